What follows belongs to an exercise in optimizing a design on an open flow for small area, a short achievable clock period and few clock cycles per item; a production flow would make more cautious choices. Where RTL was checked, it was by simulation tests only, not by an equivalence proof against the original. The runs stand in the order in which they began. Some may have run side by side, so a run need not build on the results above it, and the first need not be the original design. The series may have gaps, and a smaller design here may also do less where the tests do not look. Only the layout flow was run in runs 3 to 7, 9 and 15; the RTL was not checked for function there.

**design/flow/design.v**
```verilog
package wafp_pkg;
  localparam int unsigned WINDOW_DEPTH = 64;
  localparam int unsigned SAMPLE_BITS  = 32;
  localparam int unsigned ADDR_BITS  = (WINDOW_DEPTH > 1) ? $clog2(WINDOW_DEPTH) : 1;
  localparam int unsigned COUNT_BITS = $clog2(WINDOW_DEPTH + 1);
  localparam int unsigned SUM_BITS   = SAMPLE_BITS + ADDR_BITS;
  localparam int unsigned STEP_BITS  = $clog2(SUM_BITS);
  localparam int unsigned FLOOR_BITS = 6;
  localparam int unsigned BIAS_BITS  = 14;
  localparam int unsigned IN_BYTES   = (2 * SAMPLE_BITS + 7) / 8;
  localparam int unsigned OUT_BYTES  = (FLOOR_BITS + BIAS_BITS + 7) / 8;
  localparam int unsigned POOL_TIER_4 = 1500;
  localparam int unsigned POOL_TIER_3 = 800;
  localparam int unsigned POOL_TIER_2 = 400;
  localparam int unsigned POOL_TIER_1 = 150;
  localparam int unsigned POOL_LOW    = 40;
  localparam int unsigned BONUS_4 = 25;
  localparam int unsigned BONUS_3 = 14;
  localparam int unsigned BONUS_2 = 8;
  localparam int unsigned BONUS_1 = 4;
  localparam int unsigned BIAS_4   = 9800;
  localparam int unsigned BIAS_3   = 9900;
  localparam int unsigned BIAS_2   = 9950;
  localparam int unsigned BIAS_MID = 10000;
  localparam int unsigned BIAS_LOW = 10100;
  localparam int unsigned FEE_DIV       = 50;
  localparam int unsigned FEE_CAP       = 32;
  localparam int unsigned FEE_CAP_START = FEE_CAP * FEE_DIV;
  localparam int unsigned FEE_IN_BITS   = $clog2(FEE_CAP_START);
  localparam int unsigned FEE_RECIP       = 1311;
  localparam int unsigned FEE_RECIP_BITS  = 11;
  localparam int unsigned FEE_RECIP_SHIFT = 16;
  localparam int unsigned FEE_PROD_BITS   = FEE_IN_BITS + FEE_RECIP_BITS;
endpackage
module wafp_ram #(
  parameter int unsigned Width = 8,
  parameter int unsigned Depth = 16
) (
  input  logic                          clk_i,
  input  logic                          we_i,
  input  logic [$clog2(Depth > 1 ? Depth : 2)-1:0] waddr_i,
  input  logic [Width-1:0]              wdata_i,
  input  logic [$clog2(Depth > 1 ? Depth : 2)-1:0] raddr_i,
  output logic [Width-1:0]              rdata_o
);
  logic [Width-1:0] mem_q [Depth];
  always_ff @(posedge clk_i) begin
    if (we_i) begin
      mem_q[waddr_i] <= wdata_i;
    end
    rdata_o <= mem_q[raddr_i];
  end
endmodule
module windowed_average_fee_policy (
  input  logic                             clk_i,
  input  logic                             rst_ni,
  input  logic                             s_axis_tvalid,
  output logic                             s_axis_tready,
  input  logic [8*wafp_pkg::IN_BYTES-1:0]  s_axis_tdata,
  output logic                             m_axis_tvalid,
  input  logic                             m_axis_tready,
  output logic [8*wafp_pkg::OUT_BYTES-1:0] m_axis_tdata
);
  localparam int unsigned SB = wafp_pkg::SAMPLE_BITS;
  localparam int unsigned AB = wafp_pkg::ADDR_BITS;
  localparam int unsigned CB = wafp_pkg::COUNT_BITS;
  localparam int unsigned UB = wafp_pkg::SUM_BITS;
  localparam int unsigned TB = wafp_pkg::STEP_BITS;
  localparam int unsigned FB = wafp_pkg::FLOOR_BITS;
  localparam int unsigned BB = wafp_pkg::BIAS_BITS;
  localparam int unsigned OW = 8 * wafp_pkg::OUT_BYTES;
  typedef enum logic [1:0] {
    ST_IDLE,
    ST_EVICT,
    ST_DIV,
    ST_DONE
  } state_e;
  state_e          state_q, state_d;
  logic [AB-1:0]   slot_q, slot_d;
  logic [CB-1:0]   fill_cnt_q, fill_cnt_d;
  logic [UB-1:0]   pool_sum_q, pool_sum_d;
  logic [UB-1:0]   fee_sum_q, fee_sum_d;
  logic [TB-1:0]   step_q, step_d;
  logic            out_valid_q, out_valid_d;
  logic [SB-1:0]   pool_in_q, fee_in_q;
  logic [UB-1:0]   div_pool_q, div_pool_d;
  logic [UB-1:0]   div_fee_q, div_fee_d;
  logic [CB-1:0]   rem_pool_q, rem_pool_d;
  logic [CB-1:0]   rem_fee_q, rem_fee_d;
  logic [OW-1:0]   out_data_q, out_data_d;
  logic            in_fire;
  logic            win_full;
  logic [2*SB-1:0] ram_rdata;
  logic [SB-1:0]   old_pool, old_fee;
  logic            ram_we;
  logic [CB:0]     trial_pool, trial_fee;
  logic            qbit_pool, qbit_fee;
  logic [FB-1:0]   bonus;
  logic [BB-1:0]   bias;
  logic [FB-1:0]   fee_term;
  logic [wafp_pkg::FEE_PROD_BITS-1:0] fee_prod;
  assign in_fire   = s_axis_tvalid && s_axis_tready;
  assign s_axis_tready = (state_q == ST_IDLE);
  assign m_axis_tvalid = out_valid_q;
  assign m_axis_tdata  = out_data_q;
  assign win_full  = (fill_cnt_q == CB'(wafp_pkg::WINDOW_DEPTH));
  assign ram_we    = (state_q == ST_EVICT);
  assign old_pool  = ram_rdata[SB-1:0];
  assign old_fee   = ram_rdata[2*SB-1:SB];
  wafp_ram #(
    .Width (2 * SB),
    .Depth (wafp_pkg::WINDOW_DEPTH)
  ) u_window (
    .clk_i   (clk_i),
    .we_i    (ram_we),
    .waddr_i (slot_q),
    .wdata_i ({fee_in_q, pool_in_q}),
    .raddr_i (slot_q),
    .rdata_o (ram_rdata)
  );
  assign trial_pool = {rem_pool_q, div_pool_q[UB-1]};
  assign trial_fee  = {rem_fee_q, div_fee_q[UB-1]};
  assign qbit_pool  = (trial_pool >= {1'b0, fill_cnt_q});
  assign qbit_fee   = (trial_fee >= {1'b0, fill_cnt_q});
  always_comb begin
    if (div_pool_q > UB'(wafp_pkg::POOL_TIER_4)) begin
      bonus = FB'(wafp_pkg::BONUS_4);
      bias  = BB'(wafp_pkg::BIAS_4);
    end else if (div_pool_q > UB'(wafp_pkg::POOL_TIER_3)) begin
      bonus = FB'(wafp_pkg::BONUS_3);
      bias  = BB'(wafp_pkg::BIAS_3);
    end else if (div_pool_q > UB'(wafp_pkg::POOL_TIER_2)) begin
      bonus = FB'(wafp_pkg::BONUS_2);
      bias  = BB'(wafp_pkg::BIAS_2);
    end else if (div_pool_q > UB'(wafp_pkg::POOL_TIER_1)) begin
      bonus = FB'(wafp_pkg::BONUS_1);
      bias  = BB'(wafp_pkg::BIAS_MID);
    end else if (div_pool_q < UB'(wafp_pkg::POOL_LOW)) begin
      bonus = '0;
      bias  = BB'(wafp_pkg::BIAS_LOW);
    end else begin
      bonus = '0;
      bias  = BB'(wafp_pkg::BIAS_MID);
    end
  end
  assign fee_prod = wafp_pkg::FEE_PROD_BITS'(div_fee_q[wafp_pkg::FEE_IN_BITS-1:0])
                  * wafp_pkg::FEE_PROD_BITS'(wafp_pkg::FEE_RECIP);
  always_comb begin
    if (div_fee_q >= UB'(wafp_pkg::FEE_CAP_START)) begin
      fee_term = FB'(wafp_pkg::FEE_CAP);
    end else begin
      fee_term = FB'(fee_prod >> wafp_pkg::FEE_RECIP_SHIFT);
    end
  end
  always_comb begin
    state_d     = state_q;
    slot_d      = slot_q;
    fill_cnt_d  = fill_cnt_q;
    pool_sum_d  = pool_sum_q;
    fee_sum_d   = fee_sum_q;
    step_d      = step_q;
    out_valid_d = out_valid_q;
    div_pool_d  = div_pool_q;
    div_fee_d   = div_fee_q;
    rem_pool_d  = rem_pool_q;
    rem_fee_d   = rem_fee_q;
    out_data_d  = out_data_q;
    if (out_valid_q && m_axis_tready) begin
      out_valid_d = 1'b0;
    end
    case (state_q)
      ST_IDLE: begin
        if (in_fire) begin
          state_d = ST_EVICT;
        end
      end
      ST_EVICT: begin
        if (win_full) begin
          pool_sum_d = pool_sum_q - UB'(old_pool) + UB'(pool_in_q);
          fee_sum_d  = fee_sum_q - UB'(old_fee) + UB'(fee_in_q);
        end else begin
          pool_sum_d = pool_sum_q + UB'(pool_in_q);
          fee_sum_d  = fee_sum_q + UB'(fee_in_q);
          fill_cnt_d = fill_cnt_q + CB'(1);
        end
        if (slot_q == AB'(wafp_pkg::WINDOW_DEPTH - 1)) begin
          slot_d = '0;
        end else begin
          slot_d = slot_q + AB'(1);
        end
        div_pool_d = pool_sum_d;
        div_fee_d  = fee_sum_d;
        rem_pool_d = '0;
        rem_fee_d  = '0;
        step_d     = '0;
        state_d    = ST_DIV;
      end
      ST_DIV: begin
        rem_pool_d = qbit_pool ? CB'(trial_pool - {1'b0, fill_cnt_q}) : CB'(trial_pool);
        rem_fee_d  = qbit_fee ? CB'(trial_fee - {1'b0, fill_cnt_q}) : CB'(trial_fee);
        div_pool_d = {div_pool_q[UB-2:0], qbit_pool};
        div_fee_d  = {div_fee_q[UB-2:0], qbit_fee};
        step_d     = step_q + TB'(1);
        if (step_q == TB'(UB - 1)) begin
          state_d = ST_DONE;
        end
      end
      ST_DONE: begin
        if (!out_valid_q || m_axis_tready) begin
          out_valid_d = 1'b1;
          out_data_d  = OW'({bias, FB'(FB'(1) + bonus + fee_term)});
          state_d     = ST_IDLE;
        end
      end
      default: begin
        state_d = ST_IDLE;
      end
    endcase
  end
  always_ff @(posedge clk_i or negedge rst_ni) begin
    if (!rst_ni) begin
      state_q     <= ST_IDLE;
      slot_q      <= '0;
      fill_cnt_q  <= '0;
      pool_sum_q  <= '0;
      fee_sum_q   <= '0;
      step_q      <= '0;
      out_valid_q <= 1'b0;
    end else begin
      state_q     <= state_d;
      slot_q      <= slot_d;
      fill_cnt_q  <= fill_cnt_d;
      pool_sum_q  <= pool_sum_d;
      fee_sum_q   <= fee_sum_d;
      step_q      <= step_d;
      out_valid_q <= out_valid_d;
    end
  end
  always_ff @(posedge clk_i) begin
    if (in_fire) begin
      pool_in_q <= s_axis_tdata[SB-1:0];
      fee_in_q  <= s_axis_tdata[2*SB-1:SB];
    end
    div_pool_q <= div_pool_d;
    div_fee_q  <= div_fee_d;
    rem_pool_q <= rem_pool_d;
    rem_fee_q  <= rem_fee_d;
    out_data_q <= out_data_d;
  end
endmodule
```
**design/flow/run.sh**
```bash
#!/bin/bash
# synth_recipe.tcl (not shown) runs the flow's synth.tcl, then flattens the netlist and writes it again
# the make line also repeats each setting of config.mk as NAME=value (left out here)
make -C /OpenROAD-flow-scripts/flow DESIGN_CONFIG=/design/flow/config.mk WORK_HOME=/design/flow/orfs CLKGATE_MAP_FILE= SYNTH_SCRIPT=/design/flow/synth_recipe.tcl finish
```
**design/flow/config.mk**
```make
export PLATFORM = sky130hd
export DESIGN_NAME = windowed_average_fee_policy
export DESIGN_NICKNAME = windowed_average_fee_policy
export VERILOG_FILES = /design/flow/design.v
export SDC_FILE = /design/flow/constraint.sdc
export NUM_CORES = 4
export LEC_CHECK = 0
export CAP_MARGIN = 20
export CORE_MARGIN = 2
export CORE_UTILIZATION = 40
export SLEW_MARGIN = 20
```
**design/flow/constraint.sdc**
```tcl
create_clock -name core_clock -period 8.0 [get_ports {clk_i}]
set_input_delay 1.6000 -clock core_clock [delete_from_list [all_inputs] [get_ports {clk_i}]]
set_output_delay 1.6000 -clock core_clock [all_outputs]
set_load 0.01 [all_outputs]
```
==> results of run 1 <==
[synthesized netlist by cell type (64+ instances only)]
library cell     n  share of area, %
xnor2_1        106              0.54
a22oi_1       1333               5.8
a31oi_1        404               1.5
a21oi_1        341              0.99
buf_1          100              0.22
dfxtp_1         64              0.75
o21ai_0        124              0.36
fa_1           106               1.2
nand2_1        185              0.40
nor2_1         245              0.54
nor4_1          87              0.32
dfrtp_1         98               1.4
inv_1          421              0.92
edfxtp_1      4264                75
nand3_1        119              0.35
a221oi_1       367               1.9
clkbuf_1       490               1.1
nand4_1        152              0.55
ha_1           264               1.9
a22o_1         361               1.8
[how the worst min path moves through the flow]
stage	start	to	slack (ps)	cells past startpoint
finish	fee_sum_q[37]$_DFFE_PN0P_	fee_sum_q[37]$_DFFE_PN0P_	500	1
CTS	fee_sum_q[37]$_DFFE_PN0P_	fee_sum_q[37]$_DFFE_PN0P_	500	1
detailed placement	fee_sum_q[37]$_DFFE_PN0P_	fee_sum_q[37]$_DFFE_PN0P_	490	1
global placement	fee_sum_q[37]$_DFFE_PN0P_	fee_sum_q[37]$_DFFE_PN0P_	480	1
global route	fee_sum_q[37]$_DFFE_PN0P_	fee_sum_q[37]$_DFFE_PN0P_	510	1
floorplan	fee_sum_q[37]$_DFFE_PN0P_	fee_sum_q[37]$_DFFE_PN0P_	470	1
[routing by layer]
layer | global-route usage [%] | up-vias | share of wire, %
met2 | 42.4 | 8278 | 45
met1 | 38.1 | 55800 | 38
li1 | - | 42500 | -
met5 | 0 | - | 0.063
met3 | 7.43 | 1319 | 13
met4 | 10.3 | 16 | 4.2
[cell type report]
cell class / instances / share of cell area, %
Multi-Input combinational cell: 4776 / 18.7
Clock buffer: 557 / 5.97
Timing Repair Buffer: 436 / 2.24
Clock inverter: 247 / 1.29
Sequential cell: 4426 / 67.3
Inverter: 422 / 0.810
Antenna cell: 27 / 0.0345
Tap cell: 5687 / 3.64
[placed cells by master, fill, tap and decap left out, types with 64 or more instances in the layout]
master / n
xnor2_1: 106
nor2_4: 66
a21oi_1: 341
inv_1: 421
clkinv_1: 81
a221oi_1: 367
clkinv_2: 81
a22o_1: 361
ha_1: 261
buf_4: 286
nor4_1: 87
dfxtp_1: 64
a31oi_1: 404
nand3_1: 116
dfrtp_1: 98
nand4_1: 152
clkbuf_1: 97
nor2_1: 179
clkdlybuf4s50_1: 82
edfxtp_1: 4264
nand2_1: 183
a22oi_1: 1333
o21ai_0: 124
fa_1: 106
clkbuf_16: 443
[flip-flops by register name (all words and copies together) (netlist names), 14 cells and up]
| signal | flops |
|---|---|
| div_pool_q | 38 |
| pool_sum_q | 38 |
| u_window.rdata_o | 64 |
| fee_in_q | 32 |
| div_fee_q | 38 |
| u_window.mem_q | 4096 |
| fee_sum_q | 38 |
| pool_in_q | 32 |
| out_data_q | 14 |
[cells by family (layout without fill, tap and decap cells)]
kind of cell | Yosys count | count (layout) | synth area share, %
compound gates | 3211 | 3211 | 13.7
xor+xnor | 153 | 153 | 0.781
fa+ha+maj | 370 | 370 | 3.16
buf+inv | 1032 | 1662 | 2.31
flops | 4426 | 4426 | 76.8
mux | 78 | 78 | 0.499
other cells | 2 | 37 | 0.00438
simple gates | 954 | 954 | 2.78
[worst reg2reg max path: cells and delay by family (launching register included)]
family / cells / cell delay (ps)
simple gates: 3 / 260
buf+inv: 6 / 560
xor+xnor: 2 / 270
fa+ha+maj: 7 / 2640
flops: 1 / 570
compound gates: 7 / 1750
[through the flow]
stage / instances / hold slack [ps]
after floorplan: 10200 / 465
after global placement: 15700 / 481
after detailed placement: 15700 / 491
after CTS: 16500 / 501
after global routing: 16600 / 509
final: 16600 / 502
==> impl_metrics.csv, run 1 <==
group,metric,value,unit
routing,drc,0,
routing,vias,108000,
timing,fin_crit_sh,78.6,%
global_routing,grt_antenna_before_repair,38,
timing,relSlewSlack,15.4,%
logic_synthesis,synth_seq_cells,4426,
routing,wl_per_cell,37.4,um
finish,ff_latch_area,132000,um2
cts,cts_tree,"done",
setup_path,crit_buf_inv,6,
floorplan,pin_count,94,
min_path,hp-class,"reg2reg",
logic_synthesis,ys_types,93,
finish,stdcell_area,196000,um2
setup_path,rr_startpoint,"div_fee_q[7]$_DFFE_PN_",
setup_path,cp.depth,25,
finish,multiInputGateArea,36600,um2
floorplan,floorplan.initialDensity,40.2,%
logic_synthesis,synth_edf_count,4264,
timing,fin_ws,1710,ps
setup_path,end_kind,"flop",
cts,clkSlewWorstSetupHoldPaths,70,ps
setup_path,critPathKind,"reg2reg",
global_routing,grt_pass1_vias,102000,
global_routing,grt_max_degree,111,
logic_synthesis,syn-instance-count,10200,
finish,drive_above_1_share,10.8,%
floorplan,die-area,434000,um2
placement,port_buffers,83,
placement,dp_slack,1410,ps
cts,clkLatencyLatePin,1020,ps
setup_path,critical-path-max-stage-delay,680,ps
cts,htreeDepth,5,
setup_path,ff2ff_setup_slack,1710,ps
floorplan,fp.dieH,659,um
routing,viasPerCell,6.51,
setup_path,setup.worst_path.start,"div_fee_q[7]$_DFFE_PN_",
setup_path,cp_common_cell,"inv_1",
timing,rsz0062_at_grt,"no",
cts,cts_hold_buf,0,
timing,hold_viol_final,0,
run_status,status,"complete, no violations",
logic_synthesis,yosysWarnings,2,
floorplan,num_rows,240,
logic_synthesis,ys_seq_area_share,76.8,%
logic_synthesis,async_flop_share,2.21,%
cts,numCtsBuffers,437,
setup_path,worstPathArrival,7060,ps
logic_synthesis,synthFlopType,"edfxtp_1",
timing,setup_viol_count_final,0,
floorplan,die-width,659,um
timing,slew_violations,0,
routing,drt-initial-drc-count,19400,
global_routing,grt_usage,27.7,%
setup_path,required,8770,ps
job,drv_cap,0,
setup_path,crit_slowest_cell,"a2111oi_1",
logic_synthesis,synth_area,172000,um2
routing,drt_wl_total,620000,um
cts,cts.sinks,4426,
finish,syn_to_final_growth,14.0,%
timing,finalClockSkew,82.4,ps
timing,setup_tns,0,ps
routing,ant_nets,0,
placement,dpl-instance-area,181000,um2
routing,firstDrtPassIters,8,
setup_path,path_delay_family,"adder cells",
floorplan,core_area,427000,um2
cts,cts_buffer_depth,4,
finish,fin_util,45.8,%
timing,max_freq,159,MHz
setup_path,worst_setup_path_start_kind,"flop",
setup_path,r2r_cells,25,
finish,layout.nets,10900,
logic_synthesis,syn_avg_cell_area,16.8,um2
timing,worstMarginPinSlew,1270,ps
cts,cts_setup_buffers,0,
timing,fin_crit,6290,ps
setup_path,crit_path_end,"out_data_q[5]$_DFFE_PP_",
placement,gp_congestion,0.899,
finish,fill_cells,36200,
global_routing,grt_pass1_wl,841000,um
setup_path,r2r_end,"out_data_q[5]$_DFFE_PP_",
placement,dp_hpwl,331000,um
cts,post_cts_resized,0,
global_routing,overflow,0,
cts,cts_root_buf,"clkbuf_16",
setup_path,crit_fanout,6,
Testbench counts, summed over its fixed seeds: cycles 196,808, items 4,800.
Power of run 1 is not shown: the default activity estimate is doubtful for this run.
==> inputs of run 2 (changes only) <==
==> design/flow/design.v (replaced) <==
package wafp_pkg;
  localparam int unsigned WINDOW_DEPTH = 64;
  localparam int unsigned SAMPLE_BITS  = 32;
  localparam int unsigned ADDR_BITS  = (WINDOW_DEPTH > 1) ? $clog2(WINDOW_DEPTH) : 1;
  localparam int unsigned COUNT_BITS = $clog2(WINDOW_DEPTH + 1);
  localparam int unsigned SUM_BITS   = SAMPLE_BITS + ADDR_BITS;
  localparam int unsigned STEP_BITS  = $clog2(SUM_BITS);
  localparam int unsigned FLOOR_BITS = 6;
  localparam int unsigned BIAS_BITS  = 14;
  localparam int unsigned IN_BYTES   = (2 * SAMPLE_BITS + 7) / 8;
  localparam int unsigned OUT_BYTES  = (FLOOR_BITS + BIAS_BITS + 7) / 8;
  localparam int unsigned POOL_TIER_4 = 1500;
  localparam int unsigned POOL_TIER_3 = 800;
  localparam int unsigned POOL_TIER_2 = 400;
  localparam int unsigned POOL_TIER_1 = 150;
  localparam int unsigned POOL_LOW    = 40;
  localparam int unsigned BONUS_4 = 25;
  localparam int unsigned BONUS_3 = 14;
  localparam int unsigned BONUS_2 = 8;
  localparam int unsigned BONUS_1 = 4;
  localparam int unsigned BIAS_4   = 9800;
  localparam int unsigned BIAS_3   = 9900;
  localparam int unsigned BIAS_2   = 9950;
  localparam int unsigned BIAS_MID = 10000;
  localparam int unsigned BIAS_LOW = 10100;
  localparam int unsigned FEE_DIV       = 50;
  localparam int unsigned FEE_CAP       = 32;
  localparam int unsigned FEE_CAP_START = FEE_CAP * FEE_DIV;
  localparam int unsigned FEE_IN_BITS   = $clog2(FEE_CAP_START);
  localparam int unsigned FEE_RECIP       = 1311;
  localparam int unsigned FEE_RECIP_BITS  = 11;
  localparam int unsigned FEE_RECIP_SHIFT = 16;
  localparam int unsigned FEE_PROD_BITS   = FEE_IN_BITS + FEE_RECIP_BITS;
endpackage
module wafp_ram #(
  parameter int unsigned Width = 8,
  parameter int unsigned Depth = 16
) (
  input  logic             clk_i,
  input  logic             we_i,
  input  logic [Width-1:0] wdata_i,
  output logic [Width-1:0] rdata_o
);
  logic [Depth*Width-1:0] ring_q;
  assign rdata_o = ring_q[Depth*Width-1 -: Width];
  always_ff @(posedge clk_i) begin
    ring_q <= {ring_q[(Depth-1)*Width-1:0], we_i ? wdata_i : rdata_o};
  end
endmodule
module windowed_average_fee_policy (
  input  logic                             clk_i,
  input  logic                             rst_ni,
  input  logic                             s_axis_tvalid,
  output logic                             s_axis_tready,
  input  logic [8*wafp_pkg::IN_BYTES-1:0]  s_axis_tdata,
  output logic                             m_axis_tvalid,
  input  logic                             m_axis_tready,
  output logic [8*wafp_pkg::OUT_BYTES-1:0] m_axis_tdata
);
  localparam int unsigned SB = wafp_pkg::SAMPLE_BITS;
  localparam int unsigned XB = 17;                    
  localparam int unsigned UB = XB + 6;                
  localparam int unsigned CB = wafp_pkg::COUNT_BITS;  
  localparam int unsigned QD = 5;                     
  localparam int unsigned OB = 3;                     
  localparam logic [2:0] BC_LOW = 3'd0;
  localparam logic [2:0] BC_MID = 3'd1;
  localparam logic [2:0] BC_2   = 3'd2;
  localparam logic [2:0] BC_3   = 3'd3;
  localparam logic [2:0] BC_4   = 3'd4;
  logic [5:0]    phase_q;       
  logic          started_q;     
  logic [OB-1:0] owed_q;        
  logic          in_fire, out_fire;
  logic [XB-1:0] xp_q, xf_q;
  logic          xv_q;
  assign s_axis_tready = (phase_q == '0) && (owed_q < OB'(QD));
  assign in_fire       = s_axis_tvalid && s_axis_tready;
  always_ff @(posedge clk_i or negedge rst_ni) begin
    if (!rst_ni) begin
      phase_q   <= '0;
      started_q <= 1'b0;
      owed_q    <= '0;
      xv_q      <= 1'b0;
    end else begin
      phase_q   <= (in_fire || !started_q) ? '0 : phase_q + 6'd1;
      started_q <= started_q || in_fire;
      owed_q    <= owed_q + OB'(in_fire) - OB'(out_fire);
      xv_q      <= in_fire;
    end
  end
  logic [SB-1:0] in_p, in_f;
  assign in_p = s_axis_tdata[SB-1:0];
  assign in_f = s_axis_tdata[2*SB-1:SB];
  always_ff @(posedge clk_i) begin
    xp_q <= (|in_p[SB-1:XB]) ? {XB{1'b1}} : in_p[XB-1:0];
    xf_q <= (|in_f[SB-1:XB]) ? {XB{1'b1}} : in_f[XB-1:0];
  end
  logic [2*XB-1:0] old_pair;
  logic [XB-1:0]   old_p, old_f;
  logic [UB-1:0]   psum_q, fsum_q;
  logic [CB-1:0]   n_q;
  logic            full;
  logic            v1_q;
  wafp_ram #(
    .Width (2 * XB),
    .Depth (wafp_pkg::WINDOW_DEPTH)
  ) u_window (
    .clk_i   (clk_i),
    .we_i    (xv_q),
    .wdata_i ({xf_q, xp_q}),
    .rdata_o (old_pair)
  );
  assign full  = n_q[CB-1];
  assign old_p = full ? old_pair[XB-1:0] : '0;
  assign old_f = full ? old_pair[2*XB-1:XB] : '0;
  always_ff @(posedge clk_i or negedge rst_ni) begin
    if (!rst_ni) begin
      psum_q <= '0;
      fsum_q <= '0;
      n_q    <= '0;
      v1_q   <= 1'b0;
    end else begin
      v1_q <= xv_q;
      if (xv_q) begin
        psum_q <= psum_q + UB'(xp_q) - UB'(old_p);
        fsum_q <= fsum_q + UB'(xf_q) - UB'(old_f);
        if (!full) n_q <= n_q + CB'(1);
      end
    end
  end
  localparam int unsigned DB = 12;   
  localparam int unsigned RB = 17;   
  logic [DB-1:0] dv;
  logic [2:0]    bc2;
  logic [5:0]    bonus2;
  logic          cap;
  logic [RB-1:0] r1, r2;
  logic          q4, q3;
  assign dv = DB'(n_q) * DB'(50);
  always_comb begin
    if (UB'(psum_q) >= UB'(n_q) * UB'(wafp_pkg::POOL_TIER_4 + 1)) begin
      bc2 = BC_4;   bonus2 = 6'(wafp_pkg::BONUS_4);
    end else if (UB'(psum_q) >= UB'(n_q) * UB'(wafp_pkg::POOL_TIER_3 + 1)) begin
      bc2 = BC_3;   bonus2 = 6'(wafp_pkg::BONUS_3);
    end else if (UB'(psum_q) >= UB'(n_q) * UB'(wafp_pkg::POOL_TIER_2 + 1)) begin
      bc2 = BC_2;   bonus2 = 6'(wafp_pkg::BONUS_2);
    end else if (UB'(psum_q) >= UB'(n_q) * UB'(wafp_pkg::POOL_TIER_1 + 1)) begin
      bc2 = BC_MID; bonus2 = 6'(wafp_pkg::BONUS_1);
    end else if (UB'(psum_q) < UB'(n_q) * UB'(wafp_pkg::POOL_LOW)) begin
      bc2 = BC_LOW; bonus2 = '0;
    end else begin
      bc2 = BC_MID; bonus2 = '0;
    end
  end
  assign cap = (fsum_q >= UB'(dv) * UB'(32));
  assign q4  = (RB'(fsum_q) >= RB'(dv) * RB'(16));
  assign r1  = q4 ? RB'(fsum_q) - RB'(dv) * RB'(16) : RB'(fsum_q);
  assign q3  = (r1 >= RB'(dv) * RB'(8));
  assign r2  = q3 ? r1 - RB'(dv) * RB'(8) : r1;
  logic          v2_q;
  logic [2:0]    bc2_q;
  logic [5:0]    base2_q;    
  logic          cap2_q;
  logic [1:0]    qh2_q;
  logic [RB-3:0] r2_q;       
  logic [DB-1:0] dv2_q;
  always_ff @(posedge clk_i or negedge rst_ni) begin
    if (!rst_ni) v2_q <= 1'b0;
    else         v2_q <= v1_q;
  end
  always_ff @(posedge clk_i) begin
    bc2_q   <= bc2;
    base2_q <= 6'd1 + bonus2;
    cap2_q  <= cap;
    qh2_q   <= {q4, q3};
    r2_q    <= (RB-2)'(r2);
    dv2_q   <= dv;
  end
  logic [RB-3:0] r3, r4;
  logic          q2, q1, q0;
  logic [5:0]    fee_term, min_fee;
  assign q2 = (r2_q >= (RB-2)'(dv2_q) * (RB-2)'(4));
  assign r3 = q2 ? r2_q - (RB-2)'(dv2_q) * (RB-2)'(4) : r2_q;
  assign q1 = (r3 >= (RB-2)'(dv2_q) * (RB-2)'(2));
  assign r4 = q1 ? r3 - (RB-2)'(dv2_q) * (RB-2)'(2) : r3;
  assign q0 = (r4 >= (RB-2)'(dv2_q));
  assign fee_term = cap2_q ? 6'(wafp_pkg::FEE_CAP) : {1'b0, qh2_q, q2, q1, q0};
  assign min_fee  = base2_q + fee_term;
  logic [8:0]    qd_q [QD];
  logic [OB-1:0] qn_q;
  logic [OB-1:0] wpos;
  assign out_fire = m_axis_tvalid && m_axis_tready;
  assign wpos     = qn_q - OB'(out_fire);
  always_ff @(posedge clk_i or negedge rst_ni) begin
    if (!rst_ni) qn_q <= '0;
    else         qn_q <= qn_q + OB'(v2_q) - OB'(out_fire);
  end
  always_ff @(posedge clk_i) begin
    for (int i = 0; i < QD; i++) begin
      if (v2_q && wpos == OB'(i)) begin
        qd_q[i] <= {bc2_q, min_fee};
      end else if (out_fire) begin
        if (i < QD - 1) qd_q[i] <= qd_q[i+1];
      end
    end
  end
  logic [13:0] bias;
  always_comb begin
    case (qd_q[0][8:6])
      BC_4:    bias = 14'(wafp_pkg::BIAS_4);
      BC_3:    bias = 14'(wafp_pkg::BIAS_3);
      BC_2:    bias = 14'(wafp_pkg::BIAS_2);
      BC_LOW:  bias = 14'(wafp_pkg::BIAS_LOW);
      default: bias = 14'(wafp_pkg::BIAS_MID);
    endcase
  end
  assign m_axis_tvalid = (qn_q != '0);
  assign m_axis_tdata  = {4'b0, bias, qd_q[0][5:0]};
endmodule
==> run 2 against run 1 <==
  * Wire length fell by 85%
  * Register-to-register slack got worse by 1300 ps
  * Hold slack got worse by 210 ps
  * Critical path type unchanged
  * Die area fell by 63%
  * Clock-buffer cell count fell by 279
==> impl_metrics.csv, run 2 <==
group,metric,value,unit
logic_synthesis,syn_avg_cell_area,14.6,um2
routing,viasPerCell,4.19,
logic_synthesis,synth.most_common_cell,"dfxtp_1",
logic_synthesis,ys_types,83,
timing,fin_crit_sh,94.4,%
timing,setup_tns,0,ps
timing,setup_viol_count_final,0,
job,drv_cap,0,
routing,drt-initial-drc-count,1184,
min_path,hp-class,"reg2reg",
finish,diodes,0,
finish,top_register,"u_window.ring_q",
logic_synthesis,synthFlopType,"dfxtp_1",
setup_path,crit_slowest_cell,"fa_1",
cts,cts.sinks,2362,
logic_synthesis,yosysWarnings,3,
finish,final_common_cell,"dfxtp_1",
cts,clkSlewWorstSetupHoldPaths,60,ps
finish,largestRegisters,"u_window.ring_q (2176), qd_q (45)",
global_routing,grt_max_degree,69,
finish,fin_util,47.2,%
cts,cts_buffer_depth,3,
finish,syn_to_final_growth,17.5,%
finish,mostFrequentLayoutCells,"2248 x dfxtp_1, 336 x inv_1, 332 x ha_1, 213 x clkbuf_16, 123 x a21oi_1",
finish,drive_above_1_share,11.1,%
routing,vias,28500,
floorplan,num_rows,145,
routing,firstDrtPassIters,5,
placement,port_buffers,83,
logic_synthesis,synth_seq_cells,2362,
global_routing,overflow,0,
logic_synthesis,async_flop_share,2.92,%
timing,hold_viol_final,0,
setup_path,crit_fanout,11,
setup_path,worst_setup_path_start_kind,"flop",
placement,dp_hpwl,59000,um
cts,cts_hold_buf,0,
finish,fin_cells,6810,
routing,drc,0,
finish,largest_reg_flops,2176,
run_status,status,"complete, no violations",
floorplan,fp.dieH,400,um
timing,fin_ws,444,ps
cts,numCtsBuffers,208,
routing,drt_wl_total,93300,um
setup_path,critPathKind,"reg2reg",
floorplan,pin_count,94,
setup_path,end_kind,"flop",
global_routing,grt_pass1_wl,150000,um
floorplan,core_area,156000,um2
timing,finalClockSkew,41.8,ps
floorplan,die-area,160000,um2
placement,dp_slack,43.4,ps
logic_synthesis,synth_edf_count,45,
placement,place_inst,6413,
routing,wl_per_cell,13.7,um
cts,cts_root_buf,"clkbuf_16",
global_routing,grt_usage,11.8,%
logic_synthesis,syn-instance-count,4300,
logic_synthesis,synthTopCellsByArea,"dfxtp_1 72%, ha_1 6.6%, dfrtp_1 2.8%",
timing,max_freq,132,MHz
cts,htreeDepth,4,
setup_path,worstPathArrival,8110,ps
logic_synthesis,yosys.area.top_type_share,71.7,%
timing,slew_violations,0,
routing,ant_nets,0,
timing,relSlewSlack,37.0,%
floorplan,floorplan.initialDensity,40.2,%
logic_synthesis,ys_seq_area_share,76.6,%
placement,gp_congestion,0.833,
finish,layout.nets,5050,
setup_path,required,8550,ps
logic_synthesis,ys_top_cells_by_count,"2248 x dfxtp_1, 336 x inv_1, 332 x ha_1, 124 x a21oi_1, 108 x o21ai_0",
timing,fin_crit,7560,ps
logic_synthesis,synth.largest_area_cell,"dfxtp_1",
global_routing,grt_pass1_vias,28300,
global_routing,grt_antenna_before_repair,9,
cts,clkLatencyLatePin,810,ps
cts,cts_tree,"done",
floorplan,die-width,400,um
logic_synthesis,synth_area,62700,um2
timing,worstMarginPinSlew,939,ps
setup_path,cp_common_cell,"ha_1",
setup_path,critical-path-max-stage-delay,410,ps
==> run 2: logic make-up after synthesis <==
logic type | share of synthesized area, %
buffers and inverters | 2.45
flip-flops | 76.6
AND/OR/NAND/NOR | 3.96
other | 0.0120
XOR/XNOR | 1.75
adder cells (fa/ha/maj) | 9.11
multiplexers | 1.57
AO/OA/AOI/OAI | 4.52
==> run 2: layout make-up <==
| type | count | area (um2) |
|---|---|---|
| clock inverters | 112 | 1600 |
| multi-input cells | 1560 | 13200 |
| well taps | 2058 | 2570 |
| repair buffers | 104 | 1020 |
| inverters | 336 | 1260 |
| clock buffers | 278 | 5930 |
| fillers | 13600 | 82300 |
| flip-flops and latches | 2362 | 48100 |
==> run 2: stage by stage <==
step	instance area [um2]	hold slack (ps)
final	73700	293
after global routing	73700	290
after CTS	73600	284
after detailed placement	66000	312
after global placement	66000	310
after floorplan	62800	310
==> run 2: repair_timing <==
item | 4_1_cts | 5_1_grt
setup buffers | 0 | 5
endpoints found under the setup margin | 0 | 24
resized for setup | 0 | 9
==> run 2: layer usage <==
metal  part of all wire (%)  routed length (um)  track usage [%]  vias to the layer above
met5                      0                   0                0                        -
met4                    2.4                2200             4.30                        0
met3                    4.1                3800             2.78                      161
met2                     41               38200             16.8                      396
met1                     53               49100             17.5                    13400
li1                       -                   -                -                    14600
==> run 2: worst max-delay path, delay by kind of cell, from the launching register on <==
kind / cells / cell delay [ps]
compound gates: 18 / 3370
fa+ha+maj: 6 / 1860
simple gates: 6 / 1110
flops: 1 / 340
mux: 1 / 270
buf+inv: 2 / 230
xor+xnor: 1 / 110
==> run 2: final timing paths <==
check | startpoint | endpoint | slack (ps) | cells past startpoint
min | u_window.ring_q[2030]$_DFF_P_ | u_window.ring_q[2064]$_DFF_P_ | 290 | 0
max reg2reg | r2_q[3]$_DFF_P_ | qd_q[0][4]$_DFFE_PP_ | 440 | 34
min in group asynchronous | rst_ni | phase_q[2]$_DFF_PN0_ | 760 | 1
max | r2_q[3]$_DFF_P_ | qd_q[0][4]$_DFFE_PP_ | 440 | 34
max in group asynchronous | rst_ni | fsum_q[9]$_DFFE_PN0P_ | 6210 | 2
min reg2reg | u_window.ring_q[2030]$_DFF_P_ | u_window.ring_q[2064]$_DFF_P_ | 290 | 0
Testbench counts for the RTL of run 2, summed over its fixed seeds: cycles 4,832, items 4,800.
Power of run 2 is not shown: the default activity estimate is doubtful for this run.
==> inputs of run 3 (changes only) <==
--- a/design/flow/design.v
+++ b/design/flow/design.v
@@ -63,9 +63,10 @@
   localparam int unsigned CB = wafp_pkg::COUNT_BITS;  
-  localparam int unsigned QD = 5;                     
+  localparam int unsigned QD = 6;                     
   localparam int unsigned OB = 3;                     
-  localparam logic [2:0] BC_LOW = 3'd0;
-  localparam logic [2:0] BC_MID = 3'd1;
-  localparam logic [2:0] BC_2   = 3'd2;
-  localparam logic [2:0] BC_3   = 3'd3;
-  localparam logic [2:0] BC_4   = 3'd4;
+  localparam logic [2:0] TC_LOW = 3'd0;
+  localparam logic [2:0] TC_MID = 3'd1;
+  localparam logic [2:0] TC_1   = 3'd2;
+  localparam logic [2:0] TC_2   = 3'd3;
+  localparam logic [2:0] TC_3   = 3'd4;
+  localparam logic [2:0] TC_4   = 3'd5;
   logic [5:0]    phase_q;       
@@ -73,7 +74,12 @@
   logic [OB-1:0] owed_q;        
+  logic          ready_q;
   logic          in_fire, out_fire;
+  logic [5:0]    phase_d;
+  logic [OB-1:0] owed_d;
   logic [XB-1:0] xp_q, xf_q;
   logic          xv_q;
-  assign s_axis_tready = (phase_q == '0) && (owed_q < OB'(QD));
-  assign in_fire       = s_axis_tvalid && s_axis_tready;
+  assign s_axis_tready = ready_q;
+  assign in_fire       = s_axis_tvalid && ready_q;
+  assign phase_d = (in_fire || !(started_q || in_fire)) ? '0 : phase_q + 6'd1;
+  assign owed_d  = owed_q + OB'(in_fire) - OB'(out_fire);
   always_ff @(posedge clk_i or negedge rst_ni) begin
@@ -83,7 +89,9 @@
       owed_q    <= '0;
+      ready_q   <= 1'b0;
       xv_q      <= 1'b0;
     end else begin
-      phase_q   <= (in_fire || !started_q) ? '0 : phase_q + 6'd1;
+      phase_q   <= phase_d;
       started_q <= started_q || in_fire;
-      owed_q    <= owed_q + OB'(in_fire) - OB'(out_fire);
+      owed_q    <= owed_d;
+      ready_q   <= (phase_d == '0) && (owed_d < OB'(QD));
       xv_q      <= in_fire;
@@ -98,2 +106,3 @@
   end
+  localparam int unsigned DB = 12;   
   logic [2*XB-1:0] old_pair;
@@ -102,2 +111,9 @@
   logic [CB-1:0]   n_q;
+  logic [DB-1:0]   d_q;              
+  logic [DB+1:0]   d3_q;             
+  logic [16:0]     t4_q;             
+  logic [15:0]     t3_q;             
+  logic [14:0]     t2_q;             
+  logic [13:0]     t1_q;             
+  logic [11:0]     t0_q;             
   logic            full;
@@ -121,2 +137,9 @@
       n_q    <= '0;
+      d_q    <= '0;
+      d3_q   <= '0;
+      t4_q   <= '0;
+      t3_q   <= '0;
+      t2_q   <= '0;
+      t1_q   <= '0;
+      t0_q   <= '0;
       v1_q   <= 1'b0;
@@ -127,42 +150,50 @@
         fsum_q <= fsum_q + UB'(xf_q) - UB'(old_f);
-        if (!full) n_q <= n_q + CB'(1);
       end
-    end
-  end
-  localparam int unsigned DB = 12;   
+      if (xv_q && !full) begin
+        n_q  <= n_q + CB'(1);
+        d_q  <= d_q + DB'(50);
+        d3_q <= d3_q + 14'd150;
+        t4_q <= t4_q + 17'(wafp_pkg::POOL_TIER_4 + 1);
+        t3_q <= t3_q + 16'(wafp_pkg::POOL_TIER_3 + 1);
+        t2_q <= t2_q + 15'(wafp_pkg::POOL_TIER_2 + 1);
+        t1_q <= t1_q + 14'(wafp_pkg::POOL_TIER_1 + 1);
+        t0_q <= t0_q + 12'(wafp_pkg::POOL_LOW);
+      end
+    end
+  end
   localparam int unsigned RB = 17;   
-  logic [DB-1:0] dv;
-  logic [2:0]    bc2;
-  logic [5:0]    bonus2;
+  logic [2:0]    tc2;
   logic          cap;
-  logic [RB-1:0] r1, r2;
-  logic          q4, q3;
-  assign dv = DB'(n_q) * DB'(50);
-  always_comb begin
-    if (UB'(psum_q) >= UB'(n_q) * UB'(wafp_pkg::POOL_TIER_4 + 1)) begin
-      bc2 = BC_4;   bonus2 = 6'(wafp_pkg::BONUS_4);
-    end else if (UB'(psum_q) >= UB'(n_q) * UB'(wafp_pkg::POOL_TIER_3 + 1)) begin
-      bc2 = BC_3;   bonus2 = 6'(wafp_pkg::BONUS_3);
-    end else if (UB'(psum_q) >= UB'(n_q) * UB'(wafp_pkg::POOL_TIER_2 + 1)) begin
-      bc2 = BC_2;   bonus2 = 6'(wafp_pkg::BONUS_2);
-    end else if (UB'(psum_q) >= UB'(n_q) * UB'(wafp_pkg::POOL_TIER_1 + 1)) begin
-      bc2 = BC_MID; bonus2 = 6'(wafp_pkg::BONUS_1);
-    end else if (UB'(psum_q) < UB'(n_q) * UB'(wafp_pkg::POOL_LOW)) begin
-      bc2 = BC_LOW; bonus2 = '0;
-    end else begin
-      bc2 = BC_MID; bonus2 = '0;
-    end
-  end
-  assign cap = (fsum_q >= UB'(dv) * UB'(32));
-  assign q4  = (RB'(fsum_q) >= RB'(dv) * RB'(16));
-  assign r1  = q4 ? RB'(fsum_q) - RB'(dv) * RB'(16) : RB'(fsum_q);
-  assign q3  = (r1 >= RB'(dv) * RB'(8));
-  assign r2  = q3 ? r1 - RB'(dv) * RB'(8) : r1;
+  logic          fbig;
+  logic [RB-1:0] fl;
+  logic [RB:0]   s8, s16, s24;
+  logic [1:0]    q43;
+  logic [14:0]   r1;                 
+  always_comb begin
+    if (psum_q >= UB'(t4_q))      tc2 = TC_4;
+    else if (psum_q >= UB'(t3_q)) tc2 = TC_3;
+    else if (psum_q >= UB'(t2_q)) tc2 = TC_2;
+    else if (psum_q >= UB'(t1_q)) tc2 = TC_1;
+    else if (psum_q < UB'(t0_q))  tc2 = TC_LOW;
+    else                          tc2 = TC_MID;
+  end
+  assign fbig = |fsum_q[UB-1:RB];
+  assign fl   = fsum_q[RB-1:0];
+  assign cap  = fbig || (fl >= {d_q, 5'b0});
+  assign s8   = {1'b0, fl} - (RB+1)'({d_q, 3'b0});
+  assign s16  = {1'b0, fl} - (RB+1)'({d_q, 4'b0});
+  assign s24  = {1'b0, fl} - (RB+1)'({d3_q, 3'b0});
+  always_comb begin
+    if (!s24[RB])      begin q43 = 2'd3; r1 = 15'(s24); end
+    else if (!s16[RB]) begin q43 = 2'd2; r1 = 15'(s16); end
+    else if (!s8[RB])  begin q43 = 2'd1; r1 = 15'(s8);  end
+    else               begin q43 = 2'd0; r1 = 15'(fl);  end
+  end
   logic          v2_q;
-  logic [2:0]    bc2_q;
-  logic [5:0]    base2_q;    
+  logic [2:0]    tc2_q;
   logic          cap2_q;
-  logic [1:0]    qh2_q;
-  logic [RB-3:0] r2_q;       
-  logic [DB-1:0] dv2_q;
+  logic [1:0]    q43_2_q;
+  logic [14:0]   r1_q;
+  logic [DB-1:0] d2_q;
+  logic [DB+1:0] d3_2_q;
   always_ff @(posedge clk_i or negedge rst_ni) begin
@@ -172,27 +203,67 @@
   always_ff @(posedge clk_i) begin
-    bc2_q   <= bc2;
-    base2_q <= 6'd1 + bonus2;
+    tc2_q   <= tc2;
     cap2_q  <= cap;
-    qh2_q   <= {q4, q3};
-    r2_q    <= (RB-2)'(r2);
-    dv2_q   <= dv;
-  end
-  logic [RB-3:0] r3, r4;
-  logic          q2, q1, q0;
-  logic [5:0]    fee_term, min_fee;
-  assign q2 = (r2_q >= (RB-2)'(dv2_q) * (RB-2)'(4));
-  assign r3 = q2 ? r2_q - (RB-2)'(dv2_q) * (RB-2)'(4) : r2_q;
-  assign q1 = (r3 >= (RB-2)'(dv2_q) * (RB-2)'(2));
-  assign r4 = q1 ? r3 - (RB-2)'(dv2_q) * (RB-2)'(2) : r3;
-  assign q0 = (r4 >= (RB-2)'(dv2_q));
-  assign fee_term = cap2_q ? 6'(wafp_pkg::FEE_CAP) : {1'b0, qh2_q, q2, q1, q0};
-  assign min_fee  = base2_q + fee_term;
+    q43_2_q <= q43;
+    r1_q    <= r1;
+    d2_q    <= d_q;
+    d3_2_q  <= d3_q;
+  end
+  logic [15:0] u2, u4, u6;   
+  logic [1:0]  q21;
+  logic [12:0] r2;                   
+  assign u2 = {1'b0, r1_q} - 16'({d2_q, 1'b0});
+  assign u4 = {1'b0, r1_q} - 16'({d2_q, 2'b0});
+  assign u6 = {1'b0, r1_q} - 16'({d3_2_q, 1'b0});
+  always_comb begin
+    if (!u6[15])      begin q21 = 2'd3; r2 = 13'(u6); end
+    else if (!u4[15]) begin q21 = 2'd2; r2 = 13'(u4); end
+    else if (!u2[15]) begin q21 = 2'd1; r2 = 13'(u2); end
+    else              begin q21 = 2'd0; r2 = 13'(r1_q); end
+  end
+  logic          v3_q;
+  logic [2:0]    tc3_q;
+  logic          cap3_q;
+  logic [3:0]    q4_1_q;
+  logic [12:0]   r2_q;
+  logic [DB-1:0] d3r_q;
+  always_ff @(posedge clk_i or negedge rst_ni) begin
+    if (!rst_ni) v3_q <= 1'b0;
+    else         v3_q <= v2_q;
+  end
+  always_ff @(posedge clk_i) begin
+    tc3_q  <= tc2_q;
+    cap3_q <= cap2_q;
+    q4_1_q <= {q43_2_q, q21};
+    r2_q   <= r2;
+    d3r_q  <= d2_q;
+  end
+  logic       q0;
+  logic [5:0] fee_term, bonus, min_fee;
+  assign q0       = (r2_q >= 13'(d3r_q));
+  assign fee_term = cap3_q ? 6'(wafp_pkg::FEE_CAP) : {1'b0, q4_1_q, q0};
+  always_comb begin
+    case (tc3_q)
+      TC_4:    bonus = 6'(wafp_pkg::BONUS_4);
+      TC_3:    bonus = 6'(wafp_pkg::BONUS_3);
+      TC_2:    bonus = 6'(wafp_pkg::BONUS_2);
+      TC_1:    bonus = 6'(wafp_pkg::BONUS_1);
+      default: bonus = '0;
+    endcase
+  end
+  assign min_fee = 6'd1 + bonus + fee_term;
   logic [8:0]    qd_q [QD];
   logic [OB-1:0] qn_q;
-  logic [OB-1:0] wpos;
-  assign out_fire = m_axis_tvalid && m_axis_tready;
+  logic          mv_q;
+  logic [OB-1:0] wpos, qn_d;
+  assign out_fire = mv_q && m_axis_tready;
   assign wpos     = qn_q - OB'(out_fire);
-  always_ff @(posedge clk_i or negedge rst_ni) begin
-    if (!rst_ni) qn_q <= '0;
-    else         qn_q <= qn_q + OB'(v2_q) - OB'(out_fire);
+  assign qn_d     = qn_q + OB'(v3_q) - OB'(out_fire);
+  always_ff @(posedge clk_i or negedge rst_ni) begin
+    if (!rst_ni) begin
+      qn_q <= '0;
+      mv_q <= 1'b0;
+    end else begin
+      qn_q <= qn_d;
+      mv_q <= (qn_d != '0);
+    end
   end
@@ -200,4 +271,4 @@
     for (int i = 0; i < QD; i++) begin
-      if (v2_q && wpos == OB'(i)) begin
-        qd_q[i] <= {bc2_q, min_fee};
+      if (v3_q && wpos == OB'(i)) begin
+        qd_q[i] <= {tc3_q, min_fee};
       end else if (out_fire) begin
@@ -210,10 +281,10 @@
     case (qd_q[0][8:6])
-      BC_4:    bias = 14'(wafp_pkg::BIAS_4);
-      BC_3:    bias = 14'(wafp_pkg::BIAS_3);
-      BC_2:    bias = 14'(wafp_pkg::BIAS_2);
-      BC_LOW:  bias = 14'(wafp_pkg::BIAS_LOW);
-      default: bias = 14'(wafp_pkg::BIAS_MID);
+      TC_4:         bias = 14'(wafp_pkg::BIAS_4);
+      TC_3:         bias = 14'(wafp_pkg::BIAS_3);
+      TC_2:         bias = 14'(wafp_pkg::BIAS_2);
+      TC_LOW:       bias = 14'(wafp_pkg::BIAS_LOW);
+      default:      bias = 14'(wafp_pkg::BIAS_MID);
     endcase
   end
-  assign m_axis_tvalid = (qn_q != '0);
+  assign m_axis_tvalid = mv_q;
   assign m_axis_tdata  = {4'b0, bias, qd_q[0][5:0]};
--- a/design/flow/config.mk
+++ b/design/flow/config.mk
@@ -7,2 +7,3 @@
 export LEC_CHECK = 0
+export ABC_CLOCK_PERIOD_IN_PS = 3000
 export CAP_MARGIN = 20
==> run 3 against run 2 <==
  * Via count is 4.3% higher
  * Final cell count grew 4.8%
  * Flip-flop and latch count grew 146
  * Critical path type is now in2reg
==> impl_metrics.csv, run 3 <==
group,metric,value,unit
timing,hold_viol_final,0,
min_path,hp-class,"reg2reg",
placement,dp_slack,3290,ps
setup_path,crit_chain,"clkdlybuf4s50_1 -> nand2_1 -> inv_1 -> ha_1 -> ha_1 -> xnor2_1 -> nand4_1 -> nand2_1",
logic_synthesis,synth.most_common_cell,"dfxtp_1",
setup_path,path_delay_family,"simple AND/OR/NAND/NOR gates",
logic_synthesis,synth_compound_area_share,4.49,%
routing,viasPerCell,4.17,
global_routing,grt_max_degree,64,
setup_path,ff2ff_setup_slack,4360,ps
logic_synthesis,synth-xor-area-share,2.40,%
timing,finalClockSkew,52.2,ps
finish,largestRegisters,"u_window.ring_q (2176), qd_q (54)",
timing,fin_crit_sh,48.4,%
logic_synthesis,synthAdderAreaFrac,5.87,%
logic_synthesis,syn_avg_cell_area,14.5,um2
global_routing,grt_usage,11.2,%
global_routing,overflow,0,
floorplan,num_rows,148,
routing,drt_wl_total,90800,um
logic_synthesis,synth_seq_cells,2508,
timing,setup_viol_count_final,0,
logic_synthesis,ys_seq_area_share,78.9,%
timing,worstMarginPinSlew,955,ps
routing,firstDrtPassIters,5,
finish,largest_reg_flops,2176,
finish,final_common_cell,"dfxtp_1",
setup_path,crit_slowest_cell,"nand4_1",
setup_path,worstPathArrival,4330,ps
setup_path,required,8460,ps
cts,clkSlewWorstSetupHoldPaths,60,ps
setup_path,cp.depth,8,
finish,mostFrequentLayoutCells,"2287 x dfxtp_1, 323 x inv_1, 238 x ha_1, 232 x clkbuf_16, 183 x nand2_1",
logic_synthesis,async_flop_share,6.66,%
timing,relSlewSlack,34.7,%
routing,ant_nets,0,
logic_synthesis,ys_types,87,
floorplan,pin_count,94,
logic_synthesis,synth_area,65400,um2
routing,wl_per_cell,12.7,um
logic_synthesis,synthTopCellsByArea,"dfxtp_1 70%, dfrtp_1 6.4%, ha_1 4.6%",
cts,cts_buffer_depth,3,
floorplan,die-area,167000,um2
routing,drt-initial-drc-count,1361,
logic_synthesis,synthMuxAreaShare,1.32,%
global_routing,grt_antenna_before_repair,9,
logic_synthesis,synth_edf_count,54,
global_routing,grt_pass1_vias,30400,
cts,cts_root_buf,"clkbuf_16",
finish,top_register,"u_window.ring_q",
logic_synthesis,synth_comb_area_leader,"adder cells",
cts,cts_tree,"done",
floorplan,fp.dieH,408,um
timing,fin_crit,3870,ps
cts,cts_setup_buffers,0,
setup_path,end_kind,"flop",
logic_synthesis,synthFlopType,"dfxtp_1",
logic_synthesis,synth-simple-area-share,4.70,%
placement,gp_congestion,0.792,
timing,hold_slack,293,ps
job,drv_cap,0,
placement,dp_hpwl,55500,um
global_routing,grt_pass1_wl,153000,um
min_path,hold_depth,0,
timing,slew_violations,0,
routing,drc,0,
cts,htreeDepth,4,
cts,clkLatencyLatePin,820,ps
logic_synthesis,syn-instance-count,4502,
floorplan,die-width,408,um
logic_synthesis,yosysWarnings,3,
cts,cts.sinks,2508,
setup_path,r2r_cells,12,
logic_synthesis,ys_top_cells_by_count,"2287 x dfxtp_1, 323 x inv_1, 238 x ha_1, 183 x nand2_1, 167 x dfrtp_1",
timing,setup_tns,0,ps
floorplan,core_area,163000,um2
finish,syn_to_final_growth,16.8,%
setup_path,worst_setup_path_start_kind,"input port",
setup_path,crit_fanout,13,
cts,cts_hold_buf,0,
timing,rsz0062_at_grt,"no",
cts,post_cts_resized,0,
cts,numCtsBuffers,225,
finish,layout.nets,5117,
logic_synthesis,synth.largest_area_cell,"dfxtp_1",
setup_path,critPathKind,"in2reg",
run_status,status,"complete, no violations",
setup_path,crit_buf_inv,2,
setup_path,critical-path-max-stage-delay,530,ps
finish,fill_cells,14100,
timing,max_freq,258,MHz
timing,fin_ws,4130,ps
floorplan,floorplan.initialDensity,40.2,%
logic_synthesis,yosys.area.top_type_share,70.0,%
finish,drive_above_1_share,10.1,%
routing,vias,29800,
placement,port_buffers,83,
## run 3: layer usage
layer	vias up	GRT usage [%]	part of all wire (%)
li1	15200	-	-
met1	14000	15.6	51
met2	376	16.3	41
met3	192	3.16	4.7
met4	12	4.45	2.6
met5	-	0	0.088
## run 3: layout make-up
| type | instances | area [um2] | area share (%) |
|---|---|---|---|
| timing repair buffer | 92 | 900 | 1.18 |
| multi-input combinational | 1618 | 12300 | 16.1 |
| clock buffer | 318 | 6520 | 8.53 |
| clock inverter | 101 | 1090 | 1.43 |
| inverter | 323 | 1210 | 1.59 |
| antenna | 3 | 7.51 | 0.00983 |
| tap | 2175 | 2720 | 3.56 |
| sequential | 2508 | 51600 | 67.6 |
## run 3: worst paths after layout
check,from,to
max,m_axis_tready,qd_q[2][3]$_DFFE_PP_
min,u_window.ring_q[1054]$_DFF_P_,u_window.ring_q[1088]$_DFF_P_
max reg2reg,n_q[6]$_DFFE_PN0P_,psum_q[22]$_DFFE_PN0P_
min reg2reg,u_window.ring_q[1054]$_DFF_P_,u_window.ring_q[1088]$_DFF_P_
max in group asynchronous,rst_ni,fsum_q[14]$_DFFE_PN0P_
min in group asynchronous,rst_ni,phase_q[3]$_DFF_PN0_
## run 3: logic make-up (layout without fill, tap and decap cells)
family	after synthesis	in the layout
adder cells (fa/ha/maj)	281	281
AND/OR/NAND/NOR	615	615
buffers and inverters	384	834
XOR/XNOR	179	179
other	2	13
multiplexers	79	79
flip-flops	2508	2508
AO/OA/AOI/OAI	454	454
## run 3: stage by stage
stage	util [%]	std cells	area (um2)
floorplan	-	4510	65400
global placement	42.3	6716	68700
detailed placement	42.3	6716	68700
CTS	47.0	7135	76300
global route	47.0	7135	76300
finish	47.0	7138	76400
Power of run 3 is not shown: the default activity estimate is doubtful for this run.
==> inputs of run 4 (changes only) <==
--- a/design/flow/config.mk
+++ b/design/flow/config.mk
@@ -11,2 +11,3 @@
 export CORE_UTILIZATION = 40
+export SETUP_SLACK_MARGIN = 4.5
 export SLEW_MARGIN = 20
==> run 4 against run 3 <==
  * Sequential share of layout area down 0.77 points
  * Setup slack better by 360 ps
  * Utilization increased by 0.56 points
  * Final cell count rose by 0.21%
  * Register-to-register slack improved by 230 ps
  * Synthesized area unchanged
  * Critical path depth shrank 4
  * Clock skew increased by 9.4 ps
  * Non-clock buffer count up 22
  * Synthesized cell count is the same
  * Flip-flop and latch count did not move
  * Via count rose by 0.61%
  * Critical endpoint is now m_axis_tdata[12]
  * Highest routed layer unchanged
==> impl_metrics.csv, run 4 <==
group,metric,value,unit
logic_synthesis,async_flop_share,6.66,%
placement,gp_congestion,0.819,
timing,relSlewSlack,39.0,%
finish,top_register,"u_window.ring_q",
timing,setup_viol_count_final,0,
floorplan,core_area,163000,um2
logic_synthesis,ys_seq_area_share,78.9,%
logic_synthesis,yosysWarnings,3,
cts,cts_tree,"done",
timing,worstMarginPinSlew,893,ps
finish,fill_cells,14000,
logic_synthesis,synthFlopType,"dfxtp_1",
floorplan,die-width,408,um
routing,firstDrtPassIters,5,
timing,setup_tns,0,ps
cts,htreeDepth,4,
floorplan,num_rows,148,
setup_path,crit_fanout,4,
timing,hold_viol_final,0,
cts,clkLatencyLatePin,850,ps
logic_synthesis,syn-instance-count,4502,
logic_synthesis,yosys.area.top_type_share,70.0,%
routing,viasPerCell,4.19,
global_routing,grt_max_degree,100,
logic_synthesis,ys_top_cells_by_count,"2287 x dfxtp_1, 323 x inv_1, 238 x ha_1, 183 x nand2_1, 167 x dfrtp_1",
floorplan,fp.dieH,408,um
finish,mostFrequentLayoutCells,"2287 x dfxtp_1, 319 x inv_1, 230 x clkbuf_16, 227 x ha_1, 176 x nand2_1",
global_routing,grt_usage,11.4,%
placement,dp_hpwl,55700,um
finish,largest_reg_flops,2176,
min_path,hp-class,"reg2reg",
logic_synthesis,synth_area,65400,um2
routing,wl_per_cell,13.0,um
finish,fin_util,47.5,%
setup_path,required,6400,ps
global_routing,overflow,0,
logic_synthesis,synth.largest_area_cell,"dfxtp_1",
logic_synthesis,ys_types,87,
logic_synthesis,synth_edf_count,54,
finish,layout.nets,5138,
cts,cts_buffer_depth,3,
finish,drive_above_1_share,12.2,%
cts,clkSlewWorstSetupHoldPaths,60,ps
global_routing,grt_antenna_before_repair,10,
floorplan,pin_count,94,
cts,cts.sinks,2508,
setup_path,end_kind,"output pin",
placement,port_buffers,83,
setup_path,critPathKind,"reg2out",
setup_path,worst_setup_path_start_kind,"flop",
cts,numCtsBuffers,223,
timing,max_freq,285,MHz
routing,drt-initial-drc-count,1408,
logic_synthesis,synth.most_common_cell,"dfxtp_1",
routing,drt_wl_total,92700,um
timing,slew_violations,0,
routing,vias,29900,
logic_synthesis,synth_seq_cells,2508,
cts,cts_root_buf,"clkbuf_16",
logic_synthesis,syn_avg_cell_area,14.5,um2
run_status,status,"complete, no violations",
finish,largestRegisters,"u_window.ring_q (2176), qd_q (54)",
global_routing,grt_pass1_wl,155000,um
finish,syn_to_final_growth,18.2,%
timing,fin_crit,3510,ps
floorplan,floorplan.initialDensity,40.2,%
floorplan,die-area,167000,um2
finish,final_common_cell,"dfxtp_1",
global_routing,grt_pass1_vias,30500,
timing,finalClockSkew,61.7,ps
timing,fin_crit_sh,43.8,%
job,drv_cap,0,
logic_synthesis,synthTopCellsByArea,"dfxtp_1 70%, dfrtp_1 6.4%, ha_1 4.6%",
routing,drc,0,
routing,ant_nets,0,
timing,rsz0062_at_grt,"yes",
setup_path,worstPathArrival,1910,ps
-- run 4: changes by cell type in the layout (fill, tap and decap cells not counted), moves of 7 or more --
cell	change
clkbuf_8	+21
buf_4	+18
dfrtp_1	-17
dfrtp_2	+17
clkbuf_1	-15
ha_1	-11
bufinv_16	+9
clkinv_2	-9
clkdlybuf4s50_1	-8
ha_2	+7
nand2_1	-7
-- run 4: routing by layer --
| metal | vias to the layer above | GRT usage, % | wire length (um) |
|---|---|---|---|
| li1 | 15200 | - | - |
| met1 | 14100 | 15.8 | 47200 |
| met2 | 375 | 16.6 | 38500 |
| met3 | 220 | 3.12 | 4270 |
| met4 | 14 | 4.91 | 2680 |
| met5 | - | 0 | 104 |
-- run 4: cell families after synthesis --
kind of cell	after synthesis	share of synthesized area, %
flops	2508	78.9
xor+xnor	179	2.40
simple gates	615	4.70
other cells	2	0.0115
mux	79	1.32
compound gates	454	4.49
buf+inv	384	2.31
fa+ha+maj	281	5.87
-- run 4: metrics by stage --
step | hold slack (ps) | cell area, um2 | cells | worst slack, ps
global placement | 310 | 68800 | 6716 | 3590
global route | 289 | 77300 | 7152 | 4390
detailed placement | 312 | 68800 | 6716 | 3520
finish | 284 | 77300 | 7153 | 4490
CTS | 283 | 76900 | 7141 | 4340
floorplan | 310 | 65400 | 4510 | 4450
-- run 4: area by class of cell --
cell class | instances | area [um2] | share of cell area, %
sequential | 2508 | 51600 | 66.8
multi-input combinational | 1619 | 12600 | 16.4
clock buffer | 318 | 6650 | 8.60
tap | 2175 | 2720 | 3.52
clock inverter | 95 | 1330 | 1.72
inverter | 323 | 1220 | 1.57
timing repair buffer | 114 | 1110 | 1.43
antenna | 1 | 2.50 | 0.00324
-- run 4: final timing paths --
path / slack [ps] / to / depth (start not counted) / start
max: 4490 / m_axis_tdata[12] / 4 / qd_q[0][7]$_DFFE_PP_
max in group asynchronous: 5560 / n_q[6]$_DFFE_PN0P_ / 2 / rst_ni
min: 280 / u_window.ring_q[1377]$_DFF_P_ / 0 / u_window.ring_q[1343]$_DFF_P_
min in group asynchronous: 880 / t1_q[3]$_DFFE_PN0P_ / 1 / rst_ni
max reg2reg: 4590 / fsum_q[13]$_DFFE_PN0P_ / 13 / n_q[6]$_DFFE_PN0P_
min reg2reg: 280 / u_window.ring_q[1377]$_DFF_P_ / 0 / u_window.ring_q[1343]$_DFF_P_
-- run 4: critical path, stage by stage, from the launching register on --
cell and delay, ps:
edfxtp_1 430, buf_4 160, nand2b_4 170, a31oi_4 200, buf_6 130
-- run 4: repair_timing --
item                                    CTS  global route
setup buffers                            12             9
endpoints found under the setup margin   76            75
gates cloned                              0             2
pin swaps                                 9            20
hold buffers                              0             0
gates resized for setup                  54            65
Power of run 4 is not shown: the default activity estimate is doubtful for this run.
==> inputs of run 5 (changes only) <==
==> design/flow/design.v (replaced) <==
package wafp_pkg;
  localparam int unsigned WINDOW_DEPTH = 64;
  localparam int unsigned SAMPLE_BITS  = 32;
  localparam int unsigned ADDR_BITS  = (WINDOW_DEPTH > 1) ? $clog2(WINDOW_DEPTH) : 1;
  localparam int unsigned COUNT_BITS = $clog2(WINDOW_DEPTH + 1);
  localparam int unsigned SUM_BITS   = SAMPLE_BITS + ADDR_BITS;
  localparam int unsigned STEP_BITS  = $clog2(SUM_BITS);
  localparam int unsigned FLOOR_BITS = 6;
  localparam int unsigned BIAS_BITS  = 14;
  localparam int unsigned IN_BYTES   = (2 * SAMPLE_BITS + 7) / 8;
  localparam int unsigned OUT_BYTES  = (FLOOR_BITS + BIAS_BITS + 7) / 8;
  localparam int unsigned POOL_TIER_4 = 1500;
  localparam int unsigned POOL_TIER_3 = 800;
  localparam int unsigned POOL_TIER_2 = 400;
  localparam int unsigned POOL_TIER_1 = 150;
  localparam int unsigned POOL_LOW    = 40;
  localparam int unsigned BONUS_4 = 25;
  localparam int unsigned BONUS_3 = 14;
  localparam int unsigned BONUS_2 = 8;
  localparam int unsigned BONUS_1 = 4;
  localparam int unsigned BIAS_4   = 9800;
  localparam int unsigned BIAS_3   = 9900;
  localparam int unsigned BIAS_2   = 9950;
  localparam int unsigned BIAS_MID = 10000;
  localparam int unsigned BIAS_LOW = 10100;
  localparam int unsigned FEE_DIV       = 50;
  localparam int unsigned FEE_CAP       = 32;
  localparam int unsigned FEE_CAP_START = FEE_CAP * FEE_DIV;
  localparam int unsigned FEE_IN_BITS   = $clog2(FEE_CAP_START);
  localparam int unsigned FEE_RECIP       = 1311;
  localparam int unsigned FEE_RECIP_BITS  = 11;
  localparam int unsigned FEE_RECIP_SHIFT = 16;
  localparam int unsigned FEE_PROD_BITS   = FEE_IN_BITS + FEE_RECIP_BITS;
endpackage
module wafp_ram #(
  parameter int unsigned Width = 8,
  parameter int unsigned Depth = 16
) (
  input  logic             clk_i,
  input  logic             we_i,
  input  logic [Width-1:0] wdata_i,
  output logic [Width-1:0] rdata_o
);
  logic [Depth*Width-1:0] ring_q;
  assign rdata_o = ring_q[Depth*Width-1 -: Width];
  always_ff @(posedge clk_i) begin
    ring_q <= {ring_q[(Depth-1)*Width-1:0], we_i ? wdata_i : rdata_o};
  end
endmodule
module windowed_average_fee_policy (
  input  logic                             clk_i,
  input  logic                             rst_ni,
  input  logic                             s_axis_tvalid,
  output logic                             s_axis_tready,
  input  logic [8*wafp_pkg::IN_BYTES-1:0]  s_axis_tdata,
  output logic                             m_axis_tvalid,
  input  logic                             m_axis_tready,
  output logic [8*wafp_pkg::OUT_BYTES-1:0] m_axis_tdata
);
  localparam int unsigned SB = wafp_pkg::SAMPLE_BITS;
  localparam int unsigned XB = 17;                    
  localparam int unsigned UB = XB + 6;                
  localparam int unsigned CB = wafp_pkg::COUNT_BITS;  
  localparam int unsigned QD = 6;                     
  localparam int unsigned OB = 3;                     
  localparam logic [2:0] TC_LOW = 3'd0;
  localparam logic [2:0] TC_MID = 3'd1;
  localparam logic [2:0] TC_1   = 3'd2;
  localparam logic [2:0] TC_2   = 3'd3;
  localparam logic [2:0] TC_3   = 3'd4;
  localparam logic [2:0] TC_4   = 3'd5;
  logic [5:0]    phase_q;       
  logic          started_q;     
  logic [OB-1:0] owed_q;        
  logic          ready_q, ready_out_q;
  logic          in_fire, out_fire;
  logic [5:0]    phase_d;
  logic [OB-1:0] owed_d;
  logic          ready_d;
  logic [XB-1:0] xp_q, xf_q;
  logic          xv_q;
  assign s_axis_tready = ready_out_q;
  assign in_fire       = s_axis_tvalid && ready_q;
  assign phase_d = (in_fire || !started_q) ? '0 : phase_q + 6'd1;
  assign owed_d  = owed_q + OB'(in_fire) - OB'(out_fire);
  assign ready_d = (phase_d == '0) && (owed_d < OB'(QD));
  always_ff @(posedge clk_i or negedge rst_ni) begin
    if (!rst_ni) begin
      phase_q     <= '0;
      started_q   <= 1'b0;
      owed_q      <= '0;
      ready_q     <= 1'b0;
      ready_out_q <= 1'b0;
      xv_q        <= 1'b0;
    end else begin
      phase_q     <= phase_d;
      started_q   <= started_q || in_fire;
      owed_q      <= owed_d;
      ready_q     <= ready_d;
      ready_out_q <= ready_d;
      xv_q        <= in_fire;
    end
  end
  logic [SB-1:0] in_p, in_f;
  assign in_p = s_axis_tdata[SB-1:0];
  assign in_f = s_axis_tdata[2*SB-1:SB];
  always_ff @(posedge clk_i) begin
    xp_q <= (|in_p[SB-1:XB]) ? {XB{1'b1}} : in_p[XB-1:0];
    xf_q <= (|in_f[SB-1:XB]) ? {XB{1'b1}} : in_f[XB-1:0];
  end
  logic [2*XB-1:0] old_pair;
  logic [XB-1:0]   old_p, old_f;
  logic [CB-1:0]   n1_q;             
  logic            full1;
  logic            v1_q, grow1_q;
  logic [XB:0]     dp_q, df_q;       
  wafp_ram #(
    .Width (2 * XB),
    .Depth (wafp_pkg::WINDOW_DEPTH)
  ) u_window (
    .clk_i   (clk_i),
    .we_i    (xv_q),
    .wdata_i ({xf_q, xp_q}),
    .rdata_o (old_pair)
  );
  assign full1 = n1_q[CB-1];
  assign old_p = full1 ? old_pair[XB-1:0] : '0;
  assign old_f = full1 ? old_pair[2*XB-1:XB] : '0;
  always_ff @(posedge clk_i or negedge rst_ni) begin
    if (!rst_ni) begin
      n1_q    <= '0;
      v1_q    <= 1'b0;
      grow1_q <= 1'b0;
    end else begin
      v1_q    <= xv_q;
      grow1_q <= xv_q && !full1;
      if (xv_q && !full1) n1_q <= n1_q + CB'(1);
    end
  end
  always_ff @(posedge clk_i) begin
    dp_q <= {1'b0, xp_q} + {1'b1, ~old_p} + (XB+1)'(full1);
    df_q <= {1'b0, xf_q} - {1'b0, old_f};
  end
  localparam int unsigned DB = 12;   
  logic [UB:0]     pn_q;             
  logic [UB-1:0]   fsum_q;
  logic [DB-1:0]   d_q;              
  logic [DB+1:0]   d3_q;             
  logic [16:0]     d30_q;            
  logic [11:0]     l39_q;            
  logic            v2_q;
  always_ff @(posedge clk_i or negedge rst_ni) begin
    if (!rst_ni) begin
      pn_q   <= '0;
      fsum_q <= '0;
      d_q    <= '0;
      d3_q   <= '0;
      d30_q  <= '0;
      l39_q  <= '0;
      v2_q   <= 1'b0;
    end else begin
      v2_q <= v1_q;
      if (v1_q) begin
        pn_q   <= pn_q + {{(UB-XB){dp_q[XB]}}, dp_q};
        fsum_q <= fsum_q + {{(UB-XB-1){df_q[XB]}}, df_q};
      end
      if (grow1_q) begin
        d_q   <= d_q + DB'(50);
        d3_q  <= d3_q + 14'd150;
        d30_q <= d30_q + 17'd1500;
        l39_q <= l39_q + 12'd39;
      end
    end
  end
  localparam int unsigned RB = 17;   
  logic          pneg, pbig;
  logic [16:0]   pl;
  logic [2:0]    tc1;
  logic          cap;
  logic          fbig;
  logic [RB-1:0] fl;
  logic [RB:0]   s8, s16, s24;
  logic [1:0]    qhi;
  logic [14:0]   r1;                 
  assign pneg = pn_q[UB];
  assign pbig = |pn_q[UB-1:17];
  assign pl   = pn_q[16:0];
  always_comb begin
    if (pneg)                              tc1 = TC_LOW;
    else if (pbig || pl >= d30_q)          tc1 = TC_4;
    else if (pl >= 17'({d_q, 4'b0}))       tc1 = TC_3;
    else if (pl >= 17'({d_q, 3'b0}))       tc1 = TC_2;
    else if (pl >= 17'(d3_q))              tc1 = TC_1;
    else if (pl < 17'(l39_q))              tc1 = TC_LOW;
    else                                   tc1 = TC_MID;
  end
  assign fbig = |fsum_q[UB-1:RB];
  assign fl   = fsum_q[RB-1:0];
  assign cap  = fbig || (fl >= {d_q, 5'b0});
  assign s8   = {1'b0, fl} - (RB+1)'({d_q, 3'b0});
  assign s16  = {1'b0, fl} - (RB+1)'({d_q, 4'b0});
  assign s24  = {1'b0, fl} - (RB+1)'({d3_q, 3'b0});
  always_comb begin
    if (!s24[RB])      begin qhi = 2'd3; r1 = 15'(s24); end
    else if (!s16[RB]) begin qhi = 2'd2; r1 = 15'(s16); end
    else if (!s8[RB])  begin qhi = 2'd1; r1 = 15'(s8);  end
    else               begin qhi = 2'd0; r1 = 15'(fl);  end
  end
  logic          v3_q;
  logic [2:0]    tc3_q;
  logic          cap3_q;
  logic [1:0]    qhi3_q;
  logic [14:0]   r1_q;
  logic [DB-1:0] m1_q;               
  logic [DB+1:0] m3_q;               
  logic [DB+2:0] m5_q, m7_q;         
  always_ff @(posedge clk_i or negedge rst_ni) begin
    if (!rst_ni) v3_q <= 1'b0;
    else         v3_q <= v2_q;
  end
  always_ff @(posedge clk_i) begin
    tc3_q  <= tc1;
    cap3_q <= cap;
    qhi3_q <= qhi;
    r1_q   <= r1;
    m1_q   <= d_q;
    m3_q   <= d3_q;
    m5_q   <= {1'b0, d_q, 2'b0} + 15'(d_q);
    m7_q   <= {d_q, 3'b0} - 15'(d_q);
  end
  logic [7:1] ge;
  logic [2:0] qlo;
  logic [5:0] fee_term, base, min_fee;
  assign ge[1] = (r1_q >= 15'(m1_q));
  assign ge[2] = (r1_q >= 15'({m1_q, 1'b0}));
  assign ge[3] = (r1_q >= 15'(m3_q));
  assign ge[4] = (r1_q >= 15'({m1_q, 2'b0}));
  assign ge[5] = (r1_q >= m5_q);
  assign ge[6] = (r1_q >= 15'({m3_q, 1'b0}));
  assign ge[7] = (r1_q >= m7_q);
  always_comb begin
    qlo = '0;
    for (int k = 1; k <= 7; k++) begin
      if (ge[k]) qlo = 3'(k);
    end
  end
  always_comb begin
    case (tc3_q)
      TC_4:    base = 6'(wafp_pkg::BONUS_4 + 1);
      TC_3:    base = 6'(wafp_pkg::BONUS_3 + 1);
      TC_2:    base = 6'(wafp_pkg::BONUS_2 + 1);
      TC_1:    base = 6'(wafp_pkg::BONUS_1 + 1);
      default: base = 6'd1;
    endcase
  end
  assign fee_term = cap3_q ? 6'(wafp_pkg::FEE_CAP) : {1'b0, qhi3_q, qlo};
  assign min_fee  = base + fee_term;
  logic [8:0]    qd_q [1:QD-1];
  logic [OB-1:0] qn_q;
  logic          mv_q, mv_out_q;
  logic [OB-1:0] wpos, qn_d;
  logic [5:0]    hfee_q;
  logic [8:0]    hbias_q;            
  logic [8:0] bias_new, bias_next;
  logic [13:0] bn, bx;
  always_comb begin
    case (tc3_q)
      TC_4:    bn = 14'(wafp_pkg::BIAS_4);
      TC_3:    bn = 14'(wafp_pkg::BIAS_3);
      TC_2:    bn = 14'(wafp_pkg::BIAS_2);
      TC_LOW:  bn = 14'(wafp_pkg::BIAS_LOW);
      default: bn = 14'(wafp_pkg::BIAS_MID);
    endcase
    case (qd_q[1][8:6])
      TC_4:    bx = 14'(wafp_pkg::BIAS_4);
      TC_3:    bx = 14'(wafp_pkg::BIAS_3);
      TC_2:    bx = 14'(wafp_pkg::BIAS_2);
      TC_LOW:  bx = 14'(wafp_pkg::BIAS_LOW);
      default: bx = 14'(wafp_pkg::BIAS_MID);
    endcase
  end
  assign bias_new  = bn[8:0];
  assign bias_next = bx[8:0];
  assign out_fire = mv_q && m_axis_tready;
  assign wpos     = qn_q - OB'(out_fire);
  assign qn_d     = qn_q + OB'(v3_q) - OB'(out_fire);
  always_ff @(posedge clk_i or negedge rst_ni) begin
    if (!rst_ni) begin
      qn_q     <= '0;
      mv_q     <= 1'b0;
      mv_out_q <= 1'b0;
    end else begin
      qn_q     <= qn_d;
      mv_q     <= (qn_d != '0);
      mv_out_q <= (qn_d != '0);
    end
  end
  always_ff @(posedge clk_i) begin
    if (v3_q && wpos == '0) begin
      hfee_q  <= min_fee;
      hbias_q <= bias_new;
    end else if (out_fire) begin
      hfee_q  <= qd_q[1][5:0];
      hbias_q <= bias_next;
    end
    for (int i = 1; i < QD; i++) begin
      if (v3_q && wpos == OB'(i)) begin
        qd_q[i] <= {tc3_q, min_fee};
      end else if (out_fire) begin
        if (i < QD - 1) qd_q[i] <= qd_q[i+1];
      end
    end
  end
  assign m_axis_tvalid = mv_out_q;
  assign m_axis_tdata  = {4'b0, 5'b10011, hbias_q, hfee_q};
endmodule
--- a/design/flow/config.mk
+++ b/design/flow/config.mk
@@ -7,3 +7,3 @@
 export LEC_CHECK = 0
-export ABC_CLOCK_PERIOD_IN_PS = 3000
+export ABC_CLOCK_PERIOD_IN_PS = 2500
 export CAP_MARGIN = 20
@@ -11,3 +11,3 @@
 export CORE_UTILIZATION = 40
-export SETUP_SLACK_MARGIN = 4.5
+export SETUP_SLACK_MARGIN = 5
 export SLEW_MARGIN = 20
==> run 5 against run 4 <==
  * Utilization grew 0.60 points
  * Setup slack worse by 160 ps
  * Critical endpoint is now qd_q[4][2]$_DFFE_PP_
  * Fmax fell by 4.4%
  * Flip-flop and latch count is 8 lower
  * Hold slack got worse by 19 ps
  * Wire length is 1.8% higher
  * Clock skew grew 33 ps
==> impl_metrics.csv, run 5 <==
group,metric,value,unit
setup_path,critical-path-max-stage-delay,350,ps
global_routing,grt_pass1_wl,155000,um
floorplan,die-area,165000,um2
finish,fin_util,48.1,%
logic_synthesis,yosysWarnings,3,
timing,slew_violations,0,
logic_synthesis,synth.largest_area_cell,"dfxtp_1",
min_path,hold_depth,0,
timing,setup_tns,0,ps
run_status,status,"complete, no violations",
timing,rsz0062_at_grt,"yes",
routing,ant_nets,0,
timing,fin_crit,3670,ps
timing,setup_viol_count_final,0,
cts,cts_hold_buf,0,
routing,drc,0,
setup_path,path_delay_family,"compound AO/OA/AOI/OAI gates",
finish,largest_reg_flops,2176,
finish,syn_to_final_growth,19.5,%
logic_synthesis,syn_avg_cell_area,14.8,um2
timing,worstMarginPinSlew,905,ps
timing,max_freq,273,MHz
logic_synthesis,synth_compound_area_share,4.82,%
cts,cts.sinks,2500,
min_path,hp-class,"reg2reg",
setup_path,end_kind,"flop",
finish,top_register,"u_window.ring_q",
cts,clkLatencyLatePin,830,ps
logic_synthesis,synth-simple-area-share,4.22,%
setup_path,ff2ff_setup_slack,4330,ps
logic_synthesis,synthFlopType,"dfxtp_1",
setup_path,required,8490,ps
placement,dp_hpwl,56000,um
cts,cts_buffer_depth,3,
cts,htreeDepth,4,
logic_synthesis,synthMuxAreaShare,1.84,%
setup_path,crit_slowest_cell,"fa_2",
job,drv_cap,0,
logic_synthesis,synth_area,64800,um2
logic_synthesis,synth_seq_cells,2500,
timing,fin_crit_sh,45.9,%
cts,cts_tree,"done",
setup_path,crit_fanout,6,
cts,cts_root_buf,"clkbuf_16",
logic_synthesis,synthTopCellsByArea,"dfxtp_1 72%, ha_1 5.9%, dfrtp_1 4.8%",
cts,clkSlewWorstSetupHoldPaths,60,ps
global_routing,grt_antenna_before_repair,2,
setup_path,rr_startpoint,"r1_q[1]$_DFF_P_",
routing,drt-initial-drc-count,1329,
timing,fin_ws,4330,ps
routing,vias,29800,
setup_path,worst_setup_path_start_kind,"flop",
finish,layout.nets,5103,
logic_synthesis,ys_types,82,
floorplan,floorplan.initialDensity,40.3,%
logic_synthesis,ys_seq_area_share,79.2,%
global_routing,overflow,0,
logic_synthesis,synth-xor-area-share,2.27,%
global_routing,grt_max_degree,80,
setup_path,worstPathArrival,4160,ps
logic_synthesis,async_flop_share,5.00,%
routing,viasPerCell,4.22,
logic_synthesis,ys_top_cells_by_count,"2316 x dfxtp_1, 304 x ha_1, 185 x inv_1, 184 x nand2_1, 134 x a21oi_1",
finish,drive_above_1_share,15.6,%
logic_synthesis,synth_edf_count,59,
global_routing,grt_usage,11.6,%
logic_synthesis,syn-instance-count,4369,
setup_path,crit_chain,"inv_2 -> ha_1 -> nand2b_1 -> a21boi_1 -> o21ai_1 -> a21oi_2 -> nor3_2 -> o21ai_1 -> o211a_1 -> o21bai_1 -> a311oi_2 -> ha_4 -> inv_2 -> fa_2 -> buf_4 -> buf_6 -> buf_6 -> xnor2_4 -> mux2_2",
setup_path,r2r_end,"qd_q[4][2]$_DFFE_PP_",
finish,largestRegisters,"u_window.ring_q (2176), qd_q (45), pn_q (24)",
global_routing,grt_pass1_vias,29900,
floorplan,pin_count,94,
floorplan,die-width,406,um
min_path,min_from,"u_window.ring_q[1681]$_DFF_P_",
min_path,min_to,"u_window.ring_q[1715]$_DFF_P_",
floorplan,num_rows,147,
placement,port_buffers,83,
logic_synthesis,synthAdderAreaFrac,6.24,%
logic_synthesis,synth.most_common_cell,"dfxtp_1",
finish,mostFrequentLayoutCells,"2304 x dfxtp_1, 292 x ha_1, 230 x clkbuf_16, 177 x nand2_1, 167 x inv_1",
logic_synthesis,synth_comb_area_leader,"adder cells",
setup_path,critPathKind,"reg2reg",
setup_path,r2r_cells,19,
finish,final_common_cell,"dfxtp_1",
timing,hold_viol_final,0,
routing,firstDrtPassIters,5,
routing,drt_wl_total,94400,um
timing,finalClockSkew,94.7,ps
floorplan,core_area,161000,um2
setup_path,crit_buf_inv,5,
routing,wl_per_cell,13.3,um
timing,relSlewSlack,39.7,%
placement,dp_slack,3590,ps
cts,numCtsBuffers,225,
placement,gp_congestion,0.801,
floorplan,fp.dieH,406,um
logic_synthesis,yosys.area.top_type_share,71.6,%
-- run 5: changes by cell type after synthesis, moves of 31 or more --
cell	delta
dfrtp_1	-42
inv_1	-138
and2_1	-31
fa_1	-31
ha_1	+66
mux2_2	+41
-- run 5: cell type report --
cell class	instances	area, um2
Clock buffer	313	6460
Inverter	186	721
Sequential cell	2500	51300
Multi-Input combinational cell	1645	13300
Clock inverter	107	1460
Tap cell	2160	2700
Timing Repair Buffer	161	1420
Antenna cell	2	5.00
Fill cell	13800	83400
-- run 5: repair_timing --
action                                  in CTS  in global routing
hold endpoints to repair                     0                  0
pin swaps                                   44                 33
gates resized for setup                    157                 75
endpoints found under the setup margin     164                132
gates cloned                                 0                  1
setup buffers                               47                 24
-- run 5: worst max-delay path by stage --
stage                           end            start  depth (start not counted)
5_1_grt        qd_q[1][5]$_DFFE_PP_  r1_q[2]$_DFF_P_                         18
4_1_cts        qd_q[1][4]$_DFFE_PP_  r1_q[2]$_DFF_P_                         18
3_3_place_gp   hbias_q[2]$_DFFE_PP_    m_axis_tready                         11
6_report       qd_q[4][2]$_DFFE_PP_  r1_q[1]$_DFF_P_                         19
2_1_floorplan  hbias_q[2]$_DFFE_PP_    m_axis_tready                         11
3_5_place_dp   hbias_q[2]$_DFFE_PP_    m_axis_tready                         11
-- run 5: cells by family (layout without fill, tap and decap cells) --
group           Yosys count  after routing
compound gates          490            490
buf+inv                 232            767
mux                     106            106
xor+xnor                168            168
flops                  2500           2500
fa+ha+maj               316            316
other cells               2             12
simple gates            555            555
-- run 5: metal layers --
layer	wire, um	vias to the layer above	global-route usage, %
li1	-	15200	-
met1	48500	14000	16.5
met2	39300	439	17.0
met3	3890	214	2.81
met4	2650	0	4.57
met5	0	-	0
-- run 5: metrics by stage --
step,hold WS [ps],instances,instance area (um2)
finish,265,7074,77400
global placement,310,6580,68300
CTS,257,7047,76900
floorplan,310,4377,65000
detailed placement,312,6580,68300
global route,266,7072,77400
Power of run 5 is not shown: the default activity estimate is doubtful for this run.
==> inputs of run 6 (changes only) <==
--- a/design/flow/design.v
+++ b/design/flow/design.v
@@ -91,4 +91,4 @@
       owed_q      <= '0;
-      ready_q     <= 1'b0;
-      ready_out_q <= 1'b0;
+      ready_q     <= 1'b1;
+      ready_out_q <= 1'b1;
       xv_q        <= 1'b0;
@@ -231,4 +231,3 @@
   logic [7:1] ge;
-  logic [2:0] qlo;
-  logic [5:0] fee_term, base, min_fee;
+  logic [5:0] base, min_fee;
   assign ge[1] = (r1_q >= 15'(m1_q));
@@ -241,8 +240,2 @@
   always_comb begin
-    qlo = '0;
-    for (int k = 1; k <= 7; k++) begin
-      if (ge[k]) qlo = 3'(k);
-    end
-  end
-  always_comb begin
     case (tc3_q)
@@ -255,4 +248,14 @@
   end
-  assign fee_term = cap3_q ? 6'(wafp_pkg::FEE_CAP) : {1'b0, qhi3_q, qlo};
-  assign min_fee  = base + fee_term;
+  logic [5:0] cand0;
+  logic [7:0] pick;
+  assign cand0 = base + (cap3_q ? 6'(wafp_pkg::FEE_CAP) : {1'b0, qhi3_q, 3'b0});
+  always_comb begin
+    pick[0] = cap3_q || !ge[1];
+    for (int k = 1; k < 7; k++) pick[k] = !cap3_q && ge[k] && !ge[k+1];
+    pick[7] = !cap3_q && ge[7];
+    min_fee = '0;
+    for (int k = 0; k < 8; k++) begin
+      min_fee = min_fee | ({6{pick[k]}} & (cand0 + 6'(k)));
+    end
+  end
   logic [8:0]    qd_q [1:QD-1];
--- a/design/flow/config.mk
+++ b/design/flow/config.mk
@@ -10,3 +10,6 @@
 export CORE_MARGIN = 2
-export CORE_UTILIZATION = 40
+export CORE_UTILIZATION = 55
+export CTS_BUF_LIST = sky130_fd_sc_hd__clkbuf_4 sky130_fd_sc_hd__clkbuf_8
+export CTS_CLUSTER_DIAMETER = 50
+export CTS_CLUSTER_SIZE = 20
 export SETUP_SLACK_MARGIN = 5
==> run 6 against run 5 <==
  * Critical path type unchanged
  * Wire length is 0.16% higher
  * Clock skew is 60 ps lower
  * Highest routed layer is now met5
  * Clock-buffer cell count is 120 lower
  * Largest cell class unchanged
==> impl_metrics.csv, run 6 <==
group,metric,value,unit
placement,gp_congestion,0.814,
placement,port_buffers,83,
timing,fin_crit,3310,ps
global_routing,grt_usage,15.9,%
logic_synthesis,syn_avg_cell_area,14.7,um2
cts,clkLatencyLatePin,890,ps
cts,cts_root_buf,"clkbuf_8",
routing,firstDrtPassIters,5,
logic_synthesis,async_flop_share,5.00,%
timing,setup_viol_count_final,0,
cts,clkSlewWorstSetupHoldPaths,100,ps
floorplan,die-width,349,um
job,drv_cap,0,
placement,dp_hpwl,57500,um
setup_path,worst_setup_path_start_kind,"flop",
logic_synthesis,synthTopCellsByArea,"dfxtp_1 71%, ha_1 5.9%, dfrtp_1 4.8%",
finish,mostFrequentLayoutCells,"2299 x dfxtp_1, 294 x ha_1, 182 x clkbuf_8, 179 x inv_1, 146 x nand2_1",
logic_synthesis,synth.largest_area_cell,"dfxtp_1",
floorplan,core_area,118000,um2
cts,htreeDepth,4,
setup_path,critPathKind,"reg2reg",
routing,ant_nets,0,
finish,largest_reg_flops,2176,
timing,hold_viol_final,0,
logic_synthesis,synth_edf_count,59,
finish,syn_to_final_growth,12.8,%
global_routing,grt_antenna_before_repair,5,
cts,numCtsBuffers,169,
setup_path,end_kind,"flop",
timing,fin_crit_sh,41.4,%
setup_path,worstPathArrival,3910,ps
min_path,hp-class,"reg2reg",
logic_synthesis,synth_area,65300,um2
routing,drc,0,
finish,ff_latch_area,51300,um2
routing,drt-initial-drc-count,1584,
routing,wl_per_cell,14.8,um
cts,cts_tree,"done",
timing,max_freq,302,MHz
floorplan,die-area,121000,um2
timing,relSlewSlack,41.2,%
logic_synthesis,ys_top_cells_by_count,"2316 x dfxtp_1, 309 x ha_1, 197 x inv_1, 153 x nand2_1, 141 x xnor2_1",
finish,fin_cells,6396,
global_routing,grt_pass1_wl,155000,um
finish,largestRegisters,"u_window.ring_q (2176), qd_q (45), pn_q (24)",
global_routing,overflow,0,
logic_synthesis,synthFlopType,"dfxtp_1",
finish,fill_cells,8928,
timing,worstMarginPinSlew,879,ps
routing,drt_wl_total,94500,um
finish,layout.nets,5159,
run_status,status,"complete, no violations",
floorplan,num_rows,126,
floorplan,pin_count,94,
finish,multiInputGateArea,14300,um2
global_routing,grt_pass1_vias,29700,
timing,finalClockSkew,35.2,ps
routing,vias,30100,
cts,cts.sinks,2500,
timing,rsz0062_at_grt,"yes",
cts,cts_buffer_depth,3,
timing,setup_tns,0,ps
setup_path,crit_fanout,7,
logic_synthesis,ys_types,87,
logic_synthesis,ys_seq_area_share,78.5,%
logic_synthesis,syn-instance-count,4436,
finish,drive_above_1_share,15.7,%
logic_synthesis,yosysWarnings,3,
global_routing,grt_max_degree,66,
placement,place_inst,6017,
finish,top_register,"u_window.ring_q",
logic_synthesis,synth.most_common_cell,"dfxtp_1",
floorplan,fp.dieH,349,um
logic_synthesis,yosys.area.top_type_share,71.0,%
routing,viasPerCell,4.71,
logic_synthesis,synth_seq_cells,2500,
setup_path,required,8600,ps
timing,slew_violations,0,
floorplan,floorplan.initialDensity,55.4,%
cts,cts_hold_buf,0,
finish,final_common_cell,"dfxtp_1",
run 6: per-stage QoR:
| step | hold slack (ps) | util (%) | setup WS (ps) | cell area [um2] |
|---|---|---|---|---|
| after detailed placement | 312 | 57.8 | 3530 | 68100 |
| after floorplan | 310 | - | 4590 | 65600 |
| after global routing | 307 | 62.4 | 4620 | 73600 |
| after global placement | 309 | 57.8 | 3520 | 68100 |
| after CTS | 289 | 61.7 | 4660 | 72700 |
| final | 299 | 62.4 | 4690 | 73600 |
run 6: repair_timing:
item | in CTS | in global routing
endpoints found under the setup margin | 154 | 108
setup buffers | 56 | 59
resized for setup | 236 | 105
pin swaps | 55 | 40
cloned | 2 | 1
run 6: worst paths after layout:
check                      slack [ps]  cells past startpoint                            end                          start
max in group asynchronous        5940                      2            pn_q[2]$_DFFE_PN0P_                         rst_ni
setup reg to reg                 4690                     13           qd_q[1][3]$_DFFE_PP_                r1_q[2]$_DFF_P_
hold reg to reg                   300                      0  u_window.ring_q[1426]$_DFF_P_  u_window.ring_q[1392]$_DFF_P_
min in group asynchronous         710                      1             d_q[2]$_DFFE_PN0P_                         rst_ni
hold / removal                    300                      0  u_window.ring_q[1426]$_DFF_P_  u_window.ring_q[1392]$_DFF_P_
setup / recovery                 4690                     13           qd_q[1][3]$_DFFE_PP_                r1_q[2]$_DFF_P_
run 6: kinds of logic after synthesis:
group / after synthesis / synth area share [%]
DFF: 2500 / 78.5
and+or+nand+nor: 587 / 4.57
AOI/OAI and AO/OA: 508 / 5.12
adders and majority gates: 321 / 6.29
buffers and inverters: 251 / 1.52
xor gates and xnor gates: 165 / 2.21
muxes: 102 / 1.75
other: 2 / 0.0115
run 6: area by class of cell:
cell class | count | share of cell area (%)
sequential | 2500 | 69.7
tap | 1536 | 2.61
clock inverter | 66 | 1.22
inverter | 198 | 1.08
multi-input combinational | 1695 | 19.4
clock buffer | 193 | 3.51
timing repair buffer | 206 | 2.47
antenna | 2 | 0.00680
run 6: worst max-delay path: stages (launching register included):
cell and delay, ps:
dfxtp_4 380, inv_4 50, ha_4 220, nor4bb_4 160, or4_4 510, a21oi_4 210, buf_6 120, buf_6 90
o22ai_4 60, or3b_4 310, o211ai_1 130, a222oi_1 450, o211a_4 300, o21ai_2 60
run 6: metal layers:
layer	vias up	GRT usage [%]	share of wire, %
met4	2	6.22	2.7
met2	417	22.7	41
li1	15400	-	-
met5	-	0	0.0085
met1	14100	23.7	52
met3	177	3.21	3.8
Power of run 6 is not shown: the default activity estimate is doubtful for this run.
==> inputs of run 7 (changes only) <==
--- a/design/flow/config.mk
+++ b/design/flow/config.mk
@@ -7,2 +7,3 @@
 export LEC_CHECK = 0
+export ABC_AREA = 1
 export ABC_CLOCK_PERIOD_IN_PS = 2500
==> run 7 against run 6 <==
  * Fmax rose by 4.2%
  * Setup slack better by 130 ps
  * Critical endpoint is now s_axis_tready
  * Synthesized area rose by 2.9%
  * Global-route usage increased by 1.0 points
  * Register-to-register slack better by 510 ps
  * Die area up 2.8%
  * Critical path type is now reg2out
==> impl_metrics.csv, run 7 <==
group,metric,value,unit
run_status,status,"complete, no violations",
logic_synthesis,synth_seq_cells,2500,
setup_path,required,6400,ps
global_routing,grt_antenna_before_repair,3,
finish,drive_above_1_share,7.56,%
floorplan,die-width,353,um
timing,worstMarginPinSlew,934,ps
timing,rsz0062_at_grt,"yes",
min_path,hp-class,"reg2reg",
logic_synthesis,synth_area,67100,um2
logic_synthesis,syn-instance-count,5292,
routing,wl_per_cell,14.2,um
timing,fin_crit_sh,39.7,%
cts,htreeDepth,4,
logic_synthesis,syn_avg_cell_area,12.7,um2
timing,fin_crit,3180,ps
cts,cts_hold_buf,0,
logic_synthesis,async_flop_share,5.00,%
logic_synthesis,ys_seq_area_share,76.4,%
setup_path,worst_setup_path_start_kind,"flop",
timing,setup_tns,0,ps
global_routing,grt_use_met3,3.62,%
timing,slew_violations,0,
global_routing,grt_max_degree,69,
timing,relSlewSlack,37.7,%
setup_path,critical-path-max-stage-delay,570,ps
global_routing,use_met2,25.1,%
global_routing,grt_usage,16.9,%
finish,layout.nets,5922,
cts,numCtsBuffers,168,
routing,drt-initial-drc-count,1611,
cts,cts_buffer_depth,3,
logic_synthesis,ys_top_cells_by_count,"2316 x dfxtp_1, 837 x nand2_1, 411 x inv_1, 309 x ha_1, 188 x nor2_1",
floorplan,fp.dieH,353,um
setup_path,setup.worst_path.start,"ready_out_q$_DFF_PN1_",
logic_synthesis,yosysWarnings,3,
logic_synthesis,synth_edf_count,59,
cts,cts_root_buf,"clkbuf_8",
floorplan,floorplan.initialDensity,55.3,%
timing,hold_viol_final,0,
timing,max_freq,315,MHz
global_routing,overflow,0,
global_routing,use_met1,24.8,%
job,drv_cap,0,
setup_path,crit_chain,"buf_6",
logic_synthesis,synth.most_common_cell,"dfxtp_1",
logic_synthesis,synth.largest_area_cell,"dfxtp_1",
setup_path,ff2ff_setup_slack,5200,ps
routing,vias,33100,
floorplan,die-area,125000,um2
min_path,min_from,"u_window.ring_q[511]$_DFF_P_",
setup_path,path_delay_family,"flip-flops",
logic_synthesis,synthFlopType,"dfxtp_1",
routing,drc,0,
setup_path,crit_fanout,2,
setup_path,crit_buf_inv,1,
finish,top_register,"u_window.ring_q",
placement,gp_congestion,0.859,
routing,drt_wl_total,103000,um
setup_path,crit_slowest_cell,"dfstp_2",
timing,finalClockSkew,57.3,ps
finish,largest_reg_flops,2176,
global_routing,grt_pass1_wl,169000,um
cts,cts.sinks,2500,
cts,cts_tree,"done",
finish,mostFrequentLayoutCells,"2313 x dfxtp_1, 829 x nand2_1, 398 x inv_1, 306 x ha_1, 186 x a21oi_1",
cts,clkLatencyLatePin,900,ps
finish,syn_to_final_growth,9.56,%
routing,viasPerCell,4.57,
setup_path,rr_startpoint,"d_q[1]$_DFFE_PN0P_",
floorplan,core_area,121000,um2
floorplan,num_rows,128,
routing,firstDrtPassIters,5,
global_routing,grt_pass1_vias,32300,
setup_path,end_kind,"output pin",
placement,dp_hpwl,67100,um
cts,clkSlewWorstSetupHoldPaths,110,ps
routing,ant_nets,0,
logic_synthesis,ys_types,74,
global_routing,grt_busiest_layer,"met2",
placement,port_buffers,83,
setup_path,critPathKind,"reg2out",
timing,setup_viol_count_final,0,
setup_path,worstPathArrival,1580,ps
finish,largestRegisters,"u_window.ring_q (2176), qd_q (45), pn_q (24)",
logic_synthesis,synthTopCellsByArea,"dfxtp_1 69%, ha_1 5.8%, nand2_1 4.7%",
floorplan,pin_count,94,
logic_synthesis,yosys.area.top_type_share,69.1,%
finish,final_common_cell,"dfxtp_1",
finish,fill_cells,9778,
run 7: cell families after synthesis:
group	count (synthesis)	synth area share [%]
AOI/OAI and AO/OA	455	3.79
xor gates and xnor gates	153	2.02
adders and majority gates	321	6.12
buffers and inverters	479	2.77
DFF	2500	76.4
other	2	0.0112
and+or+nand+nor	1382	8.94
run 7: per-layer routing:
layer | vias to the layer above | wire [um]
met4 | 2 | 2380
li1 | 17300 | -
met5 | - | 13
met1 | 15100 | 54300
met3 | 183 | 4110
met2 | 427 | 42300
run 7: layout make-up:
| cell class | count | area, um2 | share of cell area, % |
|---|---|---|---|
| Tap cell | 1625 | 2030 | 2.76 |
| Timing Repair Buffer | 112 | 982 | 1.34 |
| Sequential cell | 2500 | 51300 | 69.7 |
| Clock inverter | 61 | 887 | 1.21 |
| Inverter | 430 | 1650 | 2.24 |
| Multi-Input combinational cell | 2321 | 14200 | 19.3 |
| Clock buffer | 185 | 2500 | 3.39 |
| Antenna cell | 3 | 7.51 | 0.0102 |
run 7: per-stage QoR:
| stage | cell area (um2) | worst slack (ps) | hold slack (ps) | cells | utilization (%) |
|---|---|---|---|---|---|
| final | 73600 | 4820 | 304 | 7237 | 60.6 |
| after global routing | 73600 | 4680 | 301 | 7237 | 60.6 |
| after CTS | 73400 | 4680 | 300 | 7220 | 60.5 |
| after detailed placement | 70000 | 3870 | 312 | 6967 | 57.7 |
| after global placement | 70000 | 3900 | 310 | 6966 | 57.7 |
| after floorplan | 67400 | 4660 | 310 | 5300 | - |
run 7: worst paths after layout:
check                                                to  cells after the start
min in group asynchronous         fsum_q[3]$_DFFE_PN0P_                      1
max in group asynchronous            d_q[9]$_DFFE_PN0P_                      2
min                        u_window.ring_q[545]$_DFF_P_                      0
min reg2reg                u_window.ring_q[545]$_DFF_P_                      0
max                                       s_axis_tready                      1
max reg2reg                            r1_q[12]$_DFF_P_                     11
run 7: what timing repair did:
action / CTS / global route
gates cloned: 0 / 0
pin swaps: 3 / 3
setup endpoints to repair: 57 / 100
gates resized for setup: 71 / 24
setup buffers: 7 / 14
endpoints found under the hold margin: 0 / 0
Power of run 7 is not shown: the default activity estimate is doubtful for this run.
==> inputs of run 8 (changes only) <==
--- a/design/flow/design.v
+++ b/design/flow/design.v
@@ -91,4 +91,4 @@
       owed_q      <= '0;
-      ready_q     <= 1'b1;
-      ready_out_q <= 1'b1;
+      ready_q     <= 1'b0;
+      ready_out_q <= 1'b0;
       xv_q        <= 1'b0;
@@ -139,5 +139,13 @@
   end
-  always_ff @(posedge clk_i) begin
-    dp_q <= {1'b0, xp_q} + {1'b1, ~old_p} + (XB+1)'(full1);
-    df_q <= {1'b0, xf_q} - {1'b0, old_f};
+  always_ff @(posedge clk_i or negedge rst_ni) begin
+    if (!rst_ni) begin
+      dp_q <= '0;
+      df_q <= '0;
+    end else if (xv_q) begin
+      dp_q <= {1'b0, xp_q} + {1'b1, ~old_p} + (XB+1)'(full1);
+      df_q <= {1'b0, xf_q} - {1'b0, old_f};
+    end else begin
+      dp_q <= '0;
+      df_q <= '0;
+    end
   end
@@ -162,6 +170,4 @@
       v2_q <= v1_q;
-      if (v1_q) begin
-        pn_q   <= pn_q + {{(UB-XB){dp_q[XB]}}, dp_q};
-        fsum_q <= fsum_q + {{(UB-XB-1){df_q[XB]}}, df_q};
-      end
+      pn_q   <= pn_q + {{(UB-XB){dp_q[XB]}}, dp_q};
+      fsum_q <= fsum_q + {{(UB-XB-1){df_q[XB]}}, df_q};
       if (grow1_q) begin
==> run 8 against run 7 <==
  * Global-route usage is 0.092 points lower
  * First-iteration DRC count is 8.9% higher
  * Final cell count decreased by 0.98%
  * Clock-buffer cell count increased by 5
  * Die area fell by 0.78%
  * Via count shrank 0.60%
  * Critical path depth stayed put
  * Clock skew decreased by 25 ps
  * Utilization grew 0.37 points
  * Setup slack improved by 84 ps
  * Critical endpoint is now m_axis_tdata[8]
==> impl_metrics.csv, run 8 <==
group,metric,value,unit
finish,final_common_cell,"dfxtp_1",
routing,drt_wl_total,102000,um
finish,largest_reg_flops,2176,
finish,drive_above_1_share,7.38,%
floorplan,die-area,124000,um2
routing,vias,32900,
setup_path,rr_startpoint,"tc3_q[2]$_SDFF_PP0_",
logic_synthesis,async_flop_share,6.44,%
run_status,status,"complete, no violations",
setup_path,crit_chain,"buf_2",
timing,worstMarginPinSlew,896,ps
floorplan,fp.dieH,352,um
floorplan,floorplan.initialDensity,55.5,%
timing,setup_tns,0,ps
timing,max_freq,323,MHz
setup_path,crit_path_end,"m_axis_tdata[8]",
finish,ff_latch_area,51500,um2
cts,cts.sinks,2500,
logic_synthesis,synth_seq_cells,2500,
cts,clkSlewWorstSetupHoldPaths,110,ps
setup_path,r2r_cells,16,
logic_synthesis,synthTopCellsByArea,"dfxtp_1 69%, dfrtp_1 6.0%, ha_1 5.8%",
logic_synthesis,syn-instance-count,5213,
setup_path,path_delay_family,"flip-flops",
setup_path,ff2ff_setup_slack,5190,ps
timing,rsz0062_at_grt,"yes",
placement,port_buffers,83,
logic_synthesis,synthMuxAreaShare,0.0169,%
cts,cts_tree,"done",
floorplan,num_rows,127,
setup_path,end_kind,"output pin",
logic_synthesis,syn_avg_cell_area,12.8,um2
timing,hold_viol_final,0,
setup_path,worst_setup_path_start_kind,"flop",
finish,largestRegisters,"u_window.ring_q (2176), qd_q (45), pn_q (24)",
finish,multiInputGateArea,13600,um2
global_routing,grt_pass1_wl,167000,um
finish,stdcell_area,73100,um2
timing,relSlewSlack,40.2,%
logic_synthesis,yosysWarnings,3,
logic_synthesis,synth_comb_area_leader,"simple AND/OR/NAND/NOR gates",
logic_synthesis,synth_compound_area_share,3.47,%
cts,cts_buffer_depth,3,
routing,wl_per_cell,14.3,um
finish,fill_cells,9569,
placement,gp_congestion,0.881,
placement,dp_hpwl,67100,um
finish,top_register,"u_window.ring_q",
cts,htreeDepth,4,
placement,place_inst,6882,
timing,fin_crit,3090,ps
cts,cts_root_buf,"clkbuf_8",
routing,drt-initial-drc-count,1754,
routing,ant_nets,0,
floorplan,core_area,120000,um2
finish,syn_to_final_growth,9.80,%
routing,drc,0,
timing,finalClockSkew,32.3,ps
logic_synthesis,ys_top_cells_by_count,"2280 x dfxtp_1, 843 x nand2_1, 404 x inv_1, 309 x ha_1, 223 x nor2_1",
cts,clkLatencyLatePin,900,ps
job,drv_cap,0,
global_routing,grt_pass1_vias,32100,
logic_synthesis,yosys.area.top_type_share,68.5,%
logic_synthesis,synth-xor-area-share,1.97,%
logic_synthesis,synth.most_common_cell,"dfxtp_1",
min_path,hp-class,"reg2reg",
logic_synthesis,synth_edf_count,59,
global_routing,grt_antenna_before_repair,2,
setup_path,crit_slowest_cell,"edfxtp_1",
logic_synthesis,synthFlopType,"dfxtp_1",
cts,cts_hold_buf,0,
finish,layout.nets,5858,
setup_path,critical-path-max-stage-delay,430,ps
timing,fin_crit_sh,38.7,%
finish,mostFrequentLayoutCells,"2267 x dfxtp_1, 835 x nand2_1, 388 x inv_1, 307 x ha_1, 216 x nor2_1",
logic_synthesis,synth_area,66600,um2
setup_path,critPathKind,"reg2out",
logic_synthesis,ys_types,58,
floorplan,pin_count,94,
setup_path,crit_fanout,1,
setup_path,crit_buf_inv,1,
global_routing,grt_max_degree,65,
logic_synthesis,synth.largest_area_cell,"dfxtp_1",
logic_synthesis,ys_seq_area_share,77.2,%
timing,setup_viol_count_final,0,
setup_path,setup.worst_path.start,"hbias_q[2]$_DFFE_PP_",
routing,firstDrtPassIters,5,
global_routing,grt_usage,16.8,%
setup_path,r2r_end,"qd_q[1][5]$_DFFE_PP_",
logic_synthesis,synthAdderAreaFrac,6.16,%
setup_path,required,6400,ps
setup_path,worstPathArrival,1490,ps
placement,dpl-instance-area,69500,um2
finish,fin_util,61.0,%
setup_path,cp.depth,1,
cts,numCtsBuffers,169,
finish,fin_cells,7166,
routing,viasPerCell,4.59,
global_routing,overflow,0,
logic_synthesis,synth-simple-area-share,8.47,%
floorplan,die-width,352,um
timing,slew_violations,0,
run 8: cell count changes in the layout (fill, tap and decap cells not counted), moves of 7 or more:
| cell | delta |
|---|---|
| buf_4 | +10 |
| o21ai_1 | -31 |
| dfxtp_2 | +10 |
| nor2_1 | +31 |
| dfxtp_1 | -46 |
| dfrtp_1 | +37 |
| a31oi_1 | -14 |
| inv_1 | -10 |
| a21oi_1 | +29 |
| nor3_1 | -9 |
| or2_1 | -7 |
| nand4_1 | -18 |
| inv_2 | -7 |
run 8: cell families (layout without fill, tap and decap cells):
kind of cell,after synthesis,count (layout)
and+or+nand+nor,1359,1359
muxes,1,1
DFF,2500,2500
other,2,12
buffers and inverters,455,786
adders and majority gates,321,321
xor gates and xnor gates,149,149
AOI/OAI and AO/OA,426,426
run 8: worst min path at each step:
stage,slack [ps],start,cells after the start,end
2_1_floorplan,310,u_window.ring_q[966]$_DFF_P_,0,u_window.ring_q[1000]$_DFF_P_
3_3_place_gp,310,u_window.ring_q[72]$_DFF_P_,0,u_window.ring_q[106]$_DFF_P_
3_5_place_dp,310,u_window.ring_q[90]$_DFF_P_,0,u_window.ring_q[124]$_DFF_P_
4_1_cts,310,u_window.ring_q[753]$_DFF_P_,0,u_window.ring_q[787]$_DFF_P_
5_1_grt,310,u_window.ring_q[1969]$_DFF_P_,0,u_window.ring_q[2003]$_DFF_P_
6_report,310,u_window.ring_q[1730]$_DFF_P_,0,u_window.ring_q[1764]$_DFF_P_
run 8: repair_timing:
action / 4_1_cts / 5_1_grt
setup buffers: 15 / 13
setup endpoints to repair: 90 / 144
gates resized for setup: 83 / 34
pin swaps: 4 / 3
gates cloned: 0 / 0
run 8: stage by stage:
stage / setup slack [ps] / hold slack (ps)
2_1_floorplan: 4670 / 310
3_3_place_gp: 3870 / 310
3_5_place_dp: 3860 / 312
4_1_cts: 4750 / 310
5_1_grt: 4800 / 311
6_report: 4910 / 313
run 8: layer usage:
metal  vias to the layer above  wire length [um]  global-route usage [%]  share of wire [%]
met3                       186              3960                    3.22                3.9
met1                     15100             53900                    24.9                 53
met2                       501             41800                    24.5                 41
met4                         0              2750                    6.27                2.7
li1                      17100                 -                       -                  -
met5                         -                 0                       0                  0
run 8: area by class of cell:
cell class	instances	area share, %
diodes	2	0.00684
clock buffers	190	3.48
clock inverters	64	1.13
inverters	411	2.16
multi-input cells	2266	18.6
flip-flops and latches	2500	70.4
well taps	1612	2.76
repair buffers	121	1.45
Testbench counts for the RTL of run 8, summed over its fixed seeds: cycles 4,840, items 4,800.
Power of run 8 is not shown: the default activity estimate is doubtful for this run.
==> inputs of run 9 (changes only) <==
--- a/design/flow/design.v
+++ b/design/flow/design.v
@@ -63,3 +63,3 @@
   localparam int unsigned CB = wafp_pkg::COUNT_BITS;  
-  localparam int unsigned QD = 6;                     
+  localparam int unsigned QD = 5;                     
   localparam int unsigned OB = 3;                     
@@ -107,11 +107,17 @@
   always_ff @(posedge clk_i) begin
-    xp_q <= (|in_p[SB-1:XB]) ? {XB{1'b1}} : in_p[XB-1:0];
-    xf_q <= (|in_f[SB-1:XB]) ? {XB{1'b1}} : in_f[XB-1:0];
+    xp_q <= !in_fire ? '0 : (|in_p[SB-1:XB]) ? {XB{1'b1}} : in_p[XB-1:0];
+    xf_q <= !in_fire ? '0 : (|in_f[SB-1:XB]) ? {XB{1'b1}} : in_f[XB-1:0];
   end
+  localparam int unsigned DB = 12;   
   logic [2*XB-1:0] old_pair;
   logic [XB-1:0]   old_p, old_f;
-  logic [CB-1:0]   n1_q;             
-  logic            full1;
-  logic            v1_q, grow1_q;
-  logic [XB:0]     dp_q, df_q;       
+  logic [CB-1:0]   n_q;              
+  logic            full, evict, grow;
+  logic [UB:0]     pn_q;             
+  logic [UB-1:0]   fsum_q;
+  logic [DB-1:0]   d_q;              
+  logic [DB+1:0]   d3_q;             
+  logic [16:0]     d30_q;            
+  logic [11:0]     l39_q;            
+  logic            v2_q;
   wafp_ram #(
@@ -125,38 +131,10 @@
   );
-  assign full1 = n1_q[CB-1];
-  assign old_p = full1 ? old_pair[XB-1:0] : '0;
-  assign old_f = full1 ? old_pair[2*XB-1:XB] : '0;
-  always_ff @(posedge clk_i or negedge rst_ni) begin
-    if (!rst_ni) begin
-      n1_q    <= '0;
-      v1_q    <= 1'b0;
-      grow1_q <= 1'b0;
-    end else begin
-      v1_q    <= xv_q;
-      grow1_q <= xv_q && !full1;
-      if (xv_q && !full1) n1_q <= n1_q + CB'(1);
-    end
-  end
-  always_ff @(posedge clk_i or negedge rst_ni) begin
-    if (!rst_ni) begin
-      dp_q <= '0;
-      df_q <= '0;
-    end else if (xv_q) begin
-      dp_q <= {1'b0, xp_q} + {1'b1, ~old_p} + (XB+1)'(full1);
-      df_q <= {1'b0, xf_q} - {1'b0, old_f};
-    end else begin
-      dp_q <= '0;
-      df_q <= '0;
-    end
-  end
-  localparam int unsigned DB = 12;   
-  logic [UB:0]     pn_q;             
-  logic [UB-1:0]   fsum_q;
-  logic [DB-1:0]   d_q;              
-  logic [DB+1:0]   d3_q;             
-  logic [16:0]     d30_q;            
-  logic [11:0]     l39_q;            
-  logic            v2_q;
+  assign full  = n_q[CB-1];
+  assign evict = xv_q && full;
+  assign grow  = xv_q && !full;
+  assign old_p = evict ? old_pair[XB-1:0] : '0;
+  assign old_f = evict ? old_pair[2*XB-1:XB] : '0;
   always_ff @(posedge clk_i or negedge rst_ni) begin
     if (!rst_ni) begin
+      n_q    <= '0;
       pn_q   <= '0;
@@ -169,6 +147,7 @@
     end else begin
-      v2_q <= v1_q;
-      pn_q   <= pn_q + {{(UB-XB){dp_q[XB]}}, dp_q};
-      fsum_q <= fsum_q + {{(UB-XB-1){df_q[XB]}}, df_q};
-      if (grow1_q) begin
+      v2_q   <= xv_q;
+      pn_q   <= pn_q + (UB+1)'(xp_q) - (UB+1)'(old_p) - (UB+1)'(grow);
+      fsum_q <= fsum_q + UB'(xf_q) - UB'(old_f);
+      if (grow) begin
+        n_q   <= n_q + CB'(1);
         d_q   <= d_q + DB'(50);
--- a/design/flow/config.mk
+++ b/design/flow/config.mk
@@ -12,5 +12,5 @@
 export CORE_UTILIZATION = 55
-export CTS_BUF_LIST = sky130_fd_sc_hd__clkbuf_4 sky130_fd_sc_hd__clkbuf_8
-export CTS_CLUSTER_DIAMETER = 50
-export CTS_CLUSTER_SIZE = 20
+export CTS_BUF_LIST = sky130_fd_sc_hd__clkbuf_8 sky130_fd_sc_hd__clkbuf_16
+export CTS_CLUSTER_DIAMETER = 70
+export CTS_CLUSTER_SIZE = 30
 export SETUP_SLACK_MARGIN = 5
==> run 9 against run 8 <==
  * Utilization up 2.0 points
  * Setup slack worse by 100 ps
  * Final cell count down 5.8%
  * Clock skew up 3.7 ps
  * Still clean
  * Largest cell class unchanged
  * Wire length down 2.8%
==> impl_metrics.csv, run 9 <==
group,metric,value,unit
setup_path,required,8590,ps
logic_synthesis,synth-xor-area-share,2.14,%
cts,cts_tree,"done",
logic_synthesis,synth-simple-area-share,6.36,%
timing,setup_tns,0,ps
routing,drt_wl_total,99500,um
logic_synthesis,syn-instance-count,4894,
global_routing,grt_busiest_layer,"met1",
floorplan,num_rows,125,
logic_synthesis,synth_compound_area_share,3.50,%
timing,fin_crit_sh,40.0,%
finish,final_common_cell,"dfxtp_1",
min_path,hp-class,"reg2reg",
timing,fin_crit,3200,ps
setup_path,end_kind,"flop",
floorplan,pin_count,94,
logic_synthesis,syn_avg_cell_area,13.2,um2
cts,clkLatencyLatePin,720,ps
logic_synthesis,ys_top_cells_by_count,"2280 x dfxtp_1, 526 x inv_1, 525 x nand2_1, 299 x ha_1, 183 x nor2_1",
logic_synthesis,synth.largest_area_cell,"dfxtp_1",
finish,fill_cells,8984,
finish,largestRegisters,"u_window.ring_q (2176), qd_q (36), pn_q (24)",
setup_path,crit_fanout,4,
cts,cts.sinks,2453,
finish,stdcell_area,73400,um2
logic_synthesis,synth_comb_area_leader,"adder cells",
global_routing,grt_usage,16.6,%
timing,rsz0062_at_grt,"yes",
floorplan,die-width,347,um
global_routing,overflow,0,
global_routing,use_met2,24.8,%
logic_synthesis,synthMuxAreaShare,0.0154,%
finish,syn_to_final_growth,13.2,%
logic_synthesis,synth_seq_cells,2453,
global_routing,grt_pass1_vias,29900,
finish,drive_above_1_share,10.7,%
timing,slew_violations,0,
logic_synthesis,ys_types,62,
logic_synthesis,synth_area,64800,um2
routing,viasPerCell,4.57,
placement,port_buffers,83,
logic_synthesis,async_flop_share,5.01,%
timing,max_freq,313,MHz
finish,ff_latch_area,50200,um2
placement,gp_congestion,0.856,
finish,layout.nets,5589,
routing,vias,30900,
global_routing,grt_pass1_wl,160000,um
cts,numCtsBuffers,106,
timing,relSlewSlack,50.6,%
logic_synthesis,synth.most_common_cell,"dfxtp_1",
finish,mostFrequentLayoutCells,"2272 x dfxtp_1, 497 x inv_1, 486 x nand2_1, 264 x ha_1, 166 x nor2_1",
finish,multiInputGateArea,13700,um2
setup_path,worst_setup_path_start_kind,"flop",
cts,clkSlewWorstSetupHoldPaths,110,ps
floorplan,floorplan.initialDensity,55.6,%
routing,firstDrtPassIters,8,
routing,ant_nets,0,
logic_synthesis,synthTopCellsByArea,"dfxtp_1 70%, ha_1 5.8%, dfrtp_1 4.7%",
logic_synthesis,ys_seq_area_share,77.5,%
timing,hold_viol_final,0,
routing,drc,0,
routing,drt-initial-drc-count,1548,
cts,cts_buffer_depth,3,
finish,diodes,0,
floorplan,core_area,117000,um2
placement,dp_hpwl,63300,um
logic_synthesis,synth_edf_count,50,
global_routing,grt_antenna_before_repair,2,
logic_synthesis,yosys.area.top_type_share,70.4,%
timing,worstMarginPinSlew,738,ps
setup_path,worstPathArrival,3790,ps
logic_synthesis,synthAdderAreaFrac,7.07,%
logic_synthesis,yosysWarnings,3,
global_routing,grt_max_degree,44,
floorplan,fp.dieH,347,um
setup_path,critPathKind,"reg2reg",
cts,htreeDepth,3,
floorplan,die-area,121000,um2
run_status,status,"complete, no violations",
finish,largest_reg_flops,2176,
timing,finalClockSkew,36.0,ps
timing,setup_viol_count_final,0,
global_routing,grt_use_met3,2.29,%
cts,cts_root_buf,"clkbuf_16",
job,drv_cap,0,
global_routing,use_met1,25.5,%
finish,top_register,"u_window.ring_q",
logic_synthesis,synthFlopType,"dfxtp_1",
placement,dpl-instance-area,67600,um2
routing,wl_per_cell,14.7,um
==> run 9: timing repair <==
item,in CTS,in global routing
pin swaps,70,73
resized for setup,194,152
hold endpoints to repair,0,0
hold buffers,0,0
gates cloned,7,0
setup buffers,57,56
setup endpoints to repair,184,88
==> run 9: worst paths after layout <==
kind                                       startpoint                     endpoint  slack [ps]  cells past startpoint
min in group asynchronous                      rst_ni          fsum_q[5]$_DFF_PN0_         900                      1
hold reg to reg            u_window.ring_q[9]$_DFF_P_  u_window.ring_q[43]$_DFF_P_         300                      0
setup / recovery                       xv_q$_DFF_PN0_           pn_q[18]$_DFF_PN0_        4800                     16
setup reg to reg                       xv_q$_DFF_PN0_           pn_q[18]$_DFF_PN0_        4800                     16
max in group asynchronous                      rst_ni           n_q[6]$_DFFE_PN0P_        5450                      3
hold / removal             u_window.ring_q[9]$_DFF_P_  u_window.ring_q[43]$_DFF_P_         300                      0
==> run 9: cell families after synthesis <==
family,Yosys count
other cells,2
mux,1
compound gates,409
xor+xnor,156
flops,2453
buf+inv,573
fa+ha+maj,341
simple gates,959
==> run 9: cell type report <==
cell class | instances | area share (%)
repair buffers | 207 | 2.60
repair inverters | 2 | 0.0222
clock inverters | 46 | 0.976
well taps | 1524 | 2.60
clock buffers | 111 | 3.74
multi-input cells | 1878 | 18.7
flip-flops and latches | 2453 | 68.5
inverters | 532 | 2.82
==> run 9: routing by layer <==
metal / wire length [um] / vias up
li1: - / 15900
met1: 52400 / 14400
met2: 41700 / 402
met3: 3640 / 121
met4: 1820 / 0
met5: 0 / -
==> run 9: through the flow <==
stage	utilization (%)	cells	hold slack, ps	setup WS (ps)
floorplan	-	4902	310	4640
global placement	58.1	6476	310	3510
detailed placement	58.1	6476	312	3450
CTS	62.1	6697	303	4820
global route	63.0	6753	302	4690
finish	63.0	6753	297	4800
==> run 9: worst max-delay path: stages, from the launching register on <==
cell	delay, ps
dfrtp_2	440
buf_12	150
nand2_8	100
inv_16	30
fa_2	530
fa_1	410
inv_2	80
ha_4	140
inv_2	40
fa_2	360
o21ai_4	190
a21oi_2	90
o21ai_2	130
nand3_1	90
nand2_2	100
a21oi_2	60
xnor2_1	120
Power of run 9 is not shown: the default activity estimate is doubtful for this run.
==> inputs of run 10 (changes only) <==
==> design/flow/design.v: back to that of run 8 <==
==> run 10 against run 9 <==
  * Utilization is 1.8 points lower
  * First-iteration DRC count grew 22%
  * Sequential share of layout area up 1.7 points
  * Largest cell class unchanged
  * Synthesized cell count increased by 6.5%
  * Still clean
  * Die area up 2.7%
==> impl_metrics.csv, run 10 <==
group,metric,value,unit
setup_path,crit_fanout,1,
cts,clkLatencyLatePin,740,ps
setup_path,critical-path-max-stage-delay,370,ps
logic_synthesis,ys_types,58,
logic_synthesis,syn-instance-count,5213,
logic_synthesis,synthAdderAreaFrac,6.16,%
logic_synthesis,ys_top_cells_by_count,"2280 x dfxtp_1, 843 x nand2_1, 404 x inv_1, 309 x ha_1, 223 x nor2_1",
finish,stdcell_area,73300,um2
finish,final_common_cell,"dfxtp_1",
run_status,status,"complete, no violations",
setup_path,critPathKind,"reg2out",
placement,gp_congestion,0.881,
placement,dp_hpwl,67100,um
routing,firstDrtPassIters,7,
logic_synthesis,synth_compound_area_share,3.47,%
logic_synthesis,synthFlopType,"dfxtp_1",
placement,port_buffers,83,
placement,dpl-instance-area,69500,um2
logic_synthesis,synth.largest_area_cell,"dfxtp_1",
logic_synthesis,yosys.area.top_type_share,68.5,%
finish,drive_above_1_share,5.71,%
global_routing,overflow,0,
cts,cts_tree,"done",
finish,fill_cells,9511,
timing,setup_tns,0,ps
logic_synthesis,syn_avg_cell_area,12.8,um2
floorplan,core_area,120000,um2
logic_synthesis,synth-xor-area-share,1.97,%
routing,drc,0,
logic_synthesis,synth.most_common_cell,"dfxtp_1",
setup_path,crit_chain,"clkdlybuf4s15_1",
logic_synthesis,synthMuxAreaShare,0.0169,%
timing,hold_viol_final,0,
finish,top_register,"u_window.ring_q",
routing,drt-initial-drc-count,1881,
logic_synthesis,synth_comb_area_leader,"simple AND/OR/NAND/NOR gates",
timing,fin_crit,2910,ps
global_routing,grt_usage,16.5,%
finish,mostFrequentLayoutCells,"2268 x dfxtp_1, 834 x nand2_1, 397 x inv_1, 306 x ha_1, 216 x nor2_1",
setup_path,crit_slowest_cell,"edfxtp_1",
logic_synthesis,async_flop_share,6.44,%
setup_path,crit_buf_inv,1,
timing,max_freq,344,MHz
timing,fin_crit_sh,36.3,%
logic_synthesis,synth_edf_count,59,
logic_synthesis,synth_seq_cells,2500,
cts,cts_buffer_depth,3,
cts,numCtsBuffers,109,
routing,vias,32500,
floorplan,fp.dieH,352,um
finish,layout.nets,5803,
finish,largest_reg_flops,2176,
setup_path,rr_startpoint,"tc3_q[1]$_SDFF_PP0_",
cts,cts.sinks,2500,
timing,hold_slack,307,ps
setup_path,required,6400,ps
timing,fin_ws,5090,ps
cts,clkSlewWorstSetupHoldPaths,100,ps
routing,viasPerCell,4.59,
finish,syn_to_final_growth,10.1,%
global_routing,grt_pass1_vias,31600,
logic_synthesis,synthTopCellsByArea,"dfxtp_1 69%, dfrtp_1 6.0%, ha_1 5.8%",
job,drv_cap,0,
routing,drt_wl_total,102000,um
floorplan,num_rows,127,
timing,finalClockSkew,53.2,ps
setup_path,end_kind,"output pin",
floorplan,floorplan.initialDensity,55.5,%
floorplan,die-area,124000,um2
routing,wl_per_cell,14.4,um
logic_synthesis,yosysWarnings,3,
floorplan,die-width,352,um
timing,setup_viol_count_final,0,
cts,cts_root_buf,"clkbuf_16",
cts,cts_hold_buf,0,
min_path,min_from,"u_window.ring_q[887]$_DFF_P_",
timing,worstMarginPinSlew,895,ps
global_routing,grt_antenna_before_repair,1,
logic_synthesis,synth_area,66600,um2
min_path,hp-class,"reg2reg",
timing,slew_violations,0,
setup_path,path_delay_family,"flip-flops",
setup_path,worstPathArrival,1310,ps
global_routing,grt_max_degree,65,
logic_synthesis,synth-simple-area-share,8.47,%
placement,dp_slack,3860,ps
setup_path,setup.worst_path.start,"hbias_q[4]$_DFFE_PP_",
global_routing,grt_pass1_wl,166000,um
setup_path,worst_setup_path_start_kind,"flop",
cts,htreeDepth,3,
logic_synthesis,ys_seq_area_share,77.2,%
floorplan,pin_count,94,
timing,rsz0062_at_grt,"yes",
timing,relSlewSlack,40.3,%
finish,largestRegisters,"u_window.ring_q (2176), qd_q (45), pn_q (24)",
routing,ant_nets,0,
[run 10: cell families (layout without fill, tap and decap cells)]
group           after synthesis  count (layout)
simple gates               1359            1359
fa+ha+maj                   321             321
compound gates              426             426
other cells                   2              12
xor+xnor                    149             149
flops                      2500            2500
buf+inv                     455             697
mux                           1               1
[run 10: worst reg2reg max path, delay by kind of cell (launching register included)]
| kind | cells | cell delay, ps |
|---|---|---|
| DFF | 1 | 380 |
| buffers and inverters | 4 | 490 |
| adders and majority gates | 2 | 810 |
| AOI/OAI and AO/OA | 1 | 80 |
| xor gates and xnor gates | 1 | 150 |
| and+or+nand+nor | 7 | 680 |
[run 10: routing by layer]
layer | vias up | global-route usage (%) | wire [um]
met4 | 0 | 5.05 | 2860
met1 | 14900 | 25.0 | 54200
met3 | 167 | 2.52 | 3430
met5 | - | 0 | 0
met2 | 440 | 24.5 | 41600
li1 | 16900 | - | -
[run 10: through the flow]
stage / util (%) / std cells
after floorplan: - / 5221
after global placement: 57.9 / 6882
after detailed placement: 57.9 / 6882
after CTS: 61.0 / 7062
after global routing: 61.1 / 7075
final: 61.1 / 7077
[run 10: final timing paths]
kind                                                 to  slack, ps  depth (start not counted)
max                                    m_axis_tdata[10]       5090                          1
min                        u_window.ring_q[921]$_DFF_P_        310                          0
max reg2reg                        qd_q[5][5]$_DFFE_PP_       5170                         15
min reg2reg                u_window.ring_q[921]$_DFF_P_        310                          0
max in group asynchronous            d_q[5]$_DFFE_PN0P_       5920                          2
min in group asynchronous            dp_q[12]$_DFF_PN0_        760                          1
[run 10: repair_timing]
item,4_1_cts,5_1_grt
gates resized for setup,70,38
cloned,1,0
pin swaps,6,9
hold endpoints to repair,0,0
setup endpoints to repair,149,102
setup buffers,19,13
[run 10: area by class of cell]
type                       instances  area, um2  area share, %
antenna                            2       5.00        0.00682
clock buffer                     113       2790           3.81
clock inverter                    47        732          0.998
inverter                         411       1570           2.14
multi-input combinational       2266      13700           18.6
sequential                      2500      51500           70.2
tap                             1612       2020           2.75
timing repair buffer             125       1090           1.48
timing repair inverter             1       7.51         0.0102
Testbench counts for the RTL of run 10, summed over its fixed seeds: cycles 4,840, items 4,800.
Power of run 10 is not shown: the default activity estimate is doubtful for this run.
==> inputs of run 11 (changes only) <==
==> design/flow/flow/run.sh (new file) <==
#!/bin/bash
set -euo pipefail
export BUFFER_PORTS_ARGS="-buffer_cell sky130_fd_sc_hd__buf_4"
export CTS_ARGS="-sink_clustering_enable -repair_clock_nets -sink_clustering_size 30 -sink_clustering_max_diameter 70 -buf_list {sky130_fd_sc_hd__clkbuf_8 sky130_fd_sc_hd__clkbuf_16} -dont_use_dummy_load"
bash standard.sh finish > flow_make.log 2>&1
==> design/flow/standard.sh (new file) <==
#!/bin/bash
# synth_recipe.tcl (not shown) runs the flow's synth.tcl, then flattens the netlist and writes it again
# the make line also repeats each setting of config.mk as NAME=value (left out here)
make -C /OpenROAD-flow-scripts/flow DESIGN_CONFIG=/design/flow/config.mk WORK_HOME=/design/flow/orfs CLKGATE_MAP_FILE= SYNTH_SCRIPT=/design/flow/synth_recipe.tcl "${@:-finish}"
removed: design/flow/run.sh
==> run 11 against run 10 <==
  * Global-route usage up 0.086 points
  * Final area down 1.4%
  * Critical path depth did not move
  * Register-to-register slack lost 40 ps
  * Synthesized cell count did not move
  * Utilization down 0.88 points
  * Die area is the same
  * Final cell count shrank 0.88%
  * Critical path type unchanged
==> impl_metrics.csv, run 11 <==
group,metric,value,unit
timing,setup_tns,0,ps
logic_synthesis,synth-simple-area-share,8.47,%
logic_synthesis,ys_top_cells_by_count,"2280 x dfxtp_1, 843 x nand2_1, 404 x inv_1, 309 x ha_1, 223 x nor2_1",
global_routing,grt_busiest_layer,"met1",
cts,cts_buffer_depth,3,
setup_path,critPathKind,"reg2out",
placement,port_buffers,83,
finish,largestRegisters,"u_window.ring_q (2176), qd_q (45), pn_q (24)",
setup_path,worstPathArrival,1310,ps
logic_synthesis,synth_compound_area_share,3.47,%
cts,clkSlewWorstSetupHoldPaths,100,ps
routing,vias,32300,
setup_path,crit_fanout,2,
floorplan,core_area,120000,um2
cts,cts_tree,"done",
finish,largest_reg_flops,2176,
setup_path,required,6400,ps
timing,fin_crit,2910,ps
cts,numCtsBuffers,110,
routing,wl_per_cell,14.6,um
floorplan,floorplan.initialDensity,55.5,%
setup_path,crit_buf_inv,1,
logic_synthesis,async_flop_share,6.44,%
logic_synthesis,synth_comb_area_leader,"simple AND/OR/NAND/NOR gates",
global_routing,overflow,0,
routing,viasPerCell,4.61,
setup_path,ff2ff_setup_slack,5130,ps
logic_synthesis,synth_area,66600,um2
finish,layout.nets,5792,
logic_synthesis,synth.most_common_cell,"dfxtp_1",
logic_synthesis,ys_seq_area_share,77.2,%
timing,rsz0062_at_grt,"yes",
setup_path,setup.worst_path.start,"mv_out_q$_DFF_PN0_",
logic_synthesis,yosys.area.top_type_share,68.5,%
floorplan,die-width,352,um
logic_synthesis,synth_seq_cells,2500,
timing,worstMarginPinSlew,747,ps
logic_synthesis,synth-xor-area-share,1.97,%
timing,setup_viol_count_final,0,
floorplan,pin_count,94,
timing,relSlewSlack,50.2,%
routing,firstDrtPassIters,5,
floorplan,num_rows,127,
logic_synthesis,synthFlopType,"dfxtp_1",
timing,slew_violations,0,
finish,syn_to_final_growth,8.52,%
floorplan,fp.dieH,352,um
setup_path,worst_setup_path_start_kind,"flop",
routing,drc,0,
finish,final_common_cell,"dfxtp_1",
logic_synthesis,syn-instance-count,5213,
setup_path,r2r_cells,11,
global_routing,grt_pass1_wl,166000,um
cts,cts.sinks,2500,
logic_synthesis,synthAdderAreaFrac,6.16,%
global_routing,grt_pass1_vias,31800,
floorplan,die-area,124000,um2
routing,drt-initial-drc-count,1680,
placement,dp_hpwl,68100,um
setup_path,crit_slowest_cell,"dfrtp_2",
timing,hold_viol_final,0,
cts,clkLatencyLatePin,710,ps
finish,mostFrequentLayoutCells,"2272 x dfxtp_1, 834 x nand2_1, 388 x inv_1, 306 x ha_1, 216 x nor2_1",
setup_path,crit_chain,"buf_6",
finish,top_register,"u_window.ring_q",
cts,cts_root_buf,"clkbuf_16",
timing,fin_crit_sh,36.4,%
job,drv_cap,0,
min_path,min_to,"u_window.ring_q[371]$_DFF_P_",
logic_synthesis,synthMuxAreaShare,0.0169,%
setup_path,rr_startpoint,"r1_q[12]$_DFF_P_",
global_routing,grt_usage,16.6,%
global_routing,grt_antenna_before_repair,2,
min_path,hp-class,"reg2reg",
logic_synthesis,syn_avg_cell_area,12.8,um2
global_routing,grt_max_degree,65,
min_path,hold_depth,0,
timing,max_freq,344,MHz
min_path,min_from,"u_window.ring_q[337]$_DFF_P_",
logic_synthesis,ys_types,58,
logic_synthesis,synthTopCellsByArea,"dfxtp_1 69%, dfrtp_1 6.0%, ha_1 5.8%",
run_status,status,"complete, no violations",
placement,gp_congestion,0.874,
global_routing,grt_use_met3,2.42,%
cts,cts_hold_buf,0,
global_routing,use_met2,24.7,%
setup_path,end_kind,"output pin",
timing,finalClockSkew,77.7,ps
global_routing,use_met1,25.0,%
setup_path,path_delay_family,"flip-flops",
cts,htreeDepth,3,
routing,drt_wl_total,103000,um
logic_synthesis,synth.largest_area_cell,"dfxtp_1",
setup_path,critical-path-max-stage-delay,470,ps
routing,ant_nets,0,
logic_synthesis,yosysWarnings,3,
logic_synthesis,synth_edf_count,59,
setup_path,r2r_end,"qd_q[3][0]$_DFFE_PP_",
finish,drive_above_1_share,5.89,%
-- run 11: cell counts after synthesis --
No cell type changed its count.
-- run 11: through the flow --
stage	utilization [%]	cell area (um2)	worst slack, ps	instances	hold WS, ps
finish	60.3	72300	5090	7015	263
floorplan	-	66800	4670	5221	310
global route	60.2	72300	4980	7013	262
detailed placement	57.7	69300	4320	6881	312
global placement	57.7	69300	4340	6881	309
CTS	60.1	72100	4990	6994	269
-- run 11: layout make-up --
type                       count  area (um2)
sequential                  2500       51500
fill                        9609       47700
multi-input combinational   2266       13600
clock buffer                 110        2750
tap                         1612        2020
inverter                     411        1570
timing repair buffer         114         867
antenna                        2        5.00
-- run 11: logic make-up after synthesis --
family / Yosys count
xor gates and xnor gates: 149
DFF: 2500
buffers and inverters: 455
muxes: 1
and+or+nand+nor: 1359
other: 2
adders and majority gates: 321
AOI/OAI and AO/OA: 426
-- run 11: how the worst max path moves through the flow --
stage | cells after the start | to | slack (ps)
floorplan | 10 | qd_q[3][0]$_DFFE_PP_ | 4670
global placement | 9 | qd_q[5][6]$_DFFE_PP_ | 4340
detailed placement | 9 | qd_q[5][6]$_DFFE_PP_ | 4320
CTS | 9 | tc3_q[1]$_SDFF_PP0_ | 4990
global route | 15 | qd_q[3][4]$_DFFE_PP_ | 4980
finish | 1 | m_axis_tvalid | 5090
-- run 11: timing repair --
action / 4_1_cts / 5_1_grt
setup endpoints to repair: 33 / 57
resized for setup: 14 / 28
setup buffers: 3 / 19
pin swaps: 2 / 2
-- run 11: per-layer routing --
layer,up-vias,routed length (um)
met2,433,42200
met5,-,0
met3,158,3770
met1,14900,54000
li1,16900,-
met4,0,2610
-- run 11: worst reg2reg max path, stage by stage, from the launching register on --
cell     delay (ps)
dfxtp_1         670
ha_1            360
a21oi_1         140
o21ai_0          80
nor2_1          100
nand3_1         380
nand2_1         230
nand2_1          70
nor2_1          150
nand2_1         240
nand3_1         130
nand2_1          60
Power of run 11 is not shown: the default activity estimate is doubtful for this run.
==> inputs of run 12 (changes only) <==
==> design/flow/flow/run.sh (replaced) <==
#!/bin/bash
set -euo pipefail
export BUFFER_PORTS_ARGS="-buffer_cell sky130_fd_sc_hd__buf_4"
export CTS_ARGS="-sink_clustering_enable -repair_clock_nets -sink_clustering_size 30 -sink_clustering_max_diameter 70 -buf_list {sky130_fd_sc_hd__clkbuf_8 sky130_fd_sc_hd__clkbuf_16} -dont_use_dummy_load"
sed "s/SETUP_SLACK_MARGIN=5 /SETUP_SLACK_MARGIN=5.3 /" standard.sh > standard_m.sh
bash standard_m.sh finish > flow_make.log 2>&1
==> run 12 against run 11 <==
  * Hold slack worse by 16 ps
  * Global-route usage down 0.21 points
  * Critical path depth unchanged
  * Final area up 0.92%
  * Synthesized area unchanged
  * Still clean on timing, DRC and antenna
==> impl_metrics.csv, run 12 <==
group,metric,value,unit
logic_synthesis,yosysWarnings,3,
finish,multiInputGateArea,13800,um2
floorplan,die-width,352,um
global_routing,grt_pass1_vias,31700,
min_path,hp-class,"reg2reg",
timing,fin_crit,2860,ps
global_routing,grt_max_degree,63,
logic_synthesis,syn_avg_cell_area,12.8,um2
setup_path,ff2ff_setup_slack,5340,ps
timing,setup_viol_count_final,0,
logic_synthesis,syn-instance-count,5213,
setup_path,path_delay_family,"flip-flops",
floorplan,num_rows,127,
floorplan,pin_count,94,
setup_path,critical-path-max-stage-delay,450,ps
logic_synthesis,synth_seq_cells,2500,
placement,gp_congestion,0.867,
logic_synthesis,ys_seq_area_share,77.2,%
logic_synthesis,synth_edf_count,59,
routing,vias,32500,
timing,max_freq,350,MHz
setup_path,r2r_cells,19,
setup_path,r2r_end,"qd_q[1][5]$_DFFE_PP_",
floorplan,die-area,124000,um2
setup_path,worstPathArrival,1260,ps
logic_synthesis,ys_types,58,
timing,relSlewSlack,46.0,%
finish,syn_to_final_growth,9.51,%
finish,largest_reg_flops,2176,
cts,numCtsBuffers,110,
logic_synthesis,synth.most_common_cell,"dfxtp_1",
routing,ant_nets,0,
setup_path,crit_buf_inv,1,
min_path,min_from,"u_window.ring_q[1786]$_DFF_P_",
setup_path,critPathKind,"reg2out",
setup_path,rr_startpoint,"tc3_q[2]$_SDFF_PP0_",
routing,drc,0,
finish,top_register,"u_window.ring_q",
routing,drt-initial-drc-count,1772,
floorplan,floorplan.initialDensity,55.5,%
setup_path,crit_chain,"buf_6",
cts,cts_root_buf,"clkbuf_16",
placement,dp_slack,4330,ps
cts,cts_tree,"done",
finish,diodes,0,
logic_synthesis,async_flop_share,6.44,%
placement,dp_hpwl,66800,um
min_path,hold_depth,0,
timing,rsz0062_at_grt,"yes",
finish,mostFrequentLayoutCells,"2264 x dfxtp_1, 831 x nand2_1, 380 x inv_1, 300 x ha_1, 212 x a21oi_1",
floorplan,core_area,120000,um2
floorplan,fp.dieH,352,um
run_status,status,"complete, no violations",
placement,port_buffers,83,
finish,ff_latch_area,51500,um2
cts,cts_buffer_depth,3,
setup_path,crit_fanout,1,
setup_path,end_kind,"output pin",
timing,fin_crit_sh,35.7,%
min_path,min_to,"u_window.ring_q[1820]$_DFF_P_",
cts,clkLatencyLatePin,710,ps
logic_synthesis,yosys.area.top_type_share,68.5,%
finish,largestRegisters,"u_window.ring_q (2176), qd_q (45), pn_q (24)",
routing,wl_per_cell,14.5,um
finish,final_common_cell,"dfxtp_1",
finish,fill_cells,9543,
cts,cts.sinks,2500,
logic_synthesis,synthTopCellsByArea,"dfxtp_1 69%, dfrtp_1 6.0%, ha_1 5.8%",
logic_synthesis,synth_area,66600,um2
logic_synthesis,synthFlopType,"dfxtp_1",
finish,drive_above_1_share,7.49,%
cts,htreeDepth,3,
timing,hold_viol_final,0,
job,drv_cap,0,
logic_synthesis,synth.largest_area_cell,"dfxtp_1",
global_routing,overflow,0,
setup_path,cp.depth,1,
global_routing,grt_antenna_before_repair,0,
timing,setup_tns,0,ps
routing,viasPerCell,4.61,
timing,finalClockSkew,97.0,ps
timing,fin_ws,5140,ps
routing,drt_wl_total,102000,um
routing,firstDrtPassIters,5,
global_routing,grt_usage,16.4,%
setup_path,required,6400,ps
setup_path,worst_setup_path_start_kind,"flop",
cts,clkSlewWorstSetupHoldPaths,80,ps
logic_synthesis,ys_top_cells_by_count,"2280 x dfxtp_1, 843 x nand2_1, 404 x inv_1, 309 x ha_1, 223 x nor2_1",
timing,worstMarginPinSlew,810,ps
global_routing,grt_pass1_wl,165000,um
setup_path,crit_slowest_cell,"edfxtp_1",
timing,slew_violations,0,
finish,layout.nets,5823,
run 12: cell counts after synthesis:
Identical to the previous run, type by type.
run 12: cell type report:
type,count,share of cell area [%]
timing repair buffer,144,1.67
multi-input combinational,2266,19.0
tap,1612,2.76
sequential,2500,70.6
timing repair inverter,1,0.0103
inverter,411,2.21
clock buffer,110,3.77
run 12: worst max path at each step:
stage,start,endpoint,slack [ps]
floorplan,m_axis_tready,qd_q[3][0]$_DFFE_PP_,4670
global route,hbias_q[2]$_DFFE_PP_,m_axis_tdata[8],5060
detailed placement,m_axis_tready,qd_q[3][8]$_DFFE_PP_,4330
global placement,m_axis_tready,qd_q[5][8]$_DFFE_PP_,4360
CTS,hbias_q[2]$_DFFE_PP_,m_axis_tdata[8],5050
finish,hbias_q[2]$_DFFE_PP_,m_axis_tdata[8],5140
run 12: logic make-up after synthesis:
logic type	after synthesis	share of synthesized area, %
mux	1	0.0169
fa+ha+maj	321	6.16
buf+inv	455	2.67
compound gates	426	3.47
other cells	2	0.0113
simple gates	1359	8.47
xor+xnor	149	1.97
flops	2500	77.2
run 12: stage by stage:
step                instances  hold slack [ps]  util [%]  instance area, um2
finish                   7044              247      60.8               73000
global route             7044              253      60.8               73000
CTS                      7018              243      60.4               72500
detailed placement       6881              312      57.7               69300
global placement         6881              310      57.7               69300
floorplan                5221              310         -               66800
run 12: metal layers:
metal | vias up | track usage [%] | routed length [um]
met4 | 0 | 4.45 | 2550
met5 | - | 0 | 0
met3 | 173 | 2.38 | 3300
met2 | 418 | 24.5 | 42100
li1 | 16900 | - | -
met1 | 15000 | 25.0 | 53900
run 12: what timing repair did:
item | CTS | global route
pin swaps | 14 | 21
gates resized for setup | 72 | 83
hold buffers | 0 | 0
cloned | 1 | 1
endpoints found under the setup margin | 151 | 109
setup buffers | 26 | 25
Power of run 12 is not shown: the default activity estimate is doubtful for this run.
==> inputs of run 13 (changes only) <==
--- a/design/flow/design.v
+++ b/design/flow/design.v
@@ -85,3 +85,9 @@
   assign owed_d  = owed_q + OB'(in_fire) - OB'(out_fire);
-  assign ready_d = (phase_d == '0) && (owed_d < OB'(QD));
+  logic phase_wrap, rdy_in, rdy_in_out, rdy_none;
+  assign phase_wrap = !started_q || (phase_q == 6'd63);
+  assign rdy_in     = (owed_q < OB'(QD - 1));
+  assign rdy_in_out = (owed_q < OB'(QD));
+  assign rdy_none   = phase_wrap && (owed_q < OB'(QD));
+  assign ready_d    = in_fire ? (out_fire ? rdy_in_out : rdy_in)
+                              : (out_fire ? phase_wrap : rdy_none);
   always_ff @(posedge clk_i or negedge rst_ni) begin
@@ -269,3 +275,2 @@
   logic          mv_q, mv_out_q;
-  logic [OB-1:0] wpos, qn_d;
   logic [5:0]    hfee_q;
@@ -293,4 +298,23 @@
   assign out_fire = mv_q && m_axis_tready;
-  assign wpos     = qn_q - OB'(out_fire);
-  assign qn_d     = qn_q + OB'(v3_q) - OB'(out_fire);
+  logic [OB-1:0] qn_keep, qn_take;
+  logic          mv_keep, mv_take;
+  logic [5:0]    hfee_keep, hfee_take;
+  logic [8:0]    hbias_keep, hbias_take;
+  logic [8:0]    qd_keep [1:QD-1];
+  logic [8:0]    qd_take [1:QD-1];
+  assign qn_keep = qn_q + OB'(v3_q);
+  assign qn_take = qn_q + OB'(v3_q) - OB'(1);
+  assign mv_keep = v3_q || (qn_q != '0);
+  assign mv_take = v3_q || (qn_q > OB'(1));
+  always_comb begin
+    hfee_keep  = (v3_q && qn_q == '0) ? min_fee : hfee_q;
+    hbias_keep = (v3_q && qn_q == '0) ? bias_new : hbias_q;
+    hfee_take  = (v3_q && qn_q == OB'(1)) ? min_fee : qd_q[1][5:0];
+    hbias_take = (v3_q && qn_q == OB'(1)) ? bias_new : bias_next;
+    for (int i = 1; i < QD; i++) begin
+      qd_keep[i] = (v3_q && qn_q == OB'(i)) ? {tc3_q, min_fee} : qd_q[i];
+      if (i < QD - 1) qd_take[i] = (v3_q && qn_q == OB'(i + 1)) ? {tc3_q, min_fee} : qd_q[i+1];
+      else            qd_take[i] = qd_q[i];
+    end
+  end
   always_ff @(posedge clk_i or negedge rst_ni) begin
@@ -301,5 +325,5 @@
     end else begin
-      qn_q     <= qn_d;
-      mv_q     <= (qn_d != '0);
-      mv_out_q <= (qn_d != '0);
+      qn_q     <= out_fire ? qn_take : qn_keep;
+      mv_q     <= out_fire ? mv_take : mv_keep;
+      mv_out_q <= out_fire ? mv_take : mv_keep;
     end
@@ -307,16 +331,5 @@
   always_ff @(posedge clk_i) begin
-    if (v3_q && wpos == '0) begin
-      hfee_q  <= min_fee;
-      hbias_q <= bias_new;
-    end else if (out_fire) begin
-      hfee_q  <= qd_q[1][5:0];
-      hbias_q <= bias_next;
-    end
-    for (int i = 1; i < QD; i++) begin
-      if (v3_q && wpos == OB'(i)) begin
-        qd_q[i] <= {tc3_q, min_fee};
-      end else if (out_fire) begin
-        if (i < QD - 1) qd_q[i] <= qd_q[i+1];
-      end
-    end
+    hfee_q  <= out_fire ? hfee_take : hfee_keep;
+    hbias_q <= out_fire ? hbias_take : hbias_keep;
+    for (int i = 1; i < QD; i++) qd_q[i] <= out_fire ? qd_take[i] : qd_keep[i];
   end
==> design/flow/flow/run.sh (replaced) <==
#!/bin/bash
set -euo pipefail
export BUFFER_PORTS_ARGS="-buffer_cell sky130_fd_sc_hd__buf_4"
export CTS_ARGS="-sink_clustering_enable -repair_clock_nets -sink_clustering_size 30 -sink_clustering_max_diameter 70 -buf_list {sky130_fd_sc_hd__clkbuf_8 sky130_fd_sc_hd__clkbuf_16} -dont_use_dummy_load"
sed "s/SETUP_SLACK_MARGIN=5 /SETUP_SLACK_MARGIN=5.5 /" standard.sh > standard_m.sh
bash standard_m.sh finish > flow_make.log 2>&1
==> run 13 against run 12 <==
  * Still clean on timing, DRC and antenna
  * Clock skew is 1.3 ps higher
  * Fmax is 1.2% lower
  * Synthesized cell count is 0.48% lower
  * Die area hardly changed
  * Utilization is 1.1 points higher
  * Global-route usage is 0.24 points higher
  * Setup slack worse by 34 ps
  * Highest routed layer unchanged
  * First-iteration DRC count is 1.7% higher
  * Non-clock buffer count is 86 higher
==> impl_metrics.csv, run 13 <==
group,metric,value,unit
logic_synthesis,syn_avg_cell_area,12.9,um2
floorplan,die-area,124000,um2
timing,fin_crit_sh,36.1,%
min_path,hp-class,"reg2reg",
setup_path,crit_slowest_cell,"edfxtp_1",
min_path,min_from,"u_window.ring_q[1564]$_DFF_P_",
floorplan,die-width,352,um
logic_synthesis,synthFlopType,"dfxtp_1",
timing,setup_viol_count_final,0,
routing,ant_nets,0,
global_routing,grt_antenna_before_repair,3,
logic_synthesis,yosys.area.top_type_share,69.3,%
timing,hold_viol_final,0,
timing,rsz0062_at_grt,"yes",
global_routing,overflow,0,
finish,layout.nets,5875,
setup_path,crit_chain,"buf_6",
finish,final_common_cell,"dfxtp_1",
run_status,status,"complete, no violations",
logic_synthesis,synth_edf_count,32,
finish,top_register,"u_window.ring_q",
routing,firstDrtPassIters,7,
cts,cts_root_buf,"clkbuf_16",
global_routing,grt_pass1_wl,167000,um
timing,relSlewSlack,44.2,%
logic_synthesis,yosysWarnings,5,
timing,setup_tns,0,ps
timing,max_freq,346,MHz
job,drv_cap,0,
logic_synthesis,synth_seq_cells,2500,
finish,diodes,0,
placement,dpl-instance-area,69200,um2
setup_path,ff2ff_setup_slack,5110,ps
logic_synthesis,async_flop_share,6.44,%
floorplan,floorplan.initialDensity,55.5,%
global_routing,grt_max_degree,95,
timing,slew_violations,0,
setup_path,r2r_cells,13,
floorplan,fp.dieH,352,um
timing,fin_crit,2890,ps
logic_synthesis,synth.largest_area_cell,"dfxtp_1",
placement,port_buffers,83,
setup_path,worstPathArrival,1290,ps
setup_path,worst_setup_path_start_kind,"flop",
logic_synthesis,synth_area,66700,um2
finish,syn_to_final_growth,11.6,%
timing,worstMarginPinSlew,837,ps
finish,largestRegisters,"u_window.ring_q (2176), qd_q (45), pn_q (24)",
logic_synthesis,ys_seq_area_share,76.8,%
min_path,hold_depth,0,
setup_path,end_kind,"output pin",
routing,wl_per_cell,14.7,um
global_routing,grt_pass1_vias,32000,
finish,mostFrequentLayoutCells,"2289 x dfxtp_1, 704 x nand2_1, 358 x inv_1, 284 x ha_1, 218 x a21oi_1",
finish,fin_util,61.9,%
min_path,min_to,"u_window.ring_q[1598]$_DFF_P_",
floorplan,core_area,120000,um2
timing,finalClockSkew,98.3,ps
logic_synthesis,synth.most_common_cell,"dfxtp_1",
floorplan,num_rows,127,
finish,largest_reg_flops,2176,
logic_synthesis,ys_types,63,
finish,drive_above_1_share,12.5,%
cts,numCtsBuffers,107,
setup_path,crit_buf_inv,1,
finish,stdcell_area,74400,um2
setup_path,crit_fanout,1,
cts,clkLatencyLatePin,740,ps
setup_path,r2r_end,"qd_q[5][5]$_DFFE_PN_",
cts,clkSlewWorstSetupHoldPaths,80,ps
logic_synthesis,ys_top_cells_by_count,"2307 x dfxtp_1, 734 x nand2_1, 382 x inv_1, 310 x ha_1, 234 x a21oi_1",
logic_synthesis,syn-instance-count,5188,
setup_path,required,6400,ps
setup_path,critical-path-max-stage-delay,440,ps
placement,dp_hpwl,65300,um
setup_path,rr_startpoint,"cap3_q$_DFF_P_",
setup_path,critPathKind,"reg2out",
routing,viasPerCell,4.68,
global_routing,grt_usage,16.6,%
routing,vias,33200,
setup_path,cp.depth,1,
routing,drc,0,
placement,gp_congestion,0.861,
routing,drt-initial-drc-count,1803,
cts,cts_hold_buf,0,
routing,drt_wl_total,104000,um
setup_path,path_delay_family,"flip-flops",
logic_synthesis,synthTopCellsByArea,"dfxtp_1 69%, dfrtp_1 6.0%, ha_1 5.8%",
cts,htreeDepth,3,
cts,cts.sinks,2500,
cts,cts_buffer_depth,3,
cts,cts_tree,"done",
floorplan,pin_count,94,
[run 13: cell types whose count changed in the layout (fill, tap and decap cells not counted), moves of 25 or more]
cell and change:
dfxtp_1 +25, nand3_2 +30, nor2_1 -39, buf_4 +51
or2_2 +27, edfxtp_1 -27, buf_6 +32, nand2_1 -127
[run 13: per-layer routing]
metal / part of all wire [%] / GRT usage [%]
met1: 52 / 25.2
met4: 2.9 / 5.15
met3: 3.8 / 2.71
met5: 0 / 0
met2: 41 / 24.5
[run 13: area by class of cell]
class                           count  area, um2
Sequential cell                  2500      51300
Fill cell                        9533      45700
Multi-Input combinational cell   2254      14800
Clock buffer                      107       2680
Timing Repair Buffer              230       2020
Tap cell                         1612       2020
Inverter                          392       1580
Timing Repair inverter              1       8.76
[run 13: worst max path at each step]
stage	slack, ps	start	endpoint
2_1_floorplan	5140	m_axis_tready	owed_q[1]$_DFF_PN0_
3_3_place_gp	4490	m_axis_tready	owed_q[1]$_DFF_PN0_
3_5_place_dp	4380	m_axis_tready	hbias_q[7]$_DFFE_PP_
4_1_cts	5040	hbias_q[4]$_DFFE_PP_	m_axis_tdata[10]
5_1_grt	4990	tc3_q[0]$_SDFF_PP0_	qd_q[4][5]$_DFF_P_
6_report	5110	hfee_q[1]$_DFFE_PP_	m_axis_tdata[1]
[run 13: logic make-up (layout without fill, tap and decap cells)]
group | after synthesis | count (layout) | synth area share (%)
DFF | 2500 | 2500 | 76.8
and+or+nand+nor | 1308 | 1312 | 8.69
AOI/OAI and AO/OA | 456 | 456 | 3.70
buffers and inverters | 446 | 730 | 2.63
adders and majority gates | 321 | 321 | 6.15
xor gates and xnor gates | 154 | 154 | 2.05
other | 2 | 10 | 0.0113
muxes | 1 | 1 | 0.0169
[run 13: what timing repair did]
item                       in CTS  in global routing
setup endpoints to repair     160                115
gates cloned                    3                  3
setup buffers                  76                 63
gates resized for setup       164                194
pin swaps                      34                 82
[run 13: stage by stage]
step	hold slack, ps	instances	setup slack, ps
2_1_floorplan	310	5196	5140
6_report	270	7096	5110
4_1_cts	268	7030	5040
5_1_grt	277	7096	4990
3_3_place_gp	310	6844	4490
3_5_place_dp	312	6844	4380
Testbench counts for the RTL of run 13, summed over its fixed seeds: cycles 4,840, items 4,800.
Power of run 13 is not shown: the default activity estimate is doubtful for this run.
==> inputs of run 14 (changes only) <==
==> design/flow/flow/run.sh (replaced) <==
#!/bin/bash
set -euo pipefail
export BUFFER_PORTS_ARGS="-buffer_cell sky130_fd_sc_hd__buf_4"
export CTS_ARGS="-sink_clustering_enable -repair_clock_nets -sink_clustering_size 30 -sink_clustering_max_diameter 70 -buf_list {sky130_fd_sc_hd__clkbuf_8 sky130_fd_sc_hd__clkbuf_16} -dont_use_dummy_load"
sed "s/SETUP_SLACK_MARGIN=5 /SETUP_SLACK_MARGIN=5.3 /" standard.sh > standard_m.sh
bash standard_m.sh finish > flow_make.log 2>&1
==> run 14 against run 13 <==
  * Via count shrank 2.2%
  * Die area is the same
  * First-iteration DRC count shrank 1.3%
  * Wire length shrank 2.9%
  * Clock skew shrank 19 ps
  * Utilization shrank 1.2 points
  * Final area shrank 1.9%
  * Critical endpoint is now s_axis_tready
  * Largest cell class unchanged
==> impl_metrics.csv, run 14 <==
group,metric,value,unit
setup_path,ff2ff_setup_slack,5290,ps
finish,top_register,"u_window.ring_q",
setup_path,crit_fanout,2,
global_routing,grt_max_degree,62,
logic_synthesis,synth_seq_cells,2500,
finish,syn_to_final_growth,9.52,%
placement,port_buffers,83,
setup_path,worstPathArrival,1240,ps
floorplan,die-area,124000,um2
cts,clkLatencyLatePin,710,ps
global_routing,overflow,0,
setup_path,path_delay_family,"flip-flops",
cts,numCtsBuffers,107,
placement,gp_congestion,0.861,
routing,drc,0,
floorplan,pin_count,94,
cts,htreeDepth,3,
logic_synthesis,syn_avg_cell_area,12.9,um2
routing,drt-initial-drc-count,1779,
setup_path,r2r_cells,17,
floorplan,die-width,352,um
routing,vias,32500,
placement,dp_hpwl,65200,um
setup_path,cp.depth,1,
floorplan,num_rows,127,
setup_path,critPathKind,"reg2out",
setup_path,worst_setup_path_start_kind,"flop",
finish,largest_reg_flops,2176,
floorplan,core_area,120000,um2
logic_synthesis,ys_seq_area_share,76.8,%
timing,rsz0062_at_grt,"yes",
global_routing,grt_pass1_wl,164000,um
run_status,status,"complete, no violations",
cts,cts_buffer_depth,3,
setup_path,setup.worst_path.start,"ready_q$_DFF_PN0_",
setup_path,rr_startpoint,"tc3_q[1]$_SDFF_PP0_",
setup_path,crit_path_end,"s_axis_tready",
cts,cts_hold_buf,0,
finish,drive_above_1_share,9.13,%
min_path,hp-class,"reg2reg",
setup_path,end_kind,"output pin",
timing,relSlewSlack,30.2,%
logic_synthesis,synthTopCellsByArea,"dfxtp_1 69%, dfrtp_1 6.0%, ha_1 5.8%",
logic_synthesis,async_flop_share,6.44,%
timing,fin_crit_sh,35.5,%
timing,setup_tns,0,ps
floorplan,floorplan.initialDensity,55.5,%
cts,cts.sinks,2500,
finish,layout.nets,5799,
cts,cts_root_buf,"clkbuf_16",
timing,finalClockSkew,78.9,ps
setup_path,required,6400,ps
timing,setup_viol_count_final,0,
setup_path,crit_slowest_cell,"dfrtp_1",
logic_synthesis,syn-instance-count,5188,
routing,firstDrtPassIters,6,
logic_synthesis,synth.most_common_cell,"dfxtp_1",
routing,drt_wl_total,101000,um
timing,fin_crit,2840,ps
logic_synthesis,yosys.area.top_type_share,69.3,%
routing,viasPerCell,4.63,
job,drv_cap,0,
placement,dp_slack,4430,ps
logic_synthesis,ys_top_cells_by_count,"2307 x dfxtp_1, 734 x nand2_1, 382 x inv_1, 310 x ha_1, 234 x a21oi_1",
timing,worstMarginPinSlew,1040,ps
timing,max_freq,352,MHz
logic_synthesis,ys_types,63,
global_routing,grt_pass1_vias,31400,
finish,mostFrequentLayoutCells,"2290 x dfxtp_1, 726 x nand2_1, 361 x inv_1, 302 x ha_1, 230 x a21oi_1",
setup_path,crit_buf_inv,1,
routing,ant_nets,0,
finish,fill_cells,9700,
cts,clkSlewWorstSetupHoldPaths,100,ps
cts,cts_tree,"done",
global_routing,grt_antenna_before_repair,3,
finish,final_common_cell,"dfxtp_1",
timing,hold_viol_final,0,
floorplan,fp.dieH,352,um
timing,fin_ws,5160,ps
routing,wl_per_cell,14.4,um
logic_synthesis,synth_edf_count,32,
logic_synthesis,synthFlopType,"dfxtp_1",
setup_path,critical-path-max-stage-delay,430,ps
timing,slew_violations,0,
logic_synthesis,synth.largest_area_cell,"dfxtp_1",
logic_synthesis,yosysWarnings,5,
finish,largestRegisters,"u_window.ring_q (2176), qd_q (45), pn_q (24)",
setup_path,r2r_end,"qd_q[5][5]$_DFFE_PN_",
logic_synthesis,synth_area,66700,um2
global_routing,grt_usage,16.2,%
setup_path,crit_chain,"buf_6",
finish,fin_util,60.8,%
==> run 14: final cells by class <==
type                            count  area (um2)  share of cell area [%]
Clock buffer                      107        2680                    3.67
Antenna cell                        1        2.50                 0.00343
Sequential cell                  2500       51200                    70.2
Tap cell                         1612        2020                    2.76
Inverter                          392        1550                    2.12
Multi-Input combinational cell   2251       14200                    19.5
Timing Repair Buffer              158        1320                    1.81
==> run 14: kinds of logic (layout without fill, tap and decap cells) <==
| logic type | after synthesis | count (layout) | synth area share, % |
|---|---|---|---|
| DFF | 2500 | 2500 | 76.8 |
| and+or+nand+nor | 1308 | 1309 | 8.69 |
| AOI/OAI and AO/OA | 456 | 456 | 3.70 |
| buffers and inverters | 446 | 657 | 2.63 |
| adders and majority gates | 321 | 321 | 6.15 |
| xor gates and xnor gates | 154 | 154 | 2.05 |
| other | 2 | 11 | 0.0113 |
| muxes | 1 | 1 | 0.0169 |
==> run 14: worst min path at each step <==
stage | from | to | slack [ps] | cells past startpoint
finish | u_window.ring_q[1976]$_DFF_P_ | u_window.ring_q[2010]$_DFF_P_ | 260 | 0
global route | u_window.ring_q[28]$_DFF_P_ | u_window.ring_q[62]$_DFF_P_ | 250 | 0
CTS | u_window.ring_q[28]$_DFF_P_ | u_window.ring_q[62]$_DFF_P_ | 250 | 0
detailed placement | u_window.ring_q[1051]$_DFF_P_ | u_window.ring_q[1085]$_DFF_P_ | 310 | 0
global placement | u_window.ring_q[836]$_DFF_P_ | u_window.ring_q[870]$_DFF_P_ | 310 | 0
floorplan | u_window.ring_q[966]$_DFF_P_ | u_window.ring_q[1000]$_DFF_P_ | 310 | 0
==> run 14: per-stage QoR <==
| stage | std cells | instance area [um2] | hold slack [ps] |
|---|---|---|---|
| after floorplan | 5196 | 66800 | 310 |
| after global placement | 6848 | 69300 | 310 |
| after detailed placement | 6848 | 69300 | 312 |
| after CTS | 6987 | 72400 | 255 |
| after global routing | 7020 | 73000 | 252 |
| final | 7021 | 73000 | 258 |
==> run 14: repair_timing <==
action | 4_1_cts | 5_1_grt
setup buffers | 32 | 31
gates resized for setup | 74 | 92
setup endpoints to repair | 73 | 79
pin swaps | 21 | 25
gates cloned | 0 | 2
==> run 14: layer usage <==
metal	wire, um	GRT usage [%]	vias up
met2	41700	23.8	412
li1	-	-	16900
met3	3340	2.58	160
met5	34	0	-
met4	2330	4.26	6
met1	53700	24.8	15000
Power of run 14 is not shown: the default activity estimate is doubtful for this run.
==> inputs of run 15 (changes only) <==
--- a/design/flow/design.v
+++ b/design/flow/design.v
@@ -63,3 +63,3 @@
   localparam int unsigned CB = wafp_pkg::COUNT_BITS;  
-  localparam int unsigned QD = 6;                     
+  localparam int unsigned QD = 5;                     
   localparam int unsigned OB = 3;                     
@@ -113,11 +113,18 @@
   always_ff @(posedge clk_i) begin
-    xp_q <= (|in_p[SB-1:XB]) ? {XB{1'b1}} : in_p[XB-1:0];
-    xf_q <= (|in_f[SB-1:XB]) ? {XB{1'b1}} : in_f[XB-1:0];
+    xp_q <= !in_fire ? '0 : (|in_p[SB-1:XB]) ? {XB{1'b1}} : in_p[XB-1:0];
+    xf_q <= !in_fire ? '0 : (|in_f[SB-1:XB]) ? {XB{1'b1}} : in_f[XB-1:0];
   end
+  localparam int unsigned DB = 12;   
   logic [2*XB-1:0] old_pair;
   logic [XB-1:0]   old_p, old_f;
-  logic [CB-1:0]   n1_q;             
-  logic            full1;
-  logic            v1_q, grow1_q;
-  logic [XB:0]     dp_q, df_q;       
+  logic [CB-1:0]   n0_q;             
+  logic            full0;
+  logic            evict_q, grow_q;  
+  logic [UB:0]     pn_q;             
+  logic [UB-1:0]   fsum_q;
+  logic [DB-1:0]   d_q;              
+  logic [DB+1:0]   d3_q;             
+  logic [16:0]     d30_q;            
+  logic [11:0]     l39_q;            
+  logic            v2_q;
   wafp_ram #(
@@ -131,14 +138,14 @@
   );
-  assign full1 = n1_q[CB-1];
-  assign old_p = full1 ? old_pair[XB-1:0] : '0;
-  assign old_f = full1 ? old_pair[2*XB-1:XB] : '0;
+  assign full0 = n0_q[CB-1];
+  assign old_p = evict_q ? old_pair[XB-1:0] : '0;
+  assign old_f = evict_q ? old_pair[2*XB-1:XB] : '0;
   always_ff @(posedge clk_i or negedge rst_ni) begin
     if (!rst_ni) begin
-      n1_q    <= '0;
-      v1_q    <= 1'b0;
-      grow1_q <= 1'b0;
+      n0_q    <= '0;
+      evict_q <= 1'b0;
+      grow_q  <= 1'b0;
     end else begin
-      v1_q    <= xv_q;
-      grow1_q <= xv_q && !full1;
-      if (xv_q && !full1) n1_q <= n1_q + CB'(1);
+      evict_q <= in_fire && full0;
+      grow_q  <= in_fire && !full0;
+      if (in_fire && !full0) n0_q <= n0_q + CB'(1);
     end
@@ -147,22 +154,2 @@
     if (!rst_ni) begin
-      dp_q <= '0;
-      df_q <= '0;
-    end else if (xv_q) begin
-      dp_q <= {1'b0, xp_q} + {1'b1, ~old_p} + (XB+1)'(full1);
-      df_q <= {1'b0, xf_q} - {1'b0, old_f};
-    end else begin
-      dp_q <= '0;
-      df_q <= '0;
-    end
-  end
-  localparam int unsigned DB = 12;   
-  logic [UB:0]     pn_q;             
-  logic [UB-1:0]   fsum_q;
-  logic [DB-1:0]   d_q;              
-  logic [DB+1:0]   d3_q;             
-  logic [16:0]     d30_q;            
-  logic [11:0]     l39_q;            
-  logic            v2_q;
-  always_ff @(posedge clk_i or negedge rst_ni) begin
-    if (!rst_ni) begin
       pn_q   <= '0;
@@ -175,6 +162,6 @@
     end else begin
-      v2_q <= v1_q;
-      pn_q   <= pn_q + {{(UB-XB){dp_q[XB]}}, dp_q};
-      fsum_q <= fsum_q + {{(UB-XB-1){df_q[XB]}}, df_q};
-      if (grow1_q) begin
+      v2_q   <= xv_q;
+      pn_q   <= pn_q + (UB+1)'(xp_q) - (UB+1)'(old_p) - (UB+1)'(grow_q);
+      fsum_q <= fsum_q + UB'(xf_q) - UB'(old_f);
+      if (grow_q) begin
         d_q   <= d_q + DB'(50);
==> run 15 against run 14 <==
  * Still clean on timing, DRC and antenna
  * Fmax is 13% lower
  * Synthesized area is 2.4% lower
  * Via count is 3.6% lower
  * Hold slack better by 21 ps
  * Clock-buffer cell count is 5 lower
  * Utilization is 0.99 points higher
  * Global-route usage is 0.28 points higher
  * Critical path type is now reg2reg
  * Highest routed layer is now met4
==> impl_metrics.csv, run 15 <==
group,metric,value,unit
run_status,status,"complete, no violations",
setup_path,crit_buf_inv,4,
logic_synthesis,synthMuxAreaShare,0.113,%
placement,port_buffers,83,
finish,largestRegisters,"u_window.ring_q (2176), qd_q (36), pn_q (24)",
floorplan,num_rows,126,
finish,final_common_cell,"dfxtp_1",
finish,mostFrequentLayoutCells,"2280 x dfxtp_1, 477 x inv_1, 457 x nand2_1, 257 x ha_1, 186 x buf_4",
setup_path,path_delay_family,"adder cells",
timing,worstMarginPinSlew,872,ps
cts,cts_root_buf,"clkbuf_16",
min_path,hp-class,"reg2reg",
timing,hold_viol_final,0,
cts,numCtsBuffers,102,
finish,largest_reg_flops,2176,
floorplan,die-width,348,um
timing,max_freq,306,MHz
setup_path,crit_chain,"clkinvlp_4 -> fa_2 -> inv_2 -> fa_2 -> inv_2 -> ha_4 -> inv_2 -> fa_2 -> nand3b_1 -> nand2_2 -> a21oi_4 -> o21ai_4 -> nand3_2 -> nand2_2 -> nand2_2 -> nand2_4 -> a21oi_2 -> xor2_1",
timing,finalClockSkew,121,ps
floorplan,die-area,121000,um2
global_routing,overflow,0,
setup_path,worstPathArrival,3850,ps
cts,htreeDepth,3,
cts,cts_tree,"done",
setup_path,required,8580,ps
global_routing,grt_max_degree,66,
logic_synthesis,synthFlopType,"dfxtp_1",
routing,drc,0,
logic_synthesis,synth_seq_cells,2455,
routing,viasPerCell,4.62,
placement,gp_congestion,0.843,
placement,dp_hpwl,63300,um
setup_path,critical-path-max-stage-delay,590,ps
global_routing,grt_usage,16.4,%
cts,clkLatencyLatePin,720,ps
finish,top_register,"u_window.ring_q",
logic_synthesis,synth.most_common_cell,"dfxtp_1",
cts,cts.sinks,2455,
routing,drt-initial-drc-count,1527,
logic_synthesis,synth_edf_count,32,
global_routing,grt_pass1_vias,30100,
finish,drive_above_1_share,12.8,%
logic_synthesis,synth_comb_area_leader,"adder cells",
logic_synthesis,yosys.area.top_type_share,70.7,%
global_routing,grt_antenna_before_repair,6,
logic_synthesis,syn_avg_cell_area,13.1,um2
logic_synthesis,ys_seq_area_share,77.0,%
routing,drt_wl_total,100000,um
timing,fin_crit_sh,40.9,%
timing,relSlewSlack,41.9,%
setup_path,r2r_cells,18,
routing,wl_per_cell,14.8,um
timing,fin_crit,3270,ps
setup_path,cp.depth,18,
timing,setup_viol_count_final,0,
setup_path,worst_setup_path_start_kind,"flop",
cts,clkSlewWorstSetupHoldPaths,100,ps
logic_synthesis,synth_area,65100,um2
cts,cts_buffer_depth,3,
logic_synthesis,async_flop_share,5.09,%
logic_synthesis,ys_top_cells_by_count,"2298 x dfxtp_1, 517 x inv_1, 500 x nand2_1, 300 x ha_1, 197 x a21oi_1",
finish,layout.nets,5649,
floorplan,floorplan.initialDensity,55.3,%
setup_path,crit_fanout,3,
routing,ant_nets,0,
job,drv_cap,0,
routing,firstDrtPassIters,5,
min_path,hold_depth,0,
logic_synthesis,synthTopCellsByArea,"dfxtp_1 71%, ha_1 5.8%, dfrtp_1 4.8%",
setup_path,critPathKind,"reg2reg",
logic_synthesis,synth-xor-area-share,2.03,%
setup_path,crit_slowest_cell,"fa_2",
routing,vias,31300,
floorplan,pin_count,94,
setup_path,end_kind,"flop",
logic_synthesis,synth-simple-area-share,6.80,%
timing,setup_tns,0,ps
timing,slew_violations,0,
logic_synthesis,synth.largest_area_cell,"dfxtp_1",
finish,syn_to_final_growth,11.8,%
logic_synthesis,syn-instance-count,4951,
global_routing,grt_pass1_wl,160000,um
timing,rsz0062_at_grt,"yes",
floorplan,core_area,118000,um2
logic_synthesis,yosysWarnings,5,
floorplan,fp.dieH,348,um
logic_synthesis,synth_compound_area_share,3.59,%
logic_synthesis,synthAdderAreaFrac,7.03,%
logic_synthesis,ys_types,66,
-- run 15: changes by cell type after synthesis, sizes merged, moves of 11 or more --
cell / before / now
nand2: 748 / 514
inv: 391 / 524
nand3: 197 / 130
a21oi: 236 / 198
dfrtp: 161 / 125
fa: 11 / 41
nand4: 43 / 63
nor3: 40 / 26
o21ai: 156 / 145
-- run 15: cell type report --
cell class | count | area (um2)
Sequential cell | 2455 | 50100
Fill cell | 9235 | 45000
Multi-Input combinational cell | 1927 | 14100
Clock buffer | 102 | 2550
Inverter | 525 | 2050
Timing Repair Buffer | 227 | 1950
Tap cell | 1536 | 1920
Timing Repair inverter | 2 | 12.5
Antenna cell | 1 | 2.50
-- run 15: stage by stage --
stage	instance area, um2	setup WS [ps]	hold WS (ps)	cells	utilization, %
after floorplan	65500	4630	310	4959	-
after global placement	67800	4120	310	6534	57.6
after detailed placement	67800	4140	312	6534	57.6
after CTS	71500	4710	276	6704	60.8
after global routing	72700	4570	272	6775	61.8
final	72700	4730	279	6775	61.8
-- run 15: worst reg2reg max path, stage by stage (launching register included) --
cell        delay (ps)
dfrtp_2            380
clkinvlp_4         140
fa_2               600
inv_2               40
fa_2               410
inv_2               70
ha_4               130
inv_2               30
fa_2               330
nand3b_1           170
nand2_2            120
a21oi_4             70
o21ai_4            190
nand3_2             90
nand2_2             90
nand2_2             60
nand2_4             70
a21oi_2             50
xor2_1             140
-- run 15: worst paths after layout --
| path | to | slack (ps) | from |
|---|---|---|---|
| min reg2reg | u_window.ring_q[152]$_DFF_P_ | 280 | u_window.ring_q[118]$_DFF_P_ |
| min in group asynchronous | pn_q[8]$_DFF_PN0_ | 1000 | rst_ni |
| min | u_window.ring_q[152]$_DFF_P_ | 280 | u_window.ring_q[118]$_DFF_P_ |
| max reg2reg | pn_q[20]$_DFF_PN0_ | 4730 | grow_q$_DFF_PN0_ |
| max | pn_q[20]$_DFF_PN0_ | 4730 | grow_q$_DFF_PN0_ |
| max in group asynchronous | evict_q$_DFF_PN0_ | 5790 | rst_ni |
-- run 15: logic make-up (layout without fill, tap and decap cells) --
logic type	Yosys count	count (layout)
AOI/OAI and AO/OA	422	423
buffers and inverters	578	856
muxes	7	7
and+or+nand+nor	996	996
DFF	2455	2455
other	2	11
adders and majority gates	341	341
xor gates and xnor gates	150	150
-- run 15: timing repair --
action,4_1_cts,5_1_grt
setup buffers,65,66
hold buffers,0,0
endpoints found under the setup margin,104,150
cloned,3,4
resized for setup,165,155
pin swaps,50,91
-- run 15: layer usage --
metal	vias to the layer above	global-route usage, %	share of wire, %
li1	16100	-	-
met1	14600	25.0	52
met2	420	24.4	42
met3	154	2.54	3.6
met4	0	4.62	2.3
met5	-	0	0
Power of run 15 is not shown: the default activity estimate is doubtful for this run.
==> inputs of run 16 (changes only) <==
--- a/design/flow/design.v
+++ b/design/flow/design.v
@@ -63,3 +63,3 @@
   localparam int unsigned CB = wafp_pkg::COUNT_BITS;  
-  localparam int unsigned QD = 5;                     
+  localparam int unsigned QD = 7;                     
   localparam int unsigned OB = 3;                     
@@ -113,18 +113,11 @@
   always_ff @(posedge clk_i) begin
-    xp_q <= !in_fire ? '0 : (|in_p[SB-1:XB]) ? {XB{1'b1}} : in_p[XB-1:0];
-    xf_q <= !in_fire ? '0 : (|in_f[SB-1:XB]) ? {XB{1'b1}} : in_f[XB-1:0];
+    xp_q <= (|in_p[SB-1:XB]) ? {XB{1'b1}} : in_p[XB-1:0];
+    xf_q <= (|in_f[SB-1:XB]) ? {XB{1'b1}} : in_f[XB-1:0];
   end
-  localparam int unsigned DB = 12;   
   logic [2*XB-1:0] old_pair;
   logic [XB-1:0]   old_p, old_f;
-  logic [CB-1:0]   n0_q;             
-  logic            full0;
-  logic            evict_q, grow_q;  
-  logic [UB:0]     pn_q;             
-  logic [UB-1:0]   fsum_q;
-  logic [DB-1:0]   d_q;              
-  logic [DB+1:0]   d3_q;             
-  logic [16:0]     d30_q;            
-  logic [11:0]     l39_q;            
-  logic            v2_q;
+  logic [CB-1:0]   n1_q;             
+  logic            full1;
+  logic            v1_q, grow1_q;
+  logic [XB:0]     dp_q, df_q;       
   wafp_ram #(
@@ -138,16 +131,35 @@
   );
-  assign full0 = n0_q[CB-1];
-  assign old_p = evict_q ? old_pair[XB-1:0] : '0;
-  assign old_f = evict_q ? old_pair[2*XB-1:XB] : '0;
+  assign full1 = n1_q[CB-1];
+  assign old_p = full1 ? old_pair[XB-1:0] : '0;
+  assign old_f = full1 ? old_pair[2*XB-1:XB] : '0;
+  always_ff @(posedge clk_i or negedge rst_ni) begin
+    if (!rst_ni) begin
+      n1_q    <= '0;
+      v1_q    <= 1'b0;
+      grow1_q <= 1'b0;
+    end else begin
+      v1_q    <= xv_q;
+      grow1_q <= xv_q && !full1;
+      if (xv_q && !full1) n1_q <= n1_q + CB'(1);
+    end
+  end
   always_ff @(posedge clk_i or negedge rst_ni) begin
     if (!rst_ni) begin
-      n0_q    <= '0;
-      evict_q <= 1'b0;
-      grow_q  <= 1'b0;
+      dp_q <= '0;
+      df_q <= '0;
+    end else if (xv_q) begin
+      dp_q <= {1'b0, xp_q} + {1'b1, ~old_p} + (XB+1)'(full1);
+      df_q <= {1'b0, xf_q} - {1'b0, old_f};
     end else begin
-      evict_q <= in_fire && full0;
-      grow_q  <= in_fire && !full0;
-      if (in_fire && !full0) n0_q <= n0_q + CB'(1);
+      dp_q <= '0;
+      df_q <= '0;
     end
   end
+  logic [UB:0]     pn_q;             
+  logic [UB-1:0]   fsum_q;
+  logic [10:0]     d25_q;            
+  logic [12:0]     d75_q;            
+  logic [14:0]     d375_q;           
+  logic [11:0]     l39_q;            
+  logic            v2_q;
   always_ff @(posedge clk_i or negedge rst_ni) begin
@@ -156,5 +168,5 @@
       fsum_q <= '0;
-      d_q    <= '0;
-      d3_q   <= '0;
-      d30_q  <= '0;
+      d25_q  <= '0;
+      d75_q  <= '0;
+      d375_q <= '0;
       l39_q  <= '0;
@@ -162,10 +174,10 @@
     end else begin
-      v2_q   <= xv_q;
-      pn_q   <= pn_q + (UB+1)'(xp_q) - (UB+1)'(old_p) - (UB+1)'(grow_q);
-      fsum_q <= fsum_q + UB'(xf_q) - UB'(old_f);
-      if (grow_q) begin
-        d_q   <= d_q + DB'(50);
-        d3_q  <= d3_q + 14'd150;
-        d30_q <= d30_q + 17'd1500;
-        l39_q <= l39_q + 12'd39;
+      v2_q   <= v1_q;
+      pn_q   <= pn_q + {{(UB-XB){dp_q[XB]}}, dp_q};
+      fsum_q <= fsum_q + {{(UB-XB-1){df_q[XB]}}, df_q};
+      if (grow1_q) begin
+        d25_q  <= d25_q + 11'd25;
+        d75_q  <= d75_q + 13'd75;
+        d375_q <= d375_q + 15'd375;
+        l39_q  <= l39_q + 12'd39;
       end
@@ -188,6 +200,6 @@
     if (pneg)                              tc1 = TC_LOW;
-    else if (pbig || pl >= d30_q)          tc1 = TC_4;
-    else if (pl >= 17'({d_q, 4'b0}))       tc1 = TC_3;
-    else if (pl >= 17'({d_q, 3'b0}))       tc1 = TC_2;
-    else if (pl >= 17'(d3_q))              tc1 = TC_1;
+    else if (pbig || pl >= {d375_q, 2'b0}) tc1 = TC_4;    
+    else if (pl >= 17'({d25_q, 5'b0}))     tc1 = TC_3;    
+    else if (pl >= 17'({d25_q, 4'b0}))     tc1 = TC_2;    
+    else if (pl >= 17'({d75_q, 1'b0}))     tc1 = TC_1;    
     else if (pl < 17'(l39_q))              tc1 = TC_LOW;
@@ -197,6 +209,6 @@
   assign fl   = fsum_q[RB-1:0];
-  assign cap  = fbig || (fl >= {d_q, 5'b0});
-  assign s8   = {1'b0, fl} - (RB+1)'({d_q, 3'b0});
-  assign s16  = {1'b0, fl} - (RB+1)'({d_q, 4'b0});
-  assign s24  = {1'b0, fl} - (RB+1)'({d3_q, 3'b0});
+  assign cap  = fbig || (fl >= {d25_q, 6'b0});                  
+  assign s8   = {1'b0, fl} - (RB+1)'({d25_q, 4'b0});            
+  assign s16  = {1'b0, fl} - (RB+1)'({d25_q, 5'b0});            
+  assign s24  = {1'b0, fl} - (RB+1)'({d75_q, 4'b0});            
   always_comb begin
@@ -212,5 +224,4 @@
   logic [14:0]   r1_q;
-  logic [DB-1:0] m1_q;               
-  logic [DB+1:0] m3_q;               
-  logic [DB+2:0] m5_q, m7_q;         
+  logic [10:0]   m25_3_q;
+  logic [12:0]   m75_3_q;
   always_ff @(posedge clk_i or negedge rst_ni) begin
@@ -220,22 +231,43 @@
   always_ff @(posedge clk_i) begin
-    tc3_q  <= tc1;
-    cap3_q <= cap;
-    qhi3_q <= qhi;
-    r1_q   <= r1;
-    m1_q   <= d_q;
-    m3_q   <= d3_q;
-    m5_q   <= {1'b0, d_q, 2'b0} + 15'(d_q);
-    m7_q   <= {d_q, 3'b0} - 15'(d_q);
-  end
-  logic [7:1] ge;
-  logic [5:0] base, min_fee;
-  assign ge[1] = (r1_q >= 15'(m1_q));
-  assign ge[2] = (r1_q >= 15'({m1_q, 1'b0}));
-  assign ge[3] = (r1_q >= 15'(m3_q));
-  assign ge[4] = (r1_q >= 15'({m1_q, 2'b0}));
-  assign ge[5] = (r1_q >= m5_q);
-  assign ge[6] = (r1_q >= 15'({m3_q, 1'b0}));
-  assign ge[7] = (r1_q >= m7_q);
+    tc3_q   <= tc1;
+    cap3_q  <= cap;
+    qhi3_q  <= qhi;
+    r1_q    <= r1;
+    m25_3_q <= d25_q;
+    m75_3_q <= d75_q;
+  end
+  logic [15:0] u2, u4, u6;           
+  logic [1:0]  q21;
+  logic [12:0] r2;                   
+  assign u2 = {1'b0, r1_q} - 16'({m25_3_q, 2'b0});              
+  assign u4 = {1'b0, r1_q} - 16'({m25_3_q, 3'b0});              
+  assign u6 = {1'b0, r1_q} - 16'({m75_3_q, 2'b0});              
+  always_comb begin
+    if (!u6[15])      begin q21 = 2'd3; r2 = 13'(u6); end
+    else if (!u4[15]) begin q21 = 2'd2; r2 = 13'(u4); end
+    else if (!u2[15]) begin q21 = 2'd1; r2 = 13'(u2); end
+    else              begin q21 = 2'd0; r2 = 13'(r1_q); end
+  end
+  logic          v4_q;
+  logic [2:0]    tc4_q;
+  logic          cap4_q;
+  logic [3:0]    q41_4_q;
+  logic [12:0]   r2_q;
+  logic [10:0]   m25_4_q;
+  always_ff @(posedge clk_i or negedge rst_ni) begin
+    if (!rst_ni) v4_q <= 1'b0;
+    else         v4_q <= v3_q;
+  end
+  always_ff @(posedge clk_i) begin
+    tc4_q   <= tc3_q;
+    cap4_q  <= cap3_q;
+    q41_4_q <= {qhi3_q, q21};
+    r2_q    <= r2;
+    m25_4_q <= m25_3_q;
+  end
+  logic       q0;
+  logic [5:0] base, fee_hi, min_fee;
+  assign q0 = !cap4_q && (r2_q >= 13'({m25_4_q, 1'b0}));             
   always_comb begin
-    case (tc3_q)
+    case (tc4_q)
       TC_4:    base = 6'(wafp_pkg::BONUS_4 + 1);
@@ -247,14 +279,4 @@
   end
-  logic [5:0] cand0;
-  logic [7:0] pick;
-  assign cand0 = base + (cap3_q ? 6'(wafp_pkg::FEE_CAP) : {1'b0, qhi3_q, 3'b0});
-  always_comb begin
-    pick[0] = cap3_q || !ge[1];
-    for (int k = 1; k < 7; k++) pick[k] = !cap3_q && ge[k] && !ge[k+1];
-    pick[7] = !cap3_q && ge[7];
-    min_fee = '0;
-    for (int k = 0; k < 8; k++) begin
-      min_fee = min_fee | ({6{pick[k]}} & (cand0 + 6'(k)));
-    end
-  end
+  assign fee_hi  = base + (cap4_q ? 6'(wafp_pkg::FEE_CAP) : {1'b0, q41_4_q, 1'b0});
+  assign min_fee = q0 ? fee_hi + 6'd1 : fee_hi;
   logic [8:0]    qd_q [1:QD-1];
@@ -267,3 +289,3 @@
   always_comb begin
-    case (tc3_q)
+    case (tc4_q)
       TC_4:    bn = 14'(wafp_pkg::BIAS_4);
@@ -291,14 +313,14 @@
   logic [8:0]    qd_take [1:QD-1];
-  assign qn_keep = qn_q + OB'(v3_q);
-  assign qn_take = qn_q + OB'(v3_q) - OB'(1);
-  assign mv_keep = v3_q || (qn_q != '0);
-  assign mv_take = v3_q || (qn_q > OB'(1));
-  always_comb begin
-    hfee_keep  = (v3_q && qn_q == '0) ? min_fee : hfee_q;
-    hbias_keep = (v3_q && qn_q == '0) ? bias_new : hbias_q;
-    hfee_take  = (v3_q && qn_q == OB'(1)) ? min_fee : qd_q[1][5:0];
-    hbias_take = (v3_q && qn_q == OB'(1)) ? bias_new : bias_next;
+  assign qn_keep = qn_q + OB'(v4_q);
+  assign qn_take = qn_q + OB'(v4_q) - OB'(1);
+  assign mv_keep = v4_q || (qn_q != '0);
+  assign mv_take = v4_q || (qn_q > OB'(1));
+  always_comb begin
+    hfee_keep  = (v4_q && qn_q == '0) ? min_fee : hfee_q;
+    hbias_keep = (v4_q && qn_q == '0) ? bias_new : hbias_q;
+    hfee_take  = (v4_q && qn_q == OB'(1)) ? min_fee : qd_q[1][5:0];
+    hbias_take = (v4_q && qn_q == OB'(1)) ? bias_new : bias_next;
     for (int i = 1; i < QD; i++) begin
-      qd_keep[i] = (v3_q && qn_q == OB'(i)) ? {tc3_q, min_fee} : qd_q[i];
-      if (i < QD - 1) qd_take[i] = (v3_q && qn_q == OB'(i + 1)) ? {tc3_q, min_fee} : qd_q[i+1];
+      qd_keep[i] = (v4_q && qn_q == OB'(i)) ? {tc4_q, min_fee} : qd_q[i];
+      if (i < QD - 1) qd_take[i] = (v4_q && qn_q == OB'(i + 1)) ? {tc4_q, min_fee} : qd_q[i+1];
       else            qd_take[i] = qd_q[i];
==> run 16 against run 15 <==
  * Still clean on timing, DRC and antenna
  * Critical path depth fell by 17
  * Setup slack improved by 410 ps
  * Non-clock buffer count fell by 105
  * Die area rose by 1.9%
  * Clock-buffer cell count rose by 6
  * Sequential share of layout area rose by 2.7 points
  * Via count rose by 2.9%
  * Largest cell class unchanged
  * Highest routed layer is now met5
==> impl_metrics.csv, run 16 <==
group,metric,value,unit
cts,cts_tree,"done",
timing,fin_crit_sh,35.8,%
routing,drt-initial-drc-count,1787,
min_path,hp-class,"reg2reg",
logic_synthesis,synth.most_common_cell,"dfxtp_1",
finish,fin_cells,6954,
placement,port_buffers,83,
global_routing,grt_pass1_wl,161000,um
floorplan,floorplan.initialDensity,55.3,%
logic_synthesis,ys_seq_area_share,77.7,%
setup_path,crit_slowest_cell,"dfrtp_1",
global_routing,overflow,0,
setup_path,worstPathArrival,1260,ps
placement,gp_congestion,0.876,
logic_synthesis,synth.largest_area_cell,"dfxtp_1",
routing,vias,32200,
floorplan,fp.dieH,351,um
timing,slew_violations,0,
setup_path,crit_fanout,2,
timing,relSlewSlack,34.6,%
global_routing,grt_usage,16.2,%
timing,setup_tns,0,ps
finish,final_common_cell,"dfxtp_1",
timing,rsz0062_at_grt,"yes",
global_routing,grt_max_degree,65,
cts,clkLatencyLatePin,730,ps
setup_path,path_delay_family,"flip-flops",
logic_synthesis,yosysWarnings,5,
logic_synthesis,syn_avg_cell_area,12.9,um2
setup_path,end_kind,"output pin",
setup_path,worst_setup_path_start_kind,"flop",
floorplan,die-area,123000,um2
timing,finalClockSkew,92.1,ps
finish,layout.nets,5672,
timing,worstMarginPinSlew,977,ps
timing,hold_slack,235,ps
timing,max_freq,349,MHz
routing,drc,0,
finish,top_register,"u_window.ring_q",
setup_path,crit_buf_inv,1,
logic_synthesis,async_flop_share,6.44,%
logic_synthesis,synth_edf_count,32,
placement,place_inst,6815,
global_routing,grt_antenna_before_repair,3,
floorplan,die-width,351,um
finish,syn_to_final_growth,8.47,%
routing,firstDrtPassIters,5,
logic_synthesis,syn-instance-count,5159,
run_status,status,"complete, no violations",
routing,wl_per_cell,14.3,um
finish,largestRegisters,"u_window.ring_q (2176), qd_q (54), pn_q (24)",
timing,hold_viol_final,0,
finish,stdcell_area,71900,um2
placement,dpl-instance-area,68800,um2
finish,largest_reg_flops,2176,
logic_synthesis,ys_types,61,
placement,dp_hpwl,64200,um
routing,drt_wl_total,99500,um
setup_path,crit_chain,"buf_6",
floorplan,pin_count,94,
setup_path,required,6400,ps
routing,ant_nets,0,
cts,cts_root_buf,"clkbuf_16",
finish,drive_above_1_share,6.91,%
cts,numCtsBuffers,108,
global_routing,grt_pass1_vias,30700,
cts,cts_buffer_depth,3,
timing,setup_viol_count_final,0,
logic_synthesis,synthTopCellsByArea,"dfxtp_1 70%, dfrtp_1 6.1%, ha_1 4.7%",
cts,clkSlewWorstSetupHoldPaths,100,ps
cts,htreeDepth,3,
setup_path,critPathKind,"reg2out",
logic_synthesis,yosys.area.top_type_share,70.1,%
logic_synthesis,ys_top_cells_by_count,"2323 x dfxtp_1, 766 x nand2_1, 366 x inv_1, 248 x ha_1, 226 x nand3_1",
cts,cts_hold_buf,0,
timing,fin_crit,2860,ps
setup_path,critical-path-max-stage-delay,430,ps
floorplan,num_rows,127,
routing,viasPerCell,4.63,
logic_synthesis,synth_seq_cells,2517,
floorplan,core_area,120000,um2
job,drv_cap,0,
logic_synthesis,synthFlopType,"dfxtp_1",
cts,cts.sinks,2517,
logic_synthesis,synth_area,66300,um2
finish,mostFrequentLayoutCells,"2320 x dfxtp_1, 764 x nand2_1, 357 x inv_1, 245 x ha_1, 226 x nand3_1",
-- run 16: cell types whose count changed after synthesis, sizes merged, moves of 12 or more --
| cell | previous run | this run |
|---|---|---|
| o21ai | 145 | 171 |
| nor3 | 26 | 42 |
| ha | 300 | 248 |
| nand2 | 514 | 782 |
| dfxtp | 2298 | 2323 |
| inv | 524 | 371 |
| nand3 | 130 | 241 |
| nand4 | 63 | 39 |
| fa | 41 | 13 |
| dfrtp | 125 | 162 |
| xor2 | 122 | 104 |
| nor2 | 206 | 194 |
| buf | 23 | 37 |
-- run 16: logic make-up (layout without fill, tap and decap cells) --
| group | after synthesis | count (layout) | synth area share (%) |
|---|---|---|---|
| other cells | 2 | 11 | 0.0113 |
| mux | 4 | 4 | 0.0623 |
| flops | 2517 | 2517 | 77.7 |
| buf+inv | 428 | 601 | 2.60 |
| simple gates | 1370 | 1371 | 9.06 |
| xor+xnor | 135 | 135 | 1.78 |
| compound gates | 442 | 442 | 3.71 |
| fa+ha+maj | 261 | 261 | 5.07 |
-- run 16: path summary, 6_finish.rpt --
kind	from	endpoint	slack, ps	cells after the start
setup / recovery	ready_out_q$_DFF_PN0_	s_axis_tready	5140	1
hold / removal	u_window.ring_q[2065]$_DFF_P_	u_window.ring_q[2099]$_DFF_P_	230	0
setup reg to reg	tc4_q[2]$_DFF_P_	qd_q[6][5]$_DFFE_PN_	5430	14
hold reg to reg	u_window.ring_q[2065]$_DFF_P_	u_window.ring_q[2099]$_DFF_P_	230	0
max in group asynchronous	rst_ni	mv_q$_DFF_PN0_	5860	2
min in group asynchronous	rst_ni	df_q[9]$_DFF_PN0_	830	1
-- run 16: cell type report --
type | instances | area [um2]
flip-flops and latches | 2517 | 51500
inverters | 371 | 1440
multi-input cells | 2223 | 13200
diodes | 1 | 2.50
repair buffers | 122 | 1010
well taps | 1612 | 2020
clock buffers | 108 | 2700
fillers | 9707 | 47900
-- run 16: what timing repair did --
action                                 in CTS  in global routing
endpoints found under the hold margin       0                  0
cloned                                      0                  2
setup buffers                               3                 25
resized for setup                          23                 37
pin swaps                                   0                  7
setup endpoints to repair                  56                 63
-- run 16: metrics by stage --
step | util [%] | setup slack [ps]
after floorplan | - | 5000
after global placement | 57.4 | 3990
after detailed placement | 57.4 | 3850
after CTS | 59.7 | 5060
after global routing | 60.0 | 5070
final | 60.0 | 5140
-- run 16: routing by layer --
metal	GRT usage [%]	vias up	share of wire [%]
met1	24.9	14900	53
met3	2.33	152	3.5
met4	4.74	4	2.7
met2	23.8	420	41
met5	0	-	0.027
li1	-	16700	-
Testbench counts for the RTL of run 16, summed over its fixed seeds: cycles 4,848, items 4,800.
Power of run 16 is not shown: the default activity estimate is doubtful for this run.
==> inputs of run 17 (changes only) <==
--- a/design/flow/design.v
+++ b/design/flow/design.v
@@ -63,3 +63,3 @@
   localparam int unsigned CB = wafp_pkg::COUNT_BITS;  
-  localparam int unsigned QD = 7;                     
+  localparam int unsigned QD = 6;                     
   localparam int unsigned OB = 3;                     
@@ -79,4 +79,2 @@
   logic          ready_d;
-  logic [XB-1:0] xp_q, xf_q;
-  logic          xv_q;
   assign s_axis_tready = ready_out_q;
@@ -99,3 +97,2 @@
       ready_out_q <= 1'b0;
-      xv_q        <= 1'b0;
     end else begin
@@ -106,12 +103,7 @@
       ready_out_q <= ready_d;
-      xv_q        <= in_fire;
     end
   end
-  logic [SB-1:0] in_p, in_f;
-  assign in_p = s_axis_tdata[SB-1:0];
-  assign in_f = s_axis_tdata[2*SB-1:SB];
-  always_ff @(posedge clk_i) begin
-    xp_q <= (|in_p[SB-1:XB]) ? {XB{1'b1}} : in_p[XB-1:0];
-    xf_q <= (|in_f[SB-1:XB]) ? {XB{1'b1}} : in_f[XB-1:0];
-  end
+  logic [SB-1:0]   in_p, in_f;
+  logic            big_p, big_f;
+  logic [XB-1:0]   sat_p, sat_f;
   logic [2*XB-1:0] old_pair;
@@ -121,3 +113,10 @@
   logic            v1_q, grow1_q;
+  logic [XB:0]     dp_raw, df_raw, dp_sat, df_sat;
   logic [XB:0]     dp_q, df_q;       
+  assign in_p  = s_axis_tdata[SB-1:0];
+  assign in_f  = s_axis_tdata[2*SB-1:SB];
+  assign big_p = |in_p[SB-1:XB];
+  assign big_f = |in_f[SB-1:XB];
+  assign sat_p = big_p ? {XB{1'b1}} : in_p[XB-1:0];
+  assign sat_f = big_f ? {XB{1'b1}} : in_f[XB-1:0];
   wafp_ram #(
@@ -127,4 +126,4 @@
     .clk_i   (clk_i),
-    .we_i    (xv_q),
-    .wdata_i ({xf_q, xp_q}),
+    .we_i    (in_fire),
+    .wdata_i ({sat_f, sat_p}),
     .rdata_o (old_pair)
@@ -140,7 +139,11 @@
     end else begin
-      v1_q    <= xv_q;
-      grow1_q <= xv_q && !full1;
-      if (xv_q && !full1) n1_q <= n1_q + CB'(1);
+      v1_q    <= in_fire;
+      grow1_q <= in_fire && !full1;
+      if (in_fire && !full1) n1_q <= n1_q + CB'(1);
     end
   end
+  assign dp_raw = {1'b0, in_p[XB-1:0]} + {1'b1, ~old_p} + (XB+1)'(full1);
+  assign dp_sat = {1'b0, {XB{1'b1}}}   + {1'b1, ~old_p} + (XB+1)'(full1);
+  assign df_raw = {1'b0, in_f[XB-1:0]} - {1'b0, old_f};
+  assign df_sat = {1'b0, {XB{1'b1}}}   - {1'b0, old_f};
   always_ff @(posedge clk_i or negedge rst_ni) begin
@@ -149,5 +152,5 @@
       df_q <= '0;
-    end else if (xv_q) begin
-      dp_q <= {1'b0, xp_q} + {1'b1, ~old_p} + (XB+1)'(full1);
-      df_q <= {1'b0, xf_q} - {1'b0, old_f};
+    end else if (in_fire) begin
+      dp_q <= big_p ? dp_sat : dp_raw;
+      df_q <= big_f ? df_sat : df_raw;
     end else begin
==> run 17 against run 16 <==
  * Die area is 1.0% lower
  * Wire length is 1.8% higher
  * Clock skew is 1.0 ps lower
  * Via count is 0.76% lower
  * Largest cell class unchanged
==> impl_metrics.csv, run 17 <==
group,metric,value,unit
finish,mostFrequentLayoutCells,"2276 x dfxtp_1, 656 x nand2_1, 366 x inv_1, 244 x nand3_1, 235 x ha_1",
logic_synthesis,yosysWarnings,5,
cts,numCtsBuffers,110,
timing,hold_viol_final,0,
finish,drive_above_1_share,7.47,%
logic_synthesis,synth_comb_area_leader,"simple AND/OR/NAND/NOR gates",
logic_synthesis,synth-simple-area-share,8.87,%
min_path,min_from,"u_window.ring_q[1257]$_DFF_P_",
global_routing,overflow,0,
logic_synthesis,ys_seq_area_share,77.2,%
setup_path,crit_chain,"buf_6",
cts,htreeDepth,3,
timing,worstMarginPinSlew,935,ps
logic_synthesis,synthTopCellsByArea,"dfxtp_1 70%, dfrtp_1 6.1%, ha_1 4.7%",
timing,relSlewSlack,37.3,%
setup_path,rr_startpoint,"tc4_q[1]$_DFF_P_",
setup_path,crit_buf_inv,1,
setup_path,end_kind,"output pin",
timing,max_freq,351,MHz
cts,clkSlewWorstSetupHoldPaths,90,ps
cts,cts_hold_buf,0,
setup_path,worst_setup_path_start_kind,"flop",
finish,fin_util,60.2,%
timing,setup_viol_count_final,0,
finish,largestRegisters,"u_window.ring_q (2176), qd_q (45), pn_q (24)",
logic_synthesis,synth-xor-area-share,1.83,%
finish,final_common_cell,"dfxtp_1",
routing,drc,0,
cts,cts_buffer_depth,3,
routing,ant_nets,0,
floorplan,die-area,122000,um2
routing,viasPerCell,4.69,
timing,fin_crit,2850,ps
logic_synthesis,syn_avg_cell_area,12.8,um2
logic_synthesis,synthAdderAreaFrac,5.14,%
finish,largest_reg_flops,2176,
global_routing,grt_usage,16.8,%
setup_path,critPathKind,"reg2out",
routing,wl_per_cell,14.8,um
setup_path,crit_fanout,2,
global_routing,grt_max_degree,67,
routing,drt-initial-drc-count,1849,
timing,slew_violations,0,
logic_synthesis,synthMuxAreaShare,0.0172,%
setup_path,required,6400,ps
setup_path,worstPathArrival,1250,ps
timing,fin_crit_sh,35.6,%
floorplan,core_area,118000,um2
logic_synthesis,yosys.area.top_type_share,69.6,%
timing,setup_tns,0,ps
run_status,status,"complete, no violations",
placement,port_buffers,83,
logic_synthesis,synth_seq_cells,2473,
finish,layout.nets,5617,
logic_synthesis,synth.most_common_cell,"dfxtp_1",
finish,top_register,"u_window.ring_q",
floorplan,num_rows,126,
routing,drt_wl_total,101000,um
cts,clkLatencyLatePin,720,ps
finish,syn_to_final_growth,8.52,%
floorplan,die-width,349,um
min_path,hp-class,"reg2reg",
logic_synthesis,ys_types,63,
placement,dpl-instance-area,68200,um2
routing,firstDrtPassIters,6,
logic_synthesis,synth.largest_area_cell,"dfxtp_1",
timing,hold_slack,227,ps
logic_synthesis,synth_edf_count,32,
logic_synthesis,syn-instance-count,5131,
logic_synthesis,async_flop_share,6.51,%
global_routing,grt_pass1_wl,163000,um
floorplan,floorplan.initialDensity,55.5,%
cts,cts.sinks,2473,
setup_path,setup.worst_path.start,"mv_out_q$_DFF_PN0_",
logic_synthesis,synthFlopType,"dfxtp_1",
logic_synthesis,ys_top_cells_by_count,"2280 x dfxtp_1, 667 x nand2_1, 376 x inv_1, 250 x nand3_1, 249 x ha_1",
setup_path,crit_slowest_cell,"dfrtp_2",
floorplan,pin_count,94,
cts,cts_root_buf,"clkbuf_16",
setup_path,path_delay_family,"flip-flops",
global_routing,grt_antenna_before_repair,8,
logic_synthesis,synth_area,65600,um2
timing,finalClockSkew,91.1,ps
placement,dp_hpwl,66200,um
floorplan,fp.dieH,349,um
cts,cts_tree,"done",
routing,vias,32000,
logic_synthesis,synth_compound_area_share,4.11,%
job,drv_cap,0,
setup_path,critical-path-max-stage-delay,440,ps
finish,stdcell_area,71200,um2
placement,gp_congestion,0.876,
timing,rsz0062_at_grt,"yes",
global_routing,grt_pass1_vias,30600,
-- run 17: cell types whose count changed after synthesis, sizes merged, moves of 17 or more --
cell,delta
a31oi,+17
nand2,-103
nor2,+24
inv,+22
a21oi,-17
o21ai,+20
dfxtp,-43
-- run 17: cells by family after synthesis --
group	after synthesis
DFF	2473
and+or+nand+nor	1319
AOI/OAI and AO/OA	478
buffers and inverters	460
adders and majority gates	262
xor gates and xnor gates	136
other	2
muxes	1
-- run 17: final cells by class --
cell class / count / area (um2)
flip-flops and latches: 2473 / 50600
repair buffers: 100 / 818
clock buffers: 110 / 2750
multi-input cells: 2207 / 13500
fillers: 9477 / 47000
diodes: 2 / 5.00
inverters: 395 / 1540
well taps: 1536 / 1920
-- run 17: timing repair --
action / 4_1_cts / 5_1_grt
setup buffers: 2 / 10
pin swaps: 1 / 7
cloned: 0 / 1
setup endpoints to repair: 104 / 107
gates resized for setup: 29 / 26
hold endpoints to repair: 0 / 0
-- run 17: final timing paths --
check	to	slack, ps	cells past startpoint
hold reg to reg	u_window.ring_q[1291]$_DFF_P_	230	0
min in group asynchronous	df_q[5]$_DFF_PN0_	790	1
setup / recovery	m_axis_tvalid	5150	1
max in group asynchronous	n1_q[6]$_DFFE_PN0P_	5900	2
hold / removal	u_window.ring_q[1291]$_DFF_P_	230	0
setup reg to reg	qd_q[1][5]$_DFFE_PP_	5440	14
-- run 17: stage by stage --
step | std cells | setup WS [ps]
after floorplan | 5139 | 4940
after global placement | 6698 | 4280
after detailed placement | 6698 | 4270
after CTS | 6810 | 5040
after global routing | 6821 | 5090
final | 6823 | 5150
-- run 17: metal layers --
metal	part of all wire, %	wire, um	track usage, %
met1	54	54200	25.8
met2	40	40400	23.9
met3	3.6	3700	3.27
met4	2.8	2830	4.88
met5	0.086	87	0
Testbench counts for the RTL of run 17, summed over its fixed seeds: cycles 4,840, items 4,800.
Power of run 17 is not shown: the default activity estimate is doubtful for this run.
==> inputs of run 18 (changes only) <==
==> design/flow/flow/run.sh (replaced) <==
#!/bin/bash
set -euo pipefail
export BUFFER_PORTS_ARGS="-buffer_cell sky130_fd_sc_hd__buf_4"
export CTS_ARGS="-sink_clustering_enable -repair_clock_nets -sink_clustering_size 20 -sink_clustering_max_diameter 50 -buf_list {sky130_fd_sc_hd__clkbuf_16} -dont_use_dummy_load"
sed "s/SETUP_SLACK_MARGIN=5 /SETUP_SLACK_MARGIN=5.3 /" standard.sh > standard_m.sh
bash standard_m.sh finish > flow_make.log 2>&1
==> run 18 against run 17 <==
  * Still clean
  * Critical path depth stayed put
  * Utilization is 1.3 points higher
  * Wire length is 1.1% higher
  * Setup slack worse by 54 ps
  * Synthesized area stayed put
  * Final cell count is 0.94% higher
  * Fmax is 1.9% lower
  * Global-route usage is 0.37 points higher
  * Synthesized cell count stayed put
  * Critical endpoint unchanged
==> impl_metrics.csv, run 18 <==
group,metric,value,unit
setup_path,path_delay_family,"flip-flops",
global_routing,grt_usage,17.1,%
global_routing,grt_pass1_wl,166000,um
setup_path,r2r_cells,17,
routing,ant_nets,0,
floorplan,pin_count,94,
global_routing,grt_max_degree,67,
setup_path,required,6400,ps
cts,clkLatencyLatePin,760,ps
routing,viasPerCell,4.71,
cts,clkSlewWorstSetupHoldPaths,60,ps
min_path,min_from,"u_window.ring_q[1257]$_DFF_P_",
logic_synthesis,syn-instance-count,5131,
setup_path,crit_fanout,2,
timing,setup_viol_count_final,0,
routing,vias,32400,
global_routing,use_met2,24.3,%
finish,largest_reg_flops,2176,
logic_synthesis,ys_top_cells_by_count,"2280 x dfxtp_1, 667 x nand2_1, 376 x inv_1, 250 x nand3_1, 249 x ha_1",
placement,port_buffers,83,
floorplan,fp.dieH,349,um
floorplan,die-width,349,um
routing,firstDrtPassIters,5,
setup_path,critPathKind,"reg2out",
finish,layout.nets,5682,
finish,fin_cells,6887,
logic_synthesis,synthTopCellsByArea,"dfxtp_1 70%, dfrtp_1 6.1%, ha_1 4.7%",
cts,htreeDepth,4,
finish,largestRegisters,"u_window.ring_q (2176), qd_q (45), pn_q (24)",
placement,gp_congestion,0.876,
setup_path,end_kind,"output pin",
setup_path,critical-path-max-stage-delay,430,ps
placement,place_inst,6698,
logic_synthesis,synth_area,65600,um2
cts,cts_root_buf,"clkbuf_16",
finish,fin_util,61.5,%
setup_path,crit_chain,"buf_6",
timing,max_freq,344,MHz
job,drv_cap,0,
run_status,status,"complete, no violations",
global_routing,overflow,0,
timing,worstMarginPinSlew,958,ps
setup_path,r2r_end,"hfee_q[5]$_DFFE_PP_",
setup_path,worstPathArrival,1310,ps
setup_path,ff2ff_setup_slack,5470,ps
timing,hold_viol_final,0,
min_path,min_to,"u_window.ring_q[1291]$_DFF_P_",
timing,rsz0062_at_grt,"yes",
finish,final_common_cell,"dfxtp_1",
global_routing,grt_pass1_vias,31500,
logic_synthesis,yosysWarnings,5,
logic_synthesis,yosys.area.top_type_share,69.6,%
global_routing,use_met1,25.8,%
logic_synthesis,synthFlopType,"dfxtp_1",
setup_path,worst_setup_path_start_kind,"flop",
setup_path,rr_startpoint,"tc4_q[1]$_DFF_P_",
cts,cts_buffer_depth,3,
timing,fin_crit_sh,36.3,%
logic_synthesis,synth.most_common_cell,"dfxtp_1",
floorplan,core_area,118000,um2
finish,top_register,"u_window.ring_q",
finish,mostFrequentLayoutCells,"2275 x dfxtp_1, 657 x nand2_1, 362 x inv_1, 245 x nand3_1, 235 x ha_1",
routing,drt_wl_total,102000,um
cts,cts_tree,"done",
logic_synthesis,async_flop_share,6.51,%
setup_path,crit_buf_inv,1,
setup_path,crit_slowest_cell,"dfrtp_2",
routing,drc,0,
logic_synthesis,synth_seq_cells,2473,
global_routing,grt_antenna_before_repair,8,
routing,drt-initial-drc-count,1756,
cts,cts.sinks,2473,
cts,cts_hold_buf,0,
placement,dp_hpwl,66200,um
global_routing,grt_use_met3,3.84,%
logic_synthesis,synth_edf_count,32,
cts,numCtsBuffers,169,
routing,wl_per_cell,14.9,um
timing,relSlewSlack,35.8,%
logic_synthesis,synth.largest_area_cell,"dfxtp_1",
timing,fin_crit,2910,ps
min_path,hold_depth,0,
logic_synthesis,ys_seq_area_share,77.2,%
timing,setup_tns,0,ps
finish,drive_above_1_share,8.69,%
floorplan,floorplan.initialDensity,55.5,%
floorplan,die-area,122000,um2
global_routing,grt_busiest_layer,"met1",
timing,slew_violations,0,
finish,syn_to_final_growth,10.9,%
logic_synthesis,syn_avg_cell_area,12.8,um2
floorplan,num_rows,126,
logic_synthesis,ys_types,63,
timing,finalClockSkew,67.6,ps
min_path,hp-class,"reg2reg",
==> run 18: cell counts after synthesis <==
Identical to the previous run, type by type.
==> run 18: how the worst max path moves through the flow <==
stage,slack [ps],cells past startpoint,startpoint,endpoint
floorplan,4940,11,s_axis_tdata[0],dp_q[10]$_DFF_PN0_
global placement,4280,9,m_axis_tready,owed_q[1]$_DFF_PN0_
detailed placement,4270,9,m_axis_tready,owed_q[1]$_DFF_PN0_
CTS,4970,1,mv_out_q$_DFF_PN0_,m_axis_tvalid
global route,5030,1,mv_out_q$_DFF_PN0_,m_axis_tvalid
finish,5090,1,mv_out_q$_DFF_PN0_,m_axis_tvalid
==> run 18: area by class of cell <==
cell class | instances | area, um2
well taps | 1536 | 1920
multi-input cells | 2206 | 13500
flip-flops and latches | 2473 | 50700
repair buffers | 107 | 883
fillers | 9318 | 45500
diodes | 1 | 2.50
clock buffers | 169 | 4230
inverters | 395 | 1540
==> run 18: cell families after synthesis <==
logic type	share of synthesized area [%]
other	0.0114
adders and majority gates	5.14
AOI/OAI and AO/OA	4.11
muxes	0.0172
buffers and inverters	2.86
xor gates and xnor gates	1.83
DFF	77.2
and+or+nand+nor	8.87
==> run 18: repair_timing <==
item                                    4_1_cts  5_1_grt
setup buffers                                 3       16
endpoints found under the setup margin      103      118
gates resized for setup                      23       36
pin swaps                                     1        3
==> run 18: metal layers <==
metal  wire [um]  up-vias
met1       53700    15000
met4        2580       14
met5          87        -
met3        4710      199
li1            -    16800
met2       41200      489
==> run 18: metrics by stage <==
stage / setup WS [ps] / hold WS [ps] / area [um2]
6_report: 5090 / 267 / 72700
5_1_grt: 5030 / 276 / 72700
4_1_cts: 4970 / 268 / 72500
3_5_place_dp: 4270 / 312 / 68200
3_3_place_gp: 4280 / 310 / 68200
2_1_floorplan: 4940 / 310 / 66000
Power of run 18 is not shown: the default activity estimate is doubtful for this run.
==> inputs of run 19 (changes only) <==
==> design/flow/flow/run.sh (replaced) <==
#!/bin/bash
set -euo pipefail
export BUFFER_PORTS_ARGS="-buffer_cell sky130_fd_sc_hd__buf_4"
export CTS_ARGS="-sink_clustering_enable -repair_clock_nets -sink_clustering_size 30 -sink_clustering_max_diameter 70 -buf_list {sky130_fd_sc_hd__clkbuf_8 sky130_fd_sc_hd__clkbuf_16} -dont_use_dummy_load"
sed "s/SETUP_SLACK_MARGIN=5 /SETUP_SLACK_MARGIN=5.3 /" standard.sh > standard_m.sh
bash standard_m.sh finish > flow_make.log 2>&1
--- a/design/flow/config.mk
+++ b/design/flow/config.mk
@@ -8,6 +8,6 @@
 export ABC_AREA = 1
-export ABC_CLOCK_PERIOD_IN_PS = 2500
+export ABC_CLOCK_PERIOD_IN_PS = 8000
 export CAP_MARGIN = 20
 export CORE_MARGIN = 2
-export CORE_UTILIZATION = 55
+export CORE_UTILIZATION = 65
 export CTS_BUF_LIST = sky130_fd_sc_hd__clkbuf_8 sky130_fd_sc_hd__clkbuf_16
==> run 19 against run 18 <==
  * Setup slack gained 68 ps
  * First-iteration DRC count shrank 1.4%
  * Via count shrank 0.23%
  * Sequential share of layout area grew 1.9 points
  * Critical path depth is the same
  * Wire length grew 4.6%
  * Utilization grew 9.2 points
  * Clock-buffer cell count shrank 67
  * Critical path type unchanged
  * Largest cell class unchanged
==> impl_metrics.csv, run 19 <==
group,metric,value,unit
run_status,status,"complete, no violations",
floorplan,pin_count,94,
global_routing,grt_pass1_vias,32000,
timing,relSlewSlack,30.7,%
finish,fin_util,70.7,%
cts,clkSlewWorstSetupHoldPaths,120,ps
routing,firstDrtPassIters,5,
cts,cts_tree,"done",
finish,final_common_cell,"dfxtp_1",
logic_synthesis,synth_edf_count,32,
placement,dpl-instance-area,67900,um2
finish,syn_to_final_growth,7.92,%
timing,worstMarginPinSlew,1030,ps
routing,drt_wl_total,107000,um
global_routing,overflow,0,
logic_synthesis,ys_seq_area_share,77.2,%
setup_path,crit_slowest_cell,"dfrtp_2",
routing,viasPerCell,4.91,
floorplan,die-width,322,um
logic_synthesis,synth_seq_cells,2473,
logic_synthesis,yosys.area.top_type_share,69.6,%
logic_synthesis,ys_top_cells_by_count,"2280 x dfxtp_1, 667 x nand2_1, 376 x inv_1, 250 x nand3_1, 249 x ha_1",
floorplan,die-area,104000,um2
finish,fill_cells,6713,
logic_synthesis,syn-instance-count,5131,
global_routing,grt_usage,21.0,%
finish,largest_reg_flops,2176,
setup_path,critPathKind,"reg2out",
cts,numCtsBuffers,102,
setup_path,crit_buf_inv,1,
min_path,hp-class,"reg2reg",
floorplan,fp.dieH,322,um
routing,drt-initial-drc-count,1731,
setup_path,path_delay_family,"flip-flops",
routing,drc,0,
placement,dp_hpwl,65700,um
logic_synthesis,syn_avg_cell_area,12.8,um2
logic_synthesis,synthFlopType,"dfxtp_1",
cts,cts_root_buf,"clkbuf_16",
logic_synthesis,synthTopCellsByArea,"dfxtp_1 70%, dfrtp_1 6.1%, ha_1 4.7%",
finish,mostFrequentLayoutCells,"2275 x dfxtp_1, 658 x nand2_1, 364 x inv_1, 244 x nand3_1, 234 x ha_1",
setup_path,worstPathArrival,1240,ps
timing,hold_viol_final,0,
timing,max_freq,352,MHz
finish,drive_above_1_share,7.53,%
setup_path,critical-path-max-stage-delay,440,ps
timing,finalClockSkew,104,ps
placement,gp_congestion,0.904,
floorplan,floorplan.initialDensity,65.5,%
placement,port_buffers,83,
setup_path,worst_setup_path_start_kind,"flop",
timing,fin_crit,2840,ps
routing,vias,32400,
finish,top_register,"u_window.ring_q",
job,drv_cap,0,
global_routing,grt_antenna_before_repair,10,
floorplan,num_rows,116,
global_routing,grt_max_degree,73,
cts,htreeDepth,3,
setup_path,crit_chain,"buf_6",
setup_path,end_kind,"output pin",
cts,cts.sinks,2473,
finish,stdcell_area,70800,um2
finish,largestRegisters,"u_window.ring_q (2176), qd_q (45), pn_q (24)",
global_routing,grt_pass1_wl,171000,um
setup_path,required,6400,ps
floorplan,core_area,100000,um2
timing,setup_tns,0,ps
logic_synthesis,synth.most_common_cell,"dfxtp_1",
routing,wl_per_cell,16.3,um
logic_synthesis,synth.largest_area_cell,"dfxtp_1",
cts,clkLatencyLatePin,720,ps
routing,ant_nets,0,
logic_synthesis,yosysWarnings,5,
timing,rsz0062_at_grt,"yes",
timing,slew_violations,0,
setup_path,crit_fanout,2,
finish,layout.nets,5617,
timing,fin_crit_sh,35.5,%
cts,cts_buffer_depth,3,
logic_synthesis,async_flop_share,6.51,%
logic_synthesis,ys_types,63,
logic_synthesis,synth_area,65600,um2
timing,setup_viol_count_final,0,
run 19: cell counts after synthesis:
No cell type changed its count.
run 19: per-layer routing:
metal	GRT usage, %	vias to the layer above	wire (um)
li1	-	16600	-
met1	30.8	15100	53500
met2	32.6	468	46800
met3	3.26	163	3960
met4	5.67	12	2670
met5	0	-	70
run 19: final timing paths:
| check | startpoint | end | depth (start not counted) | slack [ps] |
|---|---|---|---|---|
| max in group asynchronous | rst_ni | mv_out_q$_DFF_PN0_ | 2 | 5900 |
| worst min-delay path | u_window.ring_q[870]$_DFF_P_ | u_window.ring_q[904]$_DFF_P_ | 0 | 270 |
| min in group asynchronous | rst_ni | fsum_q[5]$_DFF_PN0_ | 1 | 730 |
| worst min register to register | u_window.ring_q[870]$_DFF_P_ | u_window.ring_q[904]$_DFF_P_ | 0 | 270 |
| worst max register to register | d25_q[7]$_DFFE_PN0P_ | r1_q[10]$_DFF_P_ | 13 | 5440 |
| worst max-delay path | mv_out_q$_DFF_PN0_ | m_axis_tvalid | 1 | 5160 |
run 19: timing repair:
action                     CTS  global route
hold buffers                 0             0
setup buffers                1            17
gates cloned                 0             1
setup endpoints to repair   49           110
pin swaps                    1             6
resized for setup           19            44
run 19: stage by stage:
step                hold slack (ps)  setup slack (ps)  cells
floorplan                       310              4940   5139
global placement                310              4280   6461
detailed placement              312              4260   6461
CTS                             271              5060   6564
global route                    266              5110   6583
finish                          265              5160   6585
run 19: final cells by class:
class,count,area [um2],area share [%]
diodes,2,5.00,0.00707
clock buffers,102,2550,3.60
inverters,395,1550,2.18
multi-input cells,2207,13500,19.1
flip-flops and latches,2473,50600,71.5
well taps,1298,1620,2.29
repair buffers,108,898,1.27
run 19: kinds of logic (layout without fill, tap and decap cells):
group	Yosys count	count (layout)	synth area share (%)
adder cells (fa/ha/maj)	262	262	5.14
AO/OA/AOI/OAI	478	478	4.11
other	2	12	0.0114
AND/OR/NAND/NOR	1319	1320	8.87
buffers and inverters	460	605	2.86
XOR/XNOR	136	136	1.83
multiplexers	1	1	0.0172
flip-flops	2473	2473	77.2
Power of run 19 is not shown: the default activity estimate is doubtful for this run.
==> inputs of run 20 (changes only) <==
==> design/flow/flow/run.sh (replaced) <==
#!/bin/bash
set -euo pipefail
export BUFFER_PORTS_ARGS="-buffer_cell sky130_fd_sc_hd__buf_2"
export CTS_ARGS="-sink_clustering_enable -repair_clock_nets -sink_clustering_size 30 -sink_clustering_max_diameter 70 -buf_list {sky130_fd_sc_hd__clkbuf_8 sky130_fd_sc_hd__clkbuf_16} -dont_use_dummy_load"
sed "s/SETUP_SLACK_MARGIN=5 /SETUP_SLACK_MARGIN=5.3 /" standard.sh > standard_m.sh
bash standard_m.sh finish > flow_make.log 2>&1
--- a/design/flow/config.mk
+++ b/design/flow/config.mk
@@ -8,3 +8,3 @@
 export ABC_AREA = 1
-export ABC_CLOCK_PERIOD_IN_PS = 8000
+export ABC_CLOCK_PERIOD_IN_PS = 2500
 export CAP_MARGIN = 20
==> run 20 against run 19 <==
  * Setup slack worse by 22 ps
  * Critical path depth unchanged
  * Final area fell by 0.20%
  * Via count is 0.36% lower
  * First-iteration DRC count up 6.9%
  * Synthesized cell count unchanged
  * Register-to-register slack better by 20 ps
  * Non-clock buffer count is 6 higher
  * Critical path type unchanged
==> impl_metrics.csv, run 20 <==
group,metric,value,unit
cts,clkSlewWorstSetupHoldPaths,100,ps
routing,viasPerCell,4.89,
finish,largest_reg_flops,2176,
setup_path,worst_setup_path_start_kind,"flop",
global_routing,grt_usage,20.6,%
logic_synthesis,ys_top_cells_by_count,"2280 x dfxtp_1, 667 x nand2_1, 376 x inv_1, 250 x nand3_1, 249 x ha_1",
global_routing,grt_antenna_before_repair,12,
cts,cts_buffer_depth,3,
finish,mostFrequentLayoutCells,"2277 x dfxtp_1, 658 x nand2_1, 366 x inv_1, 242 x nand3_1, 234 x ha_1",
logic_synthesis,synthTopCellsByArea,"dfxtp_1 70%, dfrtp_1 6.1%, ha_1 4.7%",
setup_path,rr_startpoint,"d25_q[7]$_DFFE_PN0P_",
timing,relSlewSlack,30.4,%
finish,drive_above_1_share,7.62,%
setup_path,required,6400,ps
setup_path,setup.worst_path.start,"mv_out_q$_DFF_PN0_",
min_path,min_from,"u_window.ring_q[64]$_DFF_P_",
setup_path,critical-path-max-stage-delay,450,ps
floorplan,num_rows,116,
logic_synthesis,yosysWarnings,5,
setup_path,end_kind,"output pin",
routing,vias,32200,
setup_path,crit_slowest_cell,"dfrtp_2",
logic_synthesis,ys_types,63,
timing,finalClockSkew,74.0,ps
timing,fin_crit_sh,35.7,%
cts,htreeDepth,3,
routing,wl_per_cell,16.0,um
global_routing,grt_max_degree,67,
setup_path,crit_chain,"buf_6",
routing,firstDrtPassIters,6,
timing,fin_crit,2860,ps
floorplan,core_area,100000,um2
cts,cts.sinks,2473,
routing,ant_nets,0,
setup_path,critPathKind,"reg2out",
cts,cts_tree,"done",
setup_path,path_delay_family,"flip-flops",
min_path,min_to,"u_window.ring_q[98]$_DFF_P_",
min_path,hold_depth,0,
global_routing,grt_pass1_wl,169000,um
logic_synthesis,syn-instance-count,5131,
logic_synthesis,synth_seq_cells,2473,
finish,layout.nets,5624,
timing,rsz0062_at_grt,"yes",
routing,drt_wl_total,105000,um
setup_path,r2r_end,"r1_q[12]$_DFF_P_",
timing,max_freq,350,MHz
job,drv_cap,0,
floorplan,pin_count,94,
placement,port_buffers,83,
logic_synthesis,synth_edf_count,32,
setup_path,crit_buf_inv,1,
global_routing,overflow,0,
logic_synthesis,ys_seq_area_share,77.2,%
global_routing,use_met2,31.7,%
setup_path,worstPathArrival,1260,ps
finish,largestRegisters,"u_window.ring_q (2176), qd_q (45), pn_q (24)",
timing,worstMarginPinSlew,1040,ps
floorplan,floorplan.initialDensity,65.5,%
min_path,hp-class,"reg2reg",
finish,top_register,"u_window.ring_q",
global_routing,grt_pass1_vias,31700,
global_routing,grt_busiest_layer,"met2",
logic_synthesis,async_flop_share,6.51,%
global_routing,use_met1,30.5,%
timing,slew_violations,0,
setup_path,r2r_cells,14,
logic_synthesis,synthFlopType,"dfxtp_1",
cts,cts_root_buf,"clkbuf_16",
placement,dp_hpwl,64800,um
logic_synthesis,yosys.area.top_type_share,69.6,%
logic_synthesis,synth.most_common_cell,"dfxtp_1",
cts,clkLatencyLatePin,690,ps
logic_synthesis,synth_area,65600,um2
global_routing,grt_use_met3,3.16,%
timing,setup_tns,0,ps
finish,syn_to_final_growth,7.70,%
timing,setup_viol_count_final,0,
cts,numCtsBuffers,103,
setup_path,crit_fanout,2,
setup_path,ff2ff_setup_slack,5460,ps
placement,gp_congestion,0.884,
floorplan,die-width,322,um
finish,final_common_cell,"dfxtp_1",
routing,drt-initial-drc-count,1850,
logic_synthesis,synth.largest_area_cell,"dfxtp_1",
timing,hold_viol_final,0,
run_status,status,"complete, no violations",
finish,fill_cells,6815,
logic_synthesis,syn_avg_cell_area,12.8,um2
floorplan,fp.dieH,322,um
floorplan,die-area,104000,um2
routing,drc,0,
-- run 20: how the worst max path moves through the flow --
stage | endpoint | cells after the start
floorplan | dp_q[10]$_DFF_PN0_ | 11
global placement | owed_q[1]$_DFF_PN0_ | 9
detailed placement | owed_q[1]$_DFF_PN0_ | 9
CTS | s_axis_tready | 1
global route | s_axis_tready | 1
finish | m_axis_tvalid | 1
-- run 20: stage by stage --
step	std cells	hold slack [ps]	area [um2]	setup slack, ps	utilization, %
finish	6594	273	70700	5140	70.6
floorplan	5139	310	66000	4940	-
detailed placement	6461	312	67700	4230	67.6
CTS	6567	268	70300	5080	70.2
global placement	6461	310	67700	4260	67.6
global route	6592	273	70700	5080	70.6
-- run 20: cell families after synthesis --
logic type	Yosys count	share of synthesized area [%]
multiplexers	1	0.0172
other	2	0.0114
AO/OA/AOI/OAI	478	4.11
flip-flops	2473	77.2
adder cells (fa/ha/maj)	262	5.14
AND/OR/NAND/NOR	1319	8.87
buffers and inverters	460	2.86
XOR/XNOR	136	1.83
-- run 20: per-layer routing --
layer  wire length (um)  share of wire (%)
met3               3930                3.7
met1              52800                 50
met2              45600                 43
met5                 56              0.053
met4               2860                2.7
-- run 20: timing repair --
item,CTS,global route
pin swaps,1,10
setup buffers,3,22
gates resized for setup,15,35
setup endpoints to repair,50,101
cloned,0,1
hold buffers,0,0
-- run 20: layout make-up --
type                    instances  area, um2  share of cell area [%]
multi-input cells            2207      13600                    19.2
well taps                    1298       1620                    2.30
repair buffers                114        717                    1.01
inverters                     395       1540                    2.17
flip-flops and latches       2473      50600                    71.7
diodes                          4       10.0                  0.0142
clock buffers                 103       2580                    3.65
Power of run 20 is not shown: the default activity estimate is doubtful for this run.
==> inputs of run 21 (changes only) <==
==> design/flow/flow/run.sh (replaced) <==
#!/bin/bash
set -euo pipefail
export BUFFER_PORTS_ARGS="-buffer_cell sky130_fd_sc_hd__buf_4"
export CTS_ARGS="-sink_clustering_enable -repair_clock_nets -sink_clustering_size 30 -sink_clustering_max_diameter 70 -buf_list {sky130_fd_sc_hd__clkbuf_8 sky130_fd_sc_hd__clkbuf_16} -dont_use_dummy_load"
sed "s/SETUP_SLACK_MARGIN=5 /SETUP_SLACK_MARGIN=5.3 /" standard.sh > standard_m.sh
bash standard_m.sh finish > flow_make.log 2>&1
==> run 21 against run 20 <==
  * Critical path depth unchanged
  * Clock-buffer cell count fell by 1
  * Synthesized cell count unchanged
  * Sequential share of layout area is 0.14 points lower
  * Setup slack improved by 22 ps
  * Via count up 0.36%
  * Final area up 0.20%
  * Fmax rose by 0.78%
  * First-iteration DRC count shrank 6.4%
  * Critical path type unchanged
  * Highest routed layer unchanged
==> impl_metrics.csv, run 21 <==
group,metric,value,unit
logic_synthesis,synth.largest_area_cell,"dfxtp_1",
floorplan,fp.dieH,322,um
cts,cts_tree,"done",
floorplan,die-area,104000,um2
logic_synthesis,ys_seq_area_share,77.2,%
global_routing,grt_antenna_before_repair,10,
setup_path,r2r_cells,13,
finish,stdcell_area,70800,um2
finish,largestRegisters,"u_window.ring_q (2176), qd_q (45), pn_q (24)",
cts,cts_buffer_depth,3,
setup_path,worst_setup_path_start_kind,"flop",
floorplan,floorplan.initialDensity,65.5,%
cts,clkLatencyLatePin,720,ps
min_path,min_to,"u_window.ring_q[904]$_DFF_P_",
routing,drt_wl_total,107000,um
logic_synthesis,syn_avg_cell_area,12.8,um2
setup_path,ff2ff_setup_slack,5440,ps
logic_synthesis,ys_types,63,
logic_synthesis,synth_area,65600,um2
global_routing,overflow,0,
timing,relSlewSlack,30.7,%
logic_synthesis,syn-instance-count,5131,
timing,slew_violations,0,
setup_path,crit_slowest_cell,"dfrtp_2",
setup_path,path_delay_family,"flip-flops",
placement,gp_congestion,0.904,
setup_path,critical-path-max-stage-delay,440,ps
cts,cts_hold_buf,0,
global_routing,grt_max_degree,73,
finish,top_register,"u_window.ring_q",
floorplan,pin_count,94,
setup_path,crit_chain,"buf_6",
setup_path,setup.worst_path.start,"mv_out_q$_DFF_PN0_",
timing,finalClockSkew,104,ps
timing,worstMarginPinSlew,1030,ps
timing,fin_crit_sh,35.5,%
finish,fill_cells,6713,
min_path,min_from,"u_window.ring_q[870]$_DFF_P_",
routing,wl_per_cell,16.3,um
cts,cts.sinks,2473,
routing,vias,32400,
finish,final_common_cell,"dfxtp_1",
timing,rsz0062_at_grt,"yes",
logic_synthesis,ys_top_cells_by_count,"2280 x dfxtp_1, 667 x nand2_1, 376 x inv_1, 250 x nand3_1, 249 x ha_1",
min_path,hp-class,"reg2reg",
floorplan,num_rows,116,
setup_path,rr_startpoint,"d25_q[7]$_DFFE_PN0P_",
logic_synthesis,synth.most_common_cell,"dfxtp_1",
timing,max_freq,352,MHz
timing,setup_tns,0,ps
logic_synthesis,synth_seq_cells,2473,
setup_path,crit_fanout,2,
logic_synthesis,yosysWarnings,5,
finish,syn_to_final_growth,7.92,%
placement,dp_hpwl,65700,um
routing,viasPerCell,4.91,
run_status,status,"complete, no violations",
min_path,hold_depth,0,
logic_synthesis,synth_edf_count,32,
logic_synthesis,synthTopCellsByArea,"dfxtp_1 70%, dfrtp_1 6.1%, ha_1 4.7%",
finish,mostFrequentLayoutCells,"2275 x dfxtp_1, 658 x nand2_1, 364 x inv_1, 244 x nand3_1, 234 x ha_1",
cts,cts_root_buf,"clkbuf_16",
finish,layout.nets,5617,
routing,ant_nets,0,
floorplan,core_area,100000,um2
finish,drive_above_1_share,7.53,%
routing,drt-initial-drc-count,1731,
timing,setup_viol_count_final,0,
cts,numCtsBuffers,102,
cts,htreeDepth,3,
placement,dpl-instance-area,67900,um2
cts,clkSlewWorstSetupHoldPaths,120,ps
global_routing,grt_pass1_vias,32000,
setup_path,required,6400,ps
timing,hold_viol_final,0,
logic_synthesis,yosys.area.top_type_share,69.6,%
finish,fin_cells,6585,
logic_synthesis,async_flop_share,6.51,%
global_routing,grt_usage,21.0,%
placement,port_buffers,83,
global_routing,grt_pass1_wl,171000,um
setup_path,crit_buf_inv,1,
timing,fin_crit,2840,ps
routing,drc,0,
job,drv_cap,0,
setup_path,worstPathArrival,1240,ps
finish,largest_reg_flops,2176,
logic_synthesis,synthFlopType,"dfxtp_1",
setup_path,end_kind,"output pin",
setup_path,critPathKind,"reg2out",
floorplan,die-width,322,um
setup_path,r2r_end,"r1_q[10]$_DFF_P_",
routing,firstDrtPassIters,5,
placement,place_inst,6461,
run 21: cell count changes in the layout (fill, tap and decap cells not counted), moves of 2 or more:
cell / delta
clkinvlp_4: +2
buf_4: +60
nand3_1: +2
buf_2: -78
buf_12: -2
nand3_2: -2
buf_6: +13
dfxtp_1: -2
dfxtp_2: +3
inv_1: -2
diode_2: -2
run 21: stage by stage:
step / hold WS (ps) / util, % / setup slack (ps)
floorplan: 310 / - / 4940
global placement: 310 / 67.8 / 4280
detailed placement: 312 / 67.8 / 4260
CTS: 271 / 70.4 / 5060
global route: 266 / 70.7 / 5110
finish: 265 / 70.7 / 5160
run 21: worst max path at each step:
stage | end | slack [ps] | cells past startpoint
finish | m_axis_tvalid | 5160 | 1
global route | s_axis_tready | 5110 | 1
CTS | s_axis_tready | 5060 | 1
detailed placement | owed_q[1]$_DFF_PN0_ | 4260 | 9
global placement | owed_q[1]$_DFF_PN0_ | 4280 | 9
floorplan | dp_q[10]$_DFF_PN0_ | 4940 | 11
run 21: layout make-up:
cell class / instances / area, um2 / share of cell area (%)
multi-input combinational: 2207 / 13500 / 19.1
sequential: 2473 / 50600 / 71.5
inverter: 395 / 1550 / 2.18
tap: 1298 / 1620 / 2.29
antenna: 2 / 5.00 / 0.00707
clock buffer: 102 / 2550 / 3.60
timing repair buffer: 108 / 898 / 1.27
run 21: kinds of logic (layout without fill, tap and decap cells):
family	Yosys count	after routing	share of synthesized area, %
compound gates	478	478	4.11
xor+xnor	136	136	1.83
fa+ha+maj	262	262	5.14
buf+inv	460	605	2.86
flops	2473	2473	77.2
mux	1	1	0.0172
other cells	2	12	0.0114
simple gates	1319	1320	8.87
run 21: per-layer routing:
metal,global-route usage [%],vias up,wire [um]
li1,-,16600,-
met1,30.8,15100,53500
met2,32.6,468,46800
met3,3.26,163,3960
met4,5.67,12,2670
met5,0,-,70
run 21: timing repair:
| action | in CTS | in global routing |
|---|---|---|
| setup buffers | 1 | 17 |
| gates cloned | 0 | 1 |
| setup endpoints to repair | 49 | 110 |
| gates resized for setup | 19 | 44 |
| pin swaps | 1 | 6 |
Power of run 21 is not shown: the default activity estimate is doubtful for this run.
==> inputs of run 22 (changes only) <==
==> design/flow/run.sh (new file) <==
#!/bin/bash
# synth_recipe.tcl (not shown) runs the flow's synth.tcl, then flattens the netlist and writes it again
# the make line also repeats each setting of config.mk as NAME=value (left out here)
make -C /OpenROAD-flow-scripts/flow DESIGN_CONFIG=/design/flow/config.mk WORK_HOME=/design/flow/orfs CLKGATE_MAP_FILE= SYNTH_SCRIPT=/design/flow/synth_recipe.tcl finish
removed: design/flow/flow/run.sh
removed: design/flow/standard.sh
==> run 22 against run 21 <==
  * Still clean on timing, DRC and antenna
  * Via count is essentially flat
  * Synthesized cell count is the same
  * Synthesized area is the same
  * Fmax shrank 3.5%
  * Global-route usage is essentially flat
  * Clock-buffer cell count grew 2
  * Utilization grew 0.30 points
==> impl_metrics.csv, run 22 <==
group,metric,value,unit
cts,clkSlewWorstSetupHoldPaths,100,ps
placement,place_inst,6462,
timing,worstMarginPinSlew,989,ps
finish,final_common_cell,"dfxtp_1",
setup_path,r2r_cells,12,
setup_path,crit_slowest_cell,"clkdlybuf4s50_1",
timing,slew_violations,0,
finish,largestRegisters,"u_window.ring_q (2176), qd_q (45), pn_q (24)",
routing,ant_nets,0,
placement,gp_congestion,0.915,
logic_synthesis,synth_seq_cells,2473,
timing,rsz0062_at_grt,"yes",
cts,cts_hold_buf,0,
placement,dp_hpwl,66000,um
global_routing,grt_pass1_wl,171000,um
logic_synthesis,async_flop_share,6.51,%
cts,cts_root_buf,"clkbuf_16",
cts,cts_buffer_depth,3,
floorplan,core_area,100000,um2
finish,drive_above_1_share,5.59,%
cts,cts_tree,"done",
global_routing,overflow,0,
setup_path,setup.worst_path.start,"s_axis_tdata[32]",
setup_path,r2r_end,"r2_q[5]$_DFF_P_",
global_routing,grt_antenna_before_repair,8,
finish,fill_cells,6721,
timing,finalClockSkew,38.6,ps
floorplan,pin_count,94,
logic_synthesis,ys_types,63,
setup_path,cp_common_cell,"nor2_1",
logic_synthesis,ys_seq_area_share,77.2,%
logic_synthesis,synth.largest_area_cell,"dfxtp_1",
setup_path,ff2ff_setup_slack,5250,ps
placement,dpl-instance-area,67800,um2
routing,viasPerCell,4.89,
timing,setup_tns,0,ps
routing,wl_per_cell,15.9,um
finish,layout.nets,5603,
logic_synthesis,synth.most_common_cell,"dfxtp_1",
logic_synthesis,syn_avg_cell_area,12.8,um2
global_routing,grt_max_degree,67,
timing,fin_crit,2940,ps
timing,fin_crit_sh,36.7,%
setup_path,critical-path-max-stage-delay,480,ps
routing,firstDrtPassIters,6,
cts,clkLatencyLatePin,730,ps
setup_path,crit_buf_inv,4,
routing,drt-initial-drc-count,1855,
routing,vias,32300,
setup_path,required,8620,ps
placement,port_buffers,83,
routing,drt_wl_total,105000,um
timing,max_freq,340,MHz
finish,mostFrequentLayoutCells,"2280 x dfxtp_1, 660 x nand2_1, 383 x inv_1, 246 x nand3_1, 245 x ha_1",
floorplan,num_rows,116,
min_path,min_from,"u_window.ring_q[1289]$_DFF_P_",
floorplan,die-width,322,um
min_path,hold_depth,0,
logic_synthesis,synthFlopType,"dfxtp_1",
setup_path,rr_startpoint,"r1_q[3]$_DFF_P_",
min_path,hp-class,"reg2reg",
finish,fin_cells,6616,
global_routing,grt_usage,20.9,%
floorplan,die-area,104000,um2
setup_path,end_kind,"flop",
cts,numCtsBuffers,103,
floorplan,fp.dieH,322,um
timing,hold_viol_final,0,
setup_path,crit_fanout,3,
timing,setup_viol_count_final,0,
logic_synthesis,synthTopCellsByArea,"dfxtp_1 70%, dfrtp_1 6.1%, ha_1 4.7%",
logic_synthesis,syn-instance-count,5131,
setup_path,path_delay_family,"buffers and inverters",
setup_path,crit_chain,"clkdlybuf4s50_1 -> inv_6 -> ha_4 -> inv_4 -> fa_2 -> nand3_2 -> nand2_2 -> a21oi_2 -> nor2_1 -> nor2_1 -> xnor2_1 -> o21ai_1 -> inv_1",
cts,cts.sinks,2473,
routing,drc,0,
run_status,status,"complete, no violations",
logic_synthesis,ys_top_cells_by_count,"2280 x dfxtp_1, 667 x nand2_1, 376 x inv_1, 250 x nand3_1, 249 x ha_1",
finish,top_register,"u_window.ring_q",
job,drv_cap,0,
setup_path,worst_setup_path_start_kind,"input port",
setup_path,critPathKind,"in2reg",
finish,syn_to_final_growth,8.38,%
logic_synthesis,synth_area,65600,um2
timing,relSlewSlack,33.7,%
logic_synthesis,synth_edf_count,32,
min_path,min_to,"u_window.ring_q[1323]$_DFF_P_",
finish,largest_reg_flops,2176,
finish,stdcell_area,71100,um2
setup_path,worstPathArrival,3560,ps
floorplan,floorplan.initialDensity,65.5,%
global_routing,grt_pass1_vias,32000,
cts,htreeDepth,3,
logic_synthesis,yosysWarnings,5,
logic_synthesis,yosys.area.top_type_share,69.6,%
-- run 22: worst max-delay path by stage --
stage	cells after the start	endpoint	slack (ps)
finish	13	df_q[10]$_DFF_PN0_	5060
global route	7	u_window.ring_q[0]$_DFF_P_	5000
CTS	1	m_axis_tvalid	4910
detailed placement	10	owed_q[2]$_DFF_PN0_	3850
global placement	10	owed_q[1]$_DFF_PN0_	3860
floorplan	10	dp_q[14]$_DFF_PN0_	4950
-- run 22: routing by layer --
layer,GRT usage [%],vias up,share of wire (%)
li1,-,16700,-
met2,32.2,502,44
met5,0,-,0.067
met3,3.12,177,4.1
met1,31.3,15000,50
met4,5.47,12,2.4
-- run 22: timing repair --
action,4_1_cts,5_1_grt
setup buffers,1,2
resized for setup,43,24
setup endpoints to repair,79,90
pin swaps,1,2
hold endpoints to repair,0,0
gates cloned,1,0
-- run 22: cell families (layout without fill, tap and decap cells) --
| logic type | Yosys count | after routing | share of synthesized area [%] |
|---|---|---|---|
| compound gates | 478 | 478 | 4.11 |
| xor+xnor | 136 | 136 | 1.83 |
| simple gates | 1319 | 1320 | 8.87 |
| buf+inv | 460 | 636 | 2.86 |
| other cells | 2 | 12 | 0.0114 |
| fa+ha+maj | 262 | 262 | 5.14 |
| flops | 2473 | 2473 | 77.2 |
| mux | 1 | 1 | 0.0172 |
-- run 22: final cells by class --
class | instances | area (um2) | share of cell area [%]
sequential | 2473 | 50600 | 71.2
multi-input combinational | 2207 | 13300 | 18.7
clock buffer | 104 | 2600 | 3.66
tap | 1298 | 1620 | 2.28
inverter | 395 | 1510 | 2.12
timing repair buffer | 93 | 877 | 1.23
clock inverter | 44 | 601 | 0.844
antenna | 2 | 5.00 | 0.00704
-- run 22: per-stage QoR --
stage	hold WS (ps)	worst slack, ps	utilization, %
6_report	312	5060	71.0
5_1_grt	311	5000	71.0
4_1_cts	303	4910	71.0
3_5_place_dp	312	3850	67.7
3_3_place_gp	310	3860	67.7
2_1_floorplan	310	4950	-
Power of run 22 is not shown: the default activity estimate is doubtful for this run.
==> inputs of run 23 (changes only) <==
==> design/flow/flow/run.sh (new file) <==
#!/bin/bash
set -euo pipefail
export BUFFER_PORTS_ARGS="-buffer_cell sky130_fd_sc_hd__buf_4"
export CTS_ARGS="-sink_clustering_enable -repair_clock_nets -sink_clustering_size 30 -sink_clustering_max_diameter 70 -buf_list {sky130_fd_sc_hd__clkbuf_8 sky130_fd_sc_hd__clkbuf_16} -root_buf sky130_fd_sc_hd__clkbuf_16 -tree_buf sky130_fd_sc_hd__clkbuf_16 -balance_levels -dont_use_dummy_load"
sed "s/SETUP_SLACK_MARGIN=5 /SETUP_SLACK_MARGIN=5.3 /" standard.sh > standard_m.sh
bash standard_m.sh finish > flow_make.log 2>&1
==> design/flow/standard.sh (new file) <==
#!/bin/bash
# synth_recipe.tcl (not shown) runs the flow's synth.tcl, then flattens the netlist and writes it again
# the make line also repeats each setting of config.mk as NAME=value (left out here)
make -C /OpenROAD-flow-scripts/flow DESIGN_CONFIG=/design/flow/config.mk WORK_HOME=/design/flow/orfs CLKGATE_MAP_FILE= SYNTH_SCRIPT=/design/flow/synth_recipe.tcl "${@:-finish}"
removed: design/flow/run.sh
==> run 23 against run 22 <==
  * Flip-flop and latch count stayed put
  * Global-route usage hardly changed
  * Fmax is 3.6% higher
  * Utilization is 0.30 points lower
  * Critical path depth is 12 lower
  * Clock-buffer cell count is 2 lower
  * First-iteration DRC count is 6.7% lower
  * Sequential share of layout area is 0.32 points higher
  * Setup slack better by 100 ps
  * Via count hardly changed
  * Clock skew is 66 ps higher
  * Non-clock buffer count is 15 higher
  * Critical path type is now reg2out
==> impl_metrics.csv, run 23 <==
group,metric,value,unit
timing,slew_violations,0,
logic_synthesis,synthFlopType,"dfxtp_1",
cts,cts_buffer_depth,3,
routing,drt_wl_total,107000,um
finish,layout.nets,5617,
cts,htreeDepth,3,
setup_path,crit_fanout,2,
logic_synthesis,synth.largest_area_cell,"dfxtp_1",
cts,clkSlewWorstSetupHoldPaths,120,ps
setup_path,crit_chain,"buf_6",
finish,final_common_cell,"dfxtp_1",
timing,fin_crit,2840,ps
job,drv_cap,0,
logic_synthesis,syn-instance-count,5131,
placement,place_inst,6461,
global_routing,grt_antenna_before_repair,10,
setup_path,end_kind,"output pin",
routing,drc,0,
finish,ff_latch_area,50600,um2
cts,cts_root_buf,"clkbuf_16",
finish,multiInputGateArea,13500,um2
global_routing,overflow,0,
placement,port_buffers,83,
logic_synthesis,ys_top_cells_by_count,"2280 x dfxtp_1, 667 x nand2_1, 376 x inv_1, 250 x nand3_1, 249 x ha_1",
floorplan,floorplan.initialDensity,65.5,%
routing,wl_per_cell,16.3,um
min_path,hp-class,"reg2reg",
routing,drt-initial-drc-count,1731,
floorplan,die-width,322,um
floorplan,core_area,100000,um2
finish,largest_reg_flops,2176,
finish,fill_cells,6713,
timing,fin_crit_sh,35.5,%
timing,finalClockSkew,104,ps
setup_path,crit_slowest_cell,"dfrtp_2",
setup_path,crit_buf_inv,1,
routing,vias,32400,
finish,mostFrequentLayoutCells,"2275 x dfxtp_1, 658 x nand2_1, 364 x inv_1, 244 x nand3_1, 234 x ha_1",
routing,ant_nets,0,
floorplan,num_rows,116,
logic_synthesis,yosys.area.top_type_share,69.6,%
setup_path,path_delay_family,"flip-flops",
floorplan,fp.dieH,322,um
global_routing,grt_pass1_vias,32000,
cts,numCtsBuffers,102,
logic_synthesis,synthTopCellsByArea,"dfxtp_1 70%, dfrtp_1 6.1%, ha_1 4.7%",
global_routing,grt_usage,21.0,%
setup_path,critical-path-max-stage-delay,440,ps
finish,fin_util,70.7,%
global_routing,grt_pass1_wl,171000,um
cts,cts_tree,"done",
routing,viasPerCell,4.91,
floorplan,die-area,104000,um2
run_status,status,"complete, no violations",
setup_path,worstPathArrival,1240,ps
logic_synthesis,synth_edf_count,32,
logic_synthesis,synth.most_common_cell,"dfxtp_1",
logic_synthesis,synth_area,65600,um2
cts,clkLatencyLatePin,720,ps
timing,worstMarginPinSlew,1030,ps
logic_synthesis,ys_seq_area_share,77.2,%
logic_synthesis,synth_seq_cells,2473,
logic_synthesis,yosysWarnings,5,
global_routing,grt_max_degree,73,
timing,setup_viol_count_final,0,
finish,top_register,"u_window.ring_q",
logic_synthesis,async_flop_share,6.51,%
setup_path,required,6400,ps
setup_path,critPathKind,"reg2out",
timing,rsz0062_at_grt,"yes",
timing,hold_viol_final,0,
placement,dp_hpwl,65700,um
timing,setup_tns,0,ps
placement,gp_congestion,0.904,
setup_path,worst_setup_path_start_kind,"flop",
finish,drive_above_1_share,7.53,%
timing,relSlewSlack,30.7,%
finish,fin_cells,6585,
logic_synthesis,syn_avg_cell_area,12.8,um2
finish,syn_to_final_growth,7.92,%
timing,max_freq,352,MHz
logic_synthesis,ys_types,63,
floorplan,pin_count,94,
routing,firstDrtPassIters,5,
finish,largestRegisters,"u_window.ring_q (2176), qd_q (45), pn_q (24)",
cts,cts.sinks,2473,
cts,cts_hold_buf,0,
-- run 23: cell counts after synthesis --
Identical to the previous run, type by type.
-- run 23: layout make-up --
type,instances,share of cell area (%)
antenna,2,0.00707
clock buffer,102,3.60
inverter,395,2.18
multi-input combinational,2207,19.1
sequential,2473,71.5
tap,1298,2.29
timing repair buffer,108,1.27
-- run 23: per-stage QoR --
| step | cell area [um2] | hold WS, ps | setup WS [ps] |
|---|---|---|---|
| 4_1_cts | 70500 | 271 | 5060 |
| 6_report | 70800 | 265 | 5160 |
| 5_1_grt | 70800 | 266 | 5110 |
| 3_5_place_dp | 67900 | 312 | 4260 |
| 2_1_floorplan | 66000 | 310 | 4940 |
| 3_3_place_gp | 67900 | 310 | 4280 |
-- run 23: worst paths after layout --
check,to,start,cells after the start,slack [ps]
max,m_axis_tvalid,mv_out_q$_DFF_PN0_,1,5160
max in group asynchronous,mv_out_q$_DFF_PN0_,rst_ni,2,5900
min,u_window.ring_q[904]$_DFF_P_,u_window.ring_q[870]$_DFF_P_,0,270
min in group asynchronous,fsum_q[5]$_DFF_PN0_,rst_ni,1,730
max reg2reg,r1_q[10]$_DFF_P_,d25_q[7]$_DFFE_PN0P_,13,5440
min reg2reg,u_window.ring_q[904]$_DFF_P_,u_window.ring_q[870]$_DFF_P_,0,270
-- run 23: worst register-to-register path: cells and delay by family, from the launching register on --
kind                     cells  cell delay, ps
AND/OR/NAND/NOR              7             660
flip-flops                   1             500
adder cells (fa/ha/maj)      1             450
AO/OA/AOI/OAI                2             310
buffers and inverters        3             500
-- run 23: cells by family (layout without fill, tap and decap cells) --
| family | after synthesis | count (layout) | share of synthesized area, % |
|---|---|---|---|
| muxes | 1 | 1 | 0.0172 |
| buffers and inverters | 460 | 605 | 2.86 |
| AOI/OAI and AO/OA | 478 | 478 | 4.11 |
| xor gates and xnor gates | 136 | 136 | 1.83 |
| DFF | 2473 | 2473 | 77.2 |
| other | 2 | 12 | 0.0114 |
| adders and majority gates | 262 | 262 | 5.14 |
| and+or+nand+nor | 1319 | 1320 | 8.87 |
-- run 23: what timing repair did --
item	in CTS	in global routing
pin swaps	1	6
setup buffers	1	17
cloned	0	1
endpoints found under the setup margin	49	110
resized for setup	19	44
-- run 23: layer usage --
layer  vias to the layer above  GRT usage (%)  routed length [um]
met5                         -              0                  70
met3                       163           3.26                3960
met2                       468           32.6               46800
met4                        12           5.67                2670
met1                     15100           30.8               53500
li1                      16600              -                   -
Power of run 23 is not shown: the default activity estimate is doubtful for this run.
==> inputs of run 24 (changes only) <==
==> design/flow/flow/run.sh (replaced) <==
#!/bin/bash
set -euo pipefail
export BUFFER_PORTS_ARGS="-buffer_cell sky130_fd_sc_hd__buf_4"
export CTS_ARGS="-sink_clustering_enable -repair_clock_nets -sink_clustering_size 24 -sink_clustering_max_diameter 60 -buf_list {sky130_fd_sc_hd__clkbuf_8 sky130_fd_sc_hd__clkbuf_16} -dont_use_dummy_load"
sed "s/SETUP_SLACK_MARGIN=5 /SETUP_SLACK_MARGIN=5.3 /" standard.sh > standard_m.sh
bash standard_m.sh finish > flow_make.log 2>&1
==> run 24 against run 23 <==
  * Still clean on timing, DRC and antenna
  * Global-route usage up 0.44 points
  * Synthesized area unchanged
  * Die area unchanged
  * Non-clock buffer count down 4
==> impl_metrics.csv, run 24 <==
group,metric,value,unit
timing,finalClockSkew,87.1,ps
logic_synthesis,syn-instance-count,5131,
routing,wl_met1,53300,um
timing,max_freq,347,MHz
cts,cts_root_buf,"clkbuf_16",
setup_path,path_delay_family,"flip-flops",
timing,fin_crit_sh,36.0,%
logic_synthesis,synth_edf_count,32,
setup_path,required,6400,ps
routing,top_layer_used,"met5",
routing,ant_nets,0,
timing,rsz0062_at_grt,"yes",
timing,setup_tns,0,ps
routing,drc,0,
cts,cts.sinks,2473,
logic_synthesis,synth_seq_cells,2473,
floorplan,floorplan.initialDensity,65.5,%
logic_synthesis,yosysWarnings,5,
setup_path,cp.depth,1,
finish,top_register,"u_window.ring_q",
min_path,hp-class,"reg2reg",
placement,port_buffers,83,
placement,dp_slack,4260,ps
floorplan,pin_count,94,
routing,dr_wl_met2,48000,um
global_routing,grt_pass1_wl,174000,um
setup_path,crit_fanout,2,
timing,worstMarginPinSlew,1070,ps
cts,cts_buffer_depth,3,
logic_synthesis,ys_types,63,
logic_synthesis,yosys.area.top_type_share,69.6,%
routing,drt-initial-drc-count,1751,
logic_synthesis,syn_avg_cell_area,12.8,um2
timing,fin_ws,5120,ps
global_routing,grt_antenna_before_repair,8,
finish,stdcell_area,71600,um2
setup_path,setup.worst_path.start,"ready_out_q$_DFF_PN0_",
setup_path,worst_setup_path_start_kind,"flop",
placement,dp_hpwl,65700,um
setup_path,crit_slowest_cell,"dfrtp_2",
global_routing,grt_max_degree,73,
finish,syn_to_final_growth,9.06,%
cts,htreeDepth,4,
routing,viasPerCell,4.94,
setup_path,crit_buf_inv,1,
setup_path,rr_startpoint,"d25_q[5]$_DFFE_PN0P_",
floorplan,fp.dieH,322,um
logic_synthesis,ys_seq_area_share,77.2,%
timing,setup_viol_count_final,0,
setup_path,end_kind,"output pin",
setup_path,ff2ff_setup_slack,5400,ps
setup_path,r2r_cells,12,
cts,cts_tree,"done",
floorplan,die-area,104000,um2
timing,hold_viol_final,0,
job,drv_cap,0,
global_routing,grt_pass1_vias,32700,
logic_synthesis,synthFlopType,"dfxtp_1",
cts,clkSlewWorstSetupHoldPaths,80,ps
setup_path,crit_chain,"buf_6",
logic_synthesis,ys_top_cells_by_count,"2280 x dfxtp_1, 667 x nand2_1, 376 x inv_1, 250 x nand3_1, 249 x ha_1",
floorplan,core_area,100000,um2
floorplan,die-width,322,um
routing,vias,32700,
setup_path,worstPathArrival,1280,ps
setup_path,r2r_end,"r1_q[14]$_DFF_P_",
finish,final_common_cell,"dfxtp_1",
logic_synthesis,synthTopCellsByArea,"dfxtp_1 70%, dfrtp_1 6.1%, ha_1 4.7%",
routing,firstDrtPassIters,7,
logic_synthesis,async_flop_share,6.51,%
setup_path,crit_path_end,"s_axis_tready",
finish,mostFrequentLayoutCells,"2277 x dfxtp_1, 658 x nand2_1, 365 x inv_1, 245 x nand3_1, 234 x ha_1",
routing,met3_length,4200,um
timing,slew_violations,0,
run_status,status,"complete, no violations",
finish,largestRegisters,"u_window.ring_q (2176), qd_q (45), pn_q (24)",
floorplan,num_rows,116,
placement,dpl-instance-area,67900,um2
setup_path,critPathKind,"reg2out",
setup_path,critical-path-max-stage-delay,440,ps
logic_synthesis,synth_area,65600,um2
finish,drive_above_1_share,7.91,%
finish,fill_cells,6599,
cts,clkLatencyLatePin,750,ps
timing,fin_crit,2880,ps
routing,wl_per_cell,16.4,um
cts,numCtsBuffers,134,
placement,gp_congestion,0.904,
finish,layout.nets,5644,
logic_synthesis,synth.most_common_cell,"dfxtp_1",
global_routing,grt_usage,21.4,%
routing,drt_wl_total,108000,um
global_routing,overflow,0,
finish,largest_reg_flops,2176,
timing,relSlewSlack,28.4,%
logic_synthesis,synth.largest_area_cell,"dfxtp_1",
==> run 24: changes by cell type in the layout (fill, tap and decap cells not counted), sizes merged <==
| cell | previous run | this run |
|---|---|---|
| diode | 2 | 3 |
| clkinvlp | 3 | 2 |
| buf | 108 | 104 |
| inv | 388 | 390 |
| clkinv | 4 | 3 |
| clkbuf | 102 | 134 |
| nand2 | 680 | 679 |
==> run 24: worst min-delay path by stage <==
stage,from,to,slack [ps],cells past startpoint
2_1_floorplan,cap3_q$_DFF_P_,cap4_q$_DFF_P_,310,0
3_3_place_gp,u_window.ring_q[1282]$_DFF_P_,u_window.ring_q[1316]$_DFF_P_,310,0
4_1_cts,u_window.ring_q[1476]$_DFF_P_,u_window.ring_q[1510]$_DFF_P_,280,0
5_1_grt,u_window.ring_q[1476]$_DFF_P_,u_window.ring_q[1510]$_DFF_P_,290,0
3_5_place_dp,u_window.ring_q[1129]$_DFF_P_,u_window.ring_q[1163]$_DFF_P_,310,0
6_report,u_window.ring_q[1476]$_DFF_P_,u_window.ring_q[1510]$_DFF_P_,290,0
==> run 24: area by class of cell <==
cell class / instances / area [um2] / share of cell area [%]
Antenna cell: 3 / 7.51 / 0.0105
Sequential cell: 2473 / 50600 / 70.8
Multi-Input combinational cell: 2206 / 13500 / 18.9
Timing Repair Buffer: 104 / 881 / 1.23
Clock buffer: 134 / 3350 / 4.69
Tap cell: 1298 / 1620 / 2.27
Inverter: 395 / 1540 / 2.15
==> run 24: cell families (layout without fill, tap and decap cells) <==
| group | after synthesis | after routing | share of synthesized area, % |
|---|---|---|---|
| buffers and inverters | 460 | 633 | 2.86 |
| adder cells (fa/ha/maj) | 262 | 262 | 5.14 |
| AO/OA/AOI/OAI | 478 | 478 | 4.11 |
| other | 2 | 13 | 0.0114 |
| XOR/XNOR | 136 | 136 | 1.83 |
| multiplexers | 1 | 1 | 0.0172 |
| flip-flops | 2473 | 2473 | 77.2 |
| AND/OR/NAND/NOR | 1319 | 1319 | 8.87 |
==> run 24: worst reg2reg max path, delay by kind of cell (launching register included) <==
family | cells | cell delay [ps]
simple gates | 10 | 1130
flops | 1 | 510
fa+ha+maj | 1 | 460
buf+inv | 1 | 330
==> run 24: layer usage <==
| metal | track usage (%) | up-vias |
|---|---|---|
| met4 | 6.91 | 8 |
| li1 | - | 16700 |
| met5 | 0 | - |
| met3 | 3.53 | 184 |
| met2 | 33.2 | 510 |
| met1 | 30.9 | 15300 |
==> run 24: repair_timing <==
action | 4_1_cts | 5_1_grt
hold buffers | 0 | 0
setup endpoints to repair | 45 | 105
setup buffers | 1 | 14
pin swaps | 1 | 8
gates resized for setup | 19 | 37
==> run 24: through the flow <==
| stage | hold slack [ps] | utilization (%) | cells |
|---|---|---|---|
| 2_1_floorplan | 310 | - | 5139 |
| 3_3_place_gp | 310 | 67.8 | 6461 |
| 3_5_place_dp | 312 | 67.8 | 6461 |
| 4_1_cts | 283 | 71.2 | 6596 |
| 5_1_grt | 293 | 71.5 | 6610 |
| 6_report | 289 | 71.5 | 6613 |
Power of run 24 is not shown: the default activity estimate is doubtful for this run.

## static timing again, ports no longer ideal
In the flow no input, the clock included, has a driving cell. The finished layouts below were timed again as built, in two steps. Step 1 assumes that a clkbuf_16 drives the clock port and a buf_2 every other input. Step 2 moves the port delays by t, midway between the first and last clock arrival at a register: inputs arrive t later, outputs are due t later. That takes back most of the time a late clock gives input paths. Slacks: no drivers / after step 1 / after step 2; pairs: no drivers / after step 1.
run	t (ns)	slack for setup (ns)	worst hold slack (ns)	worst slew at a driven data input, ns
run 1	1.090	1.714 / 1.714 / 1.714	0.502 / 0.502 / 0.502	0.43
run 2	0.859	0.444 / 0.444 / 0.444	0.293 / 0.293 / 0.293	0.05
run 3	0.883	4.129 / 4.120 / 3.302	0.293 / 0.293 / 0.293	0.15
run 4	0.887	4.493 / 4.424 / 3.736	0.284 / 0.284 / 0.284	0.15
run 5	0.857	4.331 / 4.331 / 4.244	0.265 / 0.265 / 0.265	0.10
run 6	0.932	4.690 / 4.690 / 4.101	0.299 / 0.299 / 0.299	0.06
run 7	0.940	4.823 / 4.757 / 4.417	0.304 / 0.304 / 0.304	0.12
run 8	0.959	4.906 / 4.835 / 4.230	0.313 / 0.313 / 0.313	0.06
run 9	0.776	4.804 / 4.804 / 4.366	0.297 / 0.297 / 0.297	0.06
run 10	0.783	5.094 / 5.028 / 4.423	0.307 / 0.307 / 0.307	0.06
run 11	0.742	5.091 / 5.021 / 4.416	0.263 / 0.263 / 0.263	0.07
run 12	0.745	5.145 / 5.070 / 4.587	0.247 / 0.247 / 0.247	0.06
run 13	0.761	5.111 / 5.043 / 4.836	0.270 / 0.270 / 0.270	0.07
run 14	0.759	5.162 / 5.089 / 4.628	0.258 / 0.258 / 0.258	0.08
run 15	0.739	4.730 / 4.730 / 4.683	0.279 / 0.279 / 0.279	0.06
run 16	0.761	5.138 / 5.064 / 4.644	0.235 / 0.235 / 0.235	0.11
run 17	0.766	5.149 / 5.080 / 4.643	0.227 / 0.227 / 0.227	0.17
run 18	0.813	5.095 / 5.026 / 4.566	0.267 / 0.267 / 0.267	0.18
run 19	0.754	5.163 / 5.092 / 4.648	0.265 / 0.265 / 0.265	0.19
run 20	0.756	5.141 / 5.069 / 4.650	0.273 / 0.273 / 0.273	0.20
run 21	0.754	5.163 / 5.092 / 4.648	0.265 / 0.265 / 0.265	0.19
run 22	0.788	5.060 / 4.995 / 4.305	0.312 / 0.312 / 0.312	0.18
run 23	0.754	5.163 / 5.092 / 4.648	0.265 / 0.265 / 0.265	0.19
run 24	0.783	5.122 / 5.053 / 4.610	0.289 / 0.289 / 0.289	0.18
After both steps every run listed still meets setup and hold. For run 3, which loses most, drivers alone change the setup slack by -0.009 ns; drivers and shift together by -0.827 ns.
